This is an optimization exercise on Yosys and OpenROAD, whose aim is small area, a short achievable clock period and few clock cycles per item, not a production implementation.
The RTL was checked by simulation tests, not by an equivalence proof against the original design.
Runs are listed by start time; runs that overlapped did not see each other's results, and the first one shown may already differ from the original design.
The series may have gaps, and a smaller design here may also do less where the tests do not look.

## design/flow/config.mk

```make
export PLATFORM = sky130hd
export DESIGN_NAME = matrix_inverse_gj
export DESIGN_NICKNAME = matrix_inverse_gj
export VERILOG_FILES = /design/flow/design.v
export SDC_FILE = /design/flow/constraint.sdc
export NUM_CORES = 4
export LEC_CHECK = 0
export CAP_MARGIN = 20
export CORE_MARGIN = 2
export CORE_UTILIZATION = 20
export PLACE_DENSITY = 0.32
export SLEW_MARGIN = 20
```

## design/flow/constraint.sdc

```tcl
create_clock -name core_clock -period 20.0 [get_ports {clk}]
set_input_delay 4.0000 -clock core_clock [delete_from_list [all_inputs] [get_ports {clk}]]
set_output_delay 4.0000 -clock core_clock [all_outputs]
set_load 0.01 [all_outputs]
```

## design/flow/design.v

```verilog
`default_nettype none
module matrix_inverse_gj #(
    parameter int N    = 5,
    parameter int W    = 16,
    parameter int FRAC = 8
) (
    input  logic         clk,
    input  logic         reset,
    input  logic         in_valid,
    output logic         in_ready,
    input  logic [W-1:0] in_data,
    output logic         out_valid,
    input  logic         out_ready,
    output logic [W-1:0] out_data,
    output logic         out_last,
    output logic         busy,
    output logic         singular
);
    localparam int RW = $clog2(N);
    localparam int JW = $clog2(2*N);
    localparam int QW = 2*FRAC + 1;
    localparam int DW = $clog2(QW + 1);
    localparam int QX = ((QW > W) ? QW : W) + 1;
    localparam logic signed [W-1:0] c_ONE  = W'(1 << FRAC);
    localparam logic signed [W-1:0] c_MAX  = {1'b0, {(W-1){1'b1}}};
    localparam logic signed [W-1:0] c_MIN  = {1'b1, {(W-1){1'b0}}};
    localparam logic signed [2*W:0] c_HI   = {{(W+2){1'b0}}, {(W-1){1'b1}}};
    localparam logic signed [2*W:0] c_LO   = {{(W+2){1'b1}}, {(W-1){1'b0}}};
    localparam logic [QX-1:0]       c_QMAX = {{(QX-W+1){1'b0}}, {(W-1){1'b1}}};
    typedef enum logic [2:0] {
        S_LOAD  = 3'd0,
        S_PIV   = 3'd1,
        S_SWAP  = 3'd2,
        S_RECIP = 3'd3,
        S_NORM  = 3'd4,
        S_ELIM  = 3'd5,
        S_OUT   = 3'd6
    } state_t;
    state_t              r_state;
    logic signed [W-1:0] r_a [N][2*N];
    logic [RW-1:0]       r_p [N];    
    logic [RW-1:0]       r_k, r_i, r_piv;
    logic [JW-1:0]       r_j;
    logic [DW-1:0]       r_dc;
    logic [W:0]          r_max, r_rem;
    logic [QW-2:0]       r_q;
    logic signed [W-1:0] r_recip, r_f;
    logic                r_lat, r_in_ready, r_out_valid, r_out_last, r_singular;
    logic [W-1:0]        r_out_data;
    function automatic logic signed [W-1:0] f_sat(input logic signed [2*W:0] v);
        if (v > c_HI)      f_sat = c_MAX;
        else if (v < c_LO) f_sat = c_MIN;
        else               f_sat = v[W-1:0];
    endfunction
    function automatic logic signed [W-1:0] f_mul(input logic signed [W-1:0] x,
                                                  input logic signed [W-1:0] y);
        logic signed [2*W-1:0] p;
        p = $signed({{W{x[W-1]}}, x}) * $signed({{W{y[W-1]}}, y});
        p = p >>> FRAC;
        f_mul = f_sat({p[2*W-1], p});
    endfunction
    function automatic logic signed [W-1:0] f_sub(input logic signed [W-1:0] a,
                                                  input logic signed [W-1:0] b);
        logic signed [2*W:0] d;
        d = $signed({{(W+1){a[W-1]}}, a}) - $signed({{(W+1){b[W-1]}}, b});
        f_sub = f_sat(d);
    endfunction
    logic signed [W-1:0] w_piv_elem, w_pivot, w_mul_y, w_mul, w_sub, w_qsat, w_recip;
    logic [W:0]          w_abs, w_pabs;
    logic [W+1:0]        w_trial;
    logic                w_ge, w_rows_done;
    logic [QW-1:0]       w_qn;
    logic [QX-1:0]       w_qx;
    logic [RW:0]         w_i1, w_inext;
    logic [RW-1:0]       w_pi, w_pk;
    always_comb begin
        w_pi       = r_p[r_i];
        w_pk       = r_p[r_k];
        w_piv_elem = r_a[w_pi][JW'(r_k)];
        w_abs      = w_piv_elem[W-1] ? -{w_piv_elem[W-1], w_piv_elem}
                                     :  {w_piv_elem[W-1], w_piv_elem};
        w_pivot    = r_a[w_pk][JW'(r_k)];
        w_pabs     = w_pivot[W-1] ? -{w_pivot[W-1], w_pivot} : {w_pivot[W-1], w_pivot};
        w_trial    = {r_rem, (r_dc == '0)};
        w_ge       = (w_trial >= {1'b0, w_pabs});
        w_qn       = {r_q, w_ge};
        w_qx       = {{(QX-QW){1'b0}}, w_qn};
        w_qsat     = (w_qx > c_QMAX) ? c_MAX : w_qx[W-1:0];
        w_recip    = w_pivot[W-1] ? -w_qsat : w_qsat;
        w_mul_y    = (r_state == S_NORM) ? r_recip : r_f;
        w_mul      = f_mul(r_a[w_pk][r_j], w_mul_y);
        w_sub      = f_sub(r_a[w_pi][r_j], w_mul);
        w_i1       = {1'b0, r_i} + (RW+1)'(1);
        w_inext    = (w_i1 == {1'b0, r_k}) ? w_i1 + (RW+1)'(1) : w_i1;
        w_rows_done = (w_inext >= (RW+1)'(N));
    end
    always_ff @(posedge clk) begin
        if (reset) begin
            r_state     <= S_LOAD;
            r_k         <= '0;
            r_i         <= '0;
            r_j         <= '0;
            r_piv       <= '0;
            r_dc        <= '0;
            r_max       <= '0;
            r_rem       <= '0;
            r_q         <= '0;
            r_recip     <= '0;
            r_f         <= '0;
            r_lat       <= 1'b0;
            r_in_ready  <= 1'b1;
            r_out_valid <= 1'b0;
            r_out_data  <= '0;
            r_out_last  <= 1'b0;
            r_singular  <= 1'b0;
        end else begin
            case (r_state)
                S_LOAD: if (in_valid && r_in_ready) begin
                    r_a[r_i][r_j]           <= in_data;
                    r_a[r_i][r_j + JW'(N)]  <= (JW'(r_i) == r_j) ? c_ONE : '0;
                    r_singular              <= 1'b0;
                    if (r_j == JW'(N-1)) begin
                        r_j <= '0;
                        if (r_i == RW'(N-1)) begin
                            for (int i = 0; i < N; i++) r_p[i] <= RW'(i);
                            r_i        <= '0;
                            r_k        <= '0;
                            r_max      <= '0;
                            r_piv      <= '0;
                            r_in_ready <= 1'b0;
                            r_state    <= S_PIV;
                        end else begin
                            r_i <= r_i + RW'(1);
                        end
                    end else begin
                        r_j <= r_j + JW'(1);
                    end
                end
                S_PIV: begin
                    if (w_abs > r_max) begin
                        r_max <= w_abs;
                        r_piv <= r_i;
                    end
                    if (r_i == RW'(N-1)) begin
                        if (w_abs == '0 && r_max == '0) begin
                            r_singular <= 1'b1;
                            r_in_ready <= 1'b1;
                            r_i        <= '0;
                            r_j        <= '0;
                            r_state    <= S_LOAD;
                        end else begin
                            r_state <= S_SWAP;
                        end
                    end else begin
                        r_i <= r_i + RW'(1);
                    end
                end
                S_SWAP: begin
                    r_p[r_k]   <= r_p[r_piv];
                    r_p[r_piv] <= r_p[r_k];
                    r_dc       <= '0;
                    r_rem      <= '0;
                    r_q        <= '0;
                    r_state    <= S_RECIP;
                end
                S_RECIP: begin
                    r_rem <= (W+1)'(w_ge ? (w_trial - {1'b0, w_pabs}) : w_trial);
                    r_q   <= w_qn[QW-2:0];
                    if (r_dc == DW'(QW-1)) begin
                        r_recip <= w_recip;
                        r_j     <= '0;
                        r_state <= S_NORM;
                    end else begin
                        r_dc <= r_dc + DW'(1);
                    end
                end
                S_NORM: begin
                    r_a[w_pk][r_j] <= w_mul;
                    if (r_j == JW'(2*N-1)) begin
                        r_j     <= '0;
                        r_i     <= (r_k == '0) ? RW'(1) : '0;
                        r_lat   <= 1'b1;
                        r_state <= S_ELIM;
                    end else begin
                        r_j <= r_j + JW'(1);
                    end
                end
                S_ELIM: begin
                    if (r_lat) begin
                        r_f   <= w_piv_elem;
                        r_lat <= 1'b0;
                        r_j   <= '0;
                    end else begin
                        r_a[w_pi][r_j] <= w_sub;
                        if (r_j == JW'(2*N-1)) begin
                            r_j   <= '0;
                            r_lat <= 1'b1;
                            if (w_rows_done) begin
                                if (r_k == RW'(N-1)) begin
                                    r_i     <= '0;
                                    r_state <= S_OUT;
                                end else begin
                                    r_k     <= r_k + RW'(1);
                                    r_i     <= r_k + RW'(1);
                                    r_piv   <= r_k + RW'(1);
                                    r_max   <= '0;
                                    r_state <= S_PIV;
                                end
                            end else begin
                                r_i <= w_inext[RW-1:0];
                            end
                        end else begin
                            r_j <= r_j + JW'(1);
                        end
                    end
                end
                S_OUT: begin
                    if (r_out_valid && out_ready && r_out_last) begin
                        r_out_valid <= 1'b0;
                        r_out_last  <= 1'b0;
                        r_in_ready  <= 1'b1;
                        r_i         <= '0;
                        r_j         <= '0;
                        r_state     <= S_LOAD;
                    end else if (!r_out_valid || out_ready) begin
                        r_out_valid <= 1'b1;
                        r_out_data  <= r_a[w_pi][r_j + JW'(N)];
                        r_out_last  <= (r_i == RW'(N-1)) && (r_j == JW'(N-1));
                        if (r_j == JW'(N-1)) begin
                            r_j <= '0;
                            r_i <= r_i + RW'(1);
                        end else begin
                            r_j <= r_j + JW'(1);
                        end
                    end
                end
                default: r_state <= S_LOAD;
            endcase
        end
    end
    assign in_ready  = r_in_ready;
    assign busy      = ~r_in_ready;
    assign out_valid = r_out_valid;
    assign out_data  = r_out_data;
    assign out_last  = r_out_last;
    assign singular  = r_singular;
endmodule
`default_nettype wire
```

## design/flow/run.sh

```bash
#!/bin/bash
# synth_recipe.tcl (not shown) runs the flow's synth.tcl, then flattens the netlist and writes it again
# the make line also repeats each setting of config.mk as NAME=value (left out here)
make -C /OpenROAD-flow-scripts/flow DESIGN_CONFIG=/design/flow/config.mk WORK_HOME=/design/flow/orfs CLKGATE_MAP_FILE= SYNTH_SCRIPT=/design/flow/synth_recipe.tcl finish
```

==> run summary, run 1 <==
Final Hold Violating Endpoints 0; top post-synthesis cells by area mux4_2 36%, dfxtp_1 23%, fa_1 6.9%; RSZ-0062 raised after global routing no; largest net degree at the start of global routing 79; register area 19900 sq um; CP arrival 18.17 ns; Post-CTS Setup Bufs 0; Layout area overhead 15.3%; CTS tree done; HPWL Detailed 279000 um; FP Rows 230; CTS Buffer Depth 4; die extent in y 631 um; clock sink count 957; # IOs 41; DR iter-0 viols 7460; Yosys top cell area share 0.356; Synth Cell Area 78600 sq um; Final Max Tran Viols 0; most used cell, CP inv_1; Worst Clk Skew 0.0589 ns; Top FF cell, synth dfxtp_1; Worst Slack Setup Final 2.39 ns; slew margin rel. 0.168; register area share after synthesis 0.253; CP max stage delay 0.87 ns; Worst-path clk slew 0.06 ns; Final period util 0.881; nets 7431; number of port buffers 40; async set-reset flop share out of synthesis 0; Max Cap Viol 0; min Tclk post-route 17.61 ns; Vias 64500; Final ANT Viol Nets 0; Total Routing Usage GR 0.196; biggest area consumer among synthesized cells mux4_2; Max H-tree Level 4; Overflow after GRT 0; post-CTS resize count 0; Final setup viols 0; drt first pass iters 5; critical path type flip-flop to flip-flop; startpoint types flip-flop; setup TNS 0 ns; Yosys warning count 1; status no timing/DRC/antenna violations; Num CTS Buffers 139; initial antenna violation count 31; DR WL/cell 32.4 um; pre-CTS setup slack 2.50 ns; area of the multi-input gates 55300 sq um; routability cong. 0.870; die area 398000 sq um; # fillers 41600; CTS Hold Bufs 0; CP max FO 50; worst skew pair latency 0.85 ns; fmax 0.0568 GHz; Net Count, Synth 7592; clock root buffer master clkbuf_16; core area 392000 sq um; Worst-Margin Slew 1.21 ns; initial core utilization 0.201; crit end category flip-flop; fin util 0.231; Post-synth EDFFs 74; most frequent cells after synthesis 1241 x mux4_2, 883 x dfxtp_1, 878 x nand2_1, 504 x nor2_1, 429 x inv_1; Detailed Route WL 398000 um; post-synthesis area per instance 11.0 sq um; Avg Vias per Cell 5.25; share of post-route cells with drive strength above 1 0.275; Final Cell Area 90600 sq um; WP data required 20.55 ns; Distinct cells, synth 98; die width 631 um; most frequent cell after synthesis mux4_2; cells after synthesis 7134; slowest CP cell nor3_1; Placed Area 85800 sq um; vias in the first global route 63300; worst min path class flip-flop to flip-flop; first-pass GRT wire length 549000 um; Seq cells post-synth 957; drt drc 0
-- registers in the layout, indices dropped and copies added (netlist names), 3 cells and up, named ones only --
| register | cells |
|---|---|
| r_rem | 17 |
| r_q | 16 |
| r_i | 3 |
| r_recip | 16 |
| r_p | 24 |
| r_f | 16 |
| r_dc | 5 |
| r_a | 800 |
| r_piv | 3 |
| r_max | 17 |
| r_out_data | 16 |
| r_j | 4 |
| r_state | 3 |
| r_k | 3 |
-- metrics by stage --
stage / instances / hold WS (ns)
floorplan: 7134 / 0.426
global placement: 12000 / 0.448
detailed placement: 12100 / 0.451
CTS: 12300 / 0.459
global route: 12300 / 0.469
finish: 12300 / 0.459
-- layer usage --
layer | vias to the layer above | track usage | routed length (um)
met5 | - | 0 | 32
met3 | 550 | 0.0376 | 30500
met1 | 34300 | 0.268 | 172000
li1 | 26700 | - | -
met2 | 3005 | 0.311 | 181000
met4 | 4 | 0.0639 | 14400
-- placed cells by master (no fill, tap or decap), drive strengths merged, types with 13 or more instances in the layout --
cell,instances
buf,260
xnor2,66
o211ai,13
nor2b,30
inv,433
bufinv,13
nand4,35
a21oi,289
o21ai,650
nor4,17
o22ai,65
a21o,52
dfxtp,883
or3,16
or2,27
fa,270
xor2,58
edfxtp,74
ha,168
clkdlybuf4s50,39
mux2i,132
mux2,62
mux4,1242
and3,16
nand2,879
a31oi,19
nand3,64
o31ai,13
a211oi,21
a22o,217
clkinv,29
nor2,504
nand2b,34
nor3,51
clkbuf,193
-- critical path, delay by kind of cell (launching register included) --
family	cells	cell delay, ns
DFF	1	0.59
adders and majority gates	11	5.23
buffers and inverters	10	1.69
AOI/OAI and AO/OA	21	4.27
and+or+nand+nor	9	2.99
muxes	3	1.38
xor gates and xnor gates	2	1.07
-- kinds of logic after synthesis --
logic type | count (synthesis) | synth area share
AO/OA/AOI/OAI | 1424 | 0.110
XOR/XNOR | 124 | 0.0141
adder cells (fa/ha/maj) | 439 | 0.0957
buffers and inverters | 1033 | 0.0528
flip-flops | 957 | 0.253
multiplexers | 1436 | 0.382
other | 2 | 0.0000956
AND/OR/NAND/NOR | 1719 | 0.0923
-- cell type report --
| class | instances | share of cell area |
|---|---|---|
| antenna | 4 | 0.000110 |
| timing repair buffer | 299 | 0.0276 |
| sequential | 957 | 0.220 |
| clock inverter | 52 | 0.00742 |
| multi-input combinational | 5144 | 0.610 |
| inverter | 432 | 0.0179 |
| clock buffer | 193 | 0.0448 |
| tap | 5220 | 0.0721 |
-- worst paths after layout --
check                               start                      end  slack, ns  depth (start not counted)
setup reg to reg                flip-flop     r_a[42][8]$_DFFE_PP_       2.39                         56
hold / removal    r_recip[5]$_SDFFE_PP0P_  r_recip[5]$_SDFFE_PP0P_       0.46                          2
hold reg to reg   r_recip[5]$_SDFFE_PP0P_  r_recip[5]$_SDFFE_PP0P_       0.46                          2
setup / recovery                flip-flop     r_a[42][8]$_DFFE_PP_       2.39                         56
Testbench counts, summed over its fixed seeds: cycles 27,264, matrices 64.
Power of run 1 is not shown: the default activity estimate is doubtful for this run.
==> run 2: changes to the inputs <==
==> design/flow/design.v (replaced) <==
`default_nettype none
module matrix_inverse_gj #(
    parameter int N    = 5,
    parameter int W    = 16,
    parameter int FRAC = 8
) (
    input  logic         clk,
    input  logic         reset,
    input  logic         in_valid,
    output logic         in_ready,
    input  logic [W-1:0] in_data,
    output logic         out_valid,
    input  logic         out_ready,
    output logic [W-1:0] out_data,
    output logic         out_last,
    output logic         busy,
    output logic         singular
);
    logic [15:0] q0 [5], q1 [5], q2 [5], q3 [5], q4 [5];   
    logic        reset_r;
    logic [2:0]  ph;                   
    logic        st_load;              
    logic        r_in_ready, r_out_valid, r_out_last, r_singular;
    logic [15:0] r_out_data;
    logic        sflag, fin_r;
    logic [2:0]  lr, lc;               
    logic [15:0] din;                  
    logic        ldv;                  
    logic [2:0]  ldrow;
    logic        ldcand;               
    logic [2:0]  lrow [5];             
    logic [4:0]  pmask;                
    logic [15:0] pmax;                 
    logic [2:0]  plog;                 
    logic        psign;                
    logic        dbusy;
    logic [3:0]  dcnt;                 
    logic [15:0] drem;
    logic [16:0] dq;
    logic        go;                   
    logic        gnorm, gcand;
    logic [2:0]  gl;                   
    logic [2:0]  rsel, psel;           
    logic [2:0]  tins;                 
    logic [2:0]  cur;                  
    logic [2:0]  ks;                   
    logic [2:0]  pm;                   
    logic        outp;                 
    logic [2:0]  odone;                
    logic [2:0]  io, jo;               
    logic [2:0]  orow;
    logic        v1, n1, k1, v2, n2, k2;
    logic [2:0]  row1, row2, l1, l2;
    logic signed [15:0] a1, b1, x1, x2;
    logic [23:0] cs_s, cs_c;
    logic        cs_ci;
    logic        vv;
    logic [2:0]  vl;
    logic [15:0] vreg;
    logic        accept;
    assign accept = in_valid & r_in_ready;
    logic [15:0] rpos0, rpos1, ppos0, opos0;
    logic [4:0] rs_oh, ps_oh, or_oh;
    always_comb begin
        for (int r = 0; r < 5; r++) begin
            rs_oh[r] = (rsel == 3'(r));
            ps_oh[r] = (psel == 3'(r));
            or_oh[r] = (orow == 3'(r));
        end
        rpos0 = '0; rpos1 = '0; ppos0 = '0; opos0 = '0;
        for (int r = 0; r < 5; r++) begin
            rpos0 = rpos0 | (q0[r] & {16{rs_oh[r]}});
            rpos1 = rpos1 | (q1[r] & {16{rs_oh[r]}});
            ppos0 = ppos0 | (q0[r] & {16{ps_oh[r]}});
            opos0 = opos0 | (q0[r] & {16{or_oh[r]}});
        end
    end
    logic [15:0] xsel;
    always_comb begin
        if (ph < tins)       xsel = rpos1;
        else if (ph == tins) xsel = gnorm ? 16'd256 : 16'd0;
        else                 xsel = rpos0;
    end
    logic [15:0] qsat, recip;
    assign qsat  = (dq > 17'd32767) ? 16'd32767 : dq[15:0];
    assign recip = psign ? (16'd0 - qsat) : qsat;
    logic [16:0] ax;
    logic [7:0]  bo, bt, bn;
    logic [31:0] mb_cs0, mb_cs1;
    logic [8:0]  mb_lo;
    assign ax = {a1[15], a1};
    always_comb
        for (int i = 0; i < 8; i++) begin
            logic bm1;
            bm1   = (i == 0) ? 1'b0 : b1[2*i-1];
            bn[i] = b1[2*i+1];
            bo[i] = b1[2*i] ^ bm1;
            bt[i] = (b1[2*i+1] & ~b1[2*i] & ~bm1) | (~b1[2*i+1] & b1[2*i] & bm1);
        end
    logic mb_pp0_0, mb_pp0_1, mb_pp0_2, mb_pp0_3, mb_pp0_4, mb_pp0_5, mb_pp0_6, mb_pp0_7, mb_pp0_8, mb_pp0_9, mb_pp0_10, mb_pp0_11;
    logic mb_pp0_12, mb_pp0_13, mb_pp0_14, mb_pp0_15, mb_pp0_16, mb_pp0_17, mb_pp1_0, mb_pp1_1, mb_pp1_2, mb_pp1_3, mb_pp1_4, mb_pp1_5;
    logic mb_pp1_6, mb_pp1_7, mb_pp1_8, mb_pp1_9, mb_pp1_10, mb_pp1_11, mb_pp1_12, mb_pp1_13, mb_pp1_14, mb_pp1_15, mb_pp1_16, mb_pp1_17;
    logic mb_pp2_0, mb_pp2_1, mb_pp2_2, mb_pp2_3, mb_pp2_4, mb_pp2_5, mb_pp2_6, mb_pp2_7, mb_pp2_8, mb_pp2_9, mb_pp2_10, mb_pp2_11;
    logic mb_pp2_12, mb_pp2_13, mb_pp2_14, mb_pp2_15, mb_pp2_16, mb_pp2_17, mb_pp3_0, mb_pp3_1, mb_pp3_2, mb_pp3_3, mb_pp3_4, mb_pp3_5;
    logic mb_pp3_6, mb_pp3_7, mb_pp3_8, mb_pp3_9, mb_pp3_10, mb_pp3_11, mb_pp3_12, mb_pp3_13, mb_pp3_14, mb_pp3_15, mb_pp3_16, mb_pp3_17;
    logic mb_pp4_0, mb_pp4_1, mb_pp4_2, mb_pp4_3, mb_pp4_4, mb_pp4_5, mb_pp4_6, mb_pp4_7, mb_pp4_8, mb_pp4_9, mb_pp4_10, mb_pp4_11;
    logic mb_pp4_12, mb_pp4_13, mb_pp4_14, mb_pp4_15, mb_pp4_16, mb_pp4_17, mb_pp5_0, mb_pp5_1, mb_pp5_2, mb_pp5_3, mb_pp5_4, mb_pp5_5;
    logic mb_pp5_6, mb_pp5_7, mb_pp5_8, mb_pp5_9, mb_pp5_10, mb_pp5_11, mb_pp5_12, mb_pp5_13, mb_pp5_14, mb_pp5_15, mb_pp5_16, mb_pp5_17;
    logic mb_pp6_0, mb_pp6_1, mb_pp6_2, mb_pp6_3, mb_pp6_4, mb_pp6_5, mb_pp6_6, mb_pp6_7, mb_pp6_8, mb_pp6_9, mb_pp6_10, mb_pp6_11;
    logic mb_pp6_12, mb_pp6_13, mb_pp6_14, mb_pp6_15, mb_pp6_16, mb_pp6_17, mb_pp7_0, mb_pp7_1, mb_pp7_2, mb_pp7_3, mb_pp7_4, mb_pp7_5;
    logic mb_pp7_6, mb_pp7_7, mb_pp7_8, mb_pp7_9, mb_pp7_10, mb_pp7_11, mb_pp7_12, mb_pp7_13, mb_pp7_14, mb_pp7_15, mb_pp7_16, mb_pp7_17;
    logic mb_hs0, mb_hc0, mb_hs1, mb_hc1, mb_fs2, mb_fc2, mb_hs3, mb_hc3, mb_fs4, mb_fc4, mb_hs5, mb_hc5;
    logic mb_fs6, mb_fc6, mb_fs7, mb_fc7, mb_hs8, mb_hc8, mb_fs9, mb_fc9, mb_fs10, mb_fc10, mb_hs11, mb_hc11;
    logic mb_fs12, mb_fc12, mb_fs13, mb_fc13, mb_hs14, mb_hc14, mb_fs15, mb_fc15, mb_fs16, mb_fc16, mb_fs17, mb_fc17;
    logic mb_fs18, mb_fc18, mb_fs19, mb_fc19, mb_hs20, mb_hc20, mb_fs21, mb_fc21, mb_fs22, mb_fc22, mb_fs23, mb_fc23;
    logic mb_hs24, mb_hc24, mb_fs25, mb_fc25, mb_hs26, mb_hc26, mb_hs27, mb_hc27, mb_hs28, mb_hc28, mb_fs29, mb_fc29;
    logic mb_hs30, mb_hc30, mb_fs31, mb_fc31, mb_hs32, mb_hc32, mb_fs33, mb_fc33, mb_fs34, mb_fc34, mb_fs35, mb_fc35;
    logic mb_fs36, mb_fc36, mb_fs37, mb_fc37, mb_fs38, mb_fc38, mb_fs39, mb_fc39, mb_fs40, mb_fc40, mb_fs41, mb_fc41;
    logic mb_fs42, mb_fc42, mb_fs43, mb_fc43, mb_fs44, mb_fc44, mb_fs45, mb_fc45, mb_fs46, mb_fc46, mb_fs47, mb_fc47;
    logic mb_fs48, mb_fc48, mb_fs49, mb_fc49, mb_fs50, mb_fc50, mb_fs51, mb_fc51, mb_fs52, mb_fc52, mb_fs53, mb_fc53;
    logic mb_fs54, mb_fc54, mb_fs55, mb_fc55, mb_fs56, mb_fc56, mb_fs57, mb_fc57, mb_fs58, mb_fc58, mb_fs59, mb_fc59;
    logic mb_fs60, mb_fc60, mb_fs61, mb_fc61, mb_hs62, mb_hc62, mb_fs63, mb_fc63, mb_hs64, mb_hc64, mb_hs65, mb_hc65;
    logic mb_hs66, mb_hc66, mb_fs67, mb_fc67, mb_fs68, mb_fc68, mb_fs69, mb_fc69, mb_fs70, mb_fc70, mb_fs71, mb_fc71;
    logic mb_fs72, mb_fc72, mb_fs73, mb_fc73, mb_fs74, mb_fc74, mb_fs75, mb_fc75, mb_fs76, mb_fc76, mb_fs77, mb_fc77;
    logic mb_fs78, mb_fc78, mb_fs79, mb_fc79, mb_fs80, mb_fc80, mb_fs81, mb_fc81, mb_fs82, mb_fc82, mb_fs83, mb_fc83;
    logic mb_fs84, mb_fc84, mb_fs85, mb_fc85, mb_fs86, mb_fc86, mb_fs87, mb_fc87, mb_fs88, mb_fc88, mb_hs89, mb_hc89;
    logic mb_hs90, mb_hc90, mb_hs91, mb_hc91, mb_fs92, mb_fc92, mb_fs93, mb_fc93, mb_fs94, mb_fc94, mb_fs95, mb_fc95;
    logic mb_fs96, mb_fc96, mb_fs97, mb_fc97, mb_fs98, mb_fc98, mb_fs99, mb_fc99, mb_fs100, mb_fc100, mb_fs101, mb_fc101;
    logic mb_fs102, mb_fc102, mb_fs103, mb_fc103, mb_fs104, mb_fc104, mb_fs105, mb_fc105, mb_fs106, mb_fc106, mb_fs107, mb_fc107;
    logic mb_fs108, mb_fc108, mb_fs109, mb_fc109, mb_fs110, mb_fc110, mb_fs111, mb_fc111, mb_fs112, mb_fc112, mb_fs113, mb_fc113;
    logic mb_fs114, mb_fc114, mb_fs115, mb_fc115, mb_fs116, mb_fc116, mb_fs117, mb_fc117, mb_hs118, mb_hc118;
    assign mb_pp0_0 = (((bo[0] & ax[0]) | (bt[0] & 1'b0)) ^ bn[0]);
    assign mb_pp0_1 = (((bo[0] & ax[1]) | (bt[0] & ax[0])) ^ bn[0]);
    assign mb_pp0_2 = (((bo[0] & ax[2]) | (bt[0] & ax[1])) ^ bn[0]);
    assign mb_pp0_3 = (((bo[0] & ax[3]) | (bt[0] & ax[2])) ^ bn[0]);
    assign mb_pp0_4 = (((bo[0] & ax[4]) | (bt[0] & ax[3])) ^ bn[0]);
    assign mb_pp0_5 = (((bo[0] & ax[5]) | (bt[0] & ax[4])) ^ bn[0]);
    assign mb_pp0_6 = (((bo[0] & ax[6]) | (bt[0] & ax[5])) ^ bn[0]);
    assign mb_pp0_7 = (((bo[0] & ax[7]) | (bt[0] & ax[6])) ^ bn[0]);
    assign mb_pp0_8 = (((bo[0] & ax[8]) | (bt[0] & ax[7])) ^ bn[0]);
    assign mb_pp0_9 = (((bo[0] & ax[9]) | (bt[0] & ax[8])) ^ bn[0]);
    assign mb_pp0_10 = (((bo[0] & ax[10]) | (bt[0] & ax[9])) ^ bn[0]);
    assign mb_pp0_11 = (((bo[0] & ax[11]) | (bt[0] & ax[10])) ^ bn[0]);
    assign mb_pp0_12 = (((bo[0] & ax[12]) | (bt[0] & ax[11])) ^ bn[0]);
    assign mb_pp0_13 = (((bo[0] & ax[13]) | (bt[0] & ax[12])) ^ bn[0]);
    assign mb_pp0_14 = (((bo[0] & ax[14]) | (bt[0] & ax[13])) ^ bn[0]);
    assign mb_pp0_15 = (((bo[0] & ax[15]) | (bt[0] & ax[14])) ^ bn[0]);
    assign mb_pp0_16 = (((bo[0] & ax[16]) | (bt[0] & ax[15])) ^ bn[0]);
    assign mb_pp0_17 = ~(((bo[0] & ax[16]) | (bt[0] & ax[16])) ^ bn[0]);
    assign mb_pp1_0 = (((bo[1] & ax[0]) | (bt[1] & 1'b0)) ^ bn[1]);
    assign mb_pp1_1 = (((bo[1] & ax[1]) | (bt[1] & ax[0])) ^ bn[1]);
    assign mb_pp1_2 = (((bo[1] & ax[2]) | (bt[1] & ax[1])) ^ bn[1]);
    assign mb_pp1_3 = (((bo[1] & ax[3]) | (bt[1] & ax[2])) ^ bn[1]);
    assign mb_pp1_4 = (((bo[1] & ax[4]) | (bt[1] & ax[3])) ^ bn[1]);
    assign mb_pp1_5 = (((bo[1] & ax[5]) | (bt[1] & ax[4])) ^ bn[1]);
    assign mb_pp1_6 = (((bo[1] & ax[6]) | (bt[1] & ax[5])) ^ bn[1]);
    assign mb_pp1_7 = (((bo[1] & ax[7]) | (bt[1] & ax[6])) ^ bn[1]);
    assign mb_pp1_8 = (((bo[1] & ax[8]) | (bt[1] & ax[7])) ^ bn[1]);
    assign mb_pp1_9 = (((bo[1] & ax[9]) | (bt[1] & ax[8])) ^ bn[1]);
    assign mb_pp1_10 = (((bo[1] & ax[10]) | (bt[1] & ax[9])) ^ bn[1]);
    assign mb_pp1_11 = (((bo[1] & ax[11]) | (bt[1] & ax[10])) ^ bn[1]);
    assign mb_pp1_12 = (((bo[1] & ax[12]) | (bt[1] & ax[11])) ^ bn[1]);
    assign mb_pp1_13 = (((bo[1] & ax[13]) | (bt[1] & ax[12])) ^ bn[1]);
    assign mb_pp1_14 = (((bo[1] & ax[14]) | (bt[1] & ax[13])) ^ bn[1]);
    assign mb_pp1_15 = (((bo[1] & ax[15]) | (bt[1] & ax[14])) ^ bn[1]);
    assign mb_pp1_16 = (((bo[1] & ax[16]) | (bt[1] & ax[15])) ^ bn[1]);
    assign mb_pp1_17 = ~(((bo[1] & ax[16]) | (bt[1] & ax[16])) ^ bn[1]);
    assign mb_pp2_0 = (((bo[2] & ax[0]) | (bt[2] & 1'b0)) ^ bn[2]);
    assign mb_pp2_1 = (((bo[2] & ax[1]) | (bt[2] & ax[0])) ^ bn[2]);
    assign mb_pp2_2 = (((bo[2] & ax[2]) | (bt[2] & ax[1])) ^ bn[2]);
    assign mb_pp2_3 = (((bo[2] & ax[3]) | (bt[2] & ax[2])) ^ bn[2]);
    assign mb_pp2_4 = (((bo[2] & ax[4]) | (bt[2] & ax[3])) ^ bn[2]);
    assign mb_pp2_5 = (((bo[2] & ax[5]) | (bt[2] & ax[4])) ^ bn[2]);
    assign mb_pp2_6 = (((bo[2] & ax[6]) | (bt[2] & ax[5])) ^ bn[2]);
    assign mb_pp2_7 = (((bo[2] & ax[7]) | (bt[2] & ax[6])) ^ bn[2]);
    assign mb_pp2_8 = (((bo[2] & ax[8]) | (bt[2] & ax[7])) ^ bn[2]);
    assign mb_pp2_9 = (((bo[2] & ax[9]) | (bt[2] & ax[8])) ^ bn[2]);
    assign mb_pp2_10 = (((bo[2] & ax[10]) | (bt[2] & ax[9])) ^ bn[2]);
    assign mb_pp2_11 = (((bo[2] & ax[11]) | (bt[2] & ax[10])) ^ bn[2]);
    assign mb_pp2_12 = (((bo[2] & ax[12]) | (bt[2] & ax[11])) ^ bn[2]);
    assign mb_pp2_13 = (((bo[2] & ax[13]) | (bt[2] & ax[12])) ^ bn[2]);
    assign mb_pp2_14 = (((bo[2] & ax[14]) | (bt[2] & ax[13])) ^ bn[2]);
    assign mb_pp2_15 = (((bo[2] & ax[15]) | (bt[2] & ax[14])) ^ bn[2]);
    assign mb_pp2_16 = (((bo[2] & ax[16]) | (bt[2] & ax[15])) ^ bn[2]);
    assign mb_pp2_17 = ~(((bo[2] & ax[16]) | (bt[2] & ax[16])) ^ bn[2]);
    assign mb_pp3_0 = (((bo[3] & ax[0]) | (bt[3] & 1'b0)) ^ bn[3]);
    assign mb_pp3_1 = (((bo[3] & ax[1]) | (bt[3] & ax[0])) ^ bn[3]);
    assign mb_pp3_2 = (((bo[3] & ax[2]) | (bt[3] & ax[1])) ^ bn[3]);
    assign mb_pp3_3 = (((bo[3] & ax[3]) | (bt[3] & ax[2])) ^ bn[3]);
    assign mb_pp3_4 = (((bo[3] & ax[4]) | (bt[3] & ax[3])) ^ bn[3]);
    assign mb_pp3_5 = (((bo[3] & ax[5]) | (bt[3] & ax[4])) ^ bn[3]);
    assign mb_pp3_6 = (((bo[3] & ax[6]) | (bt[3] & ax[5])) ^ bn[3]);
    assign mb_pp3_7 = (((bo[3] & ax[7]) | (bt[3] & ax[6])) ^ bn[3]);
    assign mb_pp3_8 = (((bo[3] & ax[8]) | (bt[3] & ax[7])) ^ bn[3]);
    assign mb_pp3_9 = (((bo[3] & ax[9]) | (bt[3] & ax[8])) ^ bn[3]);
    assign mb_pp3_10 = (((bo[3] & ax[10]) | (bt[3] & ax[9])) ^ bn[3]);
    assign mb_pp3_11 = (((bo[3] & ax[11]) | (bt[3] & ax[10])) ^ bn[3]);
    assign mb_pp3_12 = (((bo[3] & ax[12]) | (bt[3] & ax[11])) ^ bn[3]);
    assign mb_pp3_13 = (((bo[3] & ax[13]) | (bt[3] & ax[12])) ^ bn[3]);
    assign mb_pp3_14 = (((bo[3] & ax[14]) | (bt[3] & ax[13])) ^ bn[3]);
    assign mb_pp3_15 = (((bo[3] & ax[15]) | (bt[3] & ax[14])) ^ bn[3]);
    assign mb_pp3_16 = (((bo[3] & ax[16]) | (bt[3] & ax[15])) ^ bn[3]);
    assign mb_pp3_17 = ~(((bo[3] & ax[16]) | (bt[3] & ax[16])) ^ bn[3]);
    assign mb_pp4_0 = (((bo[4] & ax[0]) | (bt[4] & 1'b0)) ^ bn[4]);
    assign mb_pp4_1 = (((bo[4] & ax[1]) | (bt[4] & ax[0])) ^ bn[4]);
    assign mb_pp4_2 = (((bo[4] & ax[2]) | (bt[4] & ax[1])) ^ bn[4]);
    assign mb_pp4_3 = (((bo[4] & ax[3]) | (bt[4] & ax[2])) ^ bn[4]);
    assign mb_pp4_4 = (((bo[4] & ax[4]) | (bt[4] & ax[3])) ^ bn[4]);
    assign mb_pp4_5 = (((bo[4] & ax[5]) | (bt[4] & ax[4])) ^ bn[4]);
    assign mb_pp4_6 = (((bo[4] & ax[6]) | (bt[4] & ax[5])) ^ bn[4]);
    assign mb_pp4_7 = (((bo[4] & ax[7]) | (bt[4] & ax[6])) ^ bn[4]);
    assign mb_pp4_8 = (((bo[4] & ax[8]) | (bt[4] & ax[7])) ^ bn[4]);
    assign mb_pp4_9 = (((bo[4] & ax[9]) | (bt[4] & ax[8])) ^ bn[4]);
    assign mb_pp4_10 = (((bo[4] & ax[10]) | (bt[4] & ax[9])) ^ bn[4]);
    assign mb_pp4_11 = (((bo[4] & ax[11]) | (bt[4] & ax[10])) ^ bn[4]);
    assign mb_pp4_12 = (((bo[4] & ax[12]) | (bt[4] & ax[11])) ^ bn[4]);
    assign mb_pp4_13 = (((bo[4] & ax[13]) | (bt[4] & ax[12])) ^ bn[4]);
    assign mb_pp4_14 = (((bo[4] & ax[14]) | (bt[4] & ax[13])) ^ bn[4]);
    assign mb_pp4_15 = (((bo[4] & ax[15]) | (bt[4] & ax[14])) ^ bn[4]);
    assign mb_pp4_16 = (((bo[4] & ax[16]) | (bt[4] & ax[15])) ^ bn[4]);
    assign mb_pp4_17 = ~(((bo[4] & ax[16]) | (bt[4] & ax[16])) ^ bn[4]);
    assign mb_pp5_0 = (((bo[5] & ax[0]) | (bt[5] & 1'b0)) ^ bn[5]);
    assign mb_pp5_1 = (((bo[5] & ax[1]) | (bt[5] & ax[0])) ^ bn[5]);
    assign mb_pp5_2 = (((bo[5] & ax[2]) | (bt[5] & ax[1])) ^ bn[5]);
    assign mb_pp5_3 = (((bo[5] & ax[3]) | (bt[5] & ax[2])) ^ bn[5]);
    assign mb_pp5_4 = (((bo[5] & ax[4]) | (bt[5] & ax[3])) ^ bn[5]);
    assign mb_pp5_5 = (((bo[5] & ax[5]) | (bt[5] & ax[4])) ^ bn[5]);
    assign mb_pp5_6 = (((bo[5] & ax[6]) | (bt[5] & ax[5])) ^ bn[5]);
    assign mb_pp5_7 = (((bo[5] & ax[7]) | (bt[5] & ax[6])) ^ bn[5]);
    assign mb_pp5_8 = (((bo[5] & ax[8]) | (bt[5] & ax[7])) ^ bn[5]);
    assign mb_pp5_9 = (((bo[5] & ax[9]) | (bt[5] & ax[8])) ^ bn[5]);
    assign mb_pp5_10 = (((bo[5] & ax[10]) | (bt[5] & ax[9])) ^ bn[5]);
    assign mb_pp5_11 = (((bo[5] & ax[11]) | (bt[5] & ax[10])) ^ bn[5]);
    assign mb_pp5_12 = (((bo[5] & ax[12]) | (bt[5] & ax[11])) ^ bn[5]);
    assign mb_pp5_13 = (((bo[5] & ax[13]) | (bt[5] & ax[12])) ^ bn[5]);
    assign mb_pp5_14 = (((bo[5] & ax[14]) | (bt[5] & ax[13])) ^ bn[5]);
    assign mb_pp5_15 = (((bo[5] & ax[15]) | (bt[5] & ax[14])) ^ bn[5]);
    assign mb_pp5_16 = (((bo[5] & ax[16]) | (bt[5] & ax[15])) ^ bn[5]);
    assign mb_pp5_17 = ~(((bo[5] & ax[16]) | (bt[5] & ax[16])) ^ bn[5]);
    assign mb_pp6_0 = (((bo[6] & ax[0]) | (bt[6] & 1'b0)) ^ bn[6]);
    assign mb_pp6_1 = (((bo[6] & ax[1]) | (bt[6] & ax[0])) ^ bn[6]);
    assign mb_pp6_2 = (((bo[6] & ax[2]) | (bt[6] & ax[1])) ^ bn[6]);
    assign mb_pp6_3 = (((bo[6] & ax[3]) | (bt[6] & ax[2])) ^ bn[6]);
    assign mb_pp6_4 = (((bo[6] & ax[4]) | (bt[6] & ax[3])) ^ bn[6]);
    assign mb_pp6_5 = (((bo[6] & ax[5]) | (bt[6] & ax[4])) ^ bn[6]);
    assign mb_pp6_6 = (((bo[6] & ax[6]) | (bt[6] & ax[5])) ^ bn[6]);
    assign mb_pp6_7 = (((bo[6] & ax[7]) | (bt[6] & ax[6])) ^ bn[6]);
    assign mb_pp6_8 = (((bo[6] & ax[8]) | (bt[6] & ax[7])) ^ bn[6]);
    assign mb_pp6_9 = (((bo[6] & ax[9]) | (bt[6] & ax[8])) ^ bn[6]);
    assign mb_pp6_10 = (((bo[6] & ax[10]) | (bt[6] & ax[9])) ^ bn[6]);
    assign mb_pp6_11 = (((bo[6] & ax[11]) | (bt[6] & ax[10])) ^ bn[6]);
    assign mb_pp6_12 = (((bo[6] & ax[12]) | (bt[6] & ax[11])) ^ bn[6]);
    assign mb_pp6_13 = (((bo[6] & ax[13]) | (bt[6] & ax[12])) ^ bn[6]);
    assign mb_pp6_14 = (((bo[6] & ax[14]) | (bt[6] & ax[13])) ^ bn[6]);
    assign mb_pp6_15 = (((bo[6] & ax[15]) | (bt[6] & ax[14])) ^ bn[6]);
    assign mb_pp6_16 = (((bo[6] & ax[16]) | (bt[6] & ax[15])) ^ bn[6]);
    assign mb_pp6_17 = ~(((bo[6] & ax[16]) | (bt[6] & ax[16])) ^ bn[6]);
    assign mb_pp7_0 = (((bo[7] & ax[0]) | (bt[7] & 1'b0)) ^ bn[7]);
    assign mb_pp7_1 = (((bo[7] & ax[1]) | (bt[7] & ax[0])) ^ bn[7]);
    assign mb_pp7_2 = (((bo[7] & ax[2]) | (bt[7] & ax[1])) ^ bn[7]);
    assign mb_pp7_3 = (((bo[7] & ax[3]) | (bt[7] & ax[2])) ^ bn[7]);
    assign mb_pp7_4 = (((bo[7] & ax[4]) | (bt[7] & ax[3])) ^ bn[7]);
    assign mb_pp7_5 = (((bo[7] & ax[5]) | (bt[7] & ax[4])) ^ bn[7]);
    assign mb_pp7_6 = (((bo[7] & ax[6]) | (bt[7] & ax[5])) ^ bn[7]);
    assign mb_pp7_7 = (((bo[7] & ax[7]) | (bt[7] & ax[6])) ^ bn[7]);
    assign mb_pp7_8 = (((bo[7] & ax[8]) | (bt[7] & ax[7])) ^ bn[7]);
    assign mb_pp7_9 = (((bo[7] & ax[9]) | (bt[7] & ax[8])) ^ bn[7]);
    assign mb_pp7_10 = (((bo[7] & ax[10]) | (bt[7] & ax[9])) ^ bn[7]);
    assign mb_pp7_11 = (((bo[7] & ax[11]) | (bt[7] & ax[10])) ^ bn[7]);
    assign mb_pp7_12 = (((bo[7] & ax[12]) | (bt[7] & ax[11])) ^ bn[7]);
    assign mb_pp7_13 = (((bo[7] & ax[13]) | (bt[7] & ax[12])) ^ bn[7]);
    assign mb_pp7_14 = (((bo[7] & ax[14]) | (bt[7] & ax[13])) ^ bn[7]);
    assign mb_pp7_15 = (((bo[7] & ax[15]) | (bt[7] & ax[14])) ^ bn[7]);
    assign mb_pp7_16 = (((bo[7] & ax[16]) | (bt[7] & ax[15])) ^ bn[7]);
    assign mb_pp7_17 = ~(((bo[7] & ax[16]) | (bt[7] & ax[16])) ^ bn[7]);
    assign mb_hs0 = mb_pp0_10 ^ mb_pp1_8;
    assign mb_hc0 = mb_pp0_10 & mb_pp1_8;
    assign mb_hs1 = mb_pp0_11 ^ mb_pp1_9;
    assign mb_hc1 = mb_pp0_11 & mb_pp1_9;
    assign mb_fs2 = mb_pp0_12 ^ mb_pp1_10 ^ mb_pp2_8;
    assign mb_fc2 = (mb_pp0_12 & mb_pp1_10) | (mb_pp0_12 & mb_pp2_8) | (mb_pp1_10 & mb_pp2_8);
    assign mb_hs3 = mb_pp3_6 ^ mb_pp4_4;
    assign mb_hc3 = mb_pp3_6 & mb_pp4_4;
    assign mb_fs4 = mb_pp0_13 ^ mb_pp1_11 ^ mb_pp2_9;
    assign mb_fc4 = (mb_pp0_13 & mb_pp1_11) | (mb_pp0_13 & mb_pp2_9) | (mb_pp1_11 & mb_pp2_9);
    assign mb_hs5 = mb_pp3_7 ^ mb_pp4_5;
    assign mb_hc5 = mb_pp3_7 & mb_pp4_5;
    assign mb_fs6 = mb_pp0_14 ^ mb_pp1_12 ^ mb_pp2_10;
    assign mb_fc6 = (mb_pp0_14 & mb_pp1_12) | (mb_pp0_14 & mb_pp2_10) | (mb_pp1_12 & mb_pp2_10);
    assign mb_fs7 = mb_pp3_8 ^ mb_pp4_6 ^ mb_pp5_4;
    assign mb_fc7 = (mb_pp3_8 & mb_pp4_6) | (mb_pp3_8 & mb_pp5_4) | (mb_pp4_6 & mb_pp5_4);
    assign mb_hs8 = mb_pp6_2 ^ mb_pp7_0;
    assign mb_hc8 = mb_pp6_2 & mb_pp7_0;
    assign mb_fs9 = mb_pp0_15 ^ mb_pp1_13 ^ mb_pp2_11;
    assign mb_fc9 = (mb_pp0_15 & mb_pp1_13) | (mb_pp0_15 & mb_pp2_11) | (mb_pp1_13 & mb_pp2_11);
    assign mb_fs10 = mb_pp3_9 ^ mb_pp4_7 ^ mb_pp5_5;
    assign mb_fc10 = (mb_pp3_9 & mb_pp4_7) | (mb_pp3_9 & mb_pp5_5) | (mb_pp4_7 & mb_pp5_5);
    assign mb_hs11 = mb_pp6_3 ^ mb_pp7_1;
    assign mb_hc11 = mb_pp6_3 & mb_pp7_1;
    assign mb_fs12 = mb_pp0_16 ^ mb_pp1_14 ^ mb_pp2_12;
    assign mb_fc12 = (mb_pp0_16 & mb_pp1_14) | (mb_pp0_16 & mb_pp2_12) | (mb_pp1_14 & mb_pp2_12);
    assign mb_fs13 = mb_pp3_10 ^ mb_pp4_8 ^ mb_pp5_6;
    assign mb_fc13 = (mb_pp3_10 & mb_pp4_8) | (mb_pp3_10 & mb_pp5_6) | (mb_pp4_8 & mb_pp5_6);
    assign mb_hs14 = mb_pp6_4 ^ mb_pp7_2;
    assign mb_hc14 = mb_pp6_4 & mb_pp7_2;
    assign mb_fs15 = mb_pp0_17 ^ mb_pp1_15 ^ mb_pp2_13;
    assign mb_fc15 = (mb_pp0_17 & mb_pp1_15) | (mb_pp0_17 & mb_pp2_13) | (mb_pp1_15 & mb_pp2_13);
    assign mb_fs16 = mb_pp3_11 ^ mb_pp4_9 ^ mb_pp5_7;
    assign mb_fc16 = (mb_pp3_11 & mb_pp4_9) | (mb_pp3_11 & mb_pp5_7) | (mb_pp4_9 & mb_pp5_7);
    assign mb_fs17 = mb_pp6_5 ^ mb_pp7_3 ^ 1'b1;
    assign mb_fc17 = (mb_pp6_5 & mb_pp7_3) | (mb_pp6_5 & 1'b1) | (mb_pp7_3 & 1'b1);
    assign mb_fs18 = mb_pp1_16 ^ mb_pp2_14 ^ mb_pp3_12;
    assign mb_fc18 = (mb_pp1_16 & mb_pp2_14) | (mb_pp1_16 & mb_pp3_12) | (mb_pp2_14 & mb_pp3_12);
    assign mb_fs19 = mb_pp4_10 ^ mb_pp5_8 ^ mb_pp6_6;
    assign mb_fc19 = (mb_pp4_10 & mb_pp5_8) | (mb_pp4_10 & mb_pp6_6) | (mb_pp5_8 & mb_pp6_6);
    assign mb_hs20 = mb_pp7_4 ^ 1'b1;
    assign mb_hc20 = mb_pp7_4 & 1'b1;
    assign mb_fs21 = mb_pp1_17 ^ mb_pp2_15 ^ mb_pp3_13;
    assign mb_fc21 = (mb_pp1_17 & mb_pp2_15) | (mb_pp1_17 & mb_pp3_13) | (mb_pp2_15 & mb_pp3_13);
    assign mb_fs22 = mb_pp4_11 ^ mb_pp5_9 ^ mb_pp6_7;
    assign mb_fc22 = (mb_pp4_11 & mb_pp5_9) | (mb_pp4_11 & mb_pp6_7) | (mb_pp5_9 & mb_pp6_7);
    assign mb_fs23 = mb_pp2_16 ^ mb_pp3_14 ^ mb_pp4_12;
    assign mb_fc23 = (mb_pp2_16 & mb_pp3_14) | (mb_pp2_16 & mb_pp4_12) | (mb_pp3_14 & mb_pp4_12);
    assign mb_hs24 = mb_pp5_10 ^ mb_pp6_8;
    assign mb_hc24 = mb_pp5_10 & mb_pp6_8;
    assign mb_fs25 = mb_pp2_17 ^ mb_pp3_15 ^ mb_pp4_13;
    assign mb_fc25 = (mb_pp2_17 & mb_pp3_15) | (mb_pp2_17 & mb_pp4_13) | (mb_pp3_15 & mb_pp4_13);
    assign mb_hs26 = mb_pp3_16 ^ mb_pp4_14;
    assign mb_hc26 = mb_pp3_16 & mb_pp4_14;
    assign mb_hs27 = mb_pp0_6 ^ mb_pp1_4;
    assign mb_hc27 = mb_pp0_6 & mb_pp1_4;
    assign mb_hs28 = mb_pp0_7 ^ mb_pp1_5;
    assign mb_hc28 = mb_pp0_7 & mb_pp1_5;
    assign mb_fs29 = mb_pp0_8 ^ mb_pp1_6 ^ mb_pp2_4;
    assign mb_fc29 = (mb_pp0_8 & mb_pp1_6) | (mb_pp0_8 & mb_pp2_4) | (mb_pp1_6 & mb_pp2_4);
    assign mb_hs30 = mb_pp3_2 ^ mb_pp4_0;
    assign mb_hc30 = mb_pp3_2 & mb_pp4_0;
    assign mb_fs31 = mb_pp0_9 ^ mb_pp1_7 ^ mb_pp2_5;
    assign mb_fc31 = (mb_pp0_9 & mb_pp1_7) | (mb_pp0_9 & mb_pp2_5) | (mb_pp1_7 & mb_pp2_5);
    assign mb_hs32 = mb_pp3_3 ^ mb_pp4_1;
    assign mb_hc32 = mb_pp3_3 & mb_pp4_1;
    assign mb_fs33 = mb_hs0 ^ mb_pp2_6 ^ mb_pp3_4;
    assign mb_fc33 = (mb_hs0 & mb_pp2_6) | (mb_hs0 & mb_pp3_4) | (mb_pp2_6 & mb_pp3_4);
    assign mb_fs34 = mb_pp4_2 ^ mb_pp5_0 ^ bn[5];
    assign mb_fc34 = (mb_pp4_2 & mb_pp5_0) | (mb_pp4_2 & bn[5]) | (mb_pp5_0 & bn[5]);
    assign mb_fs35 = mb_hc0 ^ mb_hs1 ^ mb_pp2_7;
    assign mb_fc35 = (mb_hc0 & mb_hs1) | (mb_hc0 & mb_pp2_7) | (mb_hs1 & mb_pp2_7);
    assign mb_fs36 = mb_pp3_5 ^ mb_pp4_3 ^ mb_pp5_1;
    assign mb_fc36 = (mb_pp3_5 & mb_pp4_3) | (mb_pp3_5 & mb_pp5_1) | (mb_pp4_3 & mb_pp5_1);
    assign mb_fs37 = mb_hc1 ^ mb_fs2 ^ mb_hs3;
    assign mb_fc37 = (mb_hc1 & mb_fs2) | (mb_hc1 & mb_hs3) | (mb_fs2 & mb_hs3);
    assign mb_fs38 = mb_pp5_2 ^ mb_pp6_0 ^ bn[6];
    assign mb_fc38 = (mb_pp5_2 & mb_pp6_0) | (mb_pp5_2 & bn[6]) | (mb_pp6_0 & bn[6]);
    assign mb_fs39 = mb_fc2 ^ mb_hc3 ^ mb_fs4;
    assign mb_fc39 = (mb_fc2 & mb_hc3) | (mb_fc2 & mb_fs4) | (mb_hc3 & mb_fs4);
    assign mb_fs40 = mb_hs5 ^ mb_pp5_3 ^ mb_pp6_1;
    assign mb_fc40 = (mb_hs5 & mb_pp5_3) | (mb_hs5 & mb_pp6_1) | (mb_pp5_3 & mb_pp6_1);
    assign mb_fs41 = mb_fc4 ^ mb_hc5 ^ mb_fs6;
    assign mb_fc41 = (mb_fc4 & mb_hc5) | (mb_fc4 & mb_fs6) | (mb_hc5 & mb_fs6);
    assign mb_fs42 = mb_fs7 ^ mb_hs8 ^ bn[7];
    assign mb_fc42 = (mb_fs7 & mb_hs8) | (mb_fs7 & bn[7]) | (mb_hs8 & bn[7]);
    assign mb_fs43 = mb_fc6 ^ mb_fc7 ^ mb_hc8;
    assign mb_fc43 = (mb_fc6 & mb_fc7) | (mb_fc6 & mb_hc8) | (mb_fc7 & mb_hc8);
    assign mb_fs44 = mb_fs9 ^ mb_fs10 ^ mb_hs11;
    assign mb_fc44 = (mb_fs9 & mb_fs10) | (mb_fs9 & mb_hs11) | (mb_fs10 & mb_hs11);
    assign mb_fs45 = mb_fc9 ^ mb_fc10 ^ mb_hc11;
    assign mb_fc45 = (mb_fc9 & mb_fc10) | (mb_fc9 & mb_hc11) | (mb_fc10 & mb_hc11);
    assign mb_fs46 = mb_fs12 ^ mb_fs13 ^ mb_hs14;
    assign mb_fc46 = (mb_fs12 & mb_fs13) | (mb_fs12 & mb_hs14) | (mb_fs13 & mb_hs14);
    assign mb_fs47 = mb_fc12 ^ mb_fc13 ^ mb_hc14;
    assign mb_fc47 = (mb_fc12 & mb_fc13) | (mb_fc12 & mb_hc14) | (mb_fc13 & mb_hc14);
    assign mb_fs48 = mb_fs15 ^ mb_fs16 ^ mb_fs17;
    assign mb_fc48 = (mb_fs15 & mb_fs16) | (mb_fs15 & mb_fs17) | (mb_fs16 & mb_fs17);
    assign mb_fs49 = mb_fc15 ^ mb_fc16 ^ mb_fc17;
    assign mb_fc49 = (mb_fc15 & mb_fc16) | (mb_fc15 & mb_fc17) | (mb_fc16 & mb_fc17);
    assign mb_fs50 = mb_fs18 ^ mb_fs19 ^ mb_hs20;
    assign mb_fc50 = (mb_fs18 & mb_fs19) | (mb_fs18 & mb_hs20) | (mb_fs19 & mb_hs20);
    assign mb_fs51 = mb_fc18 ^ mb_fc19 ^ mb_hc20;
    assign mb_fc51 = (mb_fc18 & mb_fc19) | (mb_fc18 & mb_hc20) | (mb_fc19 & mb_hc20);
    assign mb_fs52 = mb_fs21 ^ mb_fs22 ^ mb_pp7_5;
    assign mb_fc52 = (mb_fs21 & mb_fs22) | (mb_fs21 & mb_pp7_5) | (mb_fs22 & mb_pp7_5);
    assign mb_fs53 = mb_fc21 ^ mb_fc22 ^ mb_fs23;
    assign mb_fc53 = (mb_fc21 & mb_fc22) | (mb_fc21 & mb_fs23) | (mb_fc22 & mb_fs23);
    assign mb_fs54 = mb_hs24 ^ mb_pp7_6 ^ 1'b1;
    assign mb_fc54 = (mb_hs24 & mb_pp7_6) | (mb_hs24 & 1'b1) | (mb_pp7_6 & 1'b1);
    assign mb_fs55 = mb_fc23 ^ mb_hc24 ^ mb_fs25;
    assign mb_fc55 = (mb_fc23 & mb_hc24) | (mb_fc23 & mb_fs25) | (mb_hc24 & mb_fs25);
    assign mb_fs56 = mb_pp5_11 ^ mb_pp6_9 ^ mb_pp7_7;
    assign mb_fc56 = (mb_pp5_11 & mb_pp6_9) | (mb_pp5_11 & mb_pp7_7) | (mb_pp6_9 & mb_pp7_7);
    assign mb_fs57 = mb_fc25 ^ mb_hs26 ^ mb_pp5_12;
    assign mb_fc57 = (mb_fc25 & mb_hs26) | (mb_fc25 & mb_pp5_12) | (mb_hs26 & mb_pp5_12);
    assign mb_fs58 = mb_pp6_10 ^ mb_pp7_8 ^ 1'b1;
    assign mb_fc58 = (mb_pp6_10 & mb_pp7_8) | (mb_pp6_10 & 1'b1) | (mb_pp7_8 & 1'b1);
    assign mb_fs59 = mb_hc26 ^ mb_pp3_17 ^ mb_pp4_15;
    assign mb_fc59 = (mb_hc26 & mb_pp3_17) | (mb_hc26 & mb_pp4_15) | (mb_pp3_17 & mb_pp4_15);
    assign mb_fs60 = mb_pp5_13 ^ mb_pp6_11 ^ mb_pp7_9;
    assign mb_fc60 = (mb_pp5_13 & mb_pp6_11) | (mb_pp5_13 & mb_pp7_9) | (mb_pp6_11 & mb_pp7_9);
    assign mb_fs61 = mb_pp4_16 ^ mb_pp5_14 ^ mb_pp6_12;
    assign mb_fc61 = (mb_pp4_16 & mb_pp5_14) | (mb_pp4_16 & mb_pp6_12) | (mb_pp5_14 & mb_pp6_12);
    assign mb_hs62 = mb_pp7_10 ^ 1'b1;
    assign mb_hc62 = mb_pp7_10 & 1'b1;
    assign mb_fs63 = mb_pp4_17 ^ mb_pp5_15 ^ mb_pp6_13;
    assign mb_fc63 = (mb_pp4_17 & mb_pp5_15) | (mb_pp4_17 & mb_pp6_13) | (mb_pp5_15 & mb_pp6_13);
    assign mb_hs64 = mb_pp5_16 ^ mb_pp6_14;
    assign mb_hc64 = mb_pp5_16 & mb_pp6_14;
    assign mb_hs65 = mb_pp0_4 ^ mb_pp1_2;
    assign mb_hc65 = mb_pp0_4 & mb_pp1_2;
    assign mb_hs66 = mb_pp0_5 ^ mb_pp1_3;
    assign mb_hc66 = mb_pp0_5 & mb_pp1_3;
    assign mb_fs67 = mb_hs27 ^ mb_pp2_2 ^ mb_pp3_0;
    assign mb_fc67 = (mb_hs27 & mb_pp2_2) | (mb_hs27 & mb_pp3_0) | (mb_pp2_2 & mb_pp3_0);
    assign mb_fs68 = mb_hc27 ^ mb_hs28 ^ mb_pp2_3;
    assign mb_fc68 = (mb_hc27 & mb_hs28) | (mb_hc27 & mb_pp2_3) | (mb_hs28 & mb_pp2_3);
    assign mb_fs69 = mb_hc28 ^ mb_fs29 ^ mb_hs30;
    assign mb_fc69 = (mb_hc28 & mb_fs29) | (mb_hc28 & mb_hs30) | (mb_fs29 & mb_hs30);
    assign mb_fs70 = mb_fc29 ^ mb_hc30 ^ mb_fs31;
    assign mb_fc70 = (mb_fc29 & mb_hc30) | (mb_fc29 & mb_fs31) | (mb_hc30 & mb_fs31);
    assign mb_fs71 = mb_fc31 ^ mb_hc32 ^ mb_fs33;
    assign mb_fc71 = (mb_fc31 & mb_hc32) | (mb_fc31 & mb_fs33) | (mb_hc32 & mb_fs33);
    assign mb_fs72 = mb_fc33 ^ mb_fc34 ^ mb_fs35;
    assign mb_fc72 = (mb_fc33 & mb_fc34) | (mb_fc33 & mb_fs35) | (mb_fc34 & mb_fs35);
    assign mb_fs73 = mb_fc35 ^ mb_fc36 ^ mb_fs37;
    assign mb_fc73 = (mb_fc35 & mb_fc36) | (mb_fc35 & mb_fs37) | (mb_fc36 & mb_fs37);
    assign mb_fs74 = mb_fc37 ^ mb_fc38 ^ mb_fs39;
    assign mb_fc74 = (mb_fc37 & mb_fc38) | (mb_fc37 & mb_fs39) | (mb_fc38 & mb_fs39);
    assign mb_fs75 = mb_fc39 ^ mb_fc40 ^ mb_fs41;
    assign mb_fc75 = (mb_fc39 & mb_fc40) | (mb_fc39 & mb_fs41) | (mb_fc40 & mb_fs41);
    assign mb_fs76 = mb_fc41 ^ mb_fc42 ^ mb_fs43;
    assign mb_fc76 = (mb_fc41 & mb_fc42) | (mb_fc41 & mb_fs43) | (mb_fc42 & mb_fs43);
    assign mb_fs77 = mb_fc43 ^ mb_fc44 ^ mb_fs45;
    assign mb_fc77 = (mb_fc43 & mb_fc44) | (mb_fc43 & mb_fs45) | (mb_fc44 & mb_fs45);
    assign mb_fs78 = mb_fc45 ^ mb_fc46 ^ mb_fs47;
    assign mb_fc78 = (mb_fc45 & mb_fc46) | (mb_fc45 & mb_fs47) | (mb_fc46 & mb_fs47);
    assign mb_fs79 = mb_fc47 ^ mb_fc48 ^ mb_fs49;
    assign mb_fc79 = (mb_fc47 & mb_fc48) | (mb_fc47 & mb_fs49) | (mb_fc48 & mb_fs49);
    assign mb_fs80 = mb_fc49 ^ mb_fc50 ^ mb_fs51;
    assign mb_fc80 = (mb_fc49 & mb_fc50) | (mb_fc49 & mb_fs51) | (mb_fc50 & mb_fs51);
    assign mb_fs81 = mb_fc51 ^ mb_fc52 ^ mb_fs53;
    assign mb_fc81 = (mb_fc51 & mb_fc52) | (mb_fc51 & mb_fs53) | (mb_fc52 & mb_fs53);
    assign mb_fs82 = mb_fc53 ^ mb_fc54 ^ mb_fs55;
    assign mb_fc82 = (mb_fc53 & mb_fc54) | (mb_fc53 & mb_fs55) | (mb_fc54 & mb_fs55);
    assign mb_fs83 = mb_fc55 ^ mb_fc56 ^ mb_fs57;
    assign mb_fc83 = (mb_fc55 & mb_fc56) | (mb_fc55 & mb_fs57) | (mb_fc56 & mb_fs57);
    assign mb_fs84 = mb_fc57 ^ mb_fc58 ^ mb_fs59;
    assign mb_fc84 = (mb_fc57 & mb_fc58) | (mb_fc57 & mb_fs59) | (mb_fc58 & mb_fs59);
    assign mb_fs85 = mb_fc59 ^ mb_fc60 ^ mb_fs61;
    assign mb_fc85 = (mb_fc59 & mb_fc60) | (mb_fc59 & mb_fs61) | (mb_fc60 & mb_fs61);
    assign mb_fs86 = mb_fc61 ^ mb_hc62 ^ mb_fs63;
    assign mb_fc86 = (mb_fc61 & mb_hc62) | (mb_fc61 & mb_fs63) | (mb_hc62 & mb_fs63);
    assign mb_fs87 = mb_fc63 ^ mb_hs64 ^ mb_pp7_12;
    assign mb_fc87 = (mb_fc63 & mb_hs64) | (mb_fc63 & mb_pp7_12) | (mb_hs64 & mb_pp7_12);
    assign mb_fs88 = mb_hc64 ^ mb_pp5_17 ^ mb_pp6_15;
    assign mb_fc88 = (mb_hc64 & mb_pp5_17) | (mb_hc64 & mb_pp6_15) | (mb_pp5_17 & mb_pp6_15);
    assign mb_hs89 = mb_pp6_16 ^ mb_pp7_14;
    assign mb_hc89 = mb_pp6_16 & mb_pp7_14;
    assign mb_hs90 = mb_pp0_2 ^ mb_pp1_0;
    assign mb_hc90 = mb_pp0_2 & mb_pp1_0;
    assign mb_hs91 = mb_pp0_3 ^ mb_pp1_1;
    assign mb_hc91 = mb_pp0_3 & mb_pp1_1;
    assign mb_fs92 = mb_hs65 ^ mb_pp2_0 ^ bn[2];
    assign mb_fc92 = (mb_hs65 & mb_pp2_0) | (mb_hs65 & bn[2]) | (mb_pp2_0 & bn[2]);
    assign mb_fs93 = mb_hc65 ^ mb_hs66 ^ mb_pp2_1;
    assign mb_fc93 = (mb_hc65 & mb_hs66) | (mb_hc65 & mb_pp2_1) | (mb_hs66 & mb_pp2_1);
    assign mb_fs94 = mb_hc66 ^ mb_fs67 ^ bn[3];
    assign mb_fc94 = (mb_hc66 & mb_fs67) | (mb_hc66 & bn[3]) | (mb_fs67 & bn[3]);
    assign mb_fs95 = mb_fc67 ^ mb_fs68 ^ mb_pp3_1;
    assign mb_fc95 = (mb_fc67 & mb_fs68) | (mb_fc67 & mb_pp3_1) | (mb_fs68 & mb_pp3_1);
    assign mb_fs96 = mb_fc68 ^ mb_fs69 ^ bn[4];
    assign mb_fc96 = (mb_fc68 & mb_fs69) | (mb_fc68 & bn[4]) | (mb_fs69 & bn[4]);
    assign mb_fs97 = mb_fc69 ^ mb_fs70 ^ mb_hs32;
    assign mb_fc97 = (mb_fc69 & mb_fs70) | (mb_fc69 & mb_hs32) | (mb_fs70 & mb_hs32);
    assign mb_fs98 = mb_fc70 ^ mb_fs71 ^ mb_fs34;
    assign mb_fc98 = (mb_fc70 & mb_fs71) | (mb_fc70 & mb_fs34) | (mb_fs71 & mb_fs34);
    assign mb_fs99 = mb_fc71 ^ mb_fs72 ^ mb_fs36;
    assign mb_fc99 = (mb_fc71 & mb_fs72) | (mb_fc71 & mb_fs36) | (mb_fs72 & mb_fs36);
    assign mb_fs100 = mb_fc72 ^ mb_fs73 ^ mb_fs38;
    assign mb_fc100 = (mb_fc72 & mb_fs73) | (mb_fc72 & mb_fs38) | (mb_fs73 & mb_fs38);
    assign mb_fs101 = mb_fc73 ^ mb_fs74 ^ mb_fs40;
    assign mb_fc101 = (mb_fc73 & mb_fs74) | (mb_fc73 & mb_fs40) | (mb_fs74 & mb_fs40);
    assign mb_fs102 = mb_fc74 ^ mb_fs75 ^ mb_fs42;
    assign mb_fc102 = (mb_fc74 & mb_fs75) | (mb_fc74 & mb_fs42) | (mb_fs75 & mb_fs42);
    assign mb_fs103 = mb_fc75 ^ mb_fs76 ^ mb_fs44;
    assign mb_fc103 = (mb_fc75 & mb_fs76) | (mb_fc75 & mb_fs44) | (mb_fs76 & mb_fs44);
    assign mb_fs104 = mb_fc76 ^ mb_fs77 ^ mb_fs46;
    assign mb_fc104 = (mb_fc76 & mb_fs77) | (mb_fc76 & mb_fs46) | (mb_fs77 & mb_fs46);
    assign mb_fs105 = mb_fc77 ^ mb_fs78 ^ mb_fs48;
    assign mb_fc105 = (mb_fc77 & mb_fs78) | (mb_fc77 & mb_fs48) | (mb_fs78 & mb_fs48);
    assign mb_fs106 = mb_fc78 ^ mb_fs79 ^ mb_fs50;
    assign mb_fc106 = (mb_fc78 & mb_fs79) | (mb_fc78 & mb_fs50) | (mb_fs79 & mb_fs50);
    assign mb_fs107 = mb_fc79 ^ mb_fs80 ^ mb_fs52;
    assign mb_fc107 = (mb_fc79 & mb_fs80) | (mb_fc79 & mb_fs52) | (mb_fs80 & mb_fs52);
    assign mb_fs108 = mb_fc80 ^ mb_fs81 ^ mb_fs54;
    assign mb_fc108 = (mb_fc80 & mb_fs81) | (mb_fc80 & mb_fs54) | (mb_fs81 & mb_fs54);
    assign mb_fs109 = mb_fc81 ^ mb_fs82 ^ mb_fs56;
    assign mb_fc109 = (mb_fc81 & mb_fs82) | (mb_fc81 & mb_fs56) | (mb_fs82 & mb_fs56);
    assign mb_fs110 = mb_fc82 ^ mb_fs83 ^ mb_fs58;
    assign mb_fc110 = (mb_fc82 & mb_fs83) | (mb_fc82 & mb_fs58) | (mb_fs83 & mb_fs58);
    assign mb_fs111 = mb_fc83 ^ mb_fs84 ^ mb_fs60;
    assign mb_fc111 = (mb_fc83 & mb_fs84) | (mb_fc83 & mb_fs60) | (mb_fs84 & mb_fs60);
    assign mb_fs112 = mb_fc84 ^ mb_fs85 ^ mb_hs62;
    assign mb_fc112 = (mb_fc84 & mb_fs85) | (mb_fc84 & mb_hs62) | (mb_fs85 & mb_hs62);
    assign mb_fs113 = mb_fc85 ^ mb_fs86 ^ mb_pp7_11;
    assign mb_fc113 = (mb_fc85 & mb_fs86) | (mb_fc85 & mb_pp7_11) | (mb_fs86 & mb_pp7_11);
    assign mb_fs114 = mb_fc86 ^ mb_fs87 ^ 1'b1;
    assign mb_fc114 = (mb_fc86 & mb_fs87) | (mb_fc86 & 1'b1) | (mb_fs87 & 1'b1);
    assign mb_fs115 = mb_fc87 ^ mb_fs88 ^ mb_pp7_13;
    assign mb_fc115 = (mb_fc87 & mb_fs88) | (mb_fc87 & mb_pp7_13) | (mb_fs88 & mb_pp7_13);
    assign mb_fs116 = mb_fc88 ^ mb_hs89 ^ 1'b1;
    assign mb_fc116 = (mb_fc88 & mb_hs89) | (mb_fc88 & 1'b1) | (mb_hs89 & 1'b1);
    assign mb_fs117 = mb_hc89 ^ mb_pp6_17 ^ mb_pp7_15;
    assign mb_fc117 = (mb_hc89 & mb_pp6_17) | (mb_hc89 & mb_pp7_15) | (mb_pp6_17 & mb_pp7_15);
    assign mb_hs118 = mb_pp7_16 ^ 1'b1;
    assign mb_hc118 = mb_pp7_16 & 1'b1;
    assign mb_cs0 = {mb_hc118, mb_fc117, mb_fc116, mb_fc115, mb_fc114, mb_fc113, mb_fc112, mb_fc111, mb_fc110, mb_fc109, mb_fc108, mb_fc107, mb_fc106, mb_fc105, mb_fc104, mb_fc103, mb_fc102, mb_fc101, mb_fc100, mb_fc99, mb_fc98, mb_fc97, mb_fc96, mb_fc95, mb_fc94, mb_fc93, mb_fc92, mb_hc91, mb_hc90, mb_hs90, mb_pp0_1, mb_pp0_0};
    assign mb_cs1 = {mb_pp7_17, mb_hs118, mb_fs117, mb_fs116, mb_fs115, mb_fs114, mb_fs113, mb_fs112, mb_fs111, mb_fs110, mb_fs109, mb_fs108, mb_fs107, mb_fs106, mb_fs105, mb_fs104, mb_fs103, mb_fs102, mb_fs101, mb_fs100, mb_fs99, mb_fs98, mb_fs97, mb_fs96, mb_fs95, mb_fs94, mb_fs93, mb_fs92, mb_hs91, bn[1], 1'b0, bn[0]};
    assign mb_lo = {1'b0, mb_cs0[7:0]} + {1'b0, mb_cs1[7:0]};
    logic [23:0] p3;
    logic        povf;
    logic [15:0] m3, rpos, rneg, rfast, res3;
    logic [17:0] dfast;
    always_comb begin
        p3    = cs_s + cs_c + 24'(cs_ci);
        povf  = !(&p3[23:15] || !(|p3[23:15]));
        m3    = povf ? (p3[23] ? 16'h8000 : 16'h7fff) : p3[15:0];
        dfast = {{2{x2[15]}}, x2} - cs_s[17:0] - cs_c[17:0] - 18'(cs_ci);
        rfast = (dfast[17:15] == 3'b000 || dfast[17:15] == 3'b111) ? dfast[15:0]
                                                                   : (dfast[17] ? 16'h8000 : 16'h7fff);
        rpos  = ($signed(x2) >= -16'sd1) ? 16'(x2 + 16'h8001) : 16'h8000;
        rneg  = x2[15] ? (x2 ^ 16'h8000) : 16'h7fff;
        if (n2)        res3 = m3;
        else if (povf) res3 = p3[23] ? rneg : rpos;
        else           res3 = rfast;
    end
    logic [15:0] wdata;
    logic [4:0]  wen;
    assign wdata = ldv ? din : res3;
    always_comb
        for (int r = 0; r < 5; r++)
            wen[r] = (ldv && ldrow == 3'(r)) || (v2 && row2 == 3'(r));
    logic [15:0] cval, cabs;
    logic [2:0]  clog;
    logic        cvalid, cwin;
    always_comb begin
        if (ldv && ldcand) begin cval = din;  clog = ldrow; cvalid = 1'b1; end
        else               begin cval = vreg; clog = vl;    cvalid = vv;   end
        cabs = cval[15] ? (16'd0 - cval) : cval;
        cwin = cvalid && (cabs > pmax);
    end
    logic [15:0] nrem;
    logic        nbit;
    always_comb begin
        logic [16:0] t;
        logic [17:0] e;
        t = {drem, 1'b0};
        e = {1'b0, t} - {2'b0, pmax};
        if (!e[17]) begin nrem = e[15:0]; nbit = 1'b1; end
        else        begin nrem = t[15:0]; nbit = 1'b0; end
    end
    logic [3:0]  cmsb;                 
    logic [15:0] crem;                 
    always_comb begin
        cmsb = '0;
        for (int i = 1; i < 16; i++) if (cabs[i]) cmsb = 4'(i);
        crem = '0;
        for (int i = 1; i < 16; i++) if (cmsb == 4'(i)) crem[i-1] = 1'b1;
    end
    logic pend, divfin, pready;
    assign pend   = k1 | k2 | vv | (ldv & ldcand);
    assign divfin = !dbusy || (dcnt == 4'd1);
    assign pready = !pend && divfin;
    logic [2:0] npiv, ntins;
    always_comb begin
        npiv  = lrow[plog];
        ntins = 3'd4 - ks;
        for (int r = 0; r < 5; r++)
            if (pmask[r] && 3'(r) < npiv) ntins = ntins + 3'd1;
    end
    logic [2:0] prow;                  
    logic [3:0] psum;
    assign psum = {1'b0, cur} + {1'b0, pm};
    assign prow = (psum >= 4'd5) ? 3'(psum - 4'd5) : psum[2:0];
    logic o_rdy, o_take, o_fin;
    assign o_rdy  = outp && (ph == jo) && (io <= 3'd4) &&
                    ((io == 3'd4) ? (odone >= 3'd1) : (odone >= io + 3'd2));
    assign o_take = o_rdy && (!r_out_valid || out_ready);
    assign o_fin  = r_out_valid && out_ready && r_out_last;
    logic last_el, rdy_a, rdy_b;
    assign last_el = (lr == 3'd4) && (lc == 3'd4);
    assign rdy_a   = !last_el;                       
    assign rdy_b   = st_load && (ph == lc);          
    always_ff @(posedge clk) begin
        for (int r = 0; r < 5; r++) begin
            q0[r] <= q1[r];
            q1[r] <= q2[r];
            q2[r] <= wen[r] ? wdata : q3[r];
            q3[r] <= q4[r];
            q4[r] <= q0[r];
        end
    end
    always_ff @(posedge clk) begin
        din <= in_data;
        if (go) begin
            a1 <= gnorm ? xsel : ppos0;
            x1 <= xsel;
            if (ph == 3'd0) b1 <= gnorm ? recip : rpos0;
        end
        row1 <= rsel;
        l1   <= gl;
        cs_s  <= mb_cs0[31:8];
        cs_c  <= mb_cs1[31:8];
        cs_ci <= mb_lo[8];
        x2    <= x1;
        row2  <= row1;
        l2    <= l1;
        if (k2) begin vreg <= res3; vl <= l2; end
        ldrow  <= lr;
        ldcand <= (lc == 3'd0);
    end
    logic init;
    assign init = reset_r | fin_r | sflag;
    always_ff @(posedge clk) begin
        reset_r <= reset;
        ph      <= (ph == 3'd4) ? 3'd0 : ph + 3'd1;
        fin_r   <= o_fin;
        sflag   <= 1'b0;
        ldv <= accept;
        r_in_ready <= accept ? rdy_a : rdy_b;
        if (accept) begin
            r_singular <= 1'b0;
            if (lc == 3'd4) begin
                lc <= '0;
                lr <= last_el ? 3'd0 : lr + 3'd1;
            end else begin
                lc <= lc + 3'd1;
            end
            if (last_el) st_load <= 1'b0;
        end
        vv <= k2;
        if (cwin) begin
            pmax  <= cabs;
            plog  <= clog;
            psign <= cval[15];
            drem  <= crem;
            dcnt  <= 4'(5'd17 - {1'b0, cmsb});   
            dbusy <= (cabs > 16'd2);
            dq    <= (cabs > 16'd2) ? 17'd0 : 17'd32767;
        end else if (dbusy) begin
            drem <= nrem;
            dq   <= {dq[15:0], nbit};
            dcnt <= dcnt - 4'd1;
            if (dcnt == 4'd1) dbusy <= 1'b0;
        end
        v1 <= go;
        n1 <= gnorm;
        k1 <= go && gcand && (ph == 3'd0);
        v2 <= v1; n2 <= n1; k2 <= k1;
        if (ph == 3'd4) begin
            go <= 1'b0;
            if (outp) odone <= pm;
            if (!st_load) begin
                if (pm <= 3'd4) begin
                    go    <= 1'b1;
                    gnorm <= 1'b0;
                    rsel  <= lrow[prow];
                    gl    <= prow;
                    gcand <= (cur != 3'd4) && (pm <= 3'd4 - cur);
                    pm    <= pm + 3'd1;
                end else if (ks <= 3'd4 && pready) begin
                    if (pmax == 16'd0) begin
                        sflag <= 1'b1;
                        ks    <= 3'd5;
                    end else begin
                        go    <= 1'b1;
                        gnorm <= 1'b1;
                        gcand <= 1'b0;
                        rsel  <= npiv;
                        psel  <= npiv;
                        tins  <= ntins;
                        pmask[npiv] <= 1'b1;
                        lrow[ks]   <= npiv;
                        lrow[plog] <= lrow[ks];
                        cur   <= ks;
                        ks    <= ks + 3'd1;
                        pm    <= 3'd1;
                        pmax  <= '0;
                        if (ks == 3'd4) outp <= 1'b1;
                    end
                end
            end
        end
        if (o_take) begin
            r_out_valid <= 1'b1;
            r_out_data  <= opos0;
            r_out_last  <= (io == 3'd4) && (jo == 3'd4);
            if (jo == 3'd4) begin
                jo <= '0;
                io <= io + 3'd1;
                if (io != 3'd4) orow <= lrow[io + 3'd1];
            end else begin
                jo <= jo + 3'd1;
            end
        end else if (out_ready) begin
            r_out_valid <= 1'b0;
        end
        if (!o_take) orow <= lrow[io];
        if (o_fin) begin
            outp       <= 1'b0;
            st_load    <= 1'b1;
            r_in_ready <= (ph == 3'd0);
        end
        if (sflag) begin
            st_load    <= 1'b1;
            r_in_ready <= 1'b1;
            r_singular <= 1'b1;
        end
        if (init) begin
            pmax  <= '0;
            pmask <= '0;
            for (int i = 0; i < 5; i++) lrow[i] <= 3'(i);
            io <= '0; jo <= '0; odone <= '0;
            ks <= '0; pm <= 3'd5; cur <= '0;
            outp  <= 1'b0;
            dbusy <= 1'b0;
        end
        if (reset_r) begin
            ph      <= 3'd1;
            st_load <= 1'b1;
            lr <= '0; lc <= '0;
            r_in_ready  <= 1'b1;
            r_out_valid <= 1'b0;
            r_singular  <= 1'b0;
            sflag <= 1'b0; fin_r <= 1'b0;
            go <= 1'b0; v1 <= 1'b0; v2 <= 1'b0; k1 <= 1'b0; k2 <= 1'b0;
            vv <= 1'b0; ldv <= 1'b0;
        end
        if (reset) begin
            r_in_ready  <= 1'b0;
            r_out_valid <= 1'b0;
            r_singular  <= 1'b0;
        end
    end
    assign in_ready  = r_in_ready;
    assign busy      = ~r_in_ready;
    assign out_valid = r_out_valid;
    assign out_data  = r_out_data;
    assign out_last  = r_out_last;
    assign singular  = r_singular;
endmodule
`default_nettype wire
--- a/design/flow/config.mk
+++ b/design/flow/config.mk
@@ -7,6 +7,6 @@
 export LEC_CHECK = 0
 export CAP_MARGIN = 20
 export CORE_MARGIN = 2
-export CORE_UTILIZATION = 20
-export PLACE_DENSITY = 0.32
+export CORE_UTILIZATION = 40
+export PLACE_DENSITY = 0.55
 export SLEW_MARGIN = 20
==> run 2 against run 1 <==
Net effect: first-iteration DRC count fell by 61%; sequential share of layout area rose by 16 points; synthesized cell count fell by 42%; critical path depth fell by 38; final cell count fell by 56%; non-clock buffer count fell by 199; final area fell by 52%; still clean on timing, DRC and antenna; routed wire length fell by 70%; area after synthesis fell by 50%.
==> run summary, run 2 <==
Yosys top cell area share 0.301; DR WL/cell 22.1 um; CTS Hold Bufs 0; # IOs 41; worst r2r src ldv$_SDFF_PP0_; cells after synthesis 4162; status no timing/DRC/antenna violations; top post-synthesis cells by area dfxtp_1 30%, edfxtp_1 12%, fa_1 5.5%; Overflow after GRT 0; pre-CTS setup slack 13.53 ns; crit end category flip-flop; Top FF cell, synth dfxtp_1; worst skew pair latency 0.64 ns; Distinct cells, synth 99; Worst Clk Skew 0.0445 ns; Avg Vias per Cell 5.71; largest net degree at the start of global routing 89; Detailed Route WL 119000 um; Total Routing Usage GR 0.235; R2R Path End dq[0]$_DFFE_PP_; CP arrival 6.64 ns; slew margin rel. 0.243; drt first pass iters 8; most frequent cells after synthesis 587 x dfxtp_1, 384 x nor2_1, 374 x a21oi_1, 301 x nand2_1, 255 x inv_1; commonest non-fill, non-tap cells in the layout 585 x dfxtp_1, 384 x nor2_1, 372 x a21oi_1; startpoint types flip-flop; DR iter-0 viols 2911; Num CTS Buffers 78; Seq cells post-synth 737; most common cell after layout, fill and taps aside dfxtp_1; Worst-path clk slew 0.06 ns; fmax 0.162 GHz; biggest area consumer among synthesized cells dfxtp_1; Max Cap Viol 0; setup TNS 0 ns; initial core utilization 0.404; Worst Slack Setup Final 13.81 ns; CP max FO 41; WP data required 20.45 ns; HPWL Detailed 83900 um; Post-CTS Setup Bufs 0; Reg2Reg Setup Slack 13.81 ns; R2R cell count 18; min Tclk post-route 6.19 ns; clock root buffer master clkbuf_16; Layout area overhead 10.6%; nets 4344; die extent in y 317 um; critical path type flip-flop to flip-flop; hold depth 0; Worst-Margin Slew 1.13 ns; Final Max Tran Viols 0; Hold EP q3[0][8]$_DFF_P_; post-synthesis area per instance 9.39 sq um; Post-synth EDFFs 150; first-pass GRT wire length 181000 um; Final setup viols 0; routability cong. 0.888; die area 100000 sq um; Final Hold Violating Endpoints 0; register area share after synthesis 0.416; diode count 0; share of post-route cells with drive strength above 1 0.0792; CTS Buffer Depth 3; Net Count, Synth 4455; CTS tree done; vias in the first global route 28800; number of port buffers 40; async set-reset flop share out of synthesis 0; core area 96700 sq um; Vias 30800; most frequent cell after synthesis dfxtp_1; Max H-tree Level 3; clock sink count 737; Hold Path Origin q4[0][8]$_DFF_P_; FP Rows 114; post-CTS resize count 0; Final period util 0.309; Final ANT Viol Nets 0; RSZ-0062 raised after global routing no; Synth Cell Area 39100 sq um; Yosys warning count 6; drt drc 0; worst min path class flip-flop to flip-flop; initial antenna violation count 2; die width 317 um
[run 2: worst max path at each step]
| stage | startpoint | endpoint | slack (ns) | depth (start not counted) |
|---|---|---|---|---|
| 2_1_floorplan | out_ready | flip-flop | 14.60 | 7 |
| 3_3_place_gp | out_ready | flip-flop | 13.59 | 7 |
| 3_5_place_dp | out_ready | flip-flop | 13.53 | 7 |
| 4_1_cts | ldv$_SDFF_PP0_ | dq[0]$_DFFE_PP_ | 13.81 | 17 |
| 5_1_grt | ldv$_SDFF_PP0_ | dq[0]$_DFFE_PP_ | 13.21 | 18 |
| 6_report | ldv$_SDFF_PP0_ | dq[0]$_DFFE_PP_ | 13.81 | 18 |
[run 2: layer usage]
metal / share of wire / track usage / routed length, um / vias up
met5: 0 / 0 / 0 / -
met4: 0.025 / 0.0628 / 2960 / 0
met3: 0.060 / 0.0352 / 7220 / 175
met2: 0.46 / 0.379 / 55200 / 997
met1: 0.45 / 0.331 / 54000 / 15000
li1: - / - / - / 14600
[run 2: layout make-up]
class	instances	area, sq um
Clock buffer	102	2180
Clock inverter	42	503
Fill cell	9375	53500
Inverter	267	1000
Multi-Input combinational cell	2867	20800
Sequential cell	737	16300
Tap cell	1276	1600
Timing Repair Buffer	100	878
[run 2: worst max-delay path, stage by stage, from the launching register on]
cell,delay (ns)
dfxtp_2,0.81
nand2_1,0.69
a21oi_1,0.51
ha_1,0.27
nor3b_1,0.51
and3_1,0.26
a31oi_1,0.10
xor2_1,0.33
inv_1,0.13
ha_1,0.30
nand2_1,0.07
nor3_1,0.05
a221oi_1,0.24
o21ai_0,0.12
a21o_1,0.16
buf_4,0.24
nor3_1,0.40
nand3_1,0.52
o21ai_0,0.26
[run 2: metrics by stage]
stage | utilization | instances | instance area [sq um] | hold slack [ns]
after CTS | 0.446 | 5389 | 43200 | 0.287
after global placement | 0.419 | 5245 | 40500 | 0.310
after floorplan | - | 4162 | 39100 | 0.310
after global routing | 0.447 | 5391 | 43200 | 0.300
final | 0.447 | 5391 | 43200 | 0.297
after detailed placement | 0.419 | 5245 | 40500 | 0.312
[run 2: cell families (layout without fill, tap and decap cells)]
logic type               after synthesis  count (layout)  synth area share
adder cells (fa/ha/maj)              306             306             0.117
buffers and inverters                558             511            0.0543
multiplexers                         210             210            0.0680
AO/OA/AOI/OAI                       1215            1215             0.199
AND/OR/NAND/NOR                     1014            1014             0.118
flip-flops                           737             737             0.416
XOR/XNOR                             122             122            0.0273
Testbench counts for the RTL of run 2, summed over its fixed seeds: cycles 10,888, matrices 64.
Power of run 2 is not shown: the default activity estimate is doubtful for this run.
==> run 3: changes to the inputs <==
--- a/design/flow/design.v
+++ b/design/flow/design.v
@@ -27,7 +27,7 @@
     logic [15:0] din;                  
     logic        ldv;                  
     logic [2:0]  ldrow;
-    logic        ldcand;               
+    logic        ldc;                  
     logic [2:0]  lrow [5];             
     logic [4:0]  pmask;                
     logic [15:0] pmax;                 
@@ -46,9 +46,7 @@
     logic [2:0]  ks;                   
     logic [2:0]  pm;                   
     logic        outp;                 
-    logic [2:0]  odone;                
     logic [2:0]  io, jo;               
-    logic [2:0]  orow;
     logic        v1, n1, k1, v2, n2, k2;
     logic [2:0]  row1, row2, l1, l2;
     logic signed [15:0] a1, b1, x1, x2;
@@ -57,22 +55,26 @@
     logic        vv;
     logic [2:0]  vl;
     logic [15:0] vreg;
+    logic [16:0] npmax;                
     logic        accept;
     assign accept = in_valid & r_in_ready;
-    logic [15:0] rpos0, rpos1, ppos0, opos0;
+    logic [15:0] rpos0, rpos1, ppos0, opos2;
     logic [4:0] rs_oh, ps_oh, or_oh;
+    logic [2:0] orow;
     always_comb begin
+        orow = '0;
+        for (int i = 0; i < 5; i++) if (io == 3'(i)) orow = lrow[i];
         for (int r = 0; r < 5; r++) begin
             rs_oh[r] = (rsel == 3'(r));
             ps_oh[r] = (psel == 3'(r));
             or_oh[r] = (orow == 3'(r));
         end
-        rpos0 = '0; rpos1 = '0; ppos0 = '0; opos0 = '0;
+        rpos0 = '0; rpos1 = '0; ppos0 = '0; opos2 = '0;
         for (int r = 0; r < 5; r++) begin
             rpos0 = rpos0 | (q0[r] & {16{rs_oh[r]}});
             rpos1 = rpos1 | (q1[r] & {16{rs_oh[r]}});
             ppos0 = ppos0 | (q0[r] & {16{ps_oh[r]}});
-            opos0 = opos0 | (q0[r] & {16{or_oh[r]}});
+            opos2 = opos2 | (q2[r] & {16{or_oh[r]}});
         end
     end
     logic [15:0] xsel;
@@ -539,13 +541,12 @@
             wen[r] = (ldv && ldrow == 3'(r)) || (v2 && row2 == 3'(r));
     logic [15:0] cval, cabs;
     logic [2:0]  clog;
-    logic        cvalid, cwin;
-    always_comb begin
-        if (ldv && ldcand) begin cval = din;  clog = ldrow; cvalid = 1'b1; end
-        else               begin cval = vreg; clog = vl;    cvalid = vv;   end
-        cabs = cval[15] ? (16'd0 - cval) : cval;
-        cwin = cvalid && (cabs > pmax);
-    end
+    logic        cwin;
+    assign cval = ldc ? din : vreg;
+    assign clog = ldc ? ldrow : vl;
+    assign cabs = cval[15] ? (16'd0 - cval) : cval;
+    assign cwin = (ldc | vv) && (($signed({cval[15], cval}) > $signed({1'b0, pmax})) ||
+                                 ($signed({cval[15], cval}) < $signed(npmax)));
     logic [15:0] nrem;
     logic        nbit;
     always_comb begin
@@ -565,7 +566,7 @@
         for (int i = 1; i < 16; i++) if (cmsb == 4'(i)) crem[i-1] = 1'b1;
     end
     logic pend, divfin, pready;
-    assign pend   = k1 | k2 | vv | (ldv & ldcand);
+    assign pend   = k1 | k2 | vv | ldc;
     assign divfin = !dbusy || (dcnt == 4'd1);
     assign pready = !pend && divfin;
     logic [2:0] npiv, ntins;
@@ -575,13 +576,19 @@
         for (int r = 0; r < 5; r++)
             if (pmask[r] && 3'(r) < npiv) ntins = ntins + 3'd1;
     end
+    logic       early_ok;
+    logic [2:0] eblk;
+    assign early_ok = st_load && (ks == 3'd0) && (lr == 3'd4) && (lc != 3'd0) &&
+                      (npiv != 3'd4) && (pmax != 16'd0);
     logic [2:0] prow;                  
     logic [3:0] psum;
     assign psum = {1'b0, cur} + {1'b0, pm};
     assign prow = (psum >= 4'd5) ? 3'(psum - 4'd5) : psum[2:0];
     logic o_rdy, o_take, o_fin;
-    assign o_rdy  = outp && (ph == jo) && (io <= 3'd4) &&
-                    ((io == 3'd4) ? (odone >= 3'd1) : (odone >= io + 3'd2));
+    logic [2:0] jo3;
+    assign jo3    = (jo >= 3'd2) ? jo - 3'd2 : jo + 3'd3;
+    assign o_rdy  = outp && (ph == jo3) && (io <= 3'd4) &&
+                    ((io == 3'd4) ? (pm >= 3'd1) : (pm >= io + 3'd2));
     assign o_take = o_rdy && (!r_out_valid || out_ready);
     assign o_fin  = r_out_valid && out_ready && r_out_last;
     logic last_el, rdy_a, rdy_b;
@@ -599,11 +606,9 @@
     end
     always_ff @(posedge clk) begin
         din <= in_data;
-        if (go) begin
-            a1 <= gnorm ? xsel : ppos0;
-            x1 <= xsel;
-            if (ph == 3'd0) b1 <= gnorm ? recip : rpos0;
-        end
+        a1 <= gnorm ? xsel : ppos0;
+        x1 <= xsel;
+        if (go && ph == 3'd0) b1 <= gnorm ? recip : rpos0;
         row1 <= rsel;
         l1   <= gl;
         cs_s  <= mb_cs0[31:8];
@@ -614,7 +619,6 @@
         l2    <= l1;
         if (k2) begin vreg <= res3; vl <= l2; end
         ldrow  <= lr;
-        ldcand <= (lc == 3'd0);
     end
     logic init;
     assign init = reset_r | fin_r | sflag;
@@ -624,6 +628,7 @@
         fin_r   <= o_fin;
         sflag   <= 1'b0;
         ldv <= accept;
+        ldc <= accept && (lc == 3'd0);
         r_in_ready <= accept ? rdy_a : rdy_b;
         if (accept) begin
             r_singular <= 1'b0;
@@ -638,6 +643,7 @@
         vv <= k2;
         if (cwin) begin
             pmax  <= cabs;
+            npmax <= cval[15] ? {cval[15], cval} : (17'd0 - {1'b0, cval});
             plog  <= clog;
             psign <= cval[15];
             drem  <= crem;
@@ -656,16 +662,15 @@
         v2 <= v1; n2 <= n1; k2 <= k1;
         if (ph == 3'd4) begin
             go <= 1'b0;
-            if (outp) odone <= pm;
-            if (!st_load) begin
-                if (pm <= 3'd4) begin
-                    go    <= 1'b1;
-                    gnorm <= 1'b0;
-                    rsel  <= lrow[prow];
-                    gl    <= prow;
-                    gcand <= (cur != 3'd4) && (pm <= 3'd4 - cur);
-                    pm    <= pm + 3'd1;
-                end else if (ks <= 3'd4 && pready) begin
+            if (!st_load && pm <= 3'd4) begin
+                go    <= 1'b1;
+                gnorm <= 1'b0;
+                rsel  <= lrow[prow];
+                gl    <= prow;
+                gcand <= (cur != 3'd4) && (pm <= 3'd4 - cur);
+                pm    <= pm + 3'd1;
+            end else if (pm > 3'd4 && ks <= 3'd4 && pready && (!st_load || early_ok)) begin
+                begin
                     if (pmax == 16'd0) begin
                         sflag <= 1'b1;
                         ks    <= 3'd5;
@@ -676,37 +681,44 @@
                         rsel  <= npiv;
                         psel  <= npiv;
                         tins  <= ntins;
-                        pmask[npiv] <= 1'b1;
-                        lrow[ks]   <= npiv;
-                        lrow[plog] <= lrow[ks];
+                        for (int i = 0; i < 5; i++) begin
+                            if (npiv == 3'(i)) pmask[i] <= 1'b1;
+                            if (plog == 3'(i)) lrow[i] <= lrow[ks];
+                            if (ks == 3'(i))   lrow[i] <= npiv;
+                        end
                         cur   <= ks;
                         ks    <= ks + 3'd1;
                         pm    <= 3'd1;
                         pmax  <= '0;
+                        npmax <= '0;
                         if (ks == 3'd4) outp <= 1'b1;
+                        if (st_load) eblk <= 3'd5;
                     end
                 end
             end
         end
+        if (eblk != 3'd0) begin
+            eblk       <= eblk - 3'd1;
+            r_in_ready <= 1'b0;
+        end
         if (o_take) begin
             r_out_valid <= 1'b1;
-            r_out_data  <= opos0;
+            r_out_data  <= opos2;
             r_out_last  <= (io == 3'd4) && (jo == 3'd4);
             if (jo == 3'd4) begin
                 jo <= '0;
                 io <= io + 3'd1;
-                if (io != 3'd4) orow <= lrow[io + 3'd1];
             end else begin
                 jo <= jo + 3'd1;
             end
         end else if (out_ready) begin
             r_out_valid <= 1'b0;
         end
-        if (!o_take) orow <= lrow[io];
         if (o_fin) begin
             outp       <= 1'b0;
             st_load    <= 1'b1;
-            r_in_ready <= (ph == 3'd0);
+            r_in_ready <= 1'b1;
+            ph         <= 3'd1;
         end
         if (sflag) begin
             st_load    <= 1'b1;
@@ -715,12 +727,14 @@
         end
         if (init) begin
             pmax  <= '0;
+            npmax <= '0;
             pmask <= '0;
             for (int i = 0; i < 5; i++) lrow[i] <= 3'(i);
-            io <= '0; jo <= '0; odone <= '0;
+            io <= '0; jo <= '0;
             ks <= '0; pm <= 3'd5; cur <= '0;
             outp  <= 1'b0;
             dbusy <= 1'b0;
+            eblk  <= '0;
         end
         if (reset_r) begin
             ph      <= 3'd1;
@@ -731,7 +745,7 @@
             r_singular  <= 1'b0;
             sflag <= 1'b0; fin_r <= 1'b0;
             go <= 1'b0; v1 <= 1'b0; v2 <= 1'b0; k1 <= 1'b0; k2 <= 1'b0;
-            vv <= 1'b0; ldv <= 1'b0;
+            vv <= 1'b0; ldv <= 1'b0; ldc <= 1'b0;
         end
         if (reset) begin
             r_in_ready  <= 1'b0;
==> run 3 against run 2 <==
Net effect: still clean; non-clock buffer count rose by 6; final cell count grew 2.6%; critical path depth decreased by 17; register-to-register slack gained 0.60 ns; global-route usage decreased by 0.53 points; maximum frequency increased by 11%; utilization is 0.066 points higher; worst hold slack improved by 0.0018 ns; synthesized cell count is 3.0% higher; clock-buffer cell count increased by 3; critical path type is now flip-flop to primary output; highest routed layer unchanged.
==> run summary, run 3 <==
commonest non-fill, non-tap cells in the layout 626 x dfxtp_1, 411 x nor2_1, 349 x a21oi_1; worst min path class flip-flop to flip-flop; Worst Clk Skew 0.0396 ns; critical path type flip-flop to primary output; DR iter-0 viols 2604; clock root buffer master clkbuf_16; WP data required 16.00 ns; Yosys top cell area share 0.320; drt drc 0; min Tclk post-route 5.59 ns; slew margin rel. 0.220; crit end category primary output; worst path bufs/invs 1; FP Rows 114; die width 317 um; Layout area overhead 10.7%; hold_ws 0.298 ns; register area share after synthesis 0.401; fmax 0.179 GHz; adder-cell share of the synthesized area 0.125; clock sink count 733; CP arrival 1.59 ns; most frequent cells after synthesis 627 x dfxtp_1, 411 x nor2_1, 351 x a21oi_1, 301 x inv_1, 290 x nand2_1; Final setup viols 0; startpoint types flip-flop; drt first pass iters 8; post-synthesis simple-gate area fraction 0.124; setup TNS 0 ns; vias in the first global route 28900; CP max FO 5; CTS Hold Bufs 0; delay-heaviest family, CP buffers and inverters; Worst-Margin Slew 1.16 ns; Yosys warning count 7; most frequent cell after synthesis dfxtp_1; diode count 0; Final period util 0.279; Net Count, Synth 4608; CTS tree done; biggest area consumer among synthesized cells dfxtp_1; Placed Cells 5387; Detailed Route WL 117000 um; cells after synthesis 4288; Synth Cell Area 39200 sq um; Avg Vias per Cell 5.66; async set-reset flop share out of synthesis 0; status no timing/DRC/antenna violations; DR WL/cell 21.1 um; core area 97000 sq um; # fillers 9401; Max Cap Viol 0; post-route insts no fill 5530; nets 4510; xor and xnor fraction of the mapped netlist area 0.0299; Max H-tree Level 3; share of post-route cells with drive strength above 1 0.0696; cells along the critical path clkdlybuf4s50_1; Post-CTS Setup Bufs 0; die extent in y 317 um; mux contribution to synthesized area 0.0596; CP max stage delay 0.56 ns; top post-synthesis cells by area dfxtp_1 32%, edfxtp_1 8.1%, ha_1 6.1%; R2R cell count 16; # IOs 41; number of port buffers 40; routability cong. 0.896; Post-synth EDFFs 106; Final Max Tran Viols 0; hold depth 0; initial antenna violation count 0; most common cell after layout, fill and taps aside dfxtp_1; post-synthesis area per instance 9.15 sq um; Top FF cell, synth dfxtp_1; worst skew pair latency 0.65 ns; HPWL Detailed 83200 um; Num CTS Buffers 77; CTS Buffer Depth 3; largest net degree at the start of global routing 85; main combinational cell family by area after synthesis compound AO/OA/AOI/OAI gates; die area 101000 sq um; slowest CP cell clkdlybuf4s50_1; Worst-path clk slew 0.07 ns; Final ANT Viol Nets 0; Overflow after GRT 0; Distinct cells, synth 100; first-pass GRT wire length 178000 um; Final Hold Violating Endpoints 0; RSZ-0062 raised after global routing no; Seq cells post-synth 733; compound-gate portion of the synthesized area 0.202; Total Routing Usage GR 0.230; Crit path depth 1; initial core utilization 0.404; post-CTS resize count 0; Vias 31300
-- run 3: worst paths after layout --
path / from / endpoint / slack [ns]
worst max-delay path: r_in_ready$_SDFF_PP0_ / in_ready / 14.41
worst min-delay path: x1[0]$_DFF_P_ / x2[0]$_DFF_P_ / 0.30
worst max register to register: cs_s[0]$_DFF_P_ / q2[3][2]$_DFF_P_ / 14.41
worst min register to register: x1[0]$_DFF_P_ / x2[0]$_DFF_P_ / 0.30
-- run 3: logic make-up after synthesis --
logic type      after synthesis
compound gates             1234
simple gates               1067
flops                       733
buf+inv                     592
fa+ha+maj                   335
mux                         193
xor+xnor                    134
-- run 3: final cells by class --
| type | instances | area (sq um) | area share |
|---|---|---|---|
| flip-flops and latches | 733 | 15700 | 0.363 |
| multi-input cells | 2963 | 21300 | 0.491 |
| well taps | 1276 | 1600 | 0.0368 |
| inverters | 309 | 1160 | 0.0267 |
| repair buffers | 106 | 896 | 0.0206 |
| clock inverters | 38 | 522 | 0.0120 |
| clock buffers | 105 | 2190 | 0.0504 |
-- run 3: per-layer routing --
layer	GRT usage	wire (um)	up-vias
li1	-	-	15000
met1	0.331	54300	15100
met2	0.370	53600	952
met3	0.0271	6460	160
met4	0.0537	2580	0
met5	0	0	-
-- run 3: per-stage QoR --
step / util / setup WS [ns] / instance area [sq um]
after global routing: 0.447 / 14.09 / 43400
after detailed placement: 0.420 / 14.22 / 40700
final: 0.447 / 14.41 / 43400
after floorplan: - / 14.48 / 39200
after CTS: 0.447 / 14.38 / 43400
after global placement: 0.420 / 14.23 / 40700
Testbench counts for the RTL of run 3, summed over its fixed seeds: cycles 10,565, matrices 64.
Power of run 3 is not shown: the default activity estimate is doubtful for this run.
==> run 4: changes to the inputs <==
==> design/flow/flow/run.sh (new file) <==
#!/bin/bash
set -euo pipefail
bash standard.sh 'BUFFER_PORTS_ARGS=-buffer_cell sky130_fd_sc_hd__buf_4' ${EXTRA_KNOBS:-} finish > flow_make.log 2>&1
==> design/flow/standard.sh (new file) <==
#!/bin/bash
# synth_recipe.tcl (not shown) runs the flow's synth.tcl, then flattens the netlist and writes it again
# the make line also repeats each setting of config.mk as NAME=value (left out here)
make -C /OpenROAD-flow-scripts/flow DESIGN_CONFIG=/design/flow/config.mk WORK_HOME=/design/flow/orfs CLKGATE_MAP_FILE= SYNTH_SCRIPT=/design/flow/synth_recipe.tcl "${@:-finish}"
removed: design/flow/run.sh
==> run 4 against run 3 <==
Net effect: still clean on timing, DRC and antenna; maximum frequency shrank 0.11%; synthesized cell count is the same; die area is the same; utilization is essentially flat; via count shrank 0.44%; register-to-register slack is essentially flat; critical path depth grew 15; non-clock buffer count is the same; flip-flop and latch count is the same; critical endpoint is now q2[1][0]$_DFF_P_.
==> run summary, run 4 <==
setup TNS 0 ns; Num CTS Buffers 78; Detailed Route WL 119000 um; drt drc 0; worst min path class flip-flop to flip-flop; Final setup viols 0; cells after synthesis 4288; routability cong. 0.907; top post-synthesis cells by area dfxtp_1 32%, edfxtp_1 8.1%, ha_1 6.1%; clock sink count 733; slowest CP cell o311ai_2; initial antenna violation count 2; number of port buffers 40; cells along the critical path ha_1 > fa_1 > inv_1 > fa_1 > fa_1 > a211oi_1 > o21ai_0 > nand4_1 > a21boi_0 > a221oi_1 > xor2_1 > o21ai_0 > nand4_1 > a21oi_1 > o311ai_2 > a31oi_1; largest net degree at the start of global routing 88; Yosys top cell area share 0.320; most common cell after layout, fill and taps aside dfxtp_1; biggest area consumer among synthesized cells dfxtp_1; startpoint types flip-flop; min Tclk post-route 5.59 ns; Avg Vias per Cell 5.63; CTS tree done; die width 317 um; worst skew pair latency 0.67 ns; critical path type flip-flop to flip-flop; # fillers 9439; crit end category flip-flop; CP arrival 6.09 ns; Final Max Tran Viols 0; DR WL/cell 21.6 um; Top FF cell, synth dfxtp_1; most frequent cell after synthesis dfxtp_1; Layout area overhead 10.7%; Worst Clk Skew 0.0677 ns; die extent in y 317 um; Vias 31100; HPWL Detailed 85100 um; WP data required 20.49 ns; fmax 0.179 GHz; CP max stage delay 0.78 ns; Final period util 0.280; core area 97000 sq um; Yosys warning count 7; post-CTS resize count 0; vias in the first global route 29100; register area share after synthesis 0.401; most used cell, CP fa_1; diode count 0; share of post-route cells with drive strength above 1 0.0822; Synth Cell Area 39200 sq um; most frequent cells after synthesis 627 x dfxtp_1, 411 x nor2_1, 351 x a21oi_1, 301 x inv_1, 290 x nand2_1; CTS Buffer Depth 3; # IOs 41; post-synthesis area per instance 9.15 sq um; Seq cells post-synth 733; Max Cap Viol 0; Worst-Margin Slew 1.12 ns; CTS Hold Bufs 0; Total Routing Usage GR 0.234; commonest non-fill, non-tap cells in the layout 626 x dfxtp_1, 411 x nor2_1, 348 x a21oi_1; Final ANT Viol Nets 0; Distinct cells, synth 100; clock root buffer master clkbuf_16; Final Hold Violating Endpoints 0; drt first pass iters 6; Max H-tree Level 3; FP Rows 114; nets 4511; async set-reset flop share out of synthesis 0; DR iter-0 viols 2725; Worst-path clk slew 0.07 ns; CP max FO 12; Net Count, Synth 4608; first-pass GRT wire length 181000 um; Overflow after GRT 0; status no timing/DRC/antenna violations; Post-synth EDFFs 106; RSZ-0062 raised after global routing no; initial core utilization 0.404; die area 101000 sq um; slew margin rel. 0.256; Post-CTS Setup Bufs 0
==> run 4: kinds of logic (layout without fill, tap and decap cells) <==
kind of cell / Yosys count / in the layout / share of synthesized area
adders and majority gates: 335 / 335 / 0.125
DFF: 733 / 733 / 0.401
AOI/OAI and AO/OA: 1234 / 1234 / 0.202
and+or+nand+nor: 1067 / 1067 / 0.124
xor gates and xnor gates: 134 / 134 / 0.0299
muxes: 193 / 193 / 0.0596
buffers and inverters: 592 / 561 / 0.0581
==> run 4: per-stage QoR <==
stage | hold WS, ns | cells | cell area [sq um] | setup WS, ns | util
floorplan | 0.310 | 4288 | 39200 | 14.48 | -
global placement | 0.310 | 5386 | 40600 | 14.66 | 0.418
detailed placement | 0.312 | 5387 | 40600 | 14.62 | 0.419
CTS | 0.312 | 5533 | 43400 | 14.52 | 0.448
global route | 0.321 | 5533 | 43400 | 14.11 | 0.448
finish | 0.321 | 5533 | 43400 | 14.41 | 0.448
==> run 4: final timing paths <==
path                                        start           endpoint  slack (ns)  depth (start not counted)
worst min-delay path            q4[0][10]$_DFF_P_  q3[0][10]$_DFF_P_        0.32                          0
worst max-delay path              cs_s[0]$_DFF_P_   q2[1][0]$_DFF_P_       14.41                         16
worst min register to register  q4[0][10]$_DFF_P_  q3[0][10]$_DFF_P_        0.32                          0
worst max register to register    cs_s[0]$_DFF_P_   q2[1][0]$_DFF_P_       14.41                         16
==> run 4: critical path, delay by kind of cell (launching register included) <==
family          cells  cell delay, ns
fa+ha+maj           4            1.69
compound gates      8            2.42
flops               1            0.33
simple gates        2            0.61
xor+xnor            1            0.33
buf+inv             1            0.05
==> run 4: layout make-up <==
cell class	instances	area [sq um]	share of cell area
Multi-Input combinational cell	2963	21300	0.491
Inverter	309	1160	0.0267
Sequential cell	733	15700	0.362
Tap cell	1276	1600	0.0368
Clock buffer	117	2420	0.0557
Timing Repair Buffer	106	803	0.0185
Clock inverter	29	395	0.00911
==> run 4: layer usage <==
layer	routed length (um)	up-vias	track usage
li1	-	15000	-
met1	55600	15000	0.337
met2	54200	936	0.376
met3	6680	134	0.0262
met4	2750	0	0.0590
met5	0	-	0
Power of run 4 is not shown: the default activity estimate is doubtful for this run.
==> run 5: changes to the inputs <==
==> design/flow/flow/run.sh (replaced) <==
#!/bin/bash
set -euo pipefail
bash standard.sh 'BUFFER_PORTS_ARGS=-buffer_cell sky130_fd_sc_hd__buf_4' \
    SETUP_SLACK_MARGIN=14.8 finish > flow_make.log 2>&1
==> run 5 against run 4 <==
Net effect: non-clock buffer count up 12; via count up 0.25%; synthesized cell count unchanged.
==> run summary, run 5 <==
post-synthesis simple-gate area fraction 0.124; CP max stage delay 0.45 ns; delay-heaviest family, CP flip-flops; die extent in y 317 um; clock root buffer master clkbuf_16; FP Rows 114; HPWL Detailed 84600 um; worst min path class flip-flop to flip-flop; DR iter-0 viols 2697; main combinational cell family by area after synthesis compound AO/OA/AOI/OAI gates; Synth Cell Area 39200 sq um; Final setup viols 0; Num CTS Buffers 77; fmax 0.191 GHz; most frequent cell after synthesis dfxtp_1; met2 usage 0.371; cells after synthesis 4288; min Tclk post-route 5.25 ns; Vias 31200; biggest area consumer among synthesized cells dfxtp_1; slowest CP cell edfxtp_1; Detailed Route WL 119000 um; number of port buffers 40; diode count 0; initial antenna violation count 0; Top FF cell, synth dfxtp_1; Distinct cells, synth 100; worst skew pair latency 0.65 ns; CP arrival 1.25 ns; first-pass GRT wire length 180000 um; Max Cap Viol 0; Seq cells post-synth 733; Yosys warning count 7; Net Count, Synth 4608; Worst-Margin Slew 1.10 ns; core area 97000 sq um; Max H-tree Level 3; Post-synth EDFFs 106; Final ANT Viol Nets 0; clock sink count 733; async set-reset flop share out of synthesis 0; DR WL/cell 21.5 um; Total Routing Usage GR 0.234; Placed Cells 5387; drt drc 0; CTS tree done; share of post-route cells with drive strength above 1 0.0845; Worst-path clk slew 0.07 ns; met3 usage 0.0299; top post-synthesis cells by area dfxtp_1 32%, edfxtp_1 8.1%, ha_1 6.1%; most frequent cells after synthesis 627 x dfxtp_1, 411 x nor2_1, 351 x a21oi_1, 301 x inv_1, 290 x nand2_1; die width 317 um; CP max FO 1; drt first pass iters 6; setup TNS 0 ns; post-route insts no fill 5538; most common cell after layout, fill and taps aside dfxtp_1; cells along the critical path buf_6; vias in the first global route 29200; grt met1 use 0.335; GR peak layer met2; worst path bufs/invs 1; routability cong. 0.914; critical path type flip-flop to primary output; startpoint types flip-flop; largest net degree at the start of global routing 89; CTS Buffer Depth 3; Final Hold Violating Endpoints 0; die area 101000 sq um; RSZ-0062 raised after global routing yes; Overflow after GRT 0; initial core utilization 0.404; # IOs 41; WP data required 16.00 ns; Final period util 0.262; nets 4522; adder-cell share of the synthesized area 0.125; slew margin rel. 0.268; Worst Clk Skew 0.0406 ns; mux contribution to synthesized area 0.0596; compound-gate portion of the synthesized area 0.202; crit end category primary output; xor and xnor fraction of the mapped netlist area 0.0299; post-synthesis area per instance 9.15 sq um; Final Max Tran Viols 0; commonest non-fill, non-tap cells in the layout 625 x dfxtp_1, 410 x nor2_1, 348 x a21oi_1; Layout area overhead 11.1%; Avg Vias per Cell 5.64; Yosys top cell area share 0.320; status no timing/DRC/antenna violations; register area share after synthesis 0.401
[run 5: cell type report]
cell class              count  area (sq um)
clock buffers             113          2310
clock inverters            26           337
fillers                  9463         53400
inverters                 309          1160
multi-input cells        2963         21400
flip-flops and latches    733         15700
well taps                1276          1600
repair buffers            118           990
[run 5: through the flow]
| step | hold WS, ns | utilization | worst slack, ns | instance area [sq um] |
|---|---|---|---|---|
| after floorplan | 0.310 | - | 14.85 | 39200 |
| after global routing | 0.311 | 0.449 | 14.70 | 43600 |
| after CTS | 0.314 | 0.447 | 14.68 | 43300 |
| final | 0.306 | 0.449 | 14.75 | 43600 |
| after global placement | 0.310 | 0.418 | 14.52 | 40600 |
| after detailed placement | 0.312 | 0.418 | 14.43 | 40600 |
[run 5: path summary, 6_finish.rpt]
path	from	to	slack, ns	depth (start not counted)
worst max-delay path	r_out_data[8]$_DFFE_PP_	out_data[8]	14.75	1
worst min-delay path	q4[4][10]$_DFF_P_	q3[4][10]$_DFF_P_	0.31	0
worst max register to register	cs_s[0]$_DFF_P_	q2[0][9]$_DFF_P_	15.07	18
worst min register to register	q4[4][10]$_DFF_P_	q3[4][10]$_DFF_P_	0.31	0
[run 5: logic make-up (layout without fill, tap and decap cells)]
kind of cell    Yosys count  count (layout)
compound gates         1234            1234
xor+xnor                134             134
simple gates           1067            1067
mux                     193             193
buf+inv                 592             566
flops                   733             733
fa+ha+maj               335             335
[run 5: what timing repair did]
| item | 4_1_cts | 5_1_grt |
|---|---|---|
| setup endpoints to repair | 83 | 132 |
| setup buffers | 2 | 9 |
| hold buffers | 0 | 0 |
| resized for setup | 20 | 21 |
| pin swaps | 1 | 8 |
[run 5: layer usage]
layer,up-vias,share of wire
li1,15100,-
met1,15100,0.46
met2,924,0.45
met3,164,0.057
met4,0,0.028
met5,-,0
Power of run 5 is not shown: the default activity estimate is doubtful for this run.
==> run 6: changes to the inputs <==
--- a/design/flow/design.v
+++ b/design/flow/design.v
@@ -24,9 +24,6 @@
     logic [15:0] r_out_data;
     logic        sflag, fin_r;
     logic [2:0]  lr, lc;               
-    logic [15:0] din;                  
-    logic        ldv;                  
-    logic [2:0]  ldrow;
     logic        ldc;                  
     logic [2:0]  lrow [5];             
     logic [4:0]  pmask;                
@@ -535,20 +532,20 @@
     end
     logic [15:0] wdata;
     logic [4:0]  wen;
-    assign wdata = ldv ? din : res3;
+    assign wdata = accept ? in_data : res3;
     always_comb
         for (int r = 0; r < 5; r++)
-            wen[r] = (ldv && ldrow == 3'(r)) || (v2 && row2 == 3'(r));
+            wen[r] = (accept && lr == 3'(r)) || (v2 && row2 == 3'(r));
     logic [15:0] cval, cabs;
     logic [2:0]  clog;
     logic        cwin;
-    assign cval = ldc ? din : vreg;
-    assign clog = ldc ? ldrow : vl;
+    assign cval = vreg;
+    assign clog = vl;
     assign cabs = cval[15] ? (16'd0 - cval) : cval;
     assign cwin = (ldc | vv) && (($signed({cval[15], cval}) > $signed({1'b0, pmax})) ||
                                  ($signed({cval[15], cval}) < $signed(npmax)));
-    logic [15:0] nrem;
-    logic        nbit;
+    logic [15:0] nrem, nrem2;
+    logic        nbit, nbit2;
     always_comb begin
         logic [16:0] t;
         logic [17:0] e;
@@ -556,6 +553,10 @@
         e = {1'b0, t} - {2'b0, pmax};
         if (!e[17]) begin nrem = e[15:0]; nbit = 1'b1; end
         else        begin nrem = t[15:0]; nbit = 1'b0; end
+        t = {nrem, 1'b0};
+        e = {1'b0, t} - {2'b0, pmax};
+        if (!e[17]) begin nrem2 = e[15:0]; nbit2 = 1'b1; end
+        else        begin nrem2 = t[15:0]; nbit2 = 1'b0; end
     end
     logic [3:0]  cmsb;                 
     logic [15:0] crem;                 
@@ -567,7 +568,7 @@
     end
     logic pend, divfin, pready;
     assign pend   = k1 | k2 | vv | ldc;
-    assign divfin = !dbusy || (dcnt == 4'd1);
+    assign divfin = !dbusy || (dcnt == 4'd1) || (dcnt == 4'd2);
     assign pready = !pend && divfin;
     logic [2:0] npiv, ntins;
     always_comb begin
@@ -594,7 +595,7 @@
     logic last_el, rdy_a, rdy_b;
     assign last_el = (lr == 3'd4) && (lc == 3'd4);
     assign rdy_a   = !last_el;                       
-    assign rdy_b   = st_load && (ph == lc);          
+    assign rdy_b   = st_load && (ph == ((lc == 3'd4) ? 3'd0 : lc + 3'd1));  
     always_ff @(posedge clk) begin
         for (int r = 0; r < 5; r++) begin
             q0[r] <= q1[r];
@@ -605,7 +606,6 @@
         end
     end
     always_ff @(posedge clk) begin
-        din <= in_data;
         a1 <= gnorm ? xsel : ppos0;
         x1 <= xsel;
         if (go && ph == 3'd0) b1 <= gnorm ? recip : rpos0;
@@ -617,8 +617,8 @@
         x2    <= x1;
         row2  <= row1;
         l2    <= l1;
-        if (k2) begin vreg <= res3; vl <= l2; end
-        ldrow  <= lr;
+        if (accept && lc == 3'd0) begin vreg <= in_data; vl <= lr; end
+        else if (k2)              begin vreg <= res3;    vl <= l2; end
     end
     logic init;
     assign init = reset_r | fin_r | sflag;
@@ -627,7 +627,6 @@
         ph      <= (ph == 3'd4) ? 3'd0 : ph + 3'd1;
         fin_r   <= o_fin;
         sflag   <= 1'b0;
-        ldv <= accept;
         ldc <= accept && (lc == 3'd0);
         r_in_ready <= accept ? rdy_a : rdy_b;
         if (accept) begin
@@ -651,10 +650,17 @@
             dbusy <= (cabs > 16'd2);
             dq    <= (cabs > 16'd2) ? 17'd0 : 17'd32767;
         end else if (dbusy) begin
-            drem <= nrem;
-            dq   <= {dq[15:0], nbit};
-            dcnt <= dcnt - 4'd1;
-            if (dcnt == 4'd1) dbusy <= 1'b0;
+            if (dcnt == 4'd1) begin
+                drem  <= nrem;
+                dq    <= {dq[15:0], nbit};
+                dcnt  <= '0;
+                dbusy <= 1'b0;
+            end else begin
+                drem <= nrem2;
+                dq   <= {dq[14:0], nbit, nbit2};
+                dcnt <= dcnt - 4'd2;
+                if (dcnt == 4'd2) dbusy <= 1'b0;
+            end
         end
         v1 <= go;
         n1 <= gnorm;
@@ -692,14 +698,14 @@
                         pmax  <= '0;
                         npmax <= '0;
                         if (ks == 3'd4) outp <= 1'b1;
-                        if (st_load) eblk <= 3'd5;
+                        if (st_load) eblk <= 3'd6;
                     end
                 end
             end
         end
         if (eblk != 3'd0) begin
-            eblk       <= eblk - 3'd1;
-            r_in_ready <= 1'b0;
+            eblk <= eblk - 3'd1;
+            if (eblk != 3'd6) r_in_ready <= 1'b0;
         end
         if (o_take) begin
             r_out_valid <= 1'b1;
@@ -718,12 +724,13 @@
             outp       <= 1'b0;
             st_load    <= 1'b1;
             r_in_ready <= 1'b1;
-            ph         <= 3'd1;
+            ph         <= 3'd2;
         end
         if (sflag) begin
             st_load    <= 1'b1;
             r_in_ready <= 1'b1;
             r_singular <= 1'b1;
+            ph         <= 3'd2;
         end
         if (init) begin
             pmax  <= '0;
@@ -737,7 +744,7 @@
             eblk  <= '0;
         end
         if (reset_r) begin
-            ph      <= 3'd1;
+            ph      <= 3'd2;
             st_load <= 1'b1;
             lr <= '0; lc <= '0;
             r_in_ready  <= 1'b1;
@@ -745,7 +752,7 @@
             r_singular  <= 1'b0;
             sflag <= 1'b0; fin_r <= 1'b0;
             go <= 1'b0; v1 <= 1'b0; v2 <= 1'b0; k1 <= 1'b0; k2 <= 1'b0;
-            vv <= 1'b0; ldv <= 1'b0; ldc <= 1'b0;
+            vv <= 1'b0; ldc <= 1'b0;
         end
         if (reset) begin
             r_in_ready  <= 1'b0;
==> run 6 against run 5 <==
Net effect: global-route usage grew 1.7 points; flip-flop and latch count shrank 20; clock skew shrank 0.0043 ns; worst hold slack lost 0.011 ns; still clean on timing, DRC and antenna; routed wire length grew 12%; register-to-register slack lost 0.15 ns; setup slack lost 0.072 ns; critical endpoint is now out_data[13]; die area grew 3.5%; final cell count grew 6.4%; first-iteration DRC count grew 26%; critical path depth is the same.
==> run summary, run 6 <==
WP data required 16.00 ns; CP arrival 1.32 ns; Distinct cells, synth 108; Worst Clk Skew 0.0363 ns; Max H-tree Level 3; Worst-Margin Slew 1.12 ns; Yosys warning count 7; routability cong. 0.918; most frequent cell after synthesis dfxtp_1; first-pass GRT wire length 199000 um; CTS Hold Bufs 0; CP max FO 1; register area share after synthesis 0.378; CP max stage delay 0.49 ns; top post-synthesis cells by area dfxtp_1 30%, edfxtp_1 7.8%, ha_1 6.5%; xor and xnor fraction of the mapped netlist area 0.0321; DR WL/cell 22.6 um; Net Count, Synth 4884; slowest CP cell edfxtp_1; crit end category primary output; Final Hold Violating Endpoints 0; share of post-route cells with drive strength above 1 0.106; biggest area consumer among synthesized cells dfxtp_1; initial core utilization 0.405; FP Rows 116; CTS tree done; vias in the first global route 31300; most frequent cells after synthesis 607 x dfxtp_1, 401 x nand2_1, 399 x a21oi_1, 392 x nor2_1; clock sink count 713; Layout area overhead 11.9%; post-synthesis area per instance 8.93 sq um; Max Cap Viol 0; Vias 33800; # IOs 41; post-synthesis simple-gate area fraction 0.132; Synth Cell Area 40600 sq um; cells after synthesis 4546; adder-cell share of the synthesized area 0.126; die area 104000 sq um; HPWL Detailed 95100 um; commonest non-fill, non-tap cells in the layout 601 x dfxtp_1, 398 x nand2_1, 393 x a21oi_1; Reg2Reg Setup Slack 14.92 ns; initial antenna violation count 4; Total Routing Usage GR 0.252; Post-synth EDFFs 106; Final ANT Viol Nets 0; RSZ-0062 raised after global routing yes; worst skew pair latency 0.65 ns; Seq cells post-synth 713; drt first pass iters 6; fmax 0.188 GHz; Yosys top cell area share 0.299; critical path type flip-flop to primary output; Top FF cell, synth dfxtp_1; largest net degree at the start of global routing 97; Num CTS Buffers 78; compound-gate portion of the synthesized area 0.220; clock root buffer master clkbuf_16; R2R cell count 14; die width 323 um; setup TNS 0 ns; Detailed Route WL 133000 um; core area 100000 sq um; worst path bufs/invs 1; cells along the critical path buf_6; Final setup viols 0; most common cell after layout, fill and taps aside dfxtp_1; number of port buffers 40; Final Max Tran Viols 0; slew margin rel. 0.249; status no timing/DRC/antenna violations; DR iter-0 viols 3409; Overflow after GRT 0; Worst-path clk slew 0.07 ns; mux contribution to synthesized area 0.0547; Avg Vias per Cell 5.74; worst min path class flip-flop to flip-flop; diode count 0; CTS Buffer Depth 3; Final period util 0.266; die extent in y 323 um; hold depth 0; startpoint types flip-flop; async set-reset flop share out of synthesis 0; Crit path depth 1; delay-heaviest family, CP flip-flops; drt drc 0; min Tclk post-route 5.32 ns; nets 4811; main combinational cell family by area after synthesis compound AO/OA/AOI/OAI gates
run 6: changes by cell type in the layout (fill, tap and decap cells not counted), moves of 29 or more:
cell / change
xor2_1: +29
mux2i_1: -40
a31oi_1: -57
nand2_1: +109
a21oi_1: +45
a211oi_1: +45
run 6: per-stage QoR:
stage	std cells	worst slack, ns	hold WS [ns]	utilization	instance area (sq um)
finish	5894	14.68	0.295	0.453	45400
global route	5894	14.66	0.305	0.453	45400
CTS	5879	14.64	0.298	0.449	45100
detailed placement	5728	13.40	0.312	0.420	42100
global placement	5728	13.45	0.310	0.420	42100
floorplan	4546	14.81	0.310	-	40600
run 6: final cells by class:
cell class | instances | area (sq um)
clock buffer | 112 | 2310
tap | 1357 | 1700
sequential | 713 | 15300
fill | 9743 | 54800
timing repair buffer | 146 | 1210
multi-input combinational | 3236 | 23400
inverter | 298 | 1120
clock inverter | 32 | 354
run 6: per-layer routing:
metal	wire [um]	up-vias	global-route usage
met5	37	-	0
met4	4720	6	0.0867
met3	8370	220	0.0333
met2	57100	1170	0.376
met1	63000	16300	0.370
li1	-	16100	-
run 6: cells by family after synthesis:
group	count (synthesis)
simple gates	1176
fa+ha+maj	352
buf+inv	598
xor+xnor	148
mux	174
compound gates	1385
flops	713
run 6: final timing paths:
path                        to                      from
min reg2reg  q3[4][12]$_DFF_P_         q4[4][12]$_DFF_P_
max reg2reg  vreg[9]$_DFFE_PP_           cs_c[0]$_DFF_P_
min          q3[4][12]$_DFF_P_         q4[4][12]$_DFF_P_
max               out_data[13]  r_out_data[13]$_DFFE_PP_
run 6: what timing repair did:
item                                    4_1_cts  5_1_grt
gates resized for setup                      54       56
endpoints found under the setup margin      114       95
setup buffers                                 6       14
gates cloned                                  1        1
pin swaps                                     7       13
hold endpoints to repair                      0        0
run 6: worst register-to-register path: stages (launching register included):
cell,delay [ns]
dfxtp_1,0.33
inv_1,0.08
fa_1,0.19
inv_1,0.06
fa_1,0.40
a21o_1,0.21
a221oi_2,0.37
o21bai_1,0.27
a21o_1,0.24
a311oi_1,0.63
nand4_1,0.32
nor3_2,0.47
o21ai_4,0.27
nor4_2,0.82
o21ai_1,0.18
Testbench counts for the RTL of run 6, summed over its fixed seeds: cycles 10,166, matrices 64.
Power of run 6 is not shown: the default activity estimate is doubtful for this run.
==> run 7: changes to the inputs <==
--- a/design/flow/design.v
+++ b/design/flow/design.v
@@ -20,7 +20,7 @@
     logic        reset_r;
     logic [2:0]  ph;                   
     logic        st_load;              
-    logic        r_in_ready, r_out_valid, r_out_last, r_singular;
+    logic        r_in_ready, r_busy, r_out_valid, r_out_last, r_singular;
     logic [15:0] r_out_data;
     logic        sflag, fin_r;
     logic [2:0]  lr, lc;               
@@ -617,18 +617,21 @@
         x2    <= x1;
         row2  <= row1;
         l2    <= l1;
+        r_out_data <= (opos2 & {16{o_take}}) | (r_out_data & {16{~o_take}});
+        r_out_last <= (o_take & (io == 3'd4) & (jo == 3'd4)) | (r_out_last & ~o_take);
         if (accept && lc == 3'd0) begin vreg <= in_data; vl <= lr; end
         else if (k2)              begin vreg <= res3;    vl <= l2; end
     end
     logic init;
     assign init = reset_r | fin_r | sflag;
     always_ff @(posedge clk) begin
+        logic rdy_n;
         reset_r <= reset;
         ph      <= (ph == 3'd4) ? 3'd0 : ph + 3'd1;
         fin_r   <= o_fin;
         sflag   <= 1'b0;
         ldc <= accept && (lc == 3'd0);
-        r_in_ready <= accept ? rdy_a : rdy_b;
+        rdy_n = accept ? rdy_a : rdy_b;
         if (accept) begin
             r_singular <= 1'b0;
             if (lc == 3'd4) begin
@@ -705,12 +708,10 @@
         end
         if (eblk != 3'd0) begin
             eblk <= eblk - 3'd1;
-            if (eblk != 3'd6) r_in_ready <= 1'b0;
+            if (eblk != 3'd6) rdy_n = 1'b0;
         end
         if (o_take) begin
             r_out_valid <= 1'b1;
-            r_out_data  <= opos2;
-            r_out_last  <= (io == 3'd4) && (jo == 3'd4);
             if (jo == 3'd4) begin
                 jo <= '0;
                 io <= io + 3'd1;
@@ -723,12 +724,12 @@
         if (o_fin) begin
             outp       <= 1'b0;
             st_load    <= 1'b1;
-            r_in_ready <= 1'b1;
+            rdy_n = 1'b1;
             ph         <= 3'd2;
         end
         if (sflag) begin
             st_load    <= 1'b1;
-            r_in_ready <= 1'b1;
+            rdy_n = 1'b1;
             r_singular <= 1'b1;
             ph         <= 3'd2;
         end
@@ -747,7 +748,7 @@
             ph      <= 3'd2;
             st_load <= 1'b1;
             lr <= '0; lc <= '0;
-            r_in_ready  <= 1'b1;
+            rdy_n  = 1'b1;
             r_out_valid <= 1'b0;
             r_singular  <= 1'b0;
             sflag <= 1'b0; fin_r <= 1'b0;
@@ -755,13 +756,15 @@
             vv <= 1'b0; ldc <= 1'b0;
         end
         if (reset) begin
-            r_in_ready  <= 1'b0;
+            rdy_n  = 1'b0;
             r_out_valid <= 1'b0;
             r_singular  <= 1'b0;
         end
+        r_in_ready <= rdy_n;
+        r_busy     <= ~rdy_n;
     end
     assign in_ready  = r_in_ready;
-    assign busy      = ~r_in_ready;
+    assign busy      = r_busy;
     assign out_valid = r_out_valid;
     assign out_data  = r_out_data;
     assign out_last  = r_out_last;
--- a/design/flow/config.mk
+++ b/design/flow/config.mk
@@ -5,6 +5,7 @@
 export SDC_FILE = /design/flow/constraint.sdc
 export NUM_CORES = 4
 export LEC_CHECK = 0
+export ABC_AREA = 1
 export CAP_MARGIN = 20
 export CORE_MARGIN = 2
 export CORE_UTILIZATION = 40
==> run 7 against run 6 <==
Net effect: critical path type unchanged; maximum frequency up 2.4%; clock skew up 0.018 ns; critical endpoint is now out_data[8]; die area down 6.8%; still clean on timing, DRC and antenna; clock-buffer cell count down 13; largest cell class unchanged; synthesized cell count up 2.7%.
==> run summary, run 7 <==
RSZ-0062 raised after global routing yes; Reg2Reg Setup Slack 15.21 ns; Final period util 0.260; DR WL/cell 19.3 um; CTS Buffer Depth 3; Worst-path clk slew 0.06 ns; Vias 31000; min Tclk post-route 5.20 ns; Yosys warning count 7; biggest area consumer among synthesized cells dfxtp_1; Synth Cell Area 37800 sq um; Total Routing Usage GR 0.232; cells after synthesis 4667; largest net degree at the start of global routing 73; fmax 0.192 GHz; Worst Clk Skew 0.0548 ns; Overflow after GRT 0; clock root buffer master clkbuf_16; cells along the critical path buf_6; startpoint types flip-flop; core area 93500 sq um; nets 5017; Max H-tree Level 3; die width 311 um; worst min path class flip-flop to flip-flop; first-pass GRT wire length 174000 um; most frequent cell after synthesis nand2_1; Yosys top cell area share 0.322; delay-heaviest family, CP flip-flops; CP arrival 1.20 ns; die extent in y 311 um; Layout area overhead 11.5%; number of port buffers 40; # IOs 41; vias in the first global route 29300; Final setup viols 0; critical path type flip-flop to primary output; WP data required 16.00 ns; Max Cap Viol 0; drt first pass iters 5; status no timing/DRC/antenna violations; top post-synthesis cells by area dfxtp_1 32%, nand2_1 11%, edfxtp_1 8.3%; initial antenna violation count 2; Final Max Tran Viols 0; Net Count, Synth 5005; fin util 0.451; Distinct cells, synth 65; Top FF cell, synth dfxtp_1; CP max stage delay 0.40 ns; initial core utilization 0.404; most frequent cells after synthesis 1142 x nand2_1, 609 x dfxtp_1, 584 x inv_1, 265 x nor2_1, 254 x nand3_1; HPWL Detailed 85000 um; Worst-Margin Slew 1.22 ns; worst path bufs/invs 1; drt drc 0; register area share after synthesis 0.406; DR iter-0 viols 2539; slowest CP cell edfxtp_1; Avg Vias per Cell 5.17; share of post-route cells with drive strength above 1 0.0854; CTS tree done; Final Hold Violating Endpoints 0; FP Rows 112; Final ANT Viol Nets 0; Seq cells post-synth 714; crit end category primary output; setup TNS 0 ns; post-synthesis area per instance 8.10 sq um; routability cong. 0.932; Post-synth EDFFs 105; die area 97000 sq um; commonest non-fill, non-tap cells in the layout 1136 x nand2_1, 609 x dfxtp_1, 579 x inv_1; diode count 0; Detailed Route WL 115000 um; clock sink count 714; Num CTS Buffers 74; most common cell after layout, fill and taps aside nand2_1; worst skew pair latency 0.65 ns; async set-reset flop share out of synthesis 0; CP max FO 1; slew margin rel. 0.181
==> run 7: layout make-up <==
type                            count  area (sq um)
Clock buffer                       99          2080
Inverter                          620          2350
Timing Repair Buffer               91           721
Tap cell                         1254          1570
Timing Repair inverter              1          7.51
Fill cell                        9386         51300
Multi-Input combinational cell   3177         19600
Clock inverter                     39           498
Sequential cell                   714         15300
==> run 7: what timing repair did <==
action	in CTS	in global routing
hold buffers	0	0
setup buffers	7	5
endpoints found under the setup margin	79	64
cloned	0	2
pin swaps	0	3
resized for setup	20	10
==> run 7: layer usage <==
layer | global-route usage | routed length, um | vias up
met4 | 0.0653 | 2950 | 0
met1 | 0.318 | 52100 | 14600
li1 | - | - | 15300
met3 | 0.0288 | 6600 | 169
met5 | 0 | 0 | -
met2 | 0.383 | 53800 | 930
==> run 7: logic make-up (layout without fill, tap and decap cells) <==
logic type | count (synthesis) | after routing | synth area share
AOI/OAI and AO/OA | 774 | 774 | 0.125
xor gates and xnor gates | 211 | 211 | 0.0489
adders and majority gates | 321 | 321 | 0.127
buffers and inverters | 777 | 850 | 0.0797
DFF | 714 | 714 | 0.406
muxes | 1 | 1 | 0.000265
and+or+nand+nor | 1869 | 1870 | 0.213
==> run 7: worst paths after layout <==
check                                  startpoint           endpoint  cells past startpoint
worst min-delay path            q4[1][11]$_DFF_P_  q3[1][11]$_DFF_P_                      0
worst min register to register  q4[1][11]$_DFF_P_  q3[1][11]$_DFF_P_                      0
worst max-delay path                    flip-flop        out_data[8]                      1
worst max register to register   b1[11]$_DFFE_PP_   cs_c[11]$_DFF_P_                     12
==> run 7: metrics by stage <==
stage,std cells,instance area [sq um],hold WS (ns),setup WS (ns)
CTS,5988,42100,0.319,14.76
floorplan,4667,37800,0.310,14.80
global placement,5843,39400,0.310,13.60
detailed placement,5843,39400,0.312,13.54
global route,5995,42100,0.323,14.76
finish,5995,42100,0.320,14.80
Testbench counts for the RTL of run 7, summed over its fixed seeds: cycles 10,166, matrices 64.
Power of run 7 is not shown: the default activity estimate is doubtful for this run.
==> run 8: changes to the inputs <==
==> design/flow/flow/run.sh (replaced) <==
#!/bin/bash
set -euo pipefail
bash standard.sh 'BUFFER_PORTS_ARGS=-buffer_cell sky130_fd_sc_hd__buf_4' \
    SETUP_SLACK_MARGIN=14.95 finish > flow_make.log 2>&1
--- a/design/flow/config.mk
+++ b/design/flow/config.mk
@@ -8,6 +8,6 @@
 export ABC_AREA = 1
 export CAP_MARGIN = 20
 export CORE_MARGIN = 2
-export CORE_UTILIZATION = 40
-export PLACE_DENSITY = 0.55
+export CORE_UTILIZATION = 55
+export PLACE_DENSITY = 0.7
 export SLEW_MARGIN = 20
==> run 8 against run 7 <==
Net effect: first-iteration DRC count grew 17%; synthesized cell count is the same; maximum frequency shrank 0.59%; final cell count shrank 6.4%; critical endpoint is now out_data[1].
==> run summary, run 8 <==
Overflow after GRT 0; CTS Buffer Depth 3; register area share after synthesis 0.406; hold depth 0; startpoint types flip-flop; Num CTS Buffers 73; Final Max Tran Viols 0; R2R Path End cs_c[11]$_DFF_P_; Top FF cell, synth dfxtp_1; crit end category primary output; Vias 31900; Worst-Margin Slew 1.15 ns; CTS tree done; vias in the first global route 29800; min Tclk post-route 5.23 ns; CP arrival 1.23 ns; HPWL Detailed 81400 um; die area 70800 sq um; Yosys warning count 7; Worst Clk Skew 0.0373 ns; Avg Vias per Cell 5.69; core area 68300 sq um; pre-CTS setup slack 13.37 ns; top post-synthesis cells by area dfxtp_1 32%, nand2_1 11%, edfxtp_1 8.3%; number of port buffers 40; share of post-route cells with drive strength above 1 0.0832; drt first pass iters 6; CP max FO 1; hold_ws 0.306 ns; clock root buffer master clkbuf_16; Reg2Reg Setup Slack 15.15 ns; Net Count, Synth 5005; worst min path class flip-flop to flip-flop; most frequent cells after synthesis 1142 x nand2_1, 609 x dfxtp_1, 584 x inv_1, 265 x nor2_1, 254 x nand3_1; Placed Area 38800 sq um; Layout area overhead 10.2%; Hold Path Origin n1$_DFF_P_; clock sink count 714; most frequent cell after synthesis nand2_1; # IOs 41; cells after synthesis 4667; delay-heaviest family, CP flip-flops; FP Rows 96; Final period util 0.261; async set-reset flop share out of synthesis 0; post-synthesis area per instance 8.10 sq um; largest net degree at the start of global routing 73; routability cong. 0.966; worst skew pair latency 0.64 ns; RSZ-0062 raised after global routing yes; commonest non-fill, non-tap cells in the layout 1134 x nand2_1, 604 x dfxtp_1, 577 x inv_1; initial antenna violation count 5; Final setup viols 0; status no timing/DRC/antenna violations; fmax 0.191 GHz; CP max stage delay 0.46 ns; critical path type flip-flop to primary output; Post-synth EDFFs 105; slew margin rel. 0.229; most common cell after layout, fill and taps aside nand2_1; worst r2r src b1[11]$_DFFE_PP_; die extent in y 266 um; Worst-path clk slew 0.06 ns; biggest area consumer among synthesized cells dfxtp_1; WP data required 16.00 ns; DR iter-0 viols 2983; DR WL/cell 19.7 um; Distinct cells, synth 65; Seq cells post-synth 714; die width 266 um; Final Cell Area 41700 sq um; slowest CP cell edfxtp_1; Final Hold Violating Endpoints 0; Hold EP n2$_DFF_P_; R2R cell count 12; drt drc 0; Max Cap Viol 0; worst path bufs/invs 1; Worst Slack Setup Final 14.77 ns; Yosys top cell area share 0.322; Max H-tree Level 3; first-pass GRT wire length 170000 um; initial core utilization 0.553; cells along the critical path buf_6; Synth Cell Area 37800 sq um; setup TNS 0 ns; nets 5005; Total Routing Usage GR 0.308; Final ANT Viol Nets 0; Detailed Route WL 111000 um
==> run 8: cell types whose count changed in the layout (fill, tap and decap cells not counted), moves of 5 or more <==
| cell | change |
|---|---|
| buf_6 | +11 |
| clkbuf_1 | +7 |
| buf_4 | -23 |
| dfxtp_2 | +5 |
| dfxtp_1 | -5 |
| clkinv_2 | -10 |
==> run 8: cell type report <==
class                   instances  area [sq um]
clock buffers                 104          2090
diodes                          1          2.50
clock inverters                30           422
repair inverters                1          7.51
repair buffers                 81           712
fillers                      5993         26700
inverters                     620          2350
multi-input cells            3176         19600
well taps                     882          1100
flip-flops and latches        714         15400
==> run 8: logic make-up (layout without fill, tap and decap cells) <==
logic type | Yosys count | count (layout) | synth area share
AND/OR/NAND/NOR | 1869 | 1869 | 0.213
XOR/XNOR | 211 | 211 | 0.0489
other | 0 | 1 | 0
AO/OA/AOI/OAI | 774 | 774 | 0.125
multiplexers | 1 | 1 | 0.000265
buffers and inverters | 777 | 836 | 0.0797
adder cells (fa/ha/maj) | 321 | 321 | 0.127
flip-flops | 714 | 714 | 0.406
==> run 8: worst register-to-register path, cell delays in order (launching register included) <==
cell and delay (ns):
edfxtp_1 0.60, clkinv_1 0.69, o21ai_1 0.82, buf_4 0.29
o22ai_1 0.09, xor2_1 0.20, fa_1 0.52, inv_1 0.06
fa_1 0.40, inv_1 0.09, fa_1 0.41, inv_1 0.08
fa_1 0.46
==> run 8: worst max path at each step <==
stage	endpoint	slack, ns	depth (start not counted)
finish	out_data[1]	14.77	1
global route	out_data[1]	14.75	1
CTS	out_data[2]	14.75	1
detailed placement	q2[1][9]$_DFF_P_	13.37	8
global placement	q2[1][13]$_DFF_P_	13.40	8
floorplan	q2[4][5]$_DFF_P_	14.96	6
==> run 8: routing by layer <==
metal	GRT usage	vias up	wire [um]
met4	0.103	2	3510
met2	0.494	1264	50600
met1	0.426	15100	48100
met5	0	-	14
met3	0.0474	215	8440
li1	-	15300	-
==> run 8: stage by stage <==
stage | instances | util
after floorplan | 4667 | -
after global placement | 5460 | 0.568
after detailed placement | 5460 | 0.568
after CTS | 5607 | 0.609
after global routing | 5608 | 0.610
final | 5609 | 0.610
==> run 8: timing repair <==
item,4_1_cts,5_1_grt
hold buffers,0,0
cloned,0,1
endpoints found under the setup margin,159,107
setup buffers,13,0
gates resized for setup,44,16
pin swaps,3,0
Power of run 8 is not shown: the default activity estimate is doubtful for this run.
==> run 9: changes to the inputs <==
--- a/design/flow/design.v
+++ b/design/flow/design.v
@@ -50,8 +50,8 @@
     logic [23:0] cs_s, cs_c;
     logic        cs_ci;
     logic        vv;
-    logic [2:0]  vl;
-    logic [15:0] vreg;
+    logic [2:0]  vl;                   
+    logic [2:0]  vrow;                 
     logic [16:0] npmax;                
     logic        accept;
     assign accept = in_valid & r_in_ready;
@@ -539,7 +539,10 @@
     logic [15:0] cval, cabs;
     logic [2:0]  clog;
     logic        cwin;
-    assign cval = vreg;
+    always_comb begin
+        cval = '0;
+        for (int r = 0; r < 5; r++) cval = cval | (q2[r] & {16{vrow == 3'(r)}});
+    end
     assign clog = vl;
     assign cabs = cval[15] ? (16'd0 - cval) : cval;
     assign cwin = (ldc | vv) && (($signed({cval[15], cval}) > $signed({1'b0, pmax})) ||
@@ -619,8 +622,8 @@
         l2    <= l1;
         r_out_data <= (opos2 & {16{o_take}}) | (r_out_data & {16{~o_take}});
         r_out_last <= (o_take & (io == 3'd4) & (jo == 3'd4)) | (r_out_last & ~o_take);
-        if (accept && lc == 3'd0) begin vreg <= in_data; vl <= lr; end
-        else if (k2)              begin vreg <= res3;    vl <= l2; end
+        if (accept && lc == 3'd0) begin vrow <= lr;   vl <= lr; end
+        else if (k2)              begin vrow <= row2; vl <= l2; end
     end
     logic init;
     assign init = reset_r | fin_r | sflag;
==> design/flow/flow/run.sh (replaced) <==
#!/bin/bash
set -euo pipefail
bash standard.sh 'BUFFER_PORTS_ARGS=-buffer_cell sky130_fd_sc_hd__buf_4' \
    SETUP_SLACK_MARGIN=14.8 finish > flow_make.log 2>&1
--- a/design/flow/config.mk
+++ b/design/flow/config.mk
@@ -8,6 +8,6 @@
 export ABC_AREA = 1
 export CAP_MARGIN = 20
 export CORE_MARGIN = 2
-export CORE_UTILIZATION = 55
-export PLACE_DENSITY = 0.7
+export CORE_UTILIZATION = 40
+export PLACE_DENSITY = 0.55
 export SLEW_MARGIN = 20
==> run 9 against run 8 <==
Net effect: still clean; clock skew increased by 0.046 ns; final cell count increased by 2.7%; critical path depth unchanged; highest routed layer unchanged; flip-flop and latch count decreased by 13; via count decreased by 3.4%; first-iteration DRC count decreased by 8.1%; die area increased by 33%; clock-buffer cell count unchanged; area after synthesis decreased by 2.8%; synthesized cell count decreased by 4.1%.
==> run summary, run 9 <==
share of post-route cells with drive strength above 1 0.0789; Final ANT Viol Nets 0; async set-reset flop share out of synthesis 0; crit end category primary output; Max Cap Viol 0; fin util 0.453; Post-synth EDFFs 92; initial antenna violation count 4; cells along the critical path buf_6; clock root buffer master clkbuf_16; setup TNS 0 ns; vias in the first global route 29300; # fillers 9054; Yosys warning count 7; delay-heaviest family, CP flip-flops; DR WL/cell 21.0 um; worst skew pair latency 0.68 ns; Top FF cell, synth dfxtp_1; Reg2Reg Setup Slack 15.14 ns; Max H-tree Level 3; clock sink count 701; Num CTS Buffers 78; Total Routing Usage GR 0.252; CTS Buffer Depth 3; routability cong. 0.997; Synth Cell Area 36700 sq um; slowest CP cell edfxtp_1; Yosys top cell area share 0.332; RSZ-0062 raised after global routing yes; slew margin rel. 0.265; Overflow after GRT 0; worst path bufs/invs 1; drt first pass iters 8; post-route insts no fill 5762; WP data required 16.00 ns; Placed Cells 5595; drt drc 0; die extent in y 307 um; CP max stage delay 0.50 ns; status no timing/DRC/antenna violations; CP max FO 1; Avg Vias per Cell 5.35; Worst-Margin Slew 1.10 ns; die area 94300 sq um; biggest area consumer among synthesized cells dfxtp_1; Final setup viols 0; largest net degree at the start of global routing 62; most frequent cell after synthesis nand2_1; Net Count, Synth 4813; DR iter-0 viols 2741; Final Max Tran Viols 0; die width 307 um; CP arrival 1.30 ns; # IOs 41; worst min path class flip-flop to flip-flop; fmax 0.189 GHz; min Tclk post-route 5.30 ns; Worst Clk Skew 0.0835 ns; Distinct cells, synth 71; most common cell after layout, fill and taps aside nand2_1; critical path type flip-flop to primary output; Detailed Route WL 121000 um; initial core utilization 0.402; Worst-path clk slew 0.06 ns; Final Hold Violating Endpoints 0; nets 4847; post-synthesis area per instance 8.21 sq um; most frequent cells after synthesis 989 x nand2_1, 609 x dfxtp_1, 558 x inv_1, 293 x o21ai_0, 223 x nor2_1; register area share after synthesis 0.407; cells after synthesis 4475; Layout area overhead 12.8%; Vias 30800; startpoint types flip-flop; number of port buffers 40; Final period util 0.265; HPWL Detailed 88100 um; core area 91400 sq um; Seq cells post-synth 701; FP Rows 111; first-pass GRT wire length 181000 um; commonest non-fill, non-tap cells in the layout 982 x nand2_1, 608 x dfxtp_1, 554 x inv_1; top post-synthesis cells by area dfxtp_1 33%, nand2_1 10%, edfxtp_1 7.5%; CTS tree done
==> run 9: area by class of cell <==
| cell class | instances | area [sq um] | share of cell area |
|---|---|---|---|
| diodes | 2 | 5.00 | 0.000121 |
| inverters | 582 | 2200 | 0.0531 |
| repair inverters | 1 | 7.51 | 0.000181 |
| flip-flops and latches | 701 | 15000 | 0.361 |
| multi-input cells | 3036 | 19100 | 0.462 |
| well taps | 1186 | 1480 | 0.0358 |
| clock buffers | 104 | 2200 | 0.0531 |
| clock inverters | 41 | 569 | 0.0137 |
| repair buffers | 109 | 878 | 0.0212 |
==> run 9: kinds of logic after synthesis <==
| kind of cell | after synthesis | share of synthesized area |
|---|---|---|
| xor gates and xnor gates | 224 | 0.0538 |
| DFF | 701 | 0.407 |
| AOI/OAI and AO/OA | 914 | 0.149 |
| adders and majority gates | 321 | 0.131 |
| buffers and inverters | 739 | 0.0768 |
| muxes | 2 | 0.000579 |
| and+or+nand+nor | 1574 | 0.181 |
==> run 9: worst paths after layout <==
path	cells past startpoint	from	endpoint
worst min register to register	0	q4[2][12]$_DFF_P_	q3[2][12]$_DFF_P_
worst min-delay path	0	q4[2][12]$_DFF_P_	q3[2][12]$_DFF_P_
worst max-delay path	1	flip-flop	out_data[12]
worst max register to register	21	vrow[2]$_DFFE_PP_	dq[11]$_DFFE_PP_
==> run 9: per-stage QoR <==
| stage | setup slack (ns) | area (sq um) | hold slack [ns] |
|---|---|---|---|
| global route | 14.68 | 41400 | 0.307 |
| global placement | 13.45 | 38300 | 0.310 |
| detailed placement | 13.39 | 38300 | 0.312 |
| finish | 14.70 | 41400 | 0.302 |
| CTS | 14.69 | 41300 | 0.300 |
| floorplan | 14.80 | 36700 | 0.310 |
==> run 9: routing by layer <==
layer	wire length (um)	vias up	share of wire	GRT usage
li1	-	14900	-	-
met1	54400	14600	0.45	0.347
met2	53700	1076	0.44	0.400
met3	7910	210	0.066	0.0358
met4	4700	2	0.039	0.0945
met5	11	-	0.000091	0
==> run 9: what timing repair did <==
| action | in CTS | in global routing |
|---|---|---|
| gates resized for setup | 25 | 23 |
| setup buffers | 10 | 7 |
| pin swaps | 2 | 1 |
| hold endpoints to repair | 0 | 0 |
| gates cloned | 1 | 1 |
| endpoints found under the setup margin | 90 | 158 |
| hold buffers | 0 | 0 |
Testbench counts for the RTL of run 9, summed over its fixed seeds: cycles 10,166, matrices 64.
Power of run 9 is not shown: the default activity estimate is doubtful for this run.
==> run 10: changes to the inputs <==
--- a/design/flow/design.v
+++ b/design/flow/design.v
@@ -52,7 +52,6 @@
     logic        vv;
     logic [2:0]  vl;                   
     logic [2:0]  vrow;                 
-    logic [16:0] npmax;                
     logic        accept;
     assign accept = in_valid & r_in_ready;
     logic [15:0] rpos0, rpos1, ppos0, opos2;
@@ -545,8 +544,9 @@
     end
     assign clog = vl;
     assign cabs = cval[15] ? (16'd0 - cval) : cval;
-    assign cwin = (ldc | vv) && (($signed({cval[15], cval}) > $signed({1'b0, pmax})) ||
-                                 ($signed({cval[15], cval}) < $signed(npmax)));
+    logic [17:0] csum;
+    assign csum = {{2{cval[15]}}, cval} + {2'b00, pmax};
+    assign cwin = (ldc | vv) && (($signed({cval[15], cval}) > $signed({1'b0, pmax})) || csum[17]);
     logic [15:0] nrem, nrem2;
     logic        nbit, nbit2;
     always_comb begin
@@ -648,7 +648,6 @@
         vv <= k2;
         if (cwin) begin
             pmax  <= cabs;
-            npmax <= cval[15] ? {cval[15], cval} : (17'd0 - {1'b0, cval});
             plog  <= clog;
             psign <= cval[15];
             drem  <= crem;
@@ -702,7 +701,6 @@
                         ks    <= ks + 3'd1;
                         pm    <= 3'd1;
                         pmax  <= '0;
-                        npmax <= '0;
                         if (ks == 3'd4) outp <= 1'b1;
                         if (st_load) eblk <= 3'd6;
                     end
@@ -738,7 +736,6 @@
         end
         if (init) begin
             pmax  <= '0;
-            npmax <= '0;
             pmask <= '0;
             for (int i = 0; i < 5; i++) lrow[i] <= 3'(i);
             io <= '0; jo <= '0;
==> run 10 against run 9 <==
Net effect: critical path depth unchanged; via count down 1.6%; die area down 1.5%; first-iteration DRC count down 1.3%; synthesized cell count down 1.1%; flip-flop and latch count down 17; sequential share of layout area down 0.44 points.
==> run summary, run 10 <==
cells after synthesis 4426; post-synthesis area per instance 8.18 sq um; # fillers 8838; Final Hold Violating Endpoints 0; most frequent cell after synthesis nand2_1; Max H-tree Level 3; Worst-Margin Slew 1.16 ns; commonest non-fill, non-tap cells in the layout 1000 x nand2_1, 591 x dfxtp_1, 535 x inv_1; Max Cap Viol 0; Avg Vias per Cell 5.32; top post-synthesis cells by area dfxtp_1 33%, nand2_1 10%, edfxtp_1 7.6%; Yosys warning count 7; min Tclk post-route 5.30 ns; number of port buffers 40; largest net degree at the start of global routing 58; Worst Clk Skew 0.0589 ns; clock sink count 684; setup TNS 0 ns; register area share after synthesis 0.404; Detailed Route WL 118000 um; biggest area consumer among synthesized cells dfxtp_1; worst path bufs/invs 1; delay-heaviest family, CP flip-flops; slowest CP cell edfxtp_1; Net Count, Synth 4763; hold depth 0; die width 305 um; worst r2r src b1[11]$_DFFE_PP_; Final period util 0.265; vias in the first global route 28900; Total Routing Usage GR 0.249; Vias 30400; FP Rows 110; crit end category primary output; Worst-path clk slew 0.07 ns; most frequent cells after synthesis 1006 x nand2_1, 592 x dfxtp_1, 544 x inv_1, 278 x nor2_1, 233 x o21ai_0; CP max FO 1; critical path type flip-flop to primary output; CTS Hold Bufs 0; Final ANT Viol Nets 0; Overflow after GRT 0; Post-synth EDFFs 92; worst skew pair latency 0.66 ns; die extent in y 305 um; status no timing/DRC/antenna violations; HPWL Detailed 87800 um; DR WL/cell 20.7 um; CP arrival 1.30 ns; most common cell after layout, fill and taps aside nand2_1; async set-reset flop share out of synthesis 0; post-route insts no fill 5710; Seq cells post-synth 684; worst min path class flip-flop to flip-flop; initial antenna violation count 8; cells along the critical path buf_6; CTS tree done; Yosys top cell area share 0.327; Reg2Reg Setup Slack 15.08 ns; Layout area overhead 13.2%; nets 4805; Final Max Tran Viols 0; Placed Cells 5540; Synth Cell Area 36200 sq um; Hold Path Origin q4[2][2]$_DFF_P_; # IOs 41; RSZ-0062 raised after global routing yes; drt drc 0; first-pass GRT wire length 178000 um; Hold EP q3[2][2]$_DFF_P_; core area 89900 sq um; initial core utilization 0.403; slew margin rel. 0.224; Distinct cells, synth 76; fmax 0.189 GHz; die area 92900 sq um; Final setup viols 0; DR iter-0 viols 2704; Num CTS Buffers 76; Top FF cell, synth dfxtp_1; hold_ws 0.303 ns; clock root buffer master clkbuf_16; R2R cell count 11; R2R Path End cs_c[10]$_DFF_P_; CTS Buffer Depth 3; startpoint types flip-flop; routability cong. 0.894; share of post-route cells with drive strength above 1 0.0821; Placed Area 37800 sq um; WP data required 16.00 ns; drt first pass iters 8; Final Cell Area 41000 sq um; CP max stage delay 0.48 ns
## run 10: cell types whose count changed after synthesis, sizes merged, moves of 9 or more
cell,previous run,this run
o21ai,315,254
nor2,236,294
a21oi,223,202
nand2,1008,1029
dfxtp,609,592
o211ai,57,40
inv,573,559
clkbuf,115,102
a221oi,29,41
o22ai,136,127
## run 10: how the worst max path moves through the flow
stage	startpoint	endpoint	slack, ns	depth (start not counted)
global placement	in_valid	q2[1][9]$_DFF_P_	13.68	8
finish	flip-flop	out_data[9]	14.70	1
floorplan	in_valid	vl[0]$_DFFE_PP_	14.80	5
global route	flip-flop	out_data[9]	14.66	1
detailed placement	in_valid	q2[1][14]$_DFF_P_	13.62	8
CTS	flip-flop	out_data[9]	14.67	1
## run 10: cell type report
| class | count | area, sq um | share of cell area |
|---|---|---|---|
| diodes | 5 | 12.5 | 0.000305 |
| clock buffers | 99 | 2100 | 0.0512 |
| clock inverters | 40 | 628 | 0.0153 |
| inverters | 567 | 2170 | 0.0529 |
| multi-input cells | 3032 | 19000 | 0.465 |
| flip-flops and latches | 684 | 14600 | 0.357 |
| well taps | 1176 | 1470 | 0.0359 |
| repair buffers | 107 | 946 | 0.0231 |
## run 10: routing by layer
| layer | global-route usage | vias up | part of all wire |
|---|---|---|---|
| li1 | - | 14700 | - |
| met1 | 0.353 | 14400 | 0.46 |
| met2 | 0.394 | 1002 | 0.44 |
| met3 | 0.0307 | 199 | 0.061 |
| met4 | 0.0801 | 4 | 0.033 |
| met5 | 0 | - | 0.00023 |
## run 10: cell families after synthesis
family,Yosys count,share of synthesized area
flip-flops,684,0.404
adder cells (fa/ha/maj),320,0.133
XOR/XNOR,224,0.0551
AO/OA/AOI/OAI,815,0.137
multiplexers,2,0.000553
AND/OR/NAND/NOR,1671,0.196
buffers and inverters,710,0.0751
## run 10: timing repair
| item | in CTS | in global routing |
|---|---|---|
| cloned | 0 | 1 |
| endpoints found under the setup margin | 179 | 153 |
| setup buffers | 13 | 11 |
| pin swaps | 1 | 2 |
| resized for setup | 34 | 31 |
## run 10: metrics by stage
stage	worst slack (ns)	util
3_3_place_gp	13.68	0.420
2_1_floorplan	14.80	-
6_report	14.70	0.456
5_1_grt	14.66	0.456
4_1_cts	14.67	0.453
3_5_place_dp	13.62	0.420
Testbench counts for the RTL of run 10, summed over its fixed seeds: cycles 10,166, matrices 64.
Power of run 10 is not shown: the default activity estimate is doubtful for this run.
==> run 11: changes to the inputs <==
--- a/design/flow/design.v
+++ b/design/flow/design.v
@@ -21,7 +21,7 @@
     logic [2:0]  ph;                   
     logic        st_load;              
     logic        r_in_ready, r_busy, r_out_valid, r_out_last, r_singular;
-    logic [15:0] r_out_data;
+    logic [15:0] r_out_data, r_out_n;   
     logic        sflag, fin_r;
     logic [2:0]  lr, lc;               
     logic        ldc;                  
@@ -33,7 +33,7 @@
     logic        dbusy;
     logic [3:0]  dcnt;                 
     logic [15:0] drem;
-    logic [16:0] dq;
+    logic [14:0] dq;                   
     logic        go;                   
     logic        gnorm, gcand;
     logic [2:0]  gl;                   
@@ -80,7 +80,7 @@
         else                 xsel = rpos0;
     end
     logic [15:0] qsat, recip;
-    assign qsat  = (dq > 17'd32767) ? 16'd32767 : dq[15:0];
+    assign qsat  = {1'b0, dq};         
     assign recip = psign ? (16'd0 - qsat) : qsat;
     logic [16:0] ax;
     logic [7:0]  bo, bt, bn;
@@ -620,7 +620,8 @@
         x2    <= x1;
         row2  <= row1;
         l2    <= l1;
-        r_out_data <= (opos2 & {16{o_take}}) | (r_out_data & {16{~o_take}});
+        r_out_n    <= o_take ? ~opos2 : r_out_n;
+        r_out_data <= o_take ? opos2 : ~r_out_n;
         r_out_last <= (o_take & (io == 3'd4) & (jo == 3'd4)) | (r_out_last & ~o_take);
         if (accept && lc == 3'd0) begin vrow <= lr;   vl <= lr; end
         else if (k2)              begin vrow <= row2; vl <= l2; end
@@ -653,16 +654,16 @@
             drem  <= crem;
             dcnt  <= 4'(5'd17 - {1'b0, cmsb});   
             dbusy <= (cabs > 16'd2);
-            dq    <= (cabs > 16'd2) ? 17'd0 : 17'd32767;
+            dq    <= (cabs > 16'd2) ? 15'd0 : 15'h7fff;
         end else if (dbusy) begin
             if (dcnt == 4'd1) begin
                 drem  <= nrem;
-                dq    <= {dq[15:0], nbit};
+                dq    <= {dq[13:0], nbit};
                 dcnt  <= '0;
                 dbusy <= 1'b0;
             end else begin
                 drem <= nrem2;
-                dq   <= {dq[14:0], nbit, nbit2};
+                dq   <= {dq[12:0], nbit, nbit2};
                 dcnt <= dcnt - 4'd2;
                 if (dcnt == 4'd2) dbusy <= 1'b0;
             end
==> design/flow/flow/run.sh (replaced) <==
#!/bin/bash
set -euo pipefail
bash standard.sh 'BUFFER_PORTS_ARGS=-buffer_cell sky130_fd_sc_hd__buf_4' \
    SETUP_SLACK_MARGIN=14.9 finish > flow_make.log 2>&1
==> run 11 against run 10 <==
Net effect: final area grew 0.55%; setup slack gained 0.22 ns; synthesized cell count shrank 0.27%; maximum frequency grew 4.4%; routed wire length grew 0.80%; area after synthesis grew 0.59%; clock-buffer cell count grew 5; utilization grew 0.11 points; global-route usage grew 0.23 points; highest routed layer unchanged.
==> run summary, run 11 <==
Total Routing Usage GR 0.251; Yosys top cell area share 0.334; delay-heaviest family, CP flip-flops; Detailed Route WL 119000 um; number of port buffers 40; initial antenna violation count 6; most frequent cells after synthesis 907 x nand2_1, 608 x dfxtp_1, 605 x inv_1, 264 x nor2_1, 258 x o21ai_0; Overflow after GRT 0; Final ANT Viol Nets 0; top post-synthesis cells by area dfxtp_1 33%, nand2_1 9.4%, edfxtp_1 7.4%; slowest CP cell dfxtp_2; CTS Hold Bufs 0; crit end category primary output; nets 4801; Crit path depth 1; Hold EP q3[0][13]$_DFF_P_; Synth Cell Area 36400 sq um; worst min path class flip-flop to flip-flop; CP max stage delay 0.33 ns; die width 306 um; share of post-route cells with drive strength above 1 0.0836; drt first pass iters 6; hold_ws 0.298 ns; worst setup path startpoint r_out_valid$_SDFFE_PP0P_; core area 90100 sq um; drt drc 0; Seq cells post-synth 698; commonest non-fill, non-tap cells in the layout 895 x nand2_1, 596 x inv_1, 594 x dfxtp_1; clock sink count 698; cells after synthesis 4414; WP data required 16.00 ns; RSZ-0062 raised after global routing yes; Post-synth EDFFs 90; HPWL Detailed 87000 um; Net Count, Synth 4751; post-synthesis area per instance 8.25 sq um; async set-reset flop share out of synthesis 0; status no timing/DRC/antenna violations; startpoint types flip-flop; biggest area consumer among synthesized cells dfxtp_1; CP max FO 3; Top FF cell, synth dfxtp_1; diode count 0; critical path type flip-flop to primary output; CTS tree done; R2R Path End q2[4][6]$_DFF_P_; min Tclk post-route 5.08 ns; setup TNS 0 ns; CTS Buffer Depth 3; vias in the first global route 29300; Worst-Margin Slew 1.21 ns; worst skew pair latency 0.65 ns; worst r2r src cs_ci$_DFF_P_; Final Max Tran Viols 0; worst path bufs/invs 1; initial core utilization 0.404; hold depth 0; Avg Vias per Cell 5.32; Worst-path clk slew 0.06 ns; DR WL/cell 20.9 um; slew margin rel. 0.192; R2R cell count 23; Vias 30300; most frequent cell after synthesis nand2_1; Reg2Reg Setup Slack 15.17 ns; Final period util 0.254; Final setup viols 0; first-pass GRT wire length 180000 um; CP arrival 1.08 ns; Num CTS Buffers 76; Max Cap Viol 0; largest net degree at the start of global routing 53; die extent in y 306 um; Final Hold Violating Endpoints 0; DR iter-0 viols 2559; Max H-tree Level 3; fmax 0.197 GHz; Distinct cells, synth 72; clock root buffer master clkbuf_16; Yosys warning count 7; die area 93500 sq um; routability cong. 0.968; most common cell after layout, fill and taps aside nand2_1; Worst Clk Skew 0.0425 ns; register area share after synthesis 0.409; FP Rows 110; Layout area overhead 13.2%; cells along the critical path buf_6; Hold Path Origin q4[0][13]$_DFF_P_; # IOs 41
==> run 11: repair_timing <==
item,CTS,global route
setup buffers,19,10
endpoints found under the hold margin,0,0
gates cloned,3,0
pin swaps,3,5
resized for setup,53,36
setup endpoints to repair,172,144
==> run 11: layer usage <==
metal	track usage	vias up	part of all wire
met3	0.0354	227	0.066
met2	0.405	1053	0.45
met5	0	-	0.00061
met1	0.345	14300	0.45
met4	0.0855	10	0.035
li1	-	14700	-
==> run 11: kinds of logic after synthesis <==
kind of cell             count (synthesis)  synth area share
flip-flops                             698             0.409
buffers and inverters                  770            0.0803
multiplexers                            27           0.00742
AND/OR/NAND/NOR                       1519             0.175
adder cells (fa/ha/maj)                320             0.132
XOR/XNOR                               218            0.0531
AO/OA/AOI/OAI                          862             0.143
==> run 11: worst reg2reg max path, cell delays in order, from the launching register on <==
cell	delay, ns
dfxtp_1	0.57
inv_1	0.11
fa_1	0.36
inv_1	0.18
fa_1	0.36
nand3_1	0.11
nand2_1	0.25
a21boi_1	0.26
o21ai_2	0.29
nand3_1	0.13
nand3_1	0.09
nand2_1	0.09
nor2_1	0.09
nand4_1	0.31
nand2_1	0.17
buf_6	0.26
nand2_1	0.25
clkinvlp_4	0.22
nand2_1	0.11
nand2_1	0.11
nand2_1	0.06
nand2_1	0.23
nand2_1	0.09
nand2_1	0.07
==> run 11: final cells by class <==
type | instances | area, sq um
fill | 8932 | 48900
sequential | 698 | 14900
clock inverter | 32 | 420
inverter | 629 | 2400
clock buffer | 104 | 2220
multi-input combinational | 2947 | 18900
timing repair buffer | 110 | 925
timing repair inverter | 2 | 12.5
tap | 1176 | 1470
==> run 11: how the worst max path moves through the flow <==
stage | end | slack [ns]
floorplan | q2[0][10]$_DFF_P_ | 14.90
global placement | q2[2][11]$_DFF_P_ | 12.73
detailed placement | q2[2][7]$_DFF_P_ | 12.67
CTS | out_valid | 14.89
global route | drem[14]$_DFFE_PP_ | 14.83
finish | out_valid | 14.92
==> run 11: stage by stage <==
| stage | std cells | utilization | setup slack (ns) | area, sq um |
|---|---|---|---|---|
| after global placement | 5530 | 0.421 | 12.73 | 38000 |
| after global routing | 5698 | 0.457 | 14.83 | 41200 |
| after floorplan | 4414 | - | 14.90 | 36400 |
| after detailed placement | 5530 | 0.421 | 12.67 | 38000 |
| after CTS | 5688 | 0.455 | 14.89 | 41000 |
| final | 5698 | 0.457 | 14.92 | 41200 |
Testbench counts for the RTL of run 11, summed over its fixed seeds: cycles 10,166, matrices 64.
Power of run 11 is not shown: the default activity estimate is doubtful for this run.
==> run 12: changes to the inputs <==
--- a/design/flow/config.mk
+++ b/design/flow/config.mk
@@ -9,5 +9,7 @@
 export CAP_MARGIN = 20
 export CORE_MARGIN = 2
 export CORE_UTILIZATION = 40
+export CTS_CLUSTER_DIAMETER = 100
+export CTS_CLUSTER_SIZE = 25
 export PLACE_DENSITY = 0.55
 export SLEW_MARGIN = 20
==> run 12 against run 11 <==
Net effect: critical path depth did not move; flip-flop and latch count is the same; utilization shrank 1.7 points; die area is the same; routed wire length fell by 1.3%; clock-buffer cell count shrank 60.
==> run summary, run 12 <==
Placed Area 38000 sq um; Yosys top cell area share 0.334; biggest area consumer among synthesized cells dfxtp_1; R2R Path End q2[4][6]$_DFF_P_; Distinct cells, synth 72; commonest non-fill, non-tap cells in the layout 895 x nand2_1, 601 x dfxtp_1, 596 x inv_1; DR WL/cell 20.9 um; worst skew pair latency 0.62 ns; Vias 30000; critical path type flip-flop to primary output; Synth Cell Area 36400 sq um; CTS tree done; Final Max Tran Viols 0; Worst-path clk slew 0.10 ns; # fillers 9089; Yosys warning count 7; Avg Vias per Cell 5.33; fmax 0.197 GHz; startpoint types flip-flop; cells along the critical path buf_4; crit end category primary output; area of the multi-input gates 18900 sq um; Final ANT Viol Nets 0; Num CTS Buffers 36; async set-reset flop share out of synthesis 0; register area 14900 sq um; HPWL Detailed 87000 um; worst path bufs/invs 1; vias in the first global route 28500; Final Hold Violating Endpoints 0; most frequent cells after synthesis 907 x nand2_1, 608 x dfxtp_1, 605 x inv_1, 264 x nor2_1, 258 x o21ai_0; Seq cells post-synth 698; first-pass GRT wire length 177000 um; WP data required 16.00 ns; Top FF cell, synth dfxtp_1; most common cell after layout, fill and taps aside nand2_1; Final period util 0.253; clock sink count 698; Final Cell Area 39600 sq um; Layout area overhead 8.88%; drt first pass iters 6; CTS Hold Bufs 0; Net Count, Synth 4751; DR iter-0 viols 2532; initial antenna violation count 4; RSZ-0062 raised after global routing yes; Worst Clk Skew 0.0375 ns; CP arrival 1.06 ns; min Tclk post-route 5.06 ns; CP max stage delay 0.33 ns; worst r2r src cs_s[0]$_DFF_P_; top post-synthesis cells by area dfxtp_1 33%, nand2_1 9.4%, edfxtp_1 7.4%; clock root buffer master clkbuf_16; Reg2Reg Setup Slack 15.18 ns; # IOs 41; Worst-Margin Slew 1.15 ns; slowest CP cell dfxtp_2; die extent in y 306 um; status no timing/DRC/antenna violations; Detailed Route WL 117000 um; CP max FO 2; Max Cap Viol 0; routability cong. 0.968; die width 306 um; Post-synth EDFFs 90; Crit path depth 1; CTS Buffer Depth 3; number of port buffers 40; Hold Path Origin q4[1][1]$_DFF_P_; FP Rows 110; Worst Setup EP out_last; core area 90100 sq um; initial core utilization 0.404; Final setup viols 0; cells after synthesis 4414; Max H-tree Level 2; setup TNS 0 ns; share of post-route cells with drive strength above 1 0.0675; delay-heaviest family, CP flip-flops; worst min path class flip-flop to flip-flop; drt drc 0; most frequent cell after synthesis nand2_1; post-synthesis area per instance 8.25 sq um; Overflow after GRT 0; slew margin rel. 0.227; worst setup path startpoint r_out_last$_DFF_P_; nets 4765; die area 93500 sq um; R2R cell count 23; Total Routing Usage GR 0.247; register area share after synthesis 0.409; largest net degree at the start of global routing 53
## run 12: per-stage QoR
step                instances   util  setup WS, ns  hold slack (ns)
floorplan                4414      -         14.90            0.310
finish                   5623  0.440         14.94            0.319
detailed placement       5530  0.421         12.67            0.312
global placement         5530  0.421         12.73            0.310
CTS                      5605  0.437         14.84            0.326
global route             5621  0.440         14.85            0.338
## run 12: timing repair
item                                    in CTS  in global routing
setup buffers                               18                 15
endpoints found under the setup margin     164                134
gates resized for setup                     35                 38
pin swaps                                    2                  5
cloned                                       2                  1
## run 12: cell families after synthesis
logic type | Yosys count | share of synthesized area
xor gates and xnor gates | 218 | 0.0531
adders and majority gates | 320 | 0.132
and+or+nand+nor | 1519 | 0.175
AOI/OAI and AO/OA | 862 | 0.143
buffers and inverters | 770 | 0.0803
DFF | 698 | 0.409
muxes | 27 | 0.00742
## run 12: worst reg2reg max path: cells and delay by family, from the launching register on
family | cells | cell delay (ns)
compound gates | 2 | 0.54
fa+ha+maj | 2 | 0.78
flops | 1 | 0.44
simple gates | 15 | 2.17
buf+inv | 4 | 0.85
## run 12: worst min path at each step
stage | to | slack, ns | depth (start not counted)
2_1_floorplan | l2[0]$_DFF_P_ | 0.31 | 0
3_3_place_gp | q3[3][11]$_DFF_P_ | 0.31 | 0
3_5_place_dp | q3[2][10]$_DFF_P_ | 0.31 | 0
4_1_cts | q3[0][13]$_DFF_P_ | 0.33 | 0
5_1_grt | q3[0][8]$_DFF_P_ | 0.34 | 0
6_report | q3[1][1]$_DFF_P_ | 0.32 | 0
## run 12: area by class of cell
type | count | area share
antenna | 2 | 0.000126
clock buffer | 44 | 0.0240
clock inverter | 11 | 0.00338
inverter | 629 | 0.0604
multi-input combinational | 2947 | 0.476
sequential | 698 | 0.375
tap | 1176 | 0.0371
timing repair buffer | 114 | 0.0229
timing repair inverter | 2 | 0.000316
## run 12: layer usage
metal | GRT usage | vias up | wire, um
met5 | 0 | - | 27
met1 | 0.344 | 14200 | 53600
met3 | 0.0279 | 196 | 6910
met4 | 0.0724 | 4 | 3650
li1 | - | 14600 | -
met2 | 0.402 | 967 | 53300
Power of run 12 is not shown: the default activity estimate is doubtful for this run.
==> run 13: changes to the inputs <==
--- a/design/flow/config.mk
+++ b/design/flow/config.mk
@@ -9,7 +9,7 @@
 export CAP_MARGIN = 20
 export CORE_MARGIN = 2
 export CORE_UTILIZATION = 40
-export CTS_CLUSTER_DIAMETER = 100
-export CTS_CLUSTER_SIZE = 25
+export CTS_CLUSTER_DIAMETER = 80
+export CTS_CLUSTER_SIZE = 20
 export PLACE_DENSITY = 0.55
 export SLEW_MARGIN = 20
==> run 13 against run 12 <==
Net effect: critical path depth stayed put; global-route usage is 0.11 points higher; routed wire length hardly changed; register-to-register slack worse by 0.02 ns; final cell count is 0.20% higher; first-iteration DRC count is 8.3% higher; maximum frequency is 0.31% lower; utilization is 0.40 points higher; area after synthesis stayed put.
==> run summary, run 13 <==
die area 93500 sq um; met3 usage 0.0269; Max Cap Viol 0; Final Max Tran Viols 0; CTS Hold Bufs 0; largest net degree at the start of global routing 53; setup TNS 0 ns; DR iter-0 viols 2741; Yosys top cell area share 0.334; CP max FO 1; cells along the critical path buf_6; Max H-tree Level 2; HPWL Detailed 87000 um; Top FF cell, synth dfxtp_1; most frequent cells after synthesis 907 x nand2_1, 608 x dfxtp_1, 605 x inv_1, 264 x nor2_1, 258 x o21ai_0; Net Count, Synth 4751; clock root buffer master clkbuf_16; grt met1 use 0.344; Worst-Margin Slew 1.14 ns; share of post-route cells with drive strength above 1 0.0718; critical path type flip-flop to primary output; async set-reset flop share out of synthesis 0; CTS tree done; Overflow after GRT 0; FP Rows 110; Synth Cell Area 36400 sq um; WP data required 16.00 ns; delay-heaviest family, CP flip-flops; post-synthesis area per instance 8.25 sq um; most common cell after layout, fill and taps aside nand2_1; Num CTS Buffers 46; # fillers 9049; RSZ-0062 raised after global routing yes; Final Hold Violating Endpoints 0; met2 usage 0.403; slew margin rel. 0.232; routability cong. 0.968; Layout area overhead 9.87%; number of port buffers 40; clock sink count 698; GR peak layer met2; vias in the first global route 28700; CP arrival 1.08 ns; Worst-path clk slew 0.08 ns; # IOs 41; worst min path class flip-flop to flip-flop; drt first pass iters 6; CTS Buffer Depth 3; die width 306 um; first-pass GRT wire length 177000 um; Worst Clk Skew 0.0589 ns; core area 90100 sq um; Post-synth EDFFs 90; commonest non-fill, non-tap cells in the layout 894 x nand2_1, 596 x inv_1, 591 x dfxtp_1; Final period util 0.254; CP max stage delay 0.33 ns; startpoint types flip-flop; Vias 30000; biggest area consumer among synthesized cells dfxtp_1; status no timing/DRC/antenna violations; Distinct cells, synth 72; die extent in y 306 um; top post-synthesis cells by area dfxtp_1 33%, nand2_1 9.4%, edfxtp_1 7.4%; cells after synthesis 4414; initial core utilization 0.404; Detailed Route WL 118000 um; slowest CP cell dfxtp_2; most frequent cell after synthesis nand2_1; Seq cells post-synth 698; nets 4771; min Tclk post-route 5.08 ns; Yosys warning count 7; worst skew pair latency 0.64 ns; fmax 0.197 GHz; Total Routing Usage GR 0.248; worst path bufs/invs 1; Avg Vias per Cell 5.32; Final ANT Viol Nets 0; crit end category primary output; register area share after synthesis 0.409; DR WL/cell 20.9 um; initial antenna violation count 1; drt drc 0; Final setup viols 0
## run 13: cell counts after synthesis
No cell type changed its count.
## run 13: cell families (layout without fill, tap and decap cells)
logic type | Yosys count | count (layout) | synth area share
DFF | 698 | 698 | 0.409
muxes | 27 | 27 | 0.00742
AOI/OAI and AO/OA | 862 | 862 | 0.143
other | 0 | 1 | 0
adders and majority gates | 320 | 320 | 0.132
xor gates and xnor gates | 218 | 218 | 0.0531
buffers and inverters | 770 | 812 | 0.0803
and+or+nand+nor | 1519 | 1520 | 0.175
## run 13: metrics by stage
step	hold slack, ns	setup WS, ns	instances	util	area [sq um]
6_report	0.311	14.92	5634	0.444	40000
5_1_grt	0.326	14.85	5633	0.444	40000
4_1_cts	0.305	14.89	5620	0.441	39800
3_5_place_dp	0.312	12.67	5530	0.421	38000
3_3_place_gp	0.310	12.73	5530	0.421	38000
2_1_floorplan	0.310	14.90	4414	-	36400
## run 13: timing repair
action                                  CTS  global route
pin swaps                                 2             6
endpoints found under the setup margin  176           147
gates resized for setup                  60            35
endpoints found under the hold margin     0             0
setup buffers                            17            12
cloned                                    2             1
## run 13: area by class of cell
class,instances,area [sq um],share of cell area
clock buffers,56,1210,0.0302
inverters,629,2390,0.0599
well taps,1176,1470,0.0368
repair buffers,110,936,0.0234
multi-input cells,2947,18900,0.472
flip-flops and latches,698,14900,0.372
clock inverters,15,195,0.00488
repair inverters,2,12.5,0.000313
diodes,1,2.50,0.0000626
## run 13: layer usage
| metal | up-vias | share of wire |
|---|---|---|
| met5 | - | 0 |
| met4 | 0 | 0.033 |
| met3 | 191 | 0.064 |
| met2 | 975 | 0.45 |
| met1 | 14200 | 0.45 |
| li1 | 14600 | - |
## run 13: path summary, 6_finish.rpt
check                         from          endpoint  slack (ns)  depth (start not counted)
min reg2reg       q4[2][6]$_DFF_P_  q3[2][6]$_DFF_P_        0.31                          0
max reg2reg      vrow[0]$_DFFE_PP_   dq[2]$_DFFE_PP_       15.16                         18
min               q4[2][6]$_DFF_P_  q3[2][6]$_DFF_P_        0.31                          0
max          r_out_data[4]$_DFF_P_       out_data[4]       14.92                          1
Power of run 13 is not shown: the default activity estimate is doubtful for this run.

-- what the ideal ports hide --
In the flow no input, the clock included, has a driving cell. The finished layouts below were timed again as built, in two steps.
Step 1: set_driving_cell puts a clkbuf_16 on clk and a buf_2 on each other input, an assumption about the parent block.
Step 2 times the ports against the registers' clock, not the clock port: input delays grow and output delays shrink by t, the midpoint of the rising clock arrivals with the driver on.
Slacks: ideal / step 1 / step 2; pairs: ideal / step 1.
| run | t (ns) | setup slack, ns | worst setup path after step 2 | clock arrival spread, ns | worst slew at a driven data input, ns |
|---|---|---|---|---|---|
| run 1 | 0.926 | 2.387 / 2.387 / 2.387 | register to register | 0.059 / 0.059 | 0.07 |
| run 2 | 0.692 | 13.815 / 13.815 / 13.606 | input to register | 0.048 / 0.047 | 0.04 |
| run 3 | 0.703 | 14.412 / 14.344 / 14.228 | input to register | 0.043 / 0.043 | 0.03 |
| run 4 | 0.697 | 14.406 / 14.406 / 14.406 | register to register | 0.073 / 0.073 | 0.05 |
| run 5 | 0.700 | 14.752 / 14.685 / 14.667 | input to register | 0.042 / 0.041 | 0.04 |
| run 6 | 0.703 | 14.680 / 14.611 / 14.195 | input to register | 0.039 / 0.038 | 0.07 |
| run 7 | 0.685 | 14.804 / 14.737 / 14.243 | input to register | 0.058 / 0.058 | 0.04 |
| run 8 | 0.692 | 14.774 / 14.702 / 14.415 | input to register | 0.039 / 0.039 | 0.04 |
| run 9 | 0.695 | 14.699 / 14.637 / 14.230 | input to register | 0.083 / 0.084 | 0.05 |
| run 10 | 0.691 | 14.699 / 14.636 / 14.276 | input to register | 0.059 / 0.059 | 0.05 |
| run 11 | 0.685 | 14.921 / 14.860 / 14.376 | input to register | 0.043 / 0.043 | 0.07 |
| run 12 | 0.660 | 14.936 / 14.872 / 14.390 | input to register | 0.037 / 0.038 | 0.07 |
| run 13 | 0.673 | 14.920 / 14.859 / 14.460 | input to register | 0.059 / 0.059 | 0.07 |
After both steps every run listed still meets setup and hold. The setup slack of run 7, which loses most, moves by -0.067 ns with the drivers and by -0.561 ns with both steps.
